From an optimization exercise on the open Yosys and OpenROAD flow, aimed at small area, a short achievable clock period and few clock cycles per item; shortcuts taken in it are not production practice. RTL that was checked went through simulation tests only; none was proved equivalent to the original. Runs are listed by start time; runs that overlapped did not see each other's results, and the first one shown may already differ from the original design. The series may have gaps, and a smaller design here may also do less where the tests do not look. The RTL of runs 4, 6, 9, 11 and 12 was laid out without a check of its function.

`flow/run.sh`:
```
#!/bin/bash
# synth_recipe.tcl (not shown) runs the flow's synth.tcl, then flattens the netlist and writes it again
# the make line also repeats each setting of config.mk as NAME=value (left out here)
make -C /OpenROAD-flow-scripts/flow DESIGN_CONFIG=/design/flow/config.mk WORK_HOME=/design/flow/orfs CLKGATE_MAP_FILE= SYNTH_SCRIPT=/design/flow/synth_recipe.tcl finish
```
`flow/config.mk`:
```
export PLATFORM = sky130hd
export DESIGN_NAME = ghash_top
export DESIGN_NICKNAME = ghash_top
export VERILOG_FILES = /design/flow/design.v
export SDC_FILE = /design/flow/constraint.sdc
export NUM_CORES = 4
export LEC_CHECK = 0
export CAP_MARGIN = 20
export CORE_MARGIN = 5
export CORE_UTILIZATION = 45
export SETUP_SLACK_MARGIN = 0.2
export SLEW_MARGIN = 20
```
`flow/constraint.sdc`:
```
create_clock -name core_clock -period 7.0 [get_ports {clk}]
set_input_delay 1.4000 -clock core_clock [delete_from_list [all_inputs] [get_ports {clk}]]
set_output_delay 1.4000 -clock core_clock [all_outputs]
set_load 0.01 [all_outputs]
```
`flow/design.v`:
```
package ghash_pkg;
    localparam int BLOCK_W    = 128;               
    localparam int WORD_W     = 32;                
    localparam int ADDR_W     = 8;                 
    localparam int FIFO_DEPTH = 4;                 
    localparam int FIFO_CNT_W = 3;                 
    localparam int FIFO_PTR_W = 2;                 
    localparam int MUL_CNT_W  = 7;                 
    typedef logic [BLOCK_W-1:0]    block_t;
    typedef logic [WORD_W-1:0]     word_t;
    typedef logic [ADDR_W-1:0]     apb_addr_t;
    typedef logic [FIFO_CNT_W-1:0] fifo_cnt_t;
    typedef logic [FIFO_PTR_W-1:0] fifo_ptr_t;
    typedef logic [MUL_CNT_W-1:0]  mul_cnt_t;
    localparam block_t   GF_POLY_R = {8'hE1, 120'd0};  
    localparam mul_cnt_t MUL_LAST  = 7'd127;            
    localparam apb_addr_t REG_H0     = 8'h00;      
    localparam apb_addr_t REG_H1     = 8'h04;
    localparam apb_addr_t REG_H2     = 8'h08;
    localparam apb_addr_t REG_H3     = 8'h0C;
    localparam apb_addr_t REG_D0     = 8'h10;      
    localparam apb_addr_t REG_D1     = 8'h14;
    localparam apb_addr_t REG_D2     = 8'h18;
    localparam apb_addr_t REG_D3     = 8'h1C;      
    localparam apb_addr_t REG_CTRL   = 8'h20;
    localparam apb_addr_t REG_STATUS = 8'h24;
    localparam apb_addr_t REG_TAG0   = 8'h30;      
    localparam apb_addr_t REG_TAG1   = 8'h34;
    localparam apb_addr_t REG_TAG2   = 8'h38;
    localparam apb_addr_t REG_TAG3   = 8'h3C;
    localparam int CTRL_CLEAR_BIT  = 0;            
    localparam int STAT_FULL_BIT   = 0;            
    localparam int STAT_BUSY_BIT   = 1;            
    localparam int STAT_VALID_BIT  = 2;            
    typedef enum logic [1:0]
    {
        CORE_IDLE,                                 
        CORE_MUL,                                  
        CORE_DONE                                  
    } core_state_t;
endpackage
`timescale 1ns/1ps
import ghash_pkg::*;
module ghash_apb_regs
(
    input  logic      clk,
    input  logic      i_rst,
    input  logic      i_psel,
    input  logic      i_penable,
    input  logic      i_pwrite,
    input  ghash_pkg::apb_addr_t i_paddr,
    input  ghash_pkg::word_t     i_pwdata,
    input  logic      i_full,
    input  logic      i_empty,
    input  logic      i_busy,
    input  ghash_pkg::block_t    i_hash,
    input  logic      i_hash_folded,
    output ghash_pkg::word_t     o_prdata,
    output logic      o_pready,
    output logic      o_pslverr,
    output logic      o_push,
    output ghash_pkg::block_t    o_push_block,
    output ghash_pkg::block_t    o_h_key,
    output logic      o_clear
);
    ghash_pkg::block_t h_key_q;                               
    ghash_pkg::word_t  d0_q;                                  
    ghash_pkg::word_t  d1_q;
    ghash_pkg::word_t  d2_q;
    logic   clear_q;                               
    logic   access;                                
    logic   wr_acc;
    logic   rd_acc;
    logic   addr_ok;                               
    logic   d3_wr;                                 
    ghash_pkg::word_t  status_w;
    assign access = i_psel && i_penable;
    assign wr_acc = access && i_pwrite;
    assign rd_acc = access && !i_pwrite;
    assign d3_wr  = wr_acc && (i_paddr == REG_D3);
    assign o_pready  = !(d3_wr && i_full);
    assign o_pslverr = access && !addr_ok;         
    assign o_push    = d3_wr && !i_full;           
    assign o_push_block = {d0_q, d1_q, d2_q, i_pwdata};  
    assign o_h_key   = h_key_q;
    assign o_clear   = clear_q;
    always_comb
    begin
        case (i_paddr)
            REG_H0, REG_H1, REG_H2, REG_H3,
            REG_D0, REG_D1, REG_D2, REG_D3,
            REG_CTRL, REG_STATUS,
            REG_TAG0, REG_TAG1, REG_TAG2, REG_TAG3:
                addr_ok = 1'b1;
            default:
                addr_ok = 1'b0;
        endcase
    end
    always_comb
    begin
        status_w                 = '0;
        status_w[STAT_FULL_BIT]  = i_full;
        status_w[STAT_BUSY_BIT]  = i_busy;
        status_w[STAT_VALID_BIT] = i_empty && !i_busy && i_hash_folded;
    end
    always_ff @(posedge clk)
    begin
        if (wr_acc)
        begin
            case (i_paddr)
                REG_H0: h_key_q[127:96] <= i_pwdata;
                REG_H1: h_key_q[95:64]  <= i_pwdata;
                REG_H2: h_key_q[63:32]  <= i_pwdata;
                REG_H3: h_key_q[31:0]   <= i_pwdata;
                REG_D0: d0_q            <= i_pwdata;
                REG_D1: d1_q            <= i_pwdata;
                REG_D2: d2_q            <= i_pwdata;
                default: ;                         
            endcase
        end
    end
    always_ff @(posedge clk)
    begin
        if (i_rst)
            clear_q <= 1'b0;
        else
            clear_q <= wr_acc && (i_paddr == REG_CTRL) && i_pwdata[CTRL_CLEAR_BIT];
    end
    always_comb
    begin
        o_prdata = '0;
        if (rd_acc)
        begin
            case (i_paddr)
                REG_H0:     o_prdata = h_key_q[127:96];
                REG_H1:     o_prdata = h_key_q[95:64];
                REG_H2:     o_prdata = h_key_q[63:32];
                REG_H3:     o_prdata = h_key_q[31:0];
                REG_D0:     o_prdata = d0_q;
                REG_D1:     o_prdata = d1_q;
                REG_D2:     o_prdata = d2_q;
                REG_STATUS: o_prdata = status_w;
                REG_TAG0:   o_prdata = i_hash[127:96];
                REG_TAG1:   o_prdata = i_hash[95:64];
                REG_TAG2:   o_prdata = i_hash[63:32];
                REG_TAG3:   o_prdata = i_hash[31:0];
                default:    o_prdata = '0;         
            endcase
        end
    end
endmodule
`timescale 1ns/1ps
import ghash_pkg::*;
module ghash_block_fifo
(
    input  logic   clk,
    input  logic   i_rst,
    input  logic   i_push,
    input  ghash_pkg::block_t i_push_block,
    input  logic   i_pop,
    output ghash_pkg::block_t o_head_block,
    output logic   o_full,
    output logic   o_empty
);
    ghash_pkg::block_t    mem [FIFO_DEPTH];                   
    ghash_pkg::fifo_ptr_t wr_ptr;
    ghash_pkg::fifo_ptr_t rd_ptr;
    ghash_pkg::fifo_cnt_t count;                              
    logic      do_push;
    logic      do_pop;
    assign do_push = i_push && !o_full;            
    assign do_pop  = i_pop && !o_empty;            
    always_ff @(posedge clk)
    begin
        if (i_rst)
        begin
            wr_ptr <= '0;
            rd_ptr <= '0;
            count  <= '0;
        end
        else
        begin
            if (do_push)
                wr_ptr <= wr_ptr + 1'b1;           
            if (do_pop)
                rd_ptr <= rd_ptr + 1'b1;
            case ({do_push, do_pop})
                2'b10:   count <= count + 1'b1;
                2'b01:   count <= count - 1'b1;
                default: count <= count;           
            endcase
        end
    end
    always_ff @(posedge clk)
    begin
        if (do_push)
            mem[wr_ptr] <= i_push_block;
    end
    assign o_head_block = mem[rd_ptr];             
    assign o_full       = (count == ghash_pkg::fifo_cnt_t'(FIFO_DEPTH));
    assign o_empty      = (count == '0);
endmodule
`timescale 1ns/1ps
import ghash_pkg::*;
module ghash_core
(
    input  logic   clk,
    input  logic   i_rst,
    input  logic   i_clear,
    input  ghash_pkg::block_t i_h_key,
    input  logic   i_empty,
    input  ghash_pkg::block_t i_block,
    output logic   o_pop,
    output logic   o_busy,
    output ghash_pkg::block_t o_hash,
    output logic   o_hash_folded
);
    ghash_pkg::core_state_t state;
    logic        take_q;                           
    ghash_pkg::mul_cnt_t    bit_cnt;                          
    ghash_pkg::block_t      x_sh;                             
    ghash_pkg::block_t      v_acc;                            
    ghash_pkg::block_t      z_acc;                            
    always_ff @(posedge clk)
    begin
        if (i_rst || i_clear)
        begin
            state         <= CORE_IDLE;
            take_q        <= 1'b0;
            bit_cnt       <= '0;
            o_hash        <= '0;
            o_hash_folded <= 1'b0;
        end
        else
        begin
            case (state)
                CORE_IDLE:
                begin
                    if (take_q)
                    begin
                        take_q  <= 1'b0;           
                        bit_cnt <= '0;
                        state   <= CORE_MUL;
                    end
                    else
                        take_q <= !i_empty;        
                end
                CORE_MUL:
                begin
                    bit_cnt <= bit_cnt + 1'b1;
                    if (bit_cnt == MUL_LAST)
                        state <= CORE_DONE;        
                end
                CORE_DONE:
                begin
                    o_hash        <= z_acc;        
                    o_hash_folded <= 1'b1;
                    take_q        <= !i_empty;
                    state         <= CORE_IDLE;
                end
                default:
                    state <= CORE_IDLE;
            endcase
        end
    end
    always_ff @(posedge clk)
    begin
        if (o_pop)
        begin
            x_sh  <= o_hash ^ i_block;             
            v_acc <= i_h_key;
            z_acc <= '0;
        end
        else if (state == CORE_MUL)
        begin
            if (x_sh[BLOCK_W-1])
                z_acc <= z_acc ^ v_acc;            
            if (v_acc[0])
                v_acc <= (v_acc >> 1) ^ GF_POLY_R;
            else
                v_acc <= v_acc >> 1;
            x_sh <= x_sh << 1;                     
        end
    end
    assign o_pop  = take_q && (state == CORE_IDLE) && !i_clear;
    assign o_busy = (state != CORE_IDLE);
endmodule
`timescale 1ns/1ps
import ghash_pkg::*;
module ghash_top
(
    input  logic      clk,
    input  logic      i_rst,
    input  logic      i_psel,
    input  logic      i_penable,
    input  logic      i_pwrite,
    input  ghash_pkg::apb_addr_t i_paddr,
    input  ghash_pkg::word_t     i_pwdata,
    output ghash_pkg::word_t     o_prdata,
    output logic      o_pready,
    output logic      o_pslverr
);
    logic   push;                                  
    ghash_pkg::block_t push_block;
    logic   full;
    logic   empty;                                 
    ghash_pkg::block_t head_block;
    logic   pop;
    logic   busy;                                  
    ghash_pkg::block_t hash;
    logic   hash_folded;
    ghash_pkg::block_t h_key;
    logic   clear;
    ghash_apb_regs u_regs
    (
        .clk           (clk),
        .i_rst         (i_rst),
        .i_psel        (i_psel),
        .i_penable     (i_penable),
        .i_pwrite      (i_pwrite),
        .i_paddr       (i_paddr),
        .i_pwdata      (i_pwdata),
        .i_full        (full),
        .i_empty       (empty),
        .i_busy        (busy),
        .i_hash        (hash),
        .i_hash_folded (hash_folded),
        .o_prdata      (o_prdata),
        .o_pready      (o_pready),
        .o_pslverr     (o_pslverr),
        .o_push        (push),
        .o_push_block  (push_block),
        .o_h_key       (h_key),
        .o_clear       (clear)
    );
    ghash_block_fifo u_fifo
    (
        .clk          (clk),
        .i_rst        (i_rst),
        .i_push       (push),
        .i_push_block (push_block),
        .i_pop        (pop),
        .o_head_block (head_block),
        .o_full       (full),
        .o_empty      (empty)
    );
    ghash_core u_core
    (
        .clk           (clk),
        .i_rst         (i_rst),
        .i_clear       (clear),
        .i_h_key       (h_key),
        .i_empty       (empty),
        .i_block       (head_block),
        .o_pop         (pop),
        .o_busy        (busy),
        .o_hash        (hash),
        .o_hash_folded (hash_folded)
    );
endmodule
```
==> impl_metrics.yaml, run 1 <==
run_status:
  run_status: "complete, no violations"
logic_synthesis:
  synth_fp_nets: 3697
  syn_avg_cell_area_sq_um: 13.7
  synth_top_area_share_pct: 59.7
  yosysWarnings: 3
  yosys_register_bits: 1269
  postSynth.asyncResetShare_pct: 0
  netlist_instances: 3645
  yosysTopAreaCell: "edfxtp_1"
  synth_area_leaders: "edfxtp_1 (60%), dfxtp_1 (11%), nand2_1 (7.1%)"
  synth_top_flop_cell: "edfxtp_1"
  synth-edff-count: 992
  synth_cell_types: 64
  syn_area_sq_mm: 0.0499
  ys_seq_area_share_pct: 70.8
cts:
  cts_hold_buf: 0
  cts_made_buffers: 136
  root_buffer: "clkbuf_16"
  htreeDepth: 4
  cts_tree: "built"
  post-cts-setup-buffer-count: 0
  cts_sinks: 1269
  clk_latency_ns: 0.75
  ctsResizeCount: 0
  clock_path_buffers: 3
  path_clk_slew_ns: 0.06
detailed_routing:
  vias_per_cell: 5.72
  dr.first_iter.drc_count: 3397
  first_pass_iters: 8
  wl_per_cell_um: 28.1
  detail-route-antenna-nets: 0
  drc_errors: 0
  vias: 30600
  drt-total-wl_mm: 150
worst_hold_path:
  hold_class: "reg2reg"
  min_from: "u_core.z_acc[117]"
  whs_endpoint: "u_core.o_hash[117]"
  min_path_cells: 2
worst_setup_path:
  path_class: "in2out"
  reg2reg_slack_ns: 3.72
  reg2regPathDepth: 6
  worstPathArrival_ns: 5.34
  crit_fanout: 10
  critPathLaunchType: "input pin"
  r2r-start: "u_core.state[0]"
  critPathCaptureType: "output port"
  rr_endpoint: "u_core.v_acc[21]"
  required_ns: 5.60
timing:
  tns_ns: 0
  hold_viol: 0
  final-max-slew-violation-count: 0
  slew_headroom_pct: 22.3
  setup_viol: 0
  fmax_ghz: 0.148
  tightest_slew_ns: 1.17
  holdWs_ns: 0.448
  rsz0062_at_grt: "false"
  skew_ns: 0.0352
  period_share_pct: 96.2
  min_period_ns: 6.74
  fin_ws_ns: 0.263
finish:
  fin_nets: 3793
  area_delta_synth_final_pct: 14.5
  final_common_cell: "edfxtp_1"
  drive_gt1_share_pct: 12.1
  final_cell_mix: "edfxtp_1 (992), nand2_1 (943), dfxtp_1 (275), nor2_1 (183), a21oi_1 (161)"
  utilization_pct: 51.8
die:
  ioPinCount: 79
  die_height_um: 343
  die_w_um: 343
  core_area_sq_mm: 0.110
  dieArea_sq_mm: 0.118
  rows: 122
  start_util_pct: 45.2
global_route:
  overflow: 0
  grt_pass1_vias: 29400
  antenna_found_initial: 17
  grt_start_max_net_pins: 173
  grt_first_pass_wirelength_mm: 214
  grt_use_total_pct: 25.3
run:
  drv_cap: 0
place:
  place_congestion: 0.947
  numPortBuffers: 78
  pre_cts_slack_ns: 0.536
  dp_hpwl_mm: 97.1
==> synth_stat cells (all sizes together) (17+ instances only) <==
cell type  number
a31oi          24
a22oi          38
clkbuf        161
edfxtp        992
a21oi         161
nand3          17
buf            52
dfxtp         277
xnor2         133
o21ai         158
xor2          133
nand2         943
mux4          131
a22o           23
nor2          190
mux2i          46
a222oi         18
==> critical path, cell delays in order <==
cell             delay (ns)
clkdlybuf4s50_1        0.77
or4b_1                 0.68
nor2_1                 0.81
a222oi_1               0.25
a31oi_1                0.73
clkdlybuf4s50_1        0.68
==> how the worst max path moves through the flow <==
stage	start	endpoint	slack (ns)
final	i_paddr[1]	o_prdata[28]	0.26
after floorplan	i_paddr[4]	u_fifo.mem[0][0]	0.94
after CTS	i_paddr[1]	o_prdata[28]	0.53
after detailed placement	i_paddr[1]	o_prdata[28]	0.54
after global routing	i_paddr[1]	o_prdata[28]	0.26
after global placement	i_paddr[1]	o_prdata[28]	0.56
==> layer usage <==
metal  vias to the layer above  part of all wire [%]  track usage, %
met3                       264                    11            7.40
met5                         -                 0.071               0
met1                     15500                    41            35.6
met2                      1481                    45            38.4
met4                        16                   2.9            7.53
li1                      13400                     -               -
==> metrics by stage <==
stage,cells,area [sq um]
2_1_floorplan,3645,49900
3_3_place_gp,5091,52700
3_5_place_dp,5091,52700
4_1_cts,5340,57100
5_1_grt,5340,57100
6_report,5348,57100
==> cells by family (layout without fill, tap and decap cells) <==
group	count (synthesis)	in the layout	synth area share, %
adder cells (fa/ha/maj)	7	7	0.191
AO/OA/AOI/OAI	476	476	5.75
XOR/XNOR	266	266	4.67
multiplexers	183	183	6.97
AND/OR/NAND/NOR	1222	1222	9.77
buffers and inverters	222	429	1.82
flip-flops	1269	1269	70.8
other	0	8	0
==> layout make-up <==
| cell class | count | area, sq um |
|---|---|---|
| Clock inverter | 46 | 354 |
| Clock buffer | 203 | 4020 |
| Sequential cell | 1269 | 35300 |
| Tap cell | 1488 | 1860 |
| Antenna cell | 8 | 20.0 |
| Inverter | 9 | 33.8 |
| Fill cell | 9217 | 53200 |
| Multi-Input combinational cell | 2154 | 13800 |
| Timing Repair Buffer | 171 | 1690 |
==> sequential cells by signal (all words and copies together) (netlist names), named ones only <==
signal,cells
u_fifo.mem,512
u_core.o_hash,128
u_core.v_acc,128
u_core.x_sh,128
u_core.z_acc,128
u_regs.h_key_q,128
u_regs.d0_q,32
u_regs.d1_q,32
u_regs.d2_q,32
u_core.bit_cnt,7
u_fifo.count,3
u_core.state,2
u_fifo.rd_ptr,2
u_fifo.wr_ptr,2
u_core.o_hash_folded,1
u_core.take_q,1
u_regs.clear_q,1
Testbench counts, summed over its fixed seeds: cycles 211,370, blocks 1,592.
Power of run 1 is not shown: the default activity estimate is doubtful for this run.
==> run 2, diff against run 1 <==
==> flow/design.v (replaced) <==
package ghash_pkg;
    localparam int BLOCK_W    = 128;               
    localparam int WORD_W     = 32;                
    localparam int ADDR_W     = 8;                 
    localparam int DIGIT_W    = 16;                
    typedef logic [BLOCK_W-1:0]    block_t;
    typedef logic [WORD_W-1:0]     word_t;
    typedef logic [ADDR_W-1:0]     apb_addr_t;
    typedef logic [DIGIT_W-1:0]    digit_t;
    localparam block_t   GF_POLY_R = {8'hE1, 120'd0};  
    localparam apb_addr_t REG_H0     = 8'h00;      
    localparam apb_addr_t REG_H1     = 8'h04;
    localparam apb_addr_t REG_H2     = 8'h08;
    localparam apb_addr_t REG_H3     = 8'h0C;
    localparam apb_addr_t REG_D0     = 8'h10;      
    localparam apb_addr_t REG_D1     = 8'h14;
    localparam apb_addr_t REG_D2     = 8'h18;
    localparam apb_addr_t REG_D3     = 8'h1C;      
    localparam apb_addr_t REG_CTRL   = 8'h20;
    localparam apb_addr_t REG_STATUS = 8'h24;
    localparam apb_addr_t REG_TAG0   = 8'h30;      
    localparam apb_addr_t REG_TAG1   = 8'h34;
    localparam apb_addr_t REG_TAG2   = 8'h38;
    localparam apb_addr_t REG_TAG3   = 8'h3C;
    localparam int CTRL_CLEAR_BIT  = 0;            
    localparam int STAT_BUSY_BIT   = 1;            
    localparam int STAT_VALID_BIT  = 2;            
endpackage
`timescale 1ns/1ps
import ghash_pkg::*;
module ghash_top
(
    input  logic      clk,
    input  logic      i_rst,
    input  logic      i_psel,
    input  logic      i_penable,
    input  logic      i_pwrite,
    input  ghash_pkg::apb_addr_t i_paddr,
    input  ghash_pkg::word_t     i_pwdata,
    output ghash_pkg::word_t     o_prdata,
    output logic      o_pready,
    output logic      o_pslverr
);
    localparam int W_H0 = 0, W_H1 = 1, W_H2 = 2, W_H3 = 3;
    localparam int W_D0 = 4, W_D1 = 5, W_D2 = 6, W_D3 = 7;
    localparam int W_CLR = 8, W_N = 9;
    ghash_pkg::block_t h_q;                       
    ghash_pkg::word_t  d0_q, d1_q, d2_q;          
    ghash_pkg::block_t y_q;                       
    ghash_pkg::block_t acc_q;                     
    ghash_pkg::word_t  op_q;                      
    logic [1:0]        cnt_q;                     
    logic [1:0]        p_q;                       
    logic              first_q;                   
    logic              fin_q;                     
    logic              pend_q;                    
    logic              any_q;                     
    logic [W_N-1:0]    wsel_q;                    
    ghash_pkg::word_t  prdata_q;
    logic              rdy_q;
    logic              err_q;
    ghash_pkg::block_t acc_n;
    ghash_pkg::word_t  op_n;
    logic [1:0]        cnt_n;
    logic [1:0]        p_n;
    logic              first_n;
    logic              fin_n;
    logic              op_ld;
    logic              step;                      
    logic              finish;                    
    logic              d3_done;
    logic              d3_wait;
    logic              clr;
    logic              rdy_n;
    logic              free;                      
    ghash_pkg::word_t  d_sel;
    ghash_pkg::word_t  y_sel;
    ghash_pkg::block_t h_sh;                      
    ghash_pkg::word_t  y_w0, y_w1, y_w2, y_w3;
    logic              setup;
    logic [W_N-1:0]    wsel_n;
    logic              mapped;
    ghash_pkg::word_t  rd_n;
    function automatic logic [127:0] gf_mulx(input logic [127:0] v);
        gf_mulx = v[0] ? ((v >> 1) ^ GF_POLY_R) : (v >> 1);
    endfunction
    function automatic logic [127:0] gf_mulx_inv(input logic [127:0] w);
        logic [127:0] t;
        t = w[127] ? (w ^ GF_POLY_R) : w;
        gf_mulx_inv = {t[126:0], w[127]};
    endfunction
    function automatic logic [127:0] gf_mulx112(input logic [127:0] v);
        logic [127:0] t;
        t = v;
        for (int i = 0; i < 112; i++)
            t = gf_mulx(t);
        gf_mulx112 = t;
    endfunction
    function automatic logic [127:0] gf_mulx_inv16(input logic [127:0] v);
        logic [127:0] t;
        t = v;
        for (int i = 0; i < 16; i++)
            t = gf_mulx_inv(t);
        gf_mulx_inv16 = t;
    endfunction
    function automatic logic [127:0] gf_digit_mul(input logic [15:0] d, input logic [127:0] v);
        logic [127:0] z;
        logic [127:0] t;
        z = '0;
        t = v;
        for (int j = 0; j < 16; j++)
        begin
            z = z ^ (t & {128{d[15-j]}});
            t = gf_mulx(t);
        end
        gf_digit_mul = z;
    endfunction
    assign setup = i_psel && !i_penable;
    assign h_sh  = gf_mulx112(h_q);
    assign y_w0 = y_q[127:96];
    assign y_w1 = y_q[95:64];
    assign y_w2 = y_q[63:32];
    assign y_w3 = y_q[31:0];
    always_comb
    begin
        mapped = 1'b0;
        rd_n   = '0;
        case (i_paddr)
            REG_H0:     begin mapped = 1'b1; rd_n = h_q[127:96]; end
            REG_H1:     begin mapped = 1'b1; rd_n = h_q[95:64];  end
            REG_H2:     begin mapped = 1'b1; rd_n = h_q[63:32];  end
            REG_H3:     begin mapped = 1'b1; rd_n = h_q[31:0];   end
            REG_D0:     begin mapped = 1'b1; rd_n = d0_q;      end
            REG_D1:     begin mapped = 1'b1; rd_n = d1_q;      end
            REG_D2:     begin mapped = 1'b1; rd_n = d2_q;      end
            REG_D3:     mapped = 1'b1;
            REG_CTRL:   mapped = 1'b1;
            REG_STATUS:
            begin
                mapped = 1'b1;
                rd_n[STAT_VALID_BIT] = any_q && !pend_q;
                rd_n[STAT_BUSY_BIT]  = pend_q;
            end
            REG_TAG0:   begin mapped = 1'b1; rd_n = y_w0; end
            REG_TAG1:   begin mapped = 1'b1; rd_n = y_w1; end
            REG_TAG2:   begin mapped = 1'b1; rd_n = y_w2; end
            REG_TAG3:   begin mapped = 1'b1; rd_n = y_w3; end
            default:    ;
        endcase
    end
    always_comb
    begin
        wsel_n = '0;
        if (i_pwrite)
        begin
            case (i_paddr)
                REG_H0:   wsel_n[W_H0] = 1'b1;
                REG_H1:   wsel_n[W_H1] = 1'b1;
                REG_H2:   wsel_n[W_H2] = 1'b1;
                REG_H3:   wsel_n[W_H3] = 1'b1;
                REG_D0:   wsel_n[W_D0] = 1'b1;
                REG_D1:   wsel_n[W_D1] = 1'b1;
                REG_D2:   wsel_n[W_D2] = 1'b1;
                REG_D3:   wsel_n[W_D3] = 1'b1;
                REG_CTRL: wsel_n[W_CLR] = i_pwdata[CTRL_CLEAR_BIT];
                default:  ;
            endcase
        end
    end
    always_ff @(posedge clk)
    begin
        if (setup)
        begin
            prdata_q <= i_pwrite ? '0 : rd_n;
            err_q    <= !mapped;
        end
    end
    always_ff @(posedge clk)
    begin
        if (i_rst)
        begin
            wsel_q <= '0;
            rdy_q  <= 1'b1;
        end
        else if (setup)
        begin
            wsel_q <= wsel_n;
            rdy_q  <= !wsel_n[W_D3] || rdy_n;
        end
        else if (d3_wait)
            rdy_q  <= rdy_n;                      
        else
        begin
            wsel_q <= '0;                         
            rdy_q  <= 1'b1;
        end
    end
    assign o_prdata  = prdata_q;
    assign o_pready  = rdy_q;
    assign o_pslverr = err_q;
    assign d3_done = wsel_q[W_D3] && rdy_q;
    assign d3_wait = wsel_q[W_D3] && !rdy_q;
    assign clr     = wsel_q[W_CLR];
    assign step    = (cnt_q != 2'd0);
    assign finish  = fin_q && (cnt_q == 2'd1);
    always_comb
    begin
        case (p_q)
            2'd0:    begin d_sel = d0_q; y_sel = y_w0; end
            2'd1:    begin d_sel = d1_q; y_sel = y_w1; end
            default: begin d_sel = d2_q; y_sel = y_w2; end
        endcase
    end
    always_comb
    begin
        acc_n = gf_digit_mul(op_q[31:16], h_sh);
        if (!first_q)
            acc_n = acc_n ^ gf_mulx_inv16(acc_q);
    end
    always_comb
    begin
        free    = (cnt_q == 2'd0) || (cnt_q == 2'd1 && !fin_q);
        op_ld   = 1'b0;
        op_n    = {op_q[15:0], 16'h0};
        cnt_n   = step ? cnt_q - 2'd1 : cnt_q;
        first_n = step ? 1'b0 : first_q;
        fin_n   = finish ? 1'b0 : fin_q;
        p_n     = p_q;
        if (clr)
        begin
            cnt_n = '0;
            p_n   = '0;
            fin_n = 1'b0;
        end
        else if (wsel_q[W_H0] || wsel_q[W_H1] || wsel_q[W_H2] || wsel_q[W_H3])
            p_n   = '0;                           
        else if (wsel_q[W_D0])
        begin
            op_ld   = 1'b1;
            op_n    = i_pwdata ^ (finish ? acc_n[127:96] : y_w0);
            first_n = 1'b1;
            p_n     = 2'd1;
        end
        else if (wsel_q[W_D1] || wsel_q[W_D2])
        begin
            if (wsel_q[W_D1] ? (p_q == 2'd1) : (p_q == 2'd2))
            begin
                op_ld = 1'b1;
                op_n  = i_pwdata ^ (wsel_q[W_D1] ? y_w1 : y_w2);
                p_n   = p_q + 2'd1;
            end
            else if (wsel_q[W_D1] ? (p_q > 2'd1) : (p_q > 2'd2))
                p_n   = '0;                       
        end
        else if (d3_done)
        begin
            op_ld = 1'b1;
            op_n  = i_pwdata ^ y_w3;
            fin_n = 1'b1;
            p_n   = '0;
        end
        else if (d3_wait && p_q != 2'd3 && free)
        begin
            op_ld = 1'b1;
            op_n  = d_sel ^ y_sel;
            if (p_q == 2'd0)
                first_n = 1'b1;
            p_n   = p_q + 2'd1;
        end
        if (op_ld)
            cnt_n = 2'd2;
        rdy_n = (p_n == 2'd3) && ((cnt_n == 2'd0) || (cnt_n == 2'd1 && !fin_n));
    end
    always_ff @(posedge clk)
    begin
        if (wsel_q[W_H0]) h_q[127:96] <= i_pwdata;
        if (wsel_q[W_H1]) h_q[95:64]  <= i_pwdata;
        if (wsel_q[W_H2]) h_q[63:32]  <= i_pwdata;
        if (wsel_q[W_H3]) h_q[31:0]   <= i_pwdata;
        if (wsel_q[W_D0]) d0_q        <= i_pwdata;
        if (wsel_q[W_D1]) d1_q        <= i_pwdata;
        if (wsel_q[W_D2]) d2_q        <= i_pwdata;
    end
    always_ff @(posedge clk)
    begin
        if (op_ld || step)
            op_q <= op_n;
        if (step)
            acc_q <= acc_n;
    end
    always_ff @(posedge clk)
    begin
        if (i_rst)
        begin
            y_q     <= '0;
            cnt_q   <= '0;
            p_q     <= '0;
            first_q <= 1'b0;
            fin_q   <= 1'b0;
            pend_q  <= 1'b0;
            any_q   <= 1'b0;
        end
        else
        begin
            cnt_q   <= cnt_n;
            p_q     <= p_n;
            first_q <= first_n;
            fin_q   <= fin_n;
            if (clr)
            begin
                y_q    <= '0;
                pend_q <= 1'b0;
                any_q  <= 1'b0;
            end
            else
            begin
                if (finish)
                begin
                    y_q    <= acc_n;
                    pend_q <= 1'b0;
                end
                if (d3_done)
                begin
                    pend_q <= 1'b1;
                    any_q  <= 1'b1;
                end
            end
        end
    end
endmodule
==> impl_metrics.yaml, run 2 <==
worst_setup_path:
  required_ns: 7.37
  worstSetupStartpoint: "h_q[111]"
  path_delay_family: "XOR/XNOR gates"
  path_cells: "xor2_1 > xnor2_1 > nand2_1 > xnor2_1 > xnor2_1 > xnor2_1 > xnor2_1 > xnor2_1 > nand2_1 > mux2_2 > a21oi_1"
  reg2regPathDepth: 11
  crit_path_max_incr_delay_ns: 0.91
  crit_path_frequent_cell: "xnor2_1"
  rr_endpoint: "op_q[16]"
  critPathLaunchType: "register"
  slowest_stage: "edfxtp_1"
  reg2reg_slack_ns: 2.72
  path_class: "reg2reg"
  crit_fanout: 18
  r2r-start: "h_q[111]"
  critPathCaptureType: "register"
  crit_path_end: "op_q[16]"
  cp.depth: 11
  worstPathArrival_ns: 4.65
  critPathBufInv: 0
cts:
  root_buffer: "clkbuf_16"
  htreeDepth: 3
  cts_tree: "built"
  clock_path_buffers: 3
  cts_made_buffers: 69
  cts_sinks: 563
  clk_latency_ns: 0.66
  cts_hold_buf: 0
  path_clk_slew_ns: 0.07
  ctsResizeCount: 0
  post-cts-setup-buffer-count: 0
timing:
  skew_ns: 0.0406
  fmax_ghz: 0.234
  min_period_ns: 4.28
  slew_headroom_pct: 23.0
  tightest_slew_ns: 1.15
  tns_ns: 0
  period_share_pct: 61.1
  final-max-slew-violation-count: 0
  rsz0062_at_grt: "false"
  hold_viol: 0
  setup_viol: 0
global_route:
  grt_first_pass_wirelength_mm: 354
  antenna_found_initial: 3
  overflow: 0
  grt_start_max_net_pins: 105
  grt_use_total_pct: 36.6
  grt_pass1_vias: 47200
detailed_routing:
  vias: 50900
  first_pass_iters: 11
  drc_errors: 0
  drt-total-wl_mm: 249
  dr.first_iter.drc_count: 8229
  detail-route-antenna-nets: 0
  vias_per_cell: 5.99
  wl_per_cell_um: 29.2
logic_synthesis:
  syn_avg_cell_area_sq_um: 7.97
  ys_seq_area_share_pct: 27.8
  yosysWarnings: 1
  syn_area_sq_mm: 0.0556
  synth_compound_area_share_pct: 7.99
  synth_fp_nets: 7022
  synth_cell_types: 61
  synth-edff-count: 417
  synth-simple-area-share_pct: 18.4
  synth_top_flop_cell: "edfxtp_1"
  synth_top_area_share_pct: 31.5
  synth-xor-area-share_pct: 40.5
  synth.most_common_cell: "nand2_1"
  synth_comb_area_leader: "XOR/XNOR gates"
  yosysTopAreaCell: "xnor2_1"
  netlist_top_cells_count: "nand2_1 (2,274), xnor2_1 (2,000), xor2_1 (525), edfxtp_1 (417), clkbuf_1 (403)"
  synth.mux.area_fraction_pct: 1.38
  yosys_register_bits: 563
  synthAdderAreaFrac_pct: 0.0901
  netlist_instances: 6973
  postSynth.asyncResetShare_pct: 0
  synth_area_leaders: "xnor2_1 (32%), edfxtp_1 (23%), nand2_1 (15%)"
die:
  ioPinCount: 79
  rows: 129
  die_w_um: 361
  start_util_pct: 45.1
  core_area_sq_mm: 0.123
  dieArea_sq_mm: 0.131
  die_height_um: 361
place:
  place_congestion: 1.05
  dp_hpwl_mm: 164
  numPortBuffers: 78
  dp.cells: 8376
finish:
  final_cell_mix: "nand2_1 (2,274), xnor2_1 (1,973), xor2_1 (523), edfxtp_1 (417), a21oi_1 (251)"
  nFillCells: 11700
  largest_registers: "acc_q: 128 flops, h_q: 128 flops, y_q: 128 flops"
  final_cells: 8506
  drive_gt1_share_pct: 6.10
  area_delta_synth_final_pct: 9.61
  fin_nets: 6859
  final_common_cell: "nand2_1"
run_status:
  run_status: "complete, no violations"
run:
  drv_cap: 0
worst_hold_path:
  hold_class: "reg2reg"
run 2: through the flow:
stage               utilization [%]  hold WS, ns  area, sq um  worst slack [ns]
CTS                            49.4        0.509        60900              2.84
global route                   49.4        0.534        60900              2.61
detailed placement             47.5        0.501        58500              2.82
finish                         49.5        0.515        60900              2.72
global placement               47.5        0.494        58500              2.73
floorplan                         -        0.432        55600              3.13
run 2: worst min-delay path, cell delays in order (launching register included):
cell and delay [ns]:
dfxtp_1 0.34, nand2_1 0.07, a21oi_1 0.06
run 2: cell families after synthesis:
family / Yosys count
compound gates: 638
xor+xnor: 2544
fa+ha+maj: 4
buf+inv: 552
flops: 563
mux: 75
simple gates: 2597
run 2: worst min-delay path by stage:
stage                   from       end  slack (ns)  cells after the start
detailed placement  y_q[119]  y_q[119]        0.50                      2
global route        y_q[119]  y_q[119]        0.53                      2
floorplan              any_q     any_q        0.43                      2
CTS                 y_q[119]  y_q[119]        0.51                      2
finish              y_q[119]  y_q[119]        0.51                      2
global placement     y_q[68]   y_q[68]        0.49                      2
run 2: layout make-up:
| class | instances | area (sq um) | share of cell area [%] |
|---|---|---|---|
| timing repair buffer | 301 | 2660 | 4.36 |
| clock buffer | 93 | 1950 | 3.20 |
| antenna | 2 | 5.00 | 0.00822 |
| tap | 1637 | 2050 | 3.36 |
| sequential | 563 | 15500 | 25.4 |
| clock inverter | 35 | 383 | 0.629 |
| inverter | 17 | 68.8 | 0.113 |
| multi-input combinational | 5858 | 38300 | 62.9 |
run 2: routing by layer:
layer	share of wire [%]	up-vias	global-route usage, %	routed length, um
met5	0.0076	-	0	19
met4	7.1	2	20.2	17600
met2	41	3826	53.7	103000
li1	-	22000	-	-
met3	14	703	9.95	34900
met1	38	24400	48.8	93400
Testbench counts for the RTL of run 2, summed over its fixed seeds: cycles 15,872, blocks 1,592.
Power of run 2 is not shown: the default activity estimate is doubtful for this run.
==> run 3, diff against run 2 <==
--- a/flow/config.mk
+++ b/flow/config.mk
@@ -8,5 +8,5 @@
 export CAP_MARGIN = 20
 export CORE_MARGIN = 5
 export CORE_UTILIZATION = 45
-export SETUP_SLACK_MARGIN = 0.2
+export SETUP_SLACK_MARGIN = 3.0
 export SLEW_MARGIN = 20
==> impl_metrics.yaml, run 3 <==
worst_setup_path:
  worstPathArrival_ns: 4.49
  r2r-start: "h_q[8]"
  critPathCaptureType: "register"
  required_ns: 7.56
  rr_endpoint: "y_q[17]"
  critPathLaunchType: "register"
  reg2reg_slack_ns: 3.08
  crit_fanout: 9
  path_class: "reg2reg"
  reg2regPathDepth: 11
detailed_routing:
  vias_per_cell: 6.01
  wl_per_cell_um: 29.3
  vias: 51200
  detail-route-antenna-nets: 0
  dr.first_iter.drc_count: 8259
  drt-total-wl_mm: 250
  first_pass_iters: 10
  drc_errors: 0
die:
  start_util_pct: 45.1
  rows: 129
  core_area_sq_mm: 0.123
  ioPinCount: 79
  dieArea_sq_mm: 0.131
  die_height_um: 361
  die_w_um: 361
worst_hold_path:
  whs_endpoint: "y_q[119]"
  hold_class: "reg2reg"
  min_path_cells: 2
  min_from: "y_q[119]"
global_route:
  grt_pass1_vias: 47200
  antenna_found_initial: 3
  grt_first_pass_wirelength_mm: 354
  grt_start_max_net_pins: 105
  overflow: 0
  grt_use_total_pct: 36.6
timing:
  setup_viol: 0
  rsz0062_at_grt: "false"
  period_share_pct: 56.1
  slew_headroom_pct: 16.5
  fmax_ghz: 0.255
  tns_ns: 0
  tightest_slew_ns: 1.25
  fin_ws_ns: 3.08
  min_period_ns: 3.92
  hold_viol: 0
  skew_ns: 0.0419
  final-max-slew-violation-count: 0
  holdWs_ns: 0.511
logic_synthesis:
  synth_area_leaders: "xnor2_1 (32%), edfxtp_1 (23%), nand2_1 (15%)"
  synth_top_flop_cell: "edfxtp_1"
  netlist_instances: 6973
  synth_fp_nets: 7022
  yosysWarnings: 1
  synth-edff-count: 417
  yosysTopAreaCell: "xnor2_1"
  synth.most_common_cell: "nand2_1"
  ys_seq_area_share_pct: 27.8
  synth_top_area_share_pct: 31.5
  netlist_top_cells_count: "nand2_1 (2,274), xnor2_1 (2,000), xor2_1 (525), edfxtp_1 (417), clkbuf_1 (403)"
  yosys_register_bits: 563
  syn_avg_cell_area_sq_um: 7.97
  synth_cell_types: 61
  syn_area_sq_mm: 0.0556
  postSynth.asyncResetShare_pct: 0
place:
  dp_hpwl_mm: 164
  pre_cts_slack_ns: 2.82
  place_congestion: 1.05
  numPortBuffers: 78
run_status:
  run_status: "complete, no violations"
finish:
  largest_registers: "acc_q: 128 flops, h_q: 128 flops, y_q: 128 flops"
  drive_gt1_share_pct: 6.31
  utilization_pct: 49.6
  final_cell_mix: "nand2_1 (2,274), xnor2_1 (1,969), xor2_1 (522), edfxtp_1 (417), a21oi_1 (251)"
  area_delta_synth_final_pct: 9.88
  final_common_cell: "nand2_1"
  fin_nets: 6869
cts:
  cts_hold_buf: 0
  cts_made_buffers: 69
  htreeDepth: 3
  root_buffer: "clkbuf_16"
  cts_sinks: 563
  cts_tree: "built"
  clock_path_buffers: 3
  path_clk_slew_ns: 0.06
  clk_latency_ns: 0.66
run:
  drv_cap: 0
## run 3: cell families (layout without fill, tap and decap cells)
group,after synthesis,count (layout),share of synthesized area [%]
AND/OR/NAND/NOR,2597,2597,18.4
buffers and inverters,552,456,3.84
multiplexers,75,75,1.38
other,0,3,0
AO/OA/AOI/OAI,638,638,7.99
adder cells (fa/ha/maj),4,4,0.0901
XOR/XNOR,2544,2544,40.5
flip-flops,563,563,27.8
## run 3: how the worst max path moves through the flow
stage | startpoint | endpoint | cells past startpoint
after global placement | i_paddr[4] | prdata_q[9] | 9
after floorplan | i_penable | rdy_q | 6
after CTS | h_q[119] | op_q[28] | 11
after global routing | h_q[96] | op_q[10] | 12
final | h_q[8] | y_q[17] | 11
after detailed placement | i_paddr[4] | prdata_q[9] | 9
## run 3: stage by stage
| stage | instance area [sq um] | std cells |
|---|---|---|
| 2_1_floorplan | 55600 | 6973 |
| 3_5_place_dp | 58500 | 8376 |
| 5_1_grt | 61000 | 8514 |
| 3_3_place_gp | 58500 | 8376 |
| 6_report | 61000 | 8517 |
| 4_1_cts | 60900 | 8506 |
## run 3: area by class of cell
class | instances | area (sq um)
sequential | 563 | 15500
timing repair buffer | 311 | 2730
clock buffer | 93 | 1950
tap | 1637 | 2050
clock inverter | 35 | 383
inverter | 17 | 68.8
fill | 11700 | 62100
multi-input combinational | 5858 | 38400
antenna | 3 | 7.51
## run 3: what timing repair did
action                     CTS  global route
resized for setup            3             6
setup buffers                2             8
setup endpoints to repair    6            15
## run 3: metal layers
metal	GRT usage, %	part of all wire (%)	wire, um
met4	19.7	6.8	16900
met3	10.3	14	34800
met2	53.9	42	104000
met1	48.8	38	94000
met5	0	0	0
## run 3: critical path: stages (launching register included)
cell and delay, ns:
edfxtp_1 0.81, xnor2_1 0.24, xnor2_2 0.88, buf_4 0.33, nand2_1 0.08, xor2_1 0.18
xnor2_1 0.19, xnor2_1 0.17, xnor2_1 0.11, xnor2_1 0.56, nand2_1 0.13, a21oi_1 0.15
Power of run 3 is not shown: the default activity estimate is doubtful for this run.
==> run 4, diff against run 3 <==
--- a/flow/design.v
+++ b/flow/design.v
@@ -75,7 +75,10 @@
     logic              free;                      
     ghash_pkg::word_t  d_sel;
     ghash_pkg::word_t  y_sel;
-    ghash_pkg::block_t h_sh;                      
+    ghash_pkg::block_t hp_q;                      
+    logic              yfix_q;                    
+    logic              yfix_n;
+    logic [15:0]       dig;                       
     ghash_pkg::word_t  y_w0, y_w1, y_w2, y_w3;
     logic              setup;
     logic [W_N-1:0]    wsel_n;
@@ -116,7 +119,8 @@
         gf_digit_mul = z;
     endfunction
     assign setup = i_psel && !i_penable;
-    assign h_sh  = gf_mulx112(h_q);
+    always_ff @(posedge clk)
+        hp_q <= gf_mulx112(h_q);
     assign y_w0 = y_q[127:96];
     assign y_w1 = y_q[95:64];
     assign y_w2 = y_q[63:32];
@@ -169,11 +173,8 @@
     end
     always_ff @(posedge clk)
     begin
-        if (setup)
-        begin
-            prdata_q <= i_pwrite ? '0 : rd_n;
-            err_q    <= !mapped;
-        end
+        prdata_q <= rd_n;
+        err_q    <= !mapped;
     end
     always_ff @(posedge clk)
     begin
@@ -203,6 +204,7 @@
     assign clr     = wsel_q[W_CLR];
     assign step    = (cnt_q != 2'd0);
     assign finish  = fin_q && (cnt_q == 2'd1);
+    assign dig     = op_q[31:16] ^ (yfix_q ? y_q[127:112] : 16'h0);
     always_comb
     begin
         case (p_q)
@@ -213,7 +215,7 @@
     end
     always_comb
     begin
-        acc_n = gf_digit_mul(op_q[31:16], h_sh);
+        acc_n = gf_digit_mul(dig, hp_q);
         if (!first_q)
             acc_n = acc_n ^ gf_mulx_inv16(acc_q);
     end
@@ -221,7 +223,8 @@
     begin
         free    = (cnt_q == 2'd0) || (cnt_q == 2'd1 && !fin_q);
         op_ld   = 1'b0;
-        op_n    = {op_q[15:0], 16'h0};
+        op_n    = {op_q[15:0] ^ (yfix_q ? y_q[111:96] : 16'h0), 16'h0};
+        yfix_n  = 1'b0;
         cnt_n   = step ? cnt_q - 2'd1 : cnt_q;
         first_n = step ? 1'b0 : first_q;
         fin_n   = finish ? 1'b0 : fin_q;
@@ -237,7 +240,8 @@
         else if (wsel_q[W_D0])
         begin
             op_ld   = 1'b1;
-            op_n    = i_pwdata ^ (finish ? acc_n[127:96] : y_w0);
+            op_n    = i_pwdata;
+            yfix_n  = 1'b1;
             first_n = 1'b1;
             p_n     = 2'd1;
         end
@@ -283,8 +287,8 @@
     end
     always_ff @(posedge clk)
     begin
-        if (op_ld || step)
-            op_q <= op_n;
+        op_q   <= op_n;                          
+        yfix_q <= yfix_n;
         if (step)
             acc_q <= acc_n;
     end
==> impl_metrics.yaml, run 4 <==
run_status:
  run_status: "complete, no violations"
worst_setup_path:
  path_cells: "and3b_2 > buf_4 > o21ai_0 > xnor2_1 > xnor2_1 > xnor2_1 > xnor2_1 > xnor2_1 > nand2_1 > a21oi_1"
  reg2reg_slack_ns: 2.84
  reg2regPathDepth: 10
  worstPathArrival_ns: 4.80
  crit_path_max_incr_delay_ns: 0.66
  critPathBufInv: 1
  critPathCaptureType: "register"
  required_ns: 7.65
  path_class: "reg2reg"
  crit_fanout: 38
  critPathLaunchType: "register"
  path_delay_family: "XOR/XNOR gates"
  crit_path_frequent_cell: "xnor2_1"
  cp.depth: 10
  slowest_stage: "and3b_2"
timing:
  fmax_ghz: 0.241
  slew_headroom_pct: 20.7
  period_share_pct: 59.4
  tns_ns: 0
  final-max-slew-violation-count: 0
  skew_ns: 0.0733
  setup_viol: 0
  min_period_ns: 4.16
  rsz0062_at_grt: "true"
  hold_viol: 0
  tightest_slew_ns: 1.19
worst_hold_path:
  hold_class: "reg2reg"
  min_path_cells: 0
logic_synthesis:
  syn_area_sq_mm: 0.0596
  synth_top_flop_cell: "edfxtp_1"
  synth_top_area_share_pct: 28.5
  syn_avg_cell_area_sq_um: 8.20
  synth-edff-count: 352
  synth.most_common_cell: "xnor2_1"
  netlist_top_cells_count: "xnor2_1 (1,942), nand2_1 (1,282), o21ai_0 (1,000), xor2_1 (531), clkbuf_1 (484)"
  synth_fp_nets: 7318
  yosysWarnings: 1
  ys_seq_area_share_pct: 29.2
  yosysTopAreaCell: "xnor2_1"
  yosys_register_bits: 692
  netlist_instances: 7269
  postSynth.asyncResetShare_pct: 0
  synth_cell_types: 62
  synth_area_leaders: "xnor2_1 (29%), edfxtp_1 (18%), dfxtp_1 (11%)"
detailed_routing:
  drc_errors: 0
  vias: 56600
  vias_per_cell: 6.41
  first_pass_iters: 8
  drt-total-wl_mm: 286
  detail-route-antenna-nets: 0
  wl_per_cell_um: 32.4
  dr.first_iter.drc_count: 9793
cts:
  cts_made_buffers: 82
  root_buffer: "clkbuf_16"
  path_clk_slew_ns: 0.06
  clk_latency_ns: 0.74
  cts_sinks: 692
  cts_hold_buf: 0
  htreeDepth: 3
  cts_tree: "built"
  clock_path_buffers: 3
die:
  ioPinCount: 79
  core_area_sq_mm: 0.132
  start_util_pct: 45.3
  rows: 133
  die_height_um: 374
  dieArea_sq_mm: 0.140
  die_w_um: 374
global_route:
  grt_first_pass_wirelength_mm: 398
  grt_pass1_vias: 52700
  overflow: 0
  antenna_found_initial: 14
  grt_start_max_net_pins: 130
  grt_use_total_pct: 38.7
finish:
  fin_nets: 7047
  final_cell_mix: "xnor2_1 (1,935), nand2_1 (1,282), o21ai_0 (999), xor2_1 (530), edfxtp_1 (352)"
  final_common_cell: "xnor2_1"
  area_delta_synth_final_pct: 9.05
  utilization_pct: 49.4
  drive_gt1_share_pct: 6.51
place:
  place_congestion: 1.02
  dp_hpwl_mm: 183
  numPortBuffers: 78
run:
  drv_cap: 0
run 4: cell type report:
cell class | count | area, sq um
antenna | 9 | 22.5
tap | 1755 | 2200
inverter | 9 | 38.8
clock inverter | 52 | 727
fill | 12500 | 66600
clock buffer | 102 | 2240
multi-input combinational | 5945 | 40000
sequential | 692 | 17400
timing repair buffer | 268 | 2360
run 4: stage by stage:
stage	hold WS (ns)	setup WS [ns]	cells	area, sq um
after detailed placement	0.363	2.10	8654	61800
final	0.381	2.84	8832	65000
after global routing	0.388	2.90	8824	65000
after CTS	0.381	3.04	8814	64800
after global placement	0.361	2.16	8654	61800
after floorplan	0.348	3.45	7269	59600
run 4: worst paths after layout:
| path | end | from |
|---|---|---|
| setup reg to reg | y_q[6] | yfix_q |
| hold / removal | hp_q[2] | h_q[114] |
| hold reg to reg | hp_q[2] | h_q[114] |
| setup / recovery | y_q[6] | yfix_q |
run 4: cell families (layout without fill, tap and decap cells):
family	count (synthesis)	in the layout	synth area share [%]
AND/OR/NAND/NOR	1704	1711	11.8
flip-flops	692	692	29.2
AO/OA/AOI/OAI	1626	1628	15.3
other	0	9	0
buffers and inverters	641	431	4.37
adder cells (fa/ha/maj)	4	4	0.0840
multiplexers	94	94	1.65
XOR/XNOR	2508	2508	37.7
run 4: repair_timing:
action | CTS | global route
setup buffers | 1 | 4
setup endpoints to repair | 255 | 71
gates cloned | 5 | 4
resized for setup | 16 | 13
hold endpoints to repair | 0 | 0
pin swaps | 5 | 3
run 4: layer usage:
layer	up-vias	routed length [um]	global-route usage, %
li1	23400	-	-
met1	26900	100000	47.9
met2	4960	114000	54.9
met3	1393	45800	15.5
met4	8	25800	26.2
met5	-	193	0.549
Power of run 4 is not shown: the default activity estimate is doubtful for this run.
==> run 5, diff against run 4 <==
--- a/flow/design.v
+++ b/flow/design.v
@@ -78,6 +78,8 @@
     ghash_pkg::block_t hp_q;                      
     logic              yfix_q;                    
     logic              yfix_n;
+    logic [15:0]       ymask_q;                   
+    logic [15:0]       ymask_n;
     logic [15:0]       dig;                       
     ghash_pkg::word_t  y_w0, y_w1, y_w2, y_w3;
     logic              setup;
@@ -204,7 +206,7 @@
     assign clr     = wsel_q[W_CLR];
     assign step    = (cnt_q != 2'd0);
     assign finish  = fin_q && (cnt_q == 2'd1);
-    assign dig     = op_q[31:16] ^ (yfix_q ? y_q[127:112] : 16'h0);
+    assign dig     = op_q[31:16] ^ ymask_q;
     always_comb
     begin
         case (p_q)
@@ -225,6 +227,7 @@
         op_ld   = 1'b0;
         op_n    = {op_q[15:0] ^ (yfix_q ? y_q[111:96] : 16'h0), 16'h0};
         yfix_n  = 1'b0;
+        ymask_n = '0;
         cnt_n   = step ? cnt_q - 2'd1 : cnt_q;
         first_n = step ? 1'b0 : first_q;
         fin_n   = finish ? 1'b0 : fin_q;
@@ -242,6 +245,7 @@
             op_ld   = 1'b1;
             op_n    = i_pwdata;
             yfix_n  = 1'b1;
+            ymask_n = finish ? acc_n[127:112] : y_q[127:112];
             first_n = 1'b1;
             p_n     = 2'd1;
         end
@@ -288,15 +292,22 @@
     always_ff @(posedge clk)
     begin
         op_q   <= op_n;                          
-        yfix_q <= yfix_n;
+        yfix_q  <= yfix_n;
+        ymask_q <= ymask_n;
         if (step)
             acc_q <= acc_n;
     end
     always_ff @(posedge clk)
     begin
+        if (finish && !i_rst)
+            y_q <= acc_n;
+        else if (i_rst || clr)
+            y_q <= '0;
+    end
+    always_ff @(posedge clk)
+    begin
         if (i_rst)
         begin
-            y_q     <= '0;
             cnt_q   <= '0;
             p_q     <= '0;
             first_q <= 1'b0;
@@ -312,17 +323,13 @@
             fin_q   <= fin_n;
             if (clr)
             begin
-                y_q    <= '0;
                 pend_q <= 1'b0;
                 any_q  <= 1'b0;
             end
             else
             begin
                 if (finish)
-                begin
-                    y_q    <= acc_n;
                     pend_q <= 1'b0;
-                end
                 if (d3_done)
                 begin
                     pend_q <= 1'b1;
--- a/flow/config.mk
+++ b/flow/config.mk
@@ -8,5 +8,5 @@
 export CAP_MARGIN = 20
 export CORE_MARGIN = 5
 export CORE_UTILIZATION = 45
-export SETUP_SLACK_MARGIN = 3.0
+export SETUP_SLACK_MARGIN = 4.0
 export SLEW_MARGIN = 20
==> impl_metrics.yaml, run 5 <==
logic_synthesis:
  yosysTopAreaCell: "xnor2_1"
  netlist_instances: 6999
  synth_top_area_share_pct: 27.6
  syn_avg_cell_area_sq_um: 8.39
  syn_area_sq_mm: 0.0587
  ys_seq_area_share_pct: 32.3
  postSynth.asyncResetShare_pct: 0
  synth_top_flop_cell: "edfxtp_1"
  netlist_top_cells_count: "nand2_1 (1,999), xnor2_1 (1,852), xor2_1 (649), clkbuf_1 (518), edfxtp_1 (480)"
  synth.most_common_cell: "nand2_1"
  synth_cell_types: 55
  synth_area_leaders: "xnor2_1 (28%), edfxtp_1 (25%), nand2_1 (13%)"
  yosys_register_bits: 708
  yosysWarnings: 1
  synth-edff-count: 480
  synth_fp_nets: 7048
place:
  numPortBuffers: 78
  place_area_sq_mm: 0.0610
  dp_hpwl_mm: 160
  place_congestion: 1.01
timing:
  tns_ns: 0
  min_period_ns: 3.03
  slew_headroom_pct: 21.4
  rsz0062_at_grt: "true"
  tightest_slew_ns: 1.18
  skew_ns: 0.0350
  hold_viol: 0
  setup_viol: 0
  final-max-slew-violation-count: 0
  period_share_pct: 43.3
  fmax_ghz: 0.330
  holdWs_ns: 0.412
global_route:
  overflow: 0
  grt_pass1_vias: 46900
  antenna_found_initial: 17
  grt_start_max_net_pins: 83
  grt_first_pass_wirelength_mm: 357
  grt_use_total_pct: 35.8
worst_setup_path:
  slowest_stage: "clkdlybuf4s50_1"
  path_delay_family: "simple AND/OR/NAND/NOR gates"
  worstSetupStartpoint: "i_paddr[4]"
  cp.depth: 7
  critPathBufInv: 1
  critPathCaptureType: "register"
  reg2reg_slack_ns: 4.01
  worstPathArrival_ns: 3.55
  crit_fanout: 15
  crit_path_end: "prdata_q[28]"
  path_class: "in2reg"
  reg2regPathDepth: 10
  r2r-start: "op_q[28]"
  path_cells: "clkdlybuf4s50_1 > or3_1 > nor2_4 > nand2_2 > o22ai_1 > a221oi_1 > nand3_1"
  crit_path_max_incr_delay_ns: 0.65
  critPathLaunchType: "input pin"
  rr_endpoint: "y_q[14]"
  required_ns: 7.52
finish:
  finalInstanceArea_sq_mm: 0.0660
  fin_nets: 6822
  final_cell_mix: "nand2_1 (1,996), xnor2_1 (1,770), xor2_1 (626), edfxtp_1 (480), nor2_1 (217)"
  final-seq-area_sq_mm: 0.0190
  final_common_cell: "nand2_1"
  drive_gt1_share_pct: 8.07
  nFillCells: 12000
  area_delta_synth_final_pct: 12.3
  multi_input_area_sq_mm: 0.0387
cts:
  cts_sinks: 708
  path_clk_slew_ns: 0.06
  clock_path_buffers: 3
  clk_latency_ns: 0.68
  cts_tree: "built"
  htreeDepth: 3
  cts_made_buffers: 82
  root_buffer: "clkbuf_16"
detailed_routing:
  dr.first_iter.drc_count: 7524
  first_pass_iters: 6
  detail-route-antenna-nets: 0
  vias: 50500
  wl_per_cell_um: 30.0
  drt-total-wl_mm: 257
  drc_errors: 0
  vias_per_cell: 5.88
die:
  die_height_um: 371
  dieArea_sq_mm: 0.138
  start_util_pct: 45.3
  core_area_sq_mm: 0.130
  ioPinCount: 79
  die_w_um: 371
  rows: 132
run:
  drv_cap: 0
worst_hold_path:
  hold_class: "reg2reg"
run_status:
  run_status: "complete, no violations"
==> run 5: cell count changes in the layout (fill, tap and decap cells not counted), sizes merged, moves of 119 or more <==
cell / previous run / this run
nand2: 1282 / 2001
edfxtp: 352 / 480
xor2: 532 / 651
a21oi: 247 / 116
and2: 5 / 124
o21ai: 1052 / 74
==> run 5: cell type report <==
type	count	area share, %
Clock inverter	50	0.681
Sequential cell	708	28.8
Inverter	17	0.102
Tap cell	1742	3.30
Clock buffer	103	3.45
Timing Repair Buffer	285	4.90
Antenna cell	3	0.0114
Multi-Input combinational cell	5679	58.7
==> run 5: worst register-to-register path: cells and delay by family, from the launching register on <==
family / cells / cell delay [ns]
buffers and inverters: 2 / 0.55
flip-flops: 1 / 0.44
AND/OR/NAND/NOR: 2 / 0.41
XOR/XNOR: 6 / 1.47
==> run 5: layer usage <==
metal,up-vias,part of all wire (%),global-route usage [%]
met1,24400,37,46.9
li1,21700,-,-
met4,4,7.7,22.1
met5,-,0.010,0
met3,773,13,9.09
met2,3629,42,52.8
==> run 5: timing repair <==
action | CTS | global route
pin swaps | 22 | 17
resized for setup | 153 | 81
setup buffers | 46 | 28
hold buffers | 0 | 0
cloned | 11 | 5
endpoints found under the setup margin | 423 | 228
==> run 5: worst min-delay path by stage <==
| stage | slack (ns) | endpoint | cells after the start | from |
|---|---|---|---|---|
| after floorplan | 0.35 | hp_q[0] | 0 | h_q[112] |
| final | 0.41 | hp_q[7] | 0 | h_q[119] |
| after global placement | 0.39 | hp_q[8] | 0 | h_q[120] |
| after global routing | 0.41 | hp_q[8] | 0 | h_q[120] |
| after CTS | 0.41 | hp_q[8] | 0 | h_q[120] |
| after detailed placement | 0.40 | hp_q[8] | 0 | h_q[120] |
==> run 5: logic make-up (layout without fill, tap and decap cells) <==
family | after synthesis | after routing | share of synthesized area, %
XOR/XNOR | 2541 | 2541 | 38.8
AND/OR/NAND/NOR | 2536 | 2538 | 17.4
other | 0 | 3 | 0
AO/OA/AOI/OAI | 521 | 522 | 6.08
multiplexers | 74 | 74 | 1.33
flip-flops | 708 | 708 | 32.3
adder cells (fa/ha/maj) | 4 | 4 | 0.0852
buffers and inverters | 615 | 455 | 3.96
==> run 5: stage by stage <==
step	cells	setup slack, ns	util [%]
global placement	8341	2.59	47.0
finish	8587	3.97	50.9
detailed placement	8341	2.51	47.0
global route	8584	3.93	50.9
floorplan	6999	4.01	-
CTS	8551	3.88	50.3
Testbench counts for the RTL of run 5, summed over its fixed seeds: cycles 15,872, blocks 1,592.
Power of run 5 is not shown: the default activity estimate is doubtful for this run.
==> run 6, diff against run 5 <==
--- a/flow/design.v
+++ b/flow/design.v
@@ -121,8 +121,7 @@
         gf_digit_mul = z;
     endfunction
     assign setup = i_psel && !i_penable;
-    always_ff @(posedge clk)
-        hp_q <= gf_mulx112(h_q);
+    assign hp_q = gf_mulx112(h_q);
     assign y_w0 = y_q[127:96];
     assign y_w1 = y_q[95:64];
     assign y_w2 = y_q[63:32];
==> impl_metrics.yaml, run 6 <==
timing:
  final-max-slew-violation-count: 0
  slew_headroom_pct: 21.3
  rsz0062_at_grt: "true"
  skew_ns: 0.0443
  fmax_ghz: 0.321
  min_period_ns: 3.12
  tightest_slew_ns: 1.18
  setup_viol: 0
  hold_viol: 0
  tns_ns: 0
  period_share_pct: 44.6
logic_synthesis:
  synthAdderAreaFrac_pct: 0.0889
  syn_area_sq_mm: 0.0563
  synth_area_leaders: "xnor2_1 (34%), edfxtp_1 (26%), nor2_1 (14%)"
  synth_top_area_share_pct: 33.5
  netlist_top_cells_count: "xnor2_1 (2,153), nor2_1 (2,082), edfxtp_1 (480), xor2_1 (343), clkbuf_1 (311)"
  synth.mux.area_fraction_pct: 1.06
  synth_top_flop_cell: "edfxtp_1"
  synth_fp_nets: 6894
  synth_comb_area_leader: "XOR/XNOR gates"
  syn_avg_cell_area_sq_um: 8.22
  netlist_instances: 6845
  synth_cell_types: 52
  synth_compound_area_share_pct: 6.35
  synth-edff-count: 480
  yosys_register_bits: 580
  synth-xor-area-share_pct: 40.8
  postSynth.asyncResetShare_pct: 0
  synth-simple-area-share_pct: 18.9
  synth.most_common_cell: "xnor2_1"
  yosysWarnings: 1
  ys_seq_area_share_pct: 29.2
  yosysTopAreaCell: "xnor2_1"
global_route:
  overflow: 0
  grt_start_max_net_pins: 129
  grt_pass1_vias: 48000
  grt_first_pass_wirelength_mm: 382
  antenna_found_initial: 21
  grt_use_total_pct: 40.3
worst_setup_path:
  crit_path_frequent_cell: "xnor2_1"
  critPathCaptureType: "register"
  crit_fanout: 16
  path_delay_family: "XOR/XNOR gates"
  critPathLaunchType: "register"
  critPathBufInv: 2
  crit_path_max_incr_delay_ns: 0.54
  slowest_stage: "edfxtp_1"
  required_ns: 7.41
  path_class: "reg2reg"
  worstPathArrival_ns: 3.53
  path_cells: "xnor2_1 > xnor2_1 > buf_4 > nor2_1 > xnor2_1 > xnor2_1 > xnor2_1 > xnor2_1 > xnor2_2 > buf_4 > and2_1"
detailed_routing:
  drc_errors: 0
  first_pass_iters: 8
  drt-total-wl_mm: 277
  dr.first_iter.drc_count: 8867
  wl_per_cell_um: 31.9
  vias: 52500
  vias_per_cell: 6.04
  detail-route-antenna-nets: 0
die:
  rows: 129
  dieArea_sq_mm: 0.132
  start_util_pct: 45.4
  core_area_sq_mm: 0.124
  die_w_um: 364
  ioPinCount: 79
  die_height_um: 364
worst_hold_path:
  hold_class: "reg2reg"
finish:
  nFillCells: 11200
  multi_input_area_sq_mm: 0.0404
  final_cell_mix: "nor2_1 (2,069), xnor2_1 (1,908), edfxtp_1 (480), buf_4 (342), xor2_1 (336)"
  final-seq-area_sq_mm: 0.0164
  drive_gt1_share_pct: 13.1
  largest_registers: "acc_q: 128 flops, h_q: 128 flops, y_q: 128 flops"
  final_common_cell: "nor2_1"
  area_delta_synth_final_pct: 19.6
  fin_nets: 7024
cts:
  cts_hold_buf: 0
  htreeDepth: 3
  cts_made_buffers: 75
  path_clk_slew_ns: 0.06
  clock_path_buffers: 3
  cts_sinks: 580
  root_buffer: "clkbuf_16"
  cts_tree: "built"
  clk_latency_ns: 0.69
place:
  numPortBuffers: 78
  dp_hpwl_mm: 173
  place_congestion: 1.02
run:
  drv_cap: 0
run_status:
  run_status: "complete, no violations"
-- run 6: cell count changes in the layout (fill, tap and decap cells not counted), sizes merged, moves of 20 or more --
cell,previous run,this run
buf,202,458
a22o,69,99
xnor2,1854,2158
mux2,34,4
a22oi,153,49
xor2,651,344
nand2,2001,213
a222oi,5,38
dfxtp,228,100
a21oi,116,163
nor2,229,2084
a221oi,35,15
o211ai,2,24
-- run 6: final cells by class --
cell class | count | area share [%]
timing repair buffer | 547 | 8.39
inverter | 11 | 0.0669
clock inverter | 46 | 0.972
clock buffer | 94 | 3.00
multi-input combinational | 5760 | 60.0
sequential | 580 | 24.4
antenna | 19 | 0.0707
tap | 1637 | 3.04
-- run 6: layer usage --
metal / vias to the layer above / part of all wire, % / global-route usage [%]
met3: 781 / 14 / 10.3
li1: 22100 / - / -
met1: 25400 / 38 / 55.3
met2: 4247 / 41 / 58.7
met4: 10 / 6.4 / 20.4
met5: - / 0.022 / 0
-- run 6: final timing paths --
check / startpoint / end / slack (ns) / cells after the start
max: h_q[83] / y_q[95] / 3.88 / 11
min: pend_q / pend_q / 0.53 / 2
max reg2reg: h_q[83] / y_q[95] / 3.88 / 11
min reg2reg: pend_q / pend_q / 0.53 / 2
-- run 6: worst register-to-register path: cells and delay by family, from the launching register on --
| family | cells | cell delay (ns) |
|---|---|---|
| simple gates | 2 | 0.25 |
| buf+inv | 2 | 0.52 |
| xor+xnor | 7 | 1.54 |
| flops | 1 | 0.54 |
-- run 6: what timing repair did --
item                                    4_1_cts  5_1_grt
pin swaps                                    38       35
setup buffers                               155       89
endpoints found under the setup margin      361      208
resized for setup                           265      134
cloned                                       14        4
-- run 6: kinds of logic (layout without fill, tap and decap cells) --
family / after synthesis / count (layout)
simple gates: 2630 / 2631
xor+xnor: 2546 / 2547
flops: 580 / 580
compound gates: 519 / 519
buf+inv: 507 / 698
mux: 59 / 59
fa+ha+maj: 4 / 4
other cells: 0 / 19
-- run 6: per-stage QoR --
step	area, sq um	hold WS (ns)	util (%)	instances	worst slack [ns]
final	67300	0.532	54.3	8694	3.88
after floorplan	56300	0.445	-	6845	4.01
after detailed placement	59500	0.508	48.0	8273	2.15
after global placement	59500	0.499	48.0	8273	2.26
after global routing	67200	0.543	54.3	8677	3.87
after CTS	65800	0.525	53.0	8582	3.96
Power of run 6 is not shown: the default activity estimate is doubtful for this run.
==> run 7, diff against run 6 <==
--- a/flow/design.v
+++ b/flow/design.v
@@ -121,7 +121,8 @@
         gf_digit_mul = z;
     endfunction
     assign setup = i_psel && !i_penable;
-    assign hp_q = gf_mulx112(h_q);
+    always_ff @(posedge clk)
+        hp_q <= gf_mulx112(h_q);
     assign y_w0 = y_q[127:96];
     assign y_w1 = y_q[95:64];
     assign y_w2 = y_q[63:32];
--- a/flow/config.mk
+++ b/flow/config.mk
@@ -5,6 +5,7 @@
 export SDC_FILE = /design/flow/constraint.sdc
 export NUM_CORES = 4
 export LEC_CHECK = 0
+export ABC_AREA = 1
 export CAP_MARGIN = 20
 export CORE_MARGIN = 5
 export CORE_UTILIZATION = 45
==> impl_metrics.yaml, run 7 <==
cts:
  htreeDepth: 3
  root_buffer: "clkbuf_16"
  cts_hold_buf: 0
  cts_made_buffers: 84
  clk_latency_ns: 0.69
  cts_tree: "built"
  clock_path_buffers: 3
  cts_sinks: 708
  path_clk_slew_ns: 0.06
worst_setup_path:
  crit_path_frequent_cell: "nand2_4"
  critPathCaptureType: "register"
  path_delay_family: "simple AND/OR/NAND/NOR gates"
  path_class: "reg2reg"
  critPathBufInv: 3
  worstPathArrival_ns: 3.58
  crit_path_max_incr_delay_ns: 0.53
  critPathLaunchType: "register"
  slowest_stage: "edfxtp_1"
  required_ns: 7.43
  path_cells: "inv_4 > nand2_4 > nand2_2 > buf_4 > xor2_4 > inv_1 > nand3_4 > nand2_4 > nand2_4 > nand3_4 > nand2_4 > nand2_4 > nand2_4 > nand2_2 > nand2_2 > nand2_2 > nand2_4 > nand2_2 > nand2_2 > nand3b_1 > nand2_4 > nor2_1"
  crit_fanout: 7
finish:
  final_cell_mix: "nor2_1 (1,794), xnor2_1 (1,397), xor2_1 (925), nand2_1 (785), edfxtp_1 (480)"
  drive_gt1_share_pct: 11.6
  final_cells: 9431
  nFillCells: 12100
  fin_nets: 7658
  final_common_cell: "nor2_1"
  area_delta_synth_final_pct: 17.7
logic_synthesis:
  synth_area_leaders: "edfxtp_1 (25%), xnor2_1 (21%), xor2_1 (15%)"
  synth_compound_area_share_pct: 5.81
  syn_area_sq_mm: 0.0588
  synth-simple-area-share_pct: 19.3
  synth_comb_area_leader: "XOR/XNOR gates"
  synth.most_common_cell: "nor2_1"
  synth_top_flop_cell: "edfxtp_1"
  synth_fp_nets: 7610
  synth-edff-count: 480
  syn_avg_cell_area_sq_um: 7.78
  postSynth.asyncResetShare_pct: 0
  netlist_top_cells_count: "nor2_1 (1,816), xnor2_1 (1,429), xor2_1 (1,001), nand2_1 (867), edfxtp_1 (480)"
  yosys_register_bits: 708
  synth_cell_types: 45
  synth_top_area_share_pct: 24.5
  synth-xor-area-share_pct: 36.4
  ys_seq_area_share_pct: 32.3
  netlist_instances: 7561
  synth.mux.area_fraction_pct: 0
  yosysWarnings: 1
  yosysTopAreaCell: "edfxtp_1"
  synthAdderAreaFrac_pct: 0.0851
die:
  rows: 132
  die_height_um: 372
  dieArea_sq_mm: 0.138
  core_area_sq_mm: 0.130
  start_util_pct: 45.4
  ioPinCount: 79
  die_w_um: 372
timing:
  period_share_pct: 45.0
  setup_viol: 0
  final-max-slew-violation-count: 0
  hold_viol: 0
  holdWs_ns: 0.526
  tightest_slew_ns: 0.977
  rsz0062_at_grt: "true"
  min_period_ns: 3.15
  fmax_ghz: 0.317
  skew_ns: 0.0244
  fin_ws_ns: 3.85
  tns_ns: 0
  slew_headroom_pct: 34.9
global_route:
  grt_pass1_vias: 49100
  antenna_found_initial: 14
  overflow: 0
  grt_use_total_pct: 39.9
  grt_start_max_net_pins: 72
  grt_first_pass_wirelength_mm: 391
place:
  numPortBuffers: 78
  place_congestion: 1.02
  dp.cells: 9016
  dp_hpwl_mm: 188
  pre_cts_slack_ns: 2.67
run:
  drv_cap: 0
run_status:
  run_status: "complete, no violations"
detailed_routing:
  wl_per_cell_um: 31.4
  vias: 55100
  dr.first_iter.drc_count: 8418
  drc_errors: 0
  drt-total-wl_mm: 296
  detail-route-antenna-nets: 0
  vias_per_cell: 5.84
  first_pass_iters: 6
worst_hold_path:
  hold_class: "reg2reg"
run 7: tightest hold or removal path, cell delays in order (launching register included):
cell      delay (ns)
edfxtp_1        0.34
a221oi_1        0.09
nand3_1         0.07
run 7: area by class of cell:
type / instances / area, sq um / share of cell area, %
Multi-Input combinational cell: 5937 / 38600 / 55.8
Clock inverter: 46 / 617 / 0.891
Tap cell: 1742 / 2180 / 3.15
Antenna cell: 9 / 22.5 / 0.0325
Sequential cell: 708 / 19000 / 27.5
Inverter: 485 / 2050 / 2.95
Clock buffer: 111 / 2320 / 3.35
Timing Repair inverter: 4 / 30.0 / 0.0434
Timing Repair Buffer: 389 / 4360 / 6.30
run 7: kinds of logic (layout without fill, tap and decap cells):
kind of cell / Yosys count / count (layout)
AND/OR/NAND/NOR: 2907 / 2931
XOR/XNOR: 2434 / 2434
buffers and inverters: 940 / 1035
flip-flops: 708 / 708
AO/OA/AOI/OAI: 568 / 568
adder cells (fa/ha/maj): 4 / 4
other: 0 / 9
run 7: worst paths after layout:
kind	from	endpoint	slack, ns	cells after the start
worst max register to register	acc_q[127]	y_q[122]	3.85	22
worst max-delay path	acc_q[127]	y_q[122]	3.85	22
worst min register to register	d0_q[3]	prdata_q[3]	0.53	2
worst min-delay path	d0_q[3]	prdata_q[3]	0.53	2
run 7: routing by layer:
| metal | global-route usage [%] | routed length (um) | share of wire [%] | vias to the layer above |
|---|---|---|---|---|
| met3 | 10.6 | 40400 | 14 | 990 |
| met5 | 0 | 35 | 0.012 | - |
| met2 | 56.7 | 119000 | 40 | 4147 |
| met1 | 53.2 | 111000 | 37 | 26500 |
| li1 | - | - | - | 23500 |
| met4 | 26.3 | 26000 | 8.8 | 8 |
run 7: per-stage QoR:
stage / utilization, % / area [sq um]
floorplan: - / 58800
global placement: 47.0 / 61000
finish: 53.4 / 69200
CTS: 51.5 / 66800
global route: 53.4 / 69200
detailed placement: 47.0 / 61000
run 7: what timing repair did:
item                       in CTS  in global routing
hold endpoints to repair        0                  0
resized for setup             328                287
setup buffers                  99                 97
cloned                         32                 21
setup endpoints to repair     413                260
pin swaps                      60                102
Testbench counts for the RTL of run 7, summed over its fixed seeds: cycles 15,872, blocks 1,592.
Power of run 7 is not shown: the default activity estimate is doubtful for this run.
==> run 8, diff against run 7 <==
--- a/flow/design.v
+++ b/flow/design.v
@@ -53,6 +53,7 @@
     logic [1:0]        p_q;                       
     logic              first_q;                   
     logic              fin_q;                     
+    logic              done_q;                    
     logic              pend_q;                    
     logic              any_q;                     
     logic [W_N-1:0]    wsel_q;                    
@@ -219,13 +220,13 @@
     begin
         acc_n = gf_digit_mul(dig, hp_q);
         if (!first_q)
-            acc_n = acc_n ^ gf_mulx_inv16(acc_q);
+            acc_n = acc_n ^ (step ? gf_mulx_inv16(acc_q) : acc_q);
     end
     always_comb
     begin
-        free    = (cnt_q == 2'd0) || (cnt_q == 2'd1 && !fin_q);
+        free    = ((cnt_q == 2'd0) || (cnt_q == 2'd1 && !fin_q)) && !done_q;
         op_ld   = 1'b0;
-        op_n    = {op_q[15:0] ^ (yfix_q ? y_q[111:96] : 16'h0), 16'h0};
+        op_n    = {op_q[15:0] ^ (yfix_q ? (done_q ? acc_q[111:96] : y_q[111:96]) : 16'h0), 16'h0};
         yfix_n  = 1'b0;
         ymask_n = '0;
         cnt_n   = step ? cnt_q - 2'd1 : cnt_q;
@@ -245,7 +246,7 @@
             op_ld   = 1'b1;
             op_n    = i_pwdata;
             yfix_n  = 1'b1;
-            ymask_n = finish ? acc_n[127:112] : y_q[127:112];
+            ymask_n = finish ? acc_n[127:112] : (done_q ? acc_q[127:112] : y_q[127:112]);
             first_n = 1'b1;
             p_n     = 2'd1;
         end
@@ -294,15 +295,14 @@
         op_q   <= op_n;                          
         yfix_q  <= yfix_n;
         ymask_q <= ymask_n;
-        if (step)
-            acc_q <= acc_n;
+        acc_q   <= acc_n;
     end
     always_ff @(posedge clk)
     begin
-        if (finish && !i_rst)
-            y_q <= acc_n;
-        else if (i_rst || clr)
+        if (i_rst || clr)
             y_q <= '0;
+        else if (done_q)
+            y_q <= acc_q;
     end
     always_ff @(posedge clk)
     begin
@@ -312,6 +312,7 @@
             p_q     <= '0;
             first_q <= 1'b0;
             fin_q   <= 1'b0;
+            done_q  <= 1'b0;
             pend_q  <= 1'b0;
             any_q   <= 1'b0;
         end
@@ -321,6 +322,7 @@
             p_q     <= p_n;
             first_q <= first_n;
             fin_q   <= fin_n;
+            done_q  <= finish && !clr;
             if (clr)
             begin
                 pend_q <= 1'b0;
--- a/flow/config.mk
+++ b/flow/config.mk
@@ -5,7 +5,6 @@
 export SDC_FILE = /design/flow/constraint.sdc
 export NUM_CORES = 4
 export LEC_CHECK = 0
-export ABC_AREA = 1
 export CAP_MARGIN = 20
 export CORE_MARGIN = 5
 export CORE_UTILIZATION = 45
==> impl_metrics.yaml, run 8 <==
run_status:
  run_status: "complete, no violations"
cts:
  clk_latency_ns: 0.70
  cts_sinks: 709
  cts_hold_buf: 0
  cts_made_buffers: 83
  htreeDepth: 3
  clock_path_buffers: 3
  cts_tree: "built"
  root_buffer: "clkbuf_16"
  path_clk_slew_ns: 0.06
logic_synthesis:
  netlist_instances: 7350
  synth_fp_nets: 7399
  synth_top_area_share_pct: 27.5
  yosys_register_bits: 709
  synth_area_leaders: "xnor2_1 (27%), dfxtp_1 (17%), nand2_1 (14%)"
  syn_avg_cell_area_sq_um: 7.97
  syn_area_sq_mm: 0.0586
  yosysTopAreaCell: "xnor2_1"
  netlist_top_cells_count: "nand2_1 (2,201), xnor2_1 (1,838), xor2_1 (627), dfxtp_1 (485), clkbuf_1 (437)"
  synth.most_common_cell: "nand2_1"
  yosysWarnings: 1
  synth_top_flop_cell: "dfxtp_1"
  ys_seq_area_share_pct: 28.1
  synth_cell_types: 68
  synth-edff-count: 224
  postSynth.asyncResetShare_pct: 0
worst_setup_path:
  r2r-start: "cnt_q[1]"
  path_delay_family: "XOR/XNOR gates"
  crit_path_max_incr_delay_ns: 0.55
  rr_endpoint: "ymask_q[0]"
  critPathLaunchType: "register"
  reg2reg_slack_ns: 3.98
  crit_fanout: 8
  critPathCaptureType: "register"
  path_cells: "or3b_2 > a21oi_2 > xor3_1 > xor2_1 > xnor3_1 > xnor2_2 > nor2_1 > a211oi_1"
  slowest_stage: "or3b_2"
  reg2regPathDepth: 8
  required_ns: 7.56
  path_class: "reg2reg"
  critPathBufInv: 0
  worstPathArrival_ns: 3.58
timing:
  min_period_ns: 3.02
  fmax_ghz: 0.332
  final-max-slew-violation-count: 0
  slew_headroom_pct: 27.8
  period_share_pct: 43.1
  tns_ns: 0
  tightest_slew_ns: 1.08
  rsz0062_at_grt: "true"
  setup_viol: 0
  hold_viol: 0
  skew_ns: 0.0409
global_route:
  grt_first_pass_wirelength_mm: 366
  grt_start_max_net_pins: 120
  grt_use_total_pct: 36.4
  grt_pass1_vias: 47700
  overflow: 0
  antenna_found_initial: 16
detailed_routing:
  vias_per_cell: 5.94
  detail-route-antenna-nets: 0
  vias: 52800
  drt-total-wl_mm: 265
  first_pass_iters: 9
  wl_per_cell_um: 29.8
  drc_errors: 0
  dr.first_iter.drc_count: 8190
finish:
  nFillCells: 12400
  finalInstanceArea_sq_mm: 0.0646
  final_common_cell: "nand2_1"
  drive_gt1_share_pct: 6.65
  multi_input_area_sq_mm: 0.0402
  final-seq-area_sq_mm: 0.0165
  area_delta_synth_final_pct: 10.3
  final_cell_mix: "nand2_1 (2,200), xnor2_1 (1,836), xor2_1 (606), dfxtp_1 (466), nor2_1 (351)"
  fin_nets: 7106
die:
  rows: 132
  ioPinCount: 79
  core_area_sq_mm: 0.129
  die_w_um: 371
  start_util_pct: 45.2
  die_height_um: 371
  dieArea_sq_mm: 0.137
worst_hold_path:
  hold_class: "reg2reg"
  min_path_cells: 0
  whs_endpoint: "hp_q[6]"
  min_from: "h_q[118]"
place:
  dp_hpwl_mm: 167
  place_area_sq_mm: 0.0604
  place_congestion: 0.983
  numPortBuffers: 78
run:
  drv_cap: 0
==> run 8: cell count changes after synthesis, sizes merged, moves of 63 or more <==
cell / before / now
nor2: 1816 / 362
inv: 469 / 7
xnor2: 1429 / 1840
clkbuf: 316 / 437
mux2i: 0 / 163
nand3: 115 / 18
a221oi: 86 / 23
nand2: 888 / 2201
edfxtp: 480 / 224
dfxtp: 228 / 485
xor2: 1005 / 631
a21oi: 167 / 253
o21ai: 199 / 44
==> run 8: final cells by class <==
| cell class | count | share of cell area (%) |
|---|---|---|
| antenna | 8 | 0.0310 |
| clock buffer | 108 | 3.68 |
| clock inverter | 47 | 0.955 |
| inverter | 7 | 0.0407 |
| multi-input combinational | 6007 | 62.3 |
| sequential | 709 | 25.5 |
| tap | 1742 | 3.37 |
| timing repair buffer | 249 | 4.14 |
==> run 8: worst reg2reg max path, delay by kind of cell (launching register included) <==
kind / cells / cell delay [ns]
xor+xnor: 4 / 1.25
compound gates: 2 / 0.52
flops: 1 / 0.49
simple gates: 2 / 0.65
==> run 8: how the worst max path moves through the flow <==
stage                from            to  slack, ns  cells after the start
6_report         cnt_q[1]    ymask_q[0]       3.98                      8
5_1_grt           hp_q[0]    ymask_q[7]       3.89                      8
4_1_cts        i_paddr[6]  prdata_q[28]       3.98                      8
3_5_place_dp   i_paddr[2]  prdata_q[28]       2.62                      7
3_3_place_gp   i_paddr[6]  prdata_q[28]       2.61                      9
2_1_floorplan  i_paddr[6]   prdata_q[6]       4.00                      9
==> run 8: metrics by stage <==
step | hold WS (ns) | setup WS [ns] | instances | util, %
2_1_floorplan | 0.343 | 4.00 | 7350 | -
3_3_place_gp | 0.396 | 2.61 | 8637 | 46.6
3_5_place_dp | 0.390 | 2.62 | 8637 | 46.6
4_1_cts | 0.403 | 3.98 | 8838 | 49.5
5_1_grt | 0.410 | 3.89 | 8869 | 49.9
6_report | 0.408 | 3.98 | 8877 | 49.9
==> run 8: kinds of logic after synthesis <==
| family | synth area share [%] |
|---|---|
| AND/OR/NAND/NOR | 17.5 |
| AO/OA/AOI/OAI | 6.74 |
| buffers and inverters | 4.33 |
| flip-flops | 28.1 |
| XOR/XNOR | 38.9 |
| multiplexers | 4.42 |
| adder cells (fa/ha/maj) | 0.0854 |
==> run 8: repair_timing <==
item / 4_1_cts / 5_1_grt
setup endpoints to repair: 196 / 131
hold endpoints to repair: 0 / 0
cloned: 9 / 7
pin swaps: 11 / 14
gates resized for setup: 78 / 55
setup buffers: 37 / 24
==> run 8: layer usage <==
metal	routed length (um)	part of all wire [%]	GRT usage, %
met3	35600	13	10.0
met5	304	0.11	0
met4	20400	7.7	20.9
met2	106000	40	51.4
met1	103000	39	49.7
Testbench counts for the RTL of run 8, summed over its fixed seeds: cycles 15,872, blocks 1,592.
Power of run 8 is not shown: the default activity estimate is doubtful for this run.
==> run 9, diff against run 8 <==
--- a/flow/design.v
+++ b/flow/design.v
@@ -57,6 +57,7 @@
     logic              pend_q;                    
     logic              any_q;                     
     logic [W_N-1:0]    wsel_q;                    
+    logic              ldbus_q;                   
     ghash_pkg::word_t  prdata_q;
     logic              rdy_q;
     logic              err_q;
@@ -74,6 +75,7 @@
     logic              clr;
     logic              rdy_n;
     logic              free;                      
+    logic              fb;                        
     ghash_pkg::word_t  d_sel;
     ghash_pkg::word_t  y_sel;
     ghash_pkg::block_t hp_q;                      
@@ -183,20 +185,27 @@
     begin
         if (i_rst)
         begin
-            wsel_q <= '0;
-            rdy_q  <= 1'b1;
+            wsel_q  <= '0;
+            ldbus_q <= 1'b0;
+            rdy_q   <= 1'b1;
         end
         else if (setup)
         begin
-            wsel_q <= wsel_n;
-            rdy_q  <= !wsel_n[W_D3] || rdy_n;
+            wsel_q  <= wsel_n;
+            ldbus_q <= wsel_n[W_D0] || (wsel_n[W_D1] && p_q == 2'd1) ||
+                       (wsel_n[W_D2] && p_q == 2'd2) || (wsel_n[W_D3] && rdy_n);
+            rdy_q   <= !wsel_n[W_D3] || rdy_n;
         end
         else if (d3_wait)
-            rdy_q  <= rdy_n;                      
+        begin
+            ldbus_q <= rdy_n;                     
+            rdy_q   <= rdy_n;
+        end
         else
         begin
-            wsel_q <= '0;                         
-            rdy_q  <= 1'b1;
+            wsel_q  <= '0;                        
+            ldbus_q <= 1'b0;
+            rdy_q   <= 1'b1;
         end
     end
     assign o_prdata  = prdata_q;
@@ -225,6 +234,7 @@
     always_comb
     begin
         free    = ((cnt_q == 2'd0) || (cnt_q == 2'd1 && !fin_q)) && !done_q;
+        fb      = d3_wait && p_q != 2'd3 && free;
         op_ld   = 1'b0;
         op_n    = {op_q[15:0] ^ (yfix_q ? (done_q ? acc_q[111:96] : y_q[111:96]) : 16'h0), 16'h0};
         yfix_n  = 1'b0;
@@ -268,7 +278,7 @@
             fin_n = 1'b1;
             p_n   = '0;
         end
-        else if (d3_wait && p_q != 2'd3 && free)
+        else if (fb)
         begin
             op_ld = 1'b1;
             op_n  = d_sel ^ y_sel;
@@ -276,8 +286,11 @@
                 first_n = 1'b1;
             p_n   = p_q + 2'd1;
         end
-        if (op_ld)
+        if (ldbus_q || fb)
             cnt_n = 2'd2;
+        if (ldbus_q)
+            op_n = i_pwdata ^ ({32{wsel_q[W_D1]}} & y_w1) ^ ({32{wsel_q[W_D2]}} & y_w2) ^
+                   ({32{wsel_q[W_D3]}} & y_w3);
         rdy_n = (p_n == 2'd3) && ((cnt_n == 2'd0) || (cnt_n == 2'd1 && !fin_n));
     end
     always_ff @(posedge clk)
--- a/flow/config.mk
+++ b/flow/config.mk
@@ -8,5 +8,5 @@
 export CAP_MARGIN = 20
 export CORE_MARGIN = 5
 export CORE_UTILIZATION = 45
-export SETUP_SLACK_MARGIN = 4.0
+export SETUP_SLACK_MARGIN = 4.5
 export SLEW_MARGIN = 20
==> impl_metrics.yaml, run 9 <==
run_status:
  run_status: "complete, no violations"
worst_setup_path:
  worstPathArrival_ns: 3.50
  critPathCaptureType: "register"
  crit_fanout: 4
  critPathLaunchType: "register"
  critPathBufInv: 1
  path_class: "reg2reg"
  crit_path_max_incr_delay_ns: 0.46
  required_ns: 7.61
  path_delay_family: "XOR/XNOR gates"
  path_cells: "xnor2_4 > xnor3_2 > xnor3_2 > xnor2_4 > xor2_2 > buf_4 > xor2_1 > o21ai_1 > xnor2_1 > o21a_1"
  slowest_stage: "xnor3_2"
run:
  drv_cap: 0
global_route:
  grt_first_pass_wirelength_mm: 411
  grt_pass1_vias: 52200
  grt_use_total_pct: 40.5
  antenna_found_initial: 22
  grt_start_max_net_pins: 85
  overflow: 0
detailed_routing:
  dr.first_iter.drc_count: 9868
  drc_errors: 0
  first_pass_iters: 10
  drt-total-wl_mm: 307
  wl_per_cell_um: 32.6
  vias: 58200
  detail-route-antenna-nets: 0
  vias_per_cell: 6.18
timing:
  rsz0062_at_grt: "true"
  period_share_pct: 41.3
  tightest_slew_ns: 1.06
  setup_viol: 0
  min_period_ns: 2.89
  final-max-slew-violation-count: 0
  fmax_ghz: 0.346
  tns_ns: 0
  hold_viol: 0
  slew_headroom_pct: 29.3
  skew_ns: 0.0516
die:
  ioPinCount: 79
  start_util_pct: 45.3
  rows: 133
  dieArea_sq_mm: 0.140
  die_w_um: 374
  core_area_sq_mm: 0.131
  die_height_um: 374
logic_synthesis:
  syn_area_sq_mm: 0.0595
  synth_top_flop_cell: "dfxtp_1"
  synth.most_common_cell: "nand2_1"
  postSynth.asyncResetShare_pct: 0
  netlist_top_cells_count: "nand2_1 (2,303), xnor2_1 (1,941), xor2_1 (663), clkbuf_1 (506), dfxtp_1 (486)"
  syn_avg_cell_area_sq_um: 7.82
  yosysTopAreaCell: "xnor2_1"
  yosys_register_bits: 710
  yosysWarnings: 1
  netlist_instances: 7614
  ys_seq_area_share_pct: 27.7
  synth_cell_types: 59
  synth_top_area_share_pct: 28.6
  synth-edff-count: 224
  synth_fp_nets: 7663
  synth_area_leaders: "xnor2_1 (29%), dfxtp_1 (16%), nand2_1 (15%)"
worst_hold_path:
  hold_class: "reg2reg"
place:
  place_congestion: 1.03
  numPortBuffers: 78
  dp_hpwl_mm: 173
finish:
  multi_input_area_sq_mm: 0.0426
  nFillCells: 12000
  final_common_cell: "nand2_1"
  fin_nets: 7637
  final_cell_mix: "nand2_1 (2,295), xnor2_1 (1,873), xor2_1 (631), dfxtp_1 (390), nor2_1 (309)"
  final-seq-area_sq_mm: 0.0167
  drive_gt1_share_pct: 13.0
  utilization_pct: 54.1
  area_delta_synth_final_pct: 19.5
cts:
  htreeDepth: 3
  clk_latency_ns: 0.72
  cts_made_buffers: 82
  root_buffer: "clkbuf_16"
  cts_sinks: 710
  path_clk_slew_ns: 0.07
  cts_tree: "built"
  clock_path_buffers: 3
run 9: cell types whose count changed in the layout (fill, tap and decap cells not counted), moves of 32 or more:
cell	before	now
xnor2_2	2	60
dfxtp_1	466	390
buf_4	112	256
buf_6	18	94
clkdlybuf4s50_1	46	14
xnor2_1	1836	1873
nand2_1	2200	2295
buf_16	2	38
a22o_1	74	118
o21ai_1	2	41
nor2_1	351	309
dfxtp_4	6	61
run 9: path summary, 6_finish.rpt:
| path | from | to | slack [ns] | depth (start not counted) |
|---|---|---|---|---|
| setup / recovery | acc_q[123] | ymask_q[9] | 4.11 | 10 |
| hold / removal | h_q[120] | hp_q[8] | 0.48 | 0 |
| setup reg to reg | acc_q[123] | ymask_q[9] | 4.11 | 10 |
| hold reg to reg | h_q[120] | hp_q[8] | 0.48 | 0 |
run 9: cell families after synthesis:
family          after synthesis  synth area share, %
buf+inv                     658                 4.22
mux                         171                 2.92
compound gates              683                 7.71
simple gates               2748                 17.8
xor+xnor                   2640                 39.7
fa+ha+maj                     4               0.0841
flops                       710                 27.7
run 9: worst register-to-register path, stage by stage, from the launching register on:
cell and delay (ns):
dfxtp_4 0.40, xnor2_4 0.23, xnor3_2 0.41, xnor3_2 0.46
xnor2_4 0.25, xor2_2 0.28, buf_4 0.19, xor2_1 0.16
o21ai_1 0.09, xnor2_1 0.14, o21a_1 0.18
run 9: cell type report:
type	instances	share of cell area [%]
tap	1755	3.09
inverter	8	0.0458
multi-input combinational	6263	59.9
clock inverter	54	1.03
timing repair buffer	523	9.22
clock buffer	100	3.14
antenna	13	0.0458
sequential	710	23.5
run 9: timing repair:
action	4_1_cts	5_1_grt
resized for setup	608	218
gates cloned	51	20
setup buffers	214	75
setup endpoints to repair	384	271
pin swaps	137	153
hold buffers	0	0
run 9: per-stage QoR:
stage	cell area (sq um)	hold slack, ns	worst slack (ns)	std cells
after floorplan	59800	0.348	4.01	7614
after global placement	61500	0.438	2.39	8899
after detailed placement	61500	0.435	2.34	8899
after CTS	69200	0.449	4.26	9318
after global routing	71100	0.469	4.07	9413
final	71100	0.478	4.11	9426
run 9: layer usage:
metal | GRT usage (%) | vias to the layer above | share of wire [%]
met5 | 0 | - | 0.034
met4 | 29.7 | 16 | 10
met1 | 51.4 | 27700 | 35
met3 | 13.2 | 1350 | 16
met2 | 57.3 | 5149 | 39
li1 | - | 24000 | -
Power of run 9 is not shown: the default activity estimate is doubtful for this run.
==> run 10, diff against run 9 <==
==> flow/design.v: back to that of run 8 <==
==> impl_metrics.yaml, run 10 <==
cts:
  cts_hold_buf: 0
  cts_sinks: 709
  clock_path_buffers: 3
  htreeDepth: 3
  path_clk_slew_ns: 0.06
  clk_latency_ns: 0.70
  cts_made_buffers: 82
  root_buffer: "clkbuf_16"
  cts_tree: "built"
die:
  ioPinCount: 79
  rows: 132
  die_height_um: 371
  die_w_um: 371
  start_util_pct: 45.2
  core_area_sq_mm: 0.129
  dieArea_sq_mm: 0.137
detailed_routing:
  dr.first_iter.drc_count: 9181
  drc_errors: 0
  first_pass_iters: 9
  vias: 55600
  drt-total-wl_mm: 296
  vias_per_cell: 6.11
  wl_per_cell_um: 32.5
  detail-route-antenna-nets: 0
timing:
  skew_ns: 0.0291
  min_period_ns: 2.65
  period_share_pct: 37.9
  hold_viol: 0
  holdWs_ns: 0.422
  slew_headroom_pct: 26.9
  tns_ns: 0
  final-max-slew-violation-count: 0
  fin_ws_ns: 4.35
  rsz0062_at_grt: "true"
  fmax_ghz: 0.377
  tightest_slew_ns: 1.10
  setup_viol: 0
logic_synthesis:
  synth_cell_types: 68
  yosys_register_bits: 709
  syn_area_sq_mm: 0.0586
  synth_comb_area_leader: "XOR/XNOR gates"
  netlist_instances: 7350
  ys_seq_area_share_pct: 28.1
  synthAdderAreaFrac_pct: 0.0854
  synth.mux.area_fraction_pct: 4.42
  syn_avg_cell_area_sq_um: 7.97
  synth_top_area_share_pct: 27.5
  synth.most_common_cell: "nand2_1"
  synth_top_flop_cell: "dfxtp_1"
  synth_fp_nets: 7399
  synth_compound_area_share_pct: 6.74
  synth-xor-area-share_pct: 38.9
  yosysWarnings: 1
  yosysTopAreaCell: "xnor2_1"
  netlist_top_cells_count: "nand2_1 (2,201), xnor2_1 (1,838), xor2_1 (627), dfxtp_1 (485), clkbuf_1 (437)"
  synth_area_leaders: "xnor2_1 (27%), dfxtp_1 (17%), nand2_1 (14%)"
  synth-edff-count: 224
  postSynth.asyncResetShare_pct: 0
  synth-simple-area-share_pct: 17.5
worst_setup_path:
  worstSetupStartpoint: "hp_q[5]"
  critPathCaptureType: "register"
  crit_fanout: 7
  crit_path_end: "ymask_q[13]"
  worstPathArrival_ns: 3.20
  path_class: "reg2reg"
  r2r-start: "hp_q[5]"
  reg2regPathDepth: 11
  required_ns: 7.55
  critPathLaunchType: "register"
  reg2reg_slack_ns: 4.35
  rr_endpoint: "ymask_q[13]"
place:
  dp_hpwl_mm: 169
  pre_cts_slack_ns: 2.62
  numPortBuffers: 78
  place_congestion: 1.01
finish:
  final_cell_mix: "nand2_1 (2,197), xnor2_1 (1,804), xor2_1 (598), dfxtp_1 (396), nor2_1 (326)"
  fin_nets: 7320
  final_common_cell: "nand2_1"
  drive_gt1_share_pct: 12.4
  area_delta_synth_final_pct: 17.4
global_route:
  grt_start_max_net_pins: 134
  antenna_found_initial: 23
  grt_first_pass_wirelength_mm: 397
  grt_pass1_vias: 50300
  overflow: 0
  grt_use_total_pct: 40.2
run_status:
  run_status: "complete, no violations"
run:
  drv_cap: 0
worst_hold_path:
  hold_class: "reg2reg"
  min_path_cells: 0
## run 10: worst max-delay path, stage by stage (launching register included)
cell	delay, ns
dfxtp_2	0.34
buf_12	0.12
xnor3_2	0.47
buf_4	0.18
buf_4	0.14
nor2_2	0.10
xnor2_1	0.14
xnor2_1	0.11
xnor2_1	0.23
xnor3_1	0.47
nor2_1	0.15
a211oi_2	0.05
## run 10: what timing repair did
action	4_1_cts	5_1_grt
gates cloned	38	17
resized for setup	549	165
endpoints found under the setup margin	388	319
pin swaps	109	75
setup buffers	161	64
## run 10: worst min-delay path by stage
stage / start / end / slack (ns)
2_1_floorplan: h_q[112] / hp_q[0] / 0.34
3_3_place_gp: h_q[117] / hp_q[5] / 0.41
3_5_place_dp: h_q[117] / hp_q[5] / 0.40
4_1_cts: h_q[117] / hp_q[5] / 0.41
5_1_grt: h_q[117] / hp_q[5] / 0.43
6_report: h_q[117] / hp_q[5] / 0.42
## run 10: per-layer routing
layer / track usage (%) / up-vias / wire (um)
met3: 14.1 / 1232 / 46400
met1: 52.1 / 26700 / 107000
met4: 28.2 / 16 / 28500
met2: 55.4 / 4666 / 114000
met5: 0 / - / 214
li1: - / 23100 / -
## run 10: per-stage QoR
step	utilization, %	std cells	instance area (sq um)
after global routing	53.1	9084	68700
final	53.1	9102	68800
after floorplan	-	7350	58800
after detailed placement	46.7	8649	60500
after CTS	51.9	9001	67200
after global placement	46.7	8649	60400
## run 10: logic make-up after synthesis
family,count (synthesis)
AO/OA/AOI/OAI,593
XOR/XNOR,2517
adder cells (fa/ha/maj),4
buffers and inverters,640
flip-flops,709
multiplexers,217
AND/OR/NAND/NOR,2670
## run 10: final cells by class
| class | count | area [sq um] |
|---|---|---|
| repair buffers | 464 | 6010 |
| multi-input cells | 6007 | 41000 |
| clock buffers | 116 | 2330 |
| flip-flops and latches | 709 | 16600 |
| well taps | 1742 | 2180 |
| fillers | 11800 | 60700 |
| diodes | 20 | 50.0 |
| clock inverters | 37 | 518 |
| inverters | 7 | 30.0 |
Testbench counts for the RTL of run 10, summed over its fixed seeds: cycles 15,872, blocks 1,592.
Power of run 10 is not shown: the default activity estimate is doubtful for this run.
==> run 11, diff against run 10 <==
--- a/flow/design.v
+++ b/flow/design.v
@@ -54,6 +54,8 @@
     logic              first_q;                   
     logic              fin_q;                     
     logic              done_q;                    
+    logic              sh_q;                      
+    logic              hold_q;                    
     logic              pend_q;                    
     logic              any_q;                     
     logic [W_N-1:0]    wsel_q;                    
@@ -218,9 +220,8 @@
     end
     always_comb
     begin
-        acc_n = gf_digit_mul(dig, hp_q);
-        if (!first_q)
-            acc_n = acc_n ^ (step ? gf_mulx_inv16(acc_q) : acc_q);
+        acc_n = gf_digit_mul(dig, hp_q) ^ ({128{sh_q}} & gf_mulx_inv16(acc_q)) ^
+                ({128{hold_q}} & acc_q);
     end
     always_comb
     begin
@@ -313,6 +314,8 @@
             first_q <= 1'b0;
             fin_q   <= 1'b0;
             done_q  <= 1'b0;
+            sh_q    <= 1'b0;
+            hold_q  <= 1'b0;
             pend_q  <= 1'b0;
             any_q   <= 1'b0;
         end
@@ -323,6 +326,8 @@
             first_q <= first_n;
             fin_q   <= fin_n;
             done_q  <= finish && !clr;
+            sh_q    <= (cnt_n != 2'd0) && !first_n;
+            hold_q  <= (cnt_n == 2'd0) && !first_n;
             if (clr)
             begin
                 pend_q <= 1'b0;
==> impl_metrics.yaml, run 11 <==
worst_setup_path:
  path_delay_family: "XOR/XNOR gates"
  r2r-start: "acc_q[124]"
  critPathLaunchType: "register"
  worstSetupStartpoint: "acc_q[124]"
  path_cells: "xnor3_2 > xnor2_2 > xnor3_2 > xor2_4 > xor3_1 > mux2i_2 > xor2_2 > o21a_1"
  critPathBufInv: 0
  required_ns: 7.61
  worstPathArrival_ns: 3.30
  critPathCaptureType: "register"
  reg2reg_slack_ns: 4.31
  crit_path_frequent_cell: "xnor3_2"
  path_class: "reg2reg"
  crit_fanout: 4
  crit_path_max_incr_delay_ns: 0.45
  slowest_stage: "xnor3_2"
timing:
  holdWs_ns: 0.489
  min_period_ns: 2.69
  period_share_pct: 38.4
  setup_viol: 0
  tns_ns: 0
  final-max-slew-violation-count: 0
  slew_headroom_pct: 14.9
  rsz0062_at_grt: "true"
  hold_viol: 0
  skew_ns: 0.0296
  fmax_ghz: 0.372
  tightest_slew_ns: 1.27
worst_hold_path:
  hold_class: "reg2reg"
  min_from: "any_q"
logic_synthesis:
  synth_fp_nets: 7508
  synth_cell_types: 54
  syn_area_sq_mm: 0.0592
  postSynth.asyncResetShare_pct: 0
  netlist_top_cells_count: "nand2_1 (2,226), xnor2_1 (2,058), xor2_1 (526), clkbuf_1 (501), dfxtp_1 (487)"
  ys_seq_area_share_pct: 27.8
  synth.most_common_cell: "nand2_1"
  synth_area_leaders: "xnor2_1 (30%), dfxtp_1 (16%), nand2_1 (14%)"
  yosysTopAreaCell: "xnor2_1"
  synth_top_flop_cell: "dfxtp_1"
  syn_avg_cell_area_sq_um: 7.93
  yosys_register_bits: 711
  netlist_instances: 7459
  synth-edff-count: 224
  yosysWarnings: 1
  synth_top_area_share_pct: 30.5
global_route:
  antenna_found_initial: 21
  overflow: 0
  top_usage_layer: "met2"
  grt_pass1_vias: 50400
  gr-usage-met1_pct: 53.7
  grt_first_pass_wirelength_mm: 399
  met3_usage_pct: 11.2
  use_met2_pct: 55.4
  grt_start_max_net_pins: 70
  grt_use_total_pct: 39.4
detailed_routing:
  vias: 55800
  vias_per_cell: 6.02
  wl_per_cell_um: 32.1
  drc_errors: 0
  first_pass_iters: 6
  dr.first_iter.drc_count: 9151
  detail-route-antenna-nets: 0
  drt-total-wl_mm: 298
die:
  start_util_pct: 45.1
  rows: 133
  die_height_um: 373
  dieArea_sq_mm: 0.139
  die_w_um: 373
  ioPinCount: 79
  core_area_sq_mm: 0.131
finish:
  final_cells: 9268
  fin_nets: 7478
  final_cell_mix: "nand2_1 (2,213), xnor2_1 (2,012), xor2_1 (491), dfxtp_1 (386), nor2_1 (347)"
  area_delta_synth_final_pct: 18.6
  finalInstanceArea_sq_mm: 0.0702
  nFillCells: 12000
  final_common_cell: "nand2_1"
  drive_gt1_share_pct: 13.1
cts:
  cts_hold_buf: 0
  path_clk_slew_ns: 0.07
  htreeDepth: 3
  cts_made_buffers: 84
  cts_sinks: 711
  root_buffer: "clkbuf_16"
  cts_tree: "built"
  clk_latency_ns: 0.68
  clock_path_buffers: 3
place:
  dp.cells: 8806
  place_congestion: 1.05
  numPortBuffers: 78
  place_area_sq_mm: 0.0615
  dp_hpwl_mm: 184
run:
  drv_cap: 0
run_status:
  run_status: "complete, no violations"
==> run 11: final timing paths <==
path | end | cells past startpoint
setup / recovery | ymask_q[15] | 8
hold / removal | any_q | 2
hold reg to reg | any_q | 2
setup reg to reg | ymask_q[15] | 8
==> run 11: metrics by stage <==
step	setup slack [ns]	utilization, %
after floorplan	4.28	-
after global placement	2.74	46.9
after detailed placement	2.73	46.9
after CTS	4.27	52.1
after global routing	4.25	53.5
final	4.31	53.5
==> run 11: timing repair <==
item	4_1_cts	5_1_grt
setup buffers	167	77
pin swaps	101	65
gates resized for setup	602	177
endpoints found under the setup margin	357	312
gates cloned	26	22
==> run 11: worst min-delay path, delay by kind of cell (launching register included) <==
kind / cells / cell delay, ns
DFF: 1 / 0.33
and+or+nand+nor: 2 / 0.12
==> run 11: area by class of cell <==
cell class | count | area, sq um | area share [%]
antenna | 16 | 40.0 | 0.0571
clock inverter | 51 | 556 | 0.792
sequential | 711 | 16700 | 23.8
clock buffer | 103 | 2280 | 3.25
timing repair buffer | 504 | 6320 | 9.01
tap | 1755 | 2200 | 3.13
multi-input combinational | 6121 | 42000 | 59.9
inverter | 7 | 26.3 | 0.0374
==> run 11: kinds of logic (layout without fill, tap and decap cells) <==
| group | count (synthesis) | in the layout | synth area share [%] |
|---|---|---|---|
| mux | 216 | 216 | 3.77 |
| compound gates | 530 | 530 | 6.18 |
| buf+inv | 632 | 665 | 4.03 |
| flops | 711 | 711 | 27.8 |
| xor+xnor | 2640 | 2641 | 40.4 |
| simple gates | 2726 | 2730 | 17.7 |
| fa+ha+maj | 4 | 4 | 0.0846 |
| other cells | 0 | 16 | 0 |
==> run 11: routing by layer <==
layer / share of wire [%] / vias up
li1: - / 23400
met1: 38 / 26900
met2: 40 / 4623
met3: 15 / 904
met4: 7.8 / 12
met5: 0.026 / -
Power of run 11 is not shown: the default activity estimate is doubtful for this run.
==> run 12, diff against run 11 <==
--- a/flow/design.v
+++ b/flow/design.v
@@ -54,8 +54,6 @@
     logic              first_q;                   
     logic              fin_q;                     
     logic              done_q;                    
-    logic              sh_q;                      
-    logic              hold_q;                    
     logic              pend_q;                    
     logic              any_q;                     
     logic [W_N-1:0]    wsel_q;                    
@@ -78,7 +76,9 @@
     logic              free;                      
     ghash_pkg::word_t  d_sel;
     ghash_pkg::word_t  y_sel;
-    ghash_pkg::block_t hp_q;                      
+    ghash_pkg::block_t v_q;                       
+    ghash_pkg::block_t v_n;
+    logic              restart;                   
     logic              yfix_q;                    
     logic              yfix_n;
     logic [15:0]       ymask_q;                   
@@ -92,24 +92,12 @@
     function automatic logic [127:0] gf_mulx(input logic [127:0] v);
         gf_mulx = v[0] ? ((v >> 1) ^ GF_POLY_R) : (v >> 1);
     endfunction
-    function automatic logic [127:0] gf_mulx_inv(input logic [127:0] w);
-        logic [127:0] t;
-        t = w[127] ? (w ^ GF_POLY_R) : w;
-        gf_mulx_inv = {t[126:0], w[127]};
-    endfunction
-    function automatic logic [127:0] gf_mulx112(input logic [127:0] v);
-        logic [127:0] t;
-        t = v;
-        for (int i = 0; i < 112; i++)
-            t = gf_mulx(t);
-        gf_mulx112 = t;
-    endfunction
-    function automatic logic [127:0] gf_mulx_inv16(input logic [127:0] v);
+    function automatic logic [127:0] gf_mulx16(input logic [127:0] v);
         logic [127:0] t;
         t = v;
         for (int i = 0; i < 16; i++)
-            t = gf_mulx_inv(t);
-        gf_mulx_inv16 = t;
+            t = gf_mulx(t);
+        gf_mulx16 = t;
     endfunction
     function automatic logic [127:0] gf_digit_mul(input logic [15:0] d, input logic [127:0] v);
         logic [127:0] z;
@@ -124,8 +112,6 @@
         gf_digit_mul = z;
     endfunction
     assign setup = i_psel && !i_penable;
-    always_ff @(posedge clk)
-        hp_q <= gf_mulx112(h_q);
     assign y_w0 = y_q[127:96];
     assign y_w1 = y_q[95:64];
     assign y_w2 = y_q[63:32];
@@ -220,13 +206,15 @@
     end
     always_comb
     begin
-        acc_n = gf_digit_mul(dig, hp_q) ^ ({128{sh_q}} & gf_mulx_inv16(acc_q)) ^
-                ({128{hold_q}} & acc_q);
+        acc_n = gf_digit_mul(dig, v_q);
+        if (!first_q)
+            acc_n = acc_n ^ acc_q;
     end
     always_comb
     begin
         free    = ((cnt_q == 2'd0) || (cnt_q == 2'd1 && !fin_q)) && !done_q;
         op_ld   = 1'b0;
+        restart = 1'b0;
         op_n    = {op_q[15:0] ^ (yfix_q ? (done_q ? acc_q[111:96] : y_q[111:96]) : 16'h0), 16'h0};
         yfix_n  = 1'b0;
         ymask_n = '0;
@@ -245,6 +233,7 @@
         else if (wsel_q[W_D0])
         begin
             op_ld   = 1'b1;
+            restart = 1'b1;
             op_n    = i_pwdata;
             yfix_n  = 1'b1;
             ymask_n = finish ? acc_n[127:112] : (done_q ? acc_q[127:112] : y_q[127:112]);
@@ -274,7 +263,10 @@
             op_ld = 1'b1;
             op_n  = d_sel ^ y_sel;
             if (p_q == 2'd0)
+            begin
                 first_n = 1'b1;
+                restart = 1'b1;
+            end
             p_n   = p_q + 2'd1;
         end
         if (op_ld)
@@ -294,6 +286,10 @@
     always_ff @(posedge clk)
     begin
         op_q   <= op_n;                          
+        if (restart)
+            v_q <= h_q;
+        else if (step)
+            v_q <= gf_mulx16(v_q);
         yfix_q  <= yfix_n;
         ymask_q <= ymask_n;
         acc_q   <= acc_n;
@@ -314,8 +310,6 @@
             first_q <= 1'b0;
             fin_q   <= 1'b0;
             done_q  <= 1'b0;
-            sh_q    <= 1'b0;
-            hold_q  <= 1'b0;
             pend_q  <= 1'b0;
             any_q   <= 1'b0;
         end
@@ -326,8 +320,6 @@
             first_q <= first_n;
             fin_q   <= fin_n;
             done_q  <= finish && !clr;
-            sh_q    <= (cnt_n != 2'd0) && !first_n;
-            hold_q  <= (cnt_n == 2'd0) && !first_n;
             if (clr)
             begin
                 pend_q <= 1'b0;
==> impl_metrics.yaml, run 12 <==
run_status:
  run_status: "complete, no violations"
detailed_routing:
  drc_errors: 0
  vias_per_cell: 6.23
  detail-route-antenna-nets: 0
  dr.first_iter.drc_count: 9296
  first_pass_iters: 8
  drt-total-wl_mm: 299
  wl_per_cell_um: 33.3
  vias: 56100
logic_synthesis:
  syn_avg_cell_area_sq_um: 7.96
  yosysTopAreaCell: "xnor2_1"
  yosysWarnings: 1
  synth_top_flop_cell: "dfxtp_1"
  synth-edff-count: 352
  synth_fp_nets: 7303
  syn_area_sq_mm: 0.0578
  synth_top_area_share_pct: 25.8
  netlist_instances: 7254
  postSynth.asyncResetShare_pct: 0
  synth.most_common_cell: "nand2_1"
  synth_area_leaders: "xnor2_1 (26%), edfxtp_1 (18%), nand2_1 (15%)"
  yosys_register_bits: 709
  netlist_top_cells_count: "nand2_1 (2,341), xnor2_1 (1,700), clkbuf_1 (441), xor2_1 (440), dfxtp_1 (357)"
  synth_cell_types: 68
  ys_seq_area_share_pct: 30.7
cts:
  cts_sinks: 709
  htreeDepth: 3
  cts_tree: "built"
  clk_latency_ns: 0.70
  path_clk_slew_ns: 0.06
  root_buffer: "clkbuf_16"
  cts_made_buffers: 86
  clock_path_buffers: 3
die:
  start_util_pct: 45.3
  die_height_um: 368
  dieArea_sq_mm: 0.136
  die_w_um: 368
  core_area_sq_mm: 0.128
  rows: 131
  ioPinCount: 79
timing:
  tns_ns: 0
  setup_viol: 0
  rsz0062_at_grt: "true"
  min_period_ns: 2.74
  holdWs_ns: 0.491
  period_share_pct: 39.1
  tightest_slew_ns: 1.36
  hold_viol: 0
  final-max-slew-violation-count: 0
  fmax_ghz: 0.365
  skew_ns: 0.0516
  slew_headroom_pct: 8.86
worst_setup_path:
  worstPathArrival_ns: 3.35
  critPathLaunchType: "register"
  critPathCaptureType: "register"
  required_ns: 7.61
  path_class: "reg2reg"
  crit_fanout: 17
run:
  drv_cap: 0
place:
  dp_hpwl_mm: 163
  numPortBuffers: 78
  place_congestion: 0.999
global_route:
  grt_first_pass_wirelength_mm: 395
  antenna_found_initial: 20
  grt_start_max_net_pins: 129
  overflow: 0
  grt_pass1_vias: 50300
  grt_use_total_pct: 40.2
finish:
  final_cell_mix: "nand2_1 (2,334), xnor2_1 (1,658), xor2_1 (405), edfxtp_1 (352), nor2_1 (316)"
  final_common_cell: "nand2_1"
  nFillCells: 11400
  multi_input_area_sq_mm: 0.0395
  fin_nets: 7291
  area_delta_synth_final_pct: 20.5
  final-seq-area_sq_mm: 0.0179
  drive_gt1_share_pct: 14.2
worst_hold_path:
  hold_class: "reg2reg"
==> run 12: critical path, stage by stage (launching register included) <==
cell      delay [ns]
edfxtp_1        1.10
nand2_1         0.16
xnor2_1         0.27
xnor2_1         0.17
xnor3_1         0.33
xnor3_1         0.42
a211oi_2        0.20
==> run 12: layout make-up <==
cell class | count | area share [%]
Timing Repair Buffer | 529 | 10.0
Inverter | 21 | 0.126
Clock buffer | 103 | 3.38
Tap cell | 1662 | 2.99
Sequential cell | 709 | 25.7
Multi-Input combinational cell | 5895 | 56.7
Clock inverter | 57 | 1.09
Antenna cell | 15 | 0.0539
==> run 12: per-stage QoR <==
stage | cell area (sq um) | cells | util, % | setup WS, ns
after floorplan | 58100 | 7254 | - | 3.97
after global placement | 59700 | 8482 | 46.8 | 2.68
after detailed placement | 59800 | 8484 | 46.9 | 2.62
after CTS | 67400 | 8871 | 52.8 | 4.35
after global routing | 69600 | 8978 | 54.6 | 4.25
final | 69600 | 8991 | 54.6 | 4.26
==> run 12: worst paths after layout <==
kind | from | end | slack, ns | depth (start not counted)
worst max-delay path | v_q[116] | ymask_q[4] | 4.26 | 6
worst min-delay path | acc_q[87] | y_q[87] | 0.49 | 2
worst max register to register | v_q[116] | ymask_q[4] | 4.26 | 6
worst min register to register | acc_q[87] | y_q[87] | 0.49 | 2
==> run 12: kinds of logic after synthesis <==
kind of cell             synth area share (%)
adder cells (fa/ha/maj)                0.0867
AO/OA/AOI/OAI                            6.63
AND/OR/NAND/NOR                          20.1
flip-flops                               30.7
XOR/XNOR                                 34.3
multiplexers                             3.75
buffers and inverters                    4.50
==> run 12: repair_timing <==
action / CTS / global route
hold buffers: 0 / 0
resized for setup: 602 / 209
pin swaps: 93 / 133
setup endpoints to repair: 640 / 431
setup buffers: 185 / 75
gates cloned: 42 / 27
==> run 12: layer usage <==
layer	track usage, %	vias up	share of wire, %
met5	0	-	0.025
met4	25.5	12	9.3
met3	12.9	1264	16
met2	57.3	4939	39
met1	52.5	26900	36
li1	-	23000	-
Power of run 12 is not shown: the default activity estimate is doubtful for this run.
==> run 13, diff against run 12 <==
==> flow/design.v: back to that of run 8 <==
==> flow/config.mk (replaced) <==
export PLATFORM = sky130hd
export DESIGN_NAME = ghash_top
export DESIGN_NICKNAME = ghash_top
export VERILOG_FILES = /design/flow/design.v
export SDC_FILE = /design/flow/constraint.sdc
export NUM_CORES = 4
export LEC_CHECK = 0
export CAP_MARGIN = 10
export CORE_MARGIN = 5
export CORE_UTILIZATION = 45
export SETUP_SLACK_MARGIN = 4.4
export SLEW_MARGIN = 10
==> impl_metrics.yaml, run 13 <==
logic_synthesis:
  synth_top_area_share_pct: 27.5
  syn_area_sq_mm: 0.0586
  synth.most_common_cell: "nand2_1"
  synth_cell_types: 68
  yosys_register_bits: 709
  synth-edff-count: 224
  syn_avg_cell_area_sq_um: 7.97
  yosysTopAreaCell: "xnor2_1"
  synth_area_leaders: "xnor2_1 (27%), dfxtp_1 (17%), nand2_1 (14%)"
  synth_fp_nets: 7399
  postSynth.asyncResetShare_pct: 0
  synth_top_flop_cell: "dfxtp_1"
  netlist_top_cells_count: "nand2_1 (2,201), xnor2_1 (1,838), xor2_1 (627), dfxtp_1 (485), clkbuf_1 (437)"
  yosysWarnings: 1
  netlist_instances: 7350
  ys_seq_area_share_pct: 28.1
worst_setup_path:
  critPathLaunchType: "register"
  worstPathArrival_ns: 3.25
  crit_path_max_incr_delay_ns: 0.56
  critPathCaptureType: "register"
  critPathBufInv: 0
  crit_fanout: 5
  required_ns: 7.57
  path_cells: "xnor3_1 > xor2_1 > xnor3_1 > xor2_1 > nand2_1 > a21oi_1 > xnor2_1 > o21a_1"
  slowest_stage: "xnor3_1"
  reg2reg_slack_ns: 4.31
  path_delay_family: "XOR/XNOR gates"
  path_class: "reg2reg"
place:
  dp.cells: 8637
  numPortBuffers: 78
  place_congestion: 1.01
  place_area_sq_mm: 0.0604
  dp_hpwl_mm: 164
cts:
  clock_path_buffers: 3
  htreeDepth: 3
  root_buffer: "clkbuf_16"
  cts_sinks: 709
  cts_made_buffers: 81
  path_clk_slew_ns: 0.06
  clk_latency_ns: 0.69
  cts_tree: "built"
timing:
  min_period_ns: 2.69
  setup_viol: 0
  period_share_pct: 38.4
  final-max-slew-violation-count: 0
  tightest_slew_ns: 1.07
  rsz0062_at_grt: "true"
  fmax_ghz: 0.372
  hold_viol: 0
  tns_ns: 0
  slew_headroom_pct: 28.8
  skew_ns: 0.0379
finish:
  drive_gt1_share_pct: 11.0
  fin_nets: 7254
  final_cell_mix: "nand2_1 (2,197), xnor2_1 (1,812), xor2_1 (599), dfxtp_1 (410), nor2_1 (342)"
  multi_input_area_sq_mm: 0.0409
  final_cells: 9025
  final-seq-area_sq_mm: 0.0166
  nFillCells: 12000
  final_common_cell: "nand2_1"
  finalInstanceArea_sq_mm: 0.0673
  area_delta_synth_final_pct: 14.9
global_route:
  met3_usage_pct: 12.9
  gr-usage-met1_pct: 50.9
  antenna_found_initial: 19
  use_met2_pct: 54.4
  grt_use_total_pct: 39.2
  overflow: 0
  grt_pass1_vias: 49500
  top_usage_layer: "met2"
  grt_first_pass_wirelength_mm: 388
  grt_start_max_net_pins: 113
die:
  core_area_sq_mm: 0.129
  dieArea_sq_mm: 0.137
  start_util_pct: 45.2
  die_w_um: 371
  rows: 132
  die_height_um: 371
  ioPinCount: 79
run_status:
  run_status: "complete, no violations"
detailed_routing:
  first_pass_iters: 9
  wl_per_cell_um: 32.0
  vias: 55200
  drc_errors: 0
  drt-total-wl_mm: 289
  vias_per_cell: 6.11
  dr.first_iter.drc_count: 9372
  detail-route-antenna-nets: 0
run:
  drv_cap: 0
worst_hold_path:
  hold_class: "reg2reg"
[run 13: final cells by class]
cell class / instances / area share (%)
multi-input cells: 6012 / 60.7
flip-flops and latches: 709 / 24.7
repair buffers: 394 / 7.06
clock buffers: 111 / 3.50
well taps: 1742 / 3.24
clock inverters: 38 / 0.727
inverters: 7 / 0.0446
diodes: 12 / 0.0446
[run 13: final timing paths]
kind                 endpoint  cells after the start  startpoint
hold / removal        hp_q[5]                      0    h_q[117]
setup / recovery  ymask_q[15]                      8  acc_q[122]
setup reg to reg  ymask_q[15]                      8  acc_q[122]
hold reg to reg       hp_q[5]                      0    h_q[117]
[run 13: what timing repair did]
item / 4_1_cts / 5_1_grt
cloned: 37 / 18
pin swaps: 57 / 71
hold buffers: 0 / 0
setup endpoints to repair: 387 / 163
setup buffers: 114 / 58
gates resized for setup: 416 / 144
[run 13: kinds of logic (layout without fill, tap and decap cells)]
logic type,count (synthesis),after routing,share of synthesized area [%]
and+or+nand+nor,2670,2678,17.5
muxes,217,217,4.42
other,0,12,0
AOI/OAI and AO/OA,593,594,6.74
DFF,709,709,28.1
adders and majority gates,4,4,0.0854
buffers and inverters,640,550,4.33
xor gates and xnor gates,2517,2519,38.9
[run 13: per-stage QoR]
| stage | utilization [%] | worst slack [ns] | hold WS, ns |
|---|---|---|---|
| 6_report | 52.0 | 4.31 | 0.444 |
| 3_5_place_dp | 46.6 | 2.68 | 0.419 |
| 4_1_cts | 51.0 | 4.30 | 0.416 |
| 5_1_grt | 52.0 | 4.26 | 0.444 |
| 2_1_floorplan | - | 4.06 | 0.343 |
| 3_3_place_gp | 46.6 | 2.74 | 0.428 |
[run 13: routing by layer]
| metal | wire length [um] | share of wire, % |
|---|---|---|
| met1 | 105000 | 36 |
| met2 | 112000 | 39 |
| met3 | 44400 | 15 |
| met4 | 27400 | 9.5 |
| met5 | 55 | 0.019 |
Testbench counts for the RTL of run 13, summed over its fixed seeds: cycles 15,872, blocks 1,592.
Power of run 13 is not shown: the default activity estimate is doubtful for this run.
==> run 14, diff against run 13 <==
--- a/flow/config.mk
+++ b/flow/config.mk
@@ -5,8 +5,8 @@
 export SDC_FILE = /design/flow/constraint.sdc
 export NUM_CORES = 4
 export LEC_CHECK = 0
-export CAP_MARGIN = 10
+export CAP_MARGIN = 20
 export CORE_MARGIN = 5
 export CORE_UTILIZATION = 45
 export SETUP_SLACK_MARGIN = 4.4
-export SLEW_MARGIN = 10
+export SLEW_MARGIN = 20
==> impl_metrics.yaml, run 14 <==
timing:
  hold_viol: 0
  period_share_pct: 38.4
  final-max-slew-violation-count: 0
  slew_headroom_pct: 28.8
  rsz0062_at_grt: "true"
  fmax_ghz: 0.372
  min_period_ns: 2.69
  tns_ns: 0
  setup_viol: 0
  skew_ns: 0.0379
  tightest_slew_ns: 1.07
global_route:
  antenna_found_initial: 19
  grt_pass1_vias: 49500
  grt_use_total_pct: 39.2
  grt_start_max_net_pins: 113
  overflow: 0
  grt_first_pass_wirelength_mm: 388
logic_synthesis:
  synth_cell_types: 68
  yosys_register_bits: 709
  synth_area_leaders: "xnor2_1 (27%), dfxtp_1 (17%), nand2_1 (14%)"
  synth_top_area_share_pct: 27.5
  yosysWarnings: 1
  yosysTopAreaCell: "xnor2_1"
  synth-edff-count: 224
  synth_top_flop_cell: "dfxtp_1"
  synth_fp_nets: 7399
  netlist_top_cells_count: "nand2_1 (2,201), xnor2_1 (1,838), xor2_1 (627), dfxtp_1 (485), clkbuf_1 (437)"
  netlist_instances: 7350
  postSynth.asyncResetShare_pct: 0
  ys_seq_area_share_pct: 28.1
  syn_avg_cell_area_sq_um: 7.97
  synth.most_common_cell: "nand2_1"
  syn_area_sq_mm: 0.0586
worst_setup_path:
  critPathCaptureType: "register"
  worstPathArrival_ns: 3.25
  path_class: "reg2reg"
  path_cells: "xnor3_1 > xor2_1 > xnor3_1 > xor2_1 > nand2_1 > a21oi_1 > xnor2_1 > o21a_1"
  crit_fanout: 5
  critPathLaunchType: "register"
  path_delay_family: "XOR/XNOR gates"
  critPathBufInv: 0
  required_ns: 7.57
  crit_path_max_incr_delay_ns: 0.56
  slowest_stage: "xnor3_1"
detailed_routing:
  vias: 55200
  drc_errors: 0
  vias_per_cell: 6.11
  first_pass_iters: 9
  detail-route-antenna-nets: 0
  dr.first_iter.drc_count: 9372
  drt-total-wl_mm: 289
  wl_per_cell_um: 32.0
finish:
  nFillCells: 12000
  multi_input_area_sq_mm: 0.0409
  drive_gt1_share_pct: 11.0
  final_common_cell: "nand2_1"
  area_delta_synth_final_pct: 14.9
  final-seq-area_sq_mm: 0.0166
  fin_nets: 7254
  final_cell_mix: "nand2_1 (2,197), xnor2_1 (1,812), xor2_1 (599), dfxtp_1 (410), nor2_1 (342)"
cts:
  clock_path_buffers: 3
  path_clk_slew_ns: 0.06
  clk_latency_ns: 0.69
  htreeDepth: 3
  root_buffer: "clkbuf_16"
  cts_made_buffers: 81
  cts_sinks: 709
  cts_tree: "built"
die:
  dieArea_sq_mm: 0.137
  die_height_um: 371
  rows: 132
  start_util_pct: 45.2
  die_w_um: 371
  core_area_sq_mm: 0.129
  ioPinCount: 79
worst_hold_path:
  hold_class: "reg2reg"
run_status:
  run_status: "complete, no violations"
place:
  dp_hpwl_mm: 164
  numPortBuffers: 78
  place_congestion: 1.01
run:
  drv_cap: 0
==> run 14: cell counts after synthesis <==
No cell type changed its count.
==> run 14: cells by family after synthesis <==
logic type / after synthesis / synth area share [%]
buf+inv: 640 / 4.33
xor+xnor: 2517 / 38.9
compound gates: 593 / 6.74
flops: 709 / 28.1
fa+ha+maj: 4 / 0.0854
simple gates: 2670 / 17.5
mux: 217 / 4.42
==> run 14: what timing repair did <==
action	CTS	global route
gates cloned	37	18
endpoints found under the setup margin	387	163
pin swaps	57	71
hold buffers	0	0
setup buffers	114	58
gates resized for setup	416	144
hold endpoints to repair	0	0
==> run 14: worst paths after layout <==
kind	start	endpoint	slack, ns	cells after the start
hold reg to reg	h_q[117]	hp_q[5]	0.44	0
hold / removal	h_q[117]	hp_q[5]	0.44	0
setup / recovery	acc_q[122]	ymask_q[15]	4.31	8
setup reg to reg	acc_q[122]	ymask_q[15]	4.31	8
==> run 14: area by class of cell <==
type,count,share of cell area [%]
sequential,709,24.7
inverter,7,0.0446
antenna,12,0.0446
clock inverter,38,0.727
timing repair buffer,394,7.06
tap,1742,3.24
clock buffer,111,3.50
multi-input combinational,6012,60.7
==> run 14: worst reg2reg max path: cells and delay by family, from the launching register on <==
| family | cells | cell delay [ns] |
|---|---|---|
| and+or+nand+nor | 1 | 0.07 |
| DFF | 1 | 0.48 |
| xor gates and xnor gates | 5 | 1.61 |
| AOI/OAI and AO/OA | 2 | 0.43 |
==> run 14: routing by layer <==
| layer | share of wire [%] | up-vias | track usage, % |
|---|---|---|---|
| met1 | 36 | 26300 | 50.9 |
| met2 | 39 | 4752 | 54.4 |
| met5 | 0.019 | - | 0.142 |
| met4 | 9.5 | 8 | 27.3 |
| li1 | - | 22900 | - |
| met3 | 15 | 1140 | 12.9 |
==> run 14: stage by stage <==
stage	setup WS, ns	cells	hold WS, ns	area, sq um	utilization (%)
after floorplan	4.06	7350	0.343	58800	-
after global placement	2.74	8637	0.428	60400	46.6
after detailed placement	2.68	8637	0.419	60400	46.6
after CTS	4.30	8937	0.416	66000	51.0
after global routing	4.26	9016	0.444	67300	52.0
final	4.31	9025	0.444	67300	52.0
Power of run 14 is not shown: the default activity estimate is doubtful for this run.
==> run 15, diff against run 14 <==
--- a/flow/config.mk
+++ b/flow/config.mk
@@ -7,6 +7,6 @@
 export LEC_CHECK = 0
 export CAP_MARGIN = 20
 export CORE_MARGIN = 5
-export CORE_UTILIZATION = 45
+export CORE_UTILIZATION = 52
 export SETUP_SLACK_MARGIN = 4.4
 export SLEW_MARGIN = 20
==> impl_metrics.yaml, run 15 <==
logic_synthesis:
  netlist_top_cells_count: "nand2_1 (2,201), xnor2_1 (1,838), xor2_1 (627), dfxtp_1 (485), clkbuf_1 (437)"
  syn_area_sq_mm: 0.0586
  netlist_instances: 7350
  yosys_register_bits: 709
  synth.most_common_cell: "nand2_1"
  synth-edff-count: 224
  syn_avg_cell_area_sq_um: 7.97
  synth.mux.area_fraction_pct: 4.42
  postSynth.asyncResetShare_pct: 0
  synth_area_leaders: "xnor2_1 (27%), dfxtp_1 (17%), nand2_1 (14%)"
  ys_seq_area_share_pct: 28.1
  yosysTopAreaCell: "xnor2_1"
  synth-simple-area-share_pct: 17.5
  synth_top_area_share_pct: 27.5
  synth_top_flop_cell: "dfxtp_1"
  synthAdderAreaFrac_pct: 0.0854
  synth_comb_area_leader: "XOR/XNOR gates"
  synth_fp_nets: 7399
  synth_cell_types: 68
  synth_compound_area_share_pct: 6.74
  synth-xor-area-share_pct: 38.9
  yosysWarnings: 1
timing:
  rsz0062_at_grt: "true"
  tns_ns: 0
  period_share_pct: 38.6
  skew_ns: 0.0580
  hold_viol: 0
  slew_headroom_pct: 27.6
  final-max-slew-violation-count: 0
  min_period_ns: 2.70
  fin_ws_ns: 4.30
  setup_viol: 0
  tightest_slew_ns: 1.08
  fmax_ghz: 0.370
worst_setup_path:
  path_class: "reg2reg"
  worstPathArrival_ns: 3.30
  crit_fanout: 7
  path_cells: "xnor3_2 > nor2_2 > xnor3_1 > xnor3_1 > xnor3_2 > xnor2_2 > nor2_2 > a211oi_2"
  slowest_stage: "xnor3_2"
  path_delay_family: "XOR/XNOR gates"
  required_ns: 7.59
  critPathLaunchType: "register"
  crit_path_max_incr_delay_ns: 0.58
  critPathCaptureType: "register"
  critPathBufInv: 0
finish:
  drive_gt1_share_pct: 10.8
  final_cell_mix: "nand2_1 (2,197), xnor2_1 (1,814), xor2_1 (602), dfxtp_1 (415), nor2_1 (346)"
  fin_nets: 7248
  area_delta_synth_final_pct: 14.6
  final_common_cell: "nand2_1"
cts:
  cts_tree: "built"
  path_clk_slew_ns: 0.06
  htreeDepth: 3
  cts_hold_buf: 0
  cts_sinks: 709
  cts_made_buffers: 84
  root_buffer: "clkbuf_16"
  clk_latency_ns: 0.71
  clock_path_buffers: 3
die:
  die_height_um: 346
  dieArea_sq_mm: 0.119
  start_util_pct: 52.2
  rows: 123
  die_w_um: 346
  core_area_sq_mm: 0.112
  ioPinCount: 79
detailed_routing:
  vias_per_cell: 6.31
  wl_per_cell_um: 33.0
  drc_errors: 0
  first_pass_iters: 8
  detail-route-antenna-nets: 0
  vias: 55500
  dr.first_iter.drc_count: 9182
  drt-total-wl_mm: 290
global_route:
  antenna_found_initial: 18
  grt_first_pass_wirelength_mm: 392
  grt_pass1_vias: 49800
  grt_start_max_net_pins: 103
  gr-usage-met1_pct: 56.3
  grt_use_total_pct: 45.1
  met3_usage_pct: 18.4
  overflow: 0
  use_met2_pct: 62.3
  top_usage_layer: "met2"
place:
  dp_hpwl_mm: 161
  place_congestion: 1.06
  pre_cts_slack_ns: 2.39
  numPortBuffers: 78
run_status:
  run_status: "complete, no violations"
run:
  drv_cap: 0
worst_hold_path:
  hold_class: "reg2reg"
==> run 15: changes by cell type in the layout (fill, tap and decap cells not counted), sizes merged, moves of 3 or more <==
| cell | previous run | this run |
|---|---|---|
| buf | 323 | 316 |
| dlygate4sd2 | 10 | 7 |
| bufbuf | 13 | 18 |
| clkinv | 21 | 28 |
| clkbuf | 132 | 135 |
| dlymetal6s2s | 6 | 11 |
==> run 15: path summary, 6_finish.rpt <==
kind,endpoint,slack [ns],start,cells after the start
hold / removal,hp_q[6],0.44,h_q[118],0
hold reg to reg,hp_q[6],0.44,h_q[118],0
setup / recovery,ymask_q[9],4.30,hp_q[1],8
setup reg to reg,ymask_q[9],4.30,hp_q[1],8
==> run 15: worst reg2reg max path, stage by stage, from the launching register on <==
cell,delay [ns]
dfxtp_4,0.42
xnor3_2,0.59
nor2_2,0.17
xnor3_1,0.41
xnor3_1,0.27
xnor3_2,0.33
xnor2_2,0.20
nor2_2,0.06
a211oi_2,0.14
==> run 15: routing by layer <==
| layer | share of wire [%] | vias to the layer above |
|---|---|---|
| met4 | 10 | 7 |
| li1 | - | 22900 |
| met1 | 35 | 26500 |
| met5 | 0.071 | - |
| met2 | 39 | 4737 |
| met3 | 16 | 1289 |
==> run 15: cell type report <==
cell class	instances	area, sq um
clock buffer	117	2340
fill	9770	45000
sequential	709	16600
multi-input combinational	6009	40800
timing repair buffer	388	4860
inverter	7	33.8
tap	1500	1880
antenna	14	35.0
clock inverter	41	552
==> run 15: cell families after synthesis <==
family,Yosys count
adder cells (fa/ha/maj),4
XOR/XNOR,2517
buffers and inverters,640
multiplexers,217
AO/OA/AOI/OAI,593
AND/OR/NAND/NOR,2670
flip-flops,709
==> run 15: stage by stage <==
step / area, sq um / std cells / utilization (%) / hold slack [ns]
4_1_cts: 66100 / 8701 / 58.9 / 0.438
5_1_grt: 67100 / 8772 / 59.8 / 0.450
3_3_place_gp: 60100 / 8390 / 53.6 / 0.416
3_5_place_dp: 60100 / 8390 / 53.6 / 0.421
6_report: 67100 / 8785 / 59.9 / 0.444
2_1_floorplan: 58800 / 7350 / - / 0.343
==> run 15: repair_timing <==
action / 4_1_cts / 5_1_grt
gates resized for setup: 425 / 133
endpoints found under the setup margin: 347 / 174
pin swaps: 57 / 52
setup buffers: 112 / 59
cloned: 41 / 10
Power of run 15 is not shown: the default activity estimate is doubtful for this run.
==> run 16, diff against run 15 <==
--- a/flow/config.mk
+++ b/flow/config.mk
@@ -7,6 +7,6 @@
 export LEC_CHECK = 0
 export CAP_MARGIN = 20
 export CORE_MARGIN = 5
-export CORE_UTILIZATION = 52
+export CORE_UTILIZATION = 40
 export SETUP_SLACK_MARGIN = 4.4
 export SLEW_MARGIN = 20
==> impl_metrics.yaml, run 16 <==
global_route:
  antenna_found_initial: 15
  grt_first_pass_wirelength_mm: 390
  grt_start_max_net_pins: 111
  grt_use_total_pct: 35.1
  grt_pass1_vias: 49600
  overflow: 0
logic_synthesis:
  synth_cell_types: 68
  netlist_top_cells_count: "nand2_1 (2,201), xnor2_1 (1,838), xor2_1 (627), dfxtp_1 (485), clkbuf_1 (437)"
  synth_top_area_share_pct: 27.5
  netlist_instances: 7350
  yosys_register_bits: 709
  syn_avg_cell_area_sq_um: 7.97
  synth_top_flop_cell: "dfxtp_1"
  yosysTopAreaCell: "xnor2_1"
  synth.most_common_cell: "nand2_1"
  yosysWarnings: 1
  ys_seq_area_share_pct: 28.1
  synth-edff-count: 224
  synth_fp_nets: 7399
  postSynth.asyncResetShare_pct: 0
  syn_area_sq_mm: 0.0586
  synth_area_leaders: "xnor2_1 (27%), dfxtp_1 (17%), nand2_1 (14%)"
cts:
  root_buffer: "clkbuf_16"
  cts_made_buffers: 80
  path_clk_slew_ns: 0.06
  cts_tree: "built"
  htreeDepth: 3
  clock_path_buffers: 3
  clk_latency_ns: 0.68
  cts_sinks: 709
  cts_hold_buf: 0
timing:
  final-max-slew-violation-count: 0
  tns_ns: 0
  rsz0062_at_grt: "true"
  setup_viol: 0
  min_period_ns: 2.71
  hold_viol: 0
  fmax_ghz: 0.369
  period_share_pct: 38.8
  slew_headroom_pct: 24.5
  tightest_slew_ns: 1.13
  skew_ns: 0.0312
worst_setup_path:
  critPathCaptureType: "register"
  path_class: "reg2reg"
  worstPathArrival_ns: 3.25
  path_delay_family: "XOR/XNOR gates"
  critPathLaunchType: "register"
  path_cells: "buf_12 > xnor3_2 > buf_12 > buf_4 > nor2_4 > xor2_2 > xnor2_2 > xnor2_2 > xnor2_2 > xnor2_2 > o211a_1"
  required_ns: 7.54
  crit_fanout: 7
  critPathBufInv: 3
  slowest_stage: "xnor3_2"
  crit_path_max_incr_delay_ns: 0.55
  crit_path_frequent_cell: "xnor2_2"
detailed_routing:
  vias: 55100
  detail-route-antenna-nets: 0
  vias_per_cell: 5.99
  wl_per_cell_um: 31.4
  drt-total-wl_mm: 288
  dr.first_iter.drc_count: 8896
  first_pass_iters: 7
  drc_errors: 0
die:
  die_w_um: 393
  rows: 140
  die_height_um: 393
  ioPinCount: 79
  dieArea_sq_mm: 0.154
  start_util_pct: 40.2
  core_area_sq_mm: 0.146
finish:
  fin_nets: 7251
  drive_gt1_share_pct: 11.2
  final_common_cell: "nand2_1"
  area_delta_synth_final_pct: 15.8
  final_cell_mix: "nand2_1 (2,197), xnor2_1 (1,797), xor2_1 (597), dfxtp_1 (417), nor2_1 (341)"
run:
  drv_cap: 0
run_status:
  run_status: "complete, no violations"
worst_hold_path:
  hold_class: "reg2reg"
place:
  place_congestion: 0.996
  dp_hpwl_mm: 168
  numPortBuffers: 78
## run 16: cells by family (layout without fill, tap and decap cells)
kind of cell	after synthesis	in the layout	share of synthesized area, %
compound gates	593	593	6.74
buf+inv	640	551	4.33
mux	217	217	4.42
fa+ha+maj	4	4	0.0854
xor+xnor	2517	2519	38.9
simple gates	2670	2676	17.5
other cells	0	10	0
flops	709	709	28.1
## run 16: area by class of cell
cell class	count	area, sq um
Multi-Input combinational cell	6009	41100
Tap cell	1917	2400
Timing Repair Buffer	395	4960
Clock buffer	110	2320
Fill cell	13800	77700
Inverter	7	30.0
Antenna cell	10	25.0
Sequential cell	709	16600
Clock inverter	39	393
## run 16: path summary, 6_finish.rpt
| path | endpoint | start | cells past startpoint | slack (ns) |
|---|---|---|---|---|
| worst max-delay path | ymask_q[11] | hp_q[4] | 11 | 4.29 |
| worst min-delay path | hp_q[6] | h_q[118] | 0 | 0.42 |
| worst max register to register | ymask_q[11] | hp_q[4] | 11 | 4.29 |
| worst min register to register | hp_q[6] | h_q[118] | 0 | 0.42 |
## run 16: layer usage
layer / wire length [um] / vias to the layer above / global-route usage, %
met5: 54 / - / 0
met4: 24500 / 8 / 22.1
met3: 43800 / 1038 / 11.1
met2: 115000 / 4503 / 50.0
met1: 106000 / 26600 / 45.8
li1: - / 22900 / -
## run 16: what timing repair did
action                                  CTS  global route
endpoints found under the setup margin  347           177
pin swaps                                46            75
setup buffers                           102            72
gates resized for setup                 423           168
cloned                                   32            21
## run 16: metrics by stage
stage                     hold slack, ns  utilization, %  setup slack, ns  area (sq um)  cells
final                              0.421            46.6             4.29         67800   9196
after global routing               0.417            46.6             4.23         67800   9186
after CTS                          0.400            45.4             4.35         66100   9093
after detailed placement           0.386            41.6             2.42         60600   8810
after global placement             0.407            41.6             2.41         60600   8810
after floorplan                    0.343               -             4.06         58800   7350
Power of run 16 is not shown: the default activity estimate is doubtful for this run.
==> run 17, diff against run 16 <==
--- a/flow/config.mk
+++ b/flow/config.mk
@@ -7,6 +7,6 @@
 export LEC_CHECK = 0
 export CAP_MARGIN = 20
 export CORE_MARGIN = 5
-export CORE_UTILIZATION = 40
-export SETUP_SLACK_MARGIN = 4.4
+export CORE_UTILIZATION = 45
+export SETUP_SLACK_MARGIN = 4.45
 export SLEW_MARGIN = 20
==> impl_metrics.yaml, run 17 <==
run_status:
  run_status: "complete, no violations"
cts:
  htreeDepth: 3
  cts_tree: "built"
  cts_hold_buf: 0
  cts_made_buffers: 81
  clock_path_buffers: 3
  root_buffer: "clkbuf_16"
  path_clk_slew_ns: 0.07
  clk_latency_ns: 0.71
  cts_sinks: 709
finish:
  final_cell_mix: "nand2_1 (2,198), xnor2_1 (1,809), xor2_1 (601), dfxtp_1 (395), nor2_1 (339)"
  fin_nets: 7292
  final_common_cell: "nand2_1"
  drive_gt1_share_pct: 12.0
  nFillCells: 11900
  area_delta_synth_final_pct: 16.2
timing:
  holdWs_ns: 0.445
  min_period_ns: 2.67
  setup_viol: 0
  tightest_slew_ns: 1.19
  slew_headroom_pct: 20.9
  period_share_pct: 38.2
  fmax_ghz: 0.374
  skew_ns: 0.0392
  rsz0062_at_grt: "true"
  tns_ns: 0
  final-max-slew-violation-count: 0
  hold_viol: 0
global_route:
  grt_first_pass_wirelength_mm: 389
  overflow: 0
  grt_use_total_pct: 39.3
  grt_start_max_net_pins: 103
  antenna_found_initial: 20
  grt_pass1_vias: 49500
worst_setup_path:
  required_ns: 7.56
  worstPathArrival_ns: 3.23
  path_class: "reg2reg"
  critPathCaptureType: "register"
  critPathLaunchType: "register"
  crit_fanout: 3
logic_synthesis:
  synth_area_leaders: "xnor2_1 (27%), dfxtp_1 (17%), nand2_1 (14%)"
  synth_top_flop_cell: "dfxtp_1"
  syn_area_sq_mm: 0.0586
  synth.most_common_cell: "nand2_1"
  synth-edff-count: 224
  yosys_register_bits: 709
  postSynth.asyncResetShare_pct: 0
  netlist_top_cells_count: "nand2_1 (2,201), xnor2_1 (1,838), xor2_1 (627), dfxtp_1 (485), clkbuf_1 (437)"
  ys_seq_area_share_pct: 28.1
  synth_fp_nets: 7399
  netlist_instances: 7350
  yosysWarnings: 1
  synth_top_area_share_pct: 27.5
  synth_cell_types: 68
  yosysTopAreaCell: "xnor2_1"
  syn_avg_cell_area_sq_um: 7.97
run:
  drv_cap: 0
detailed_routing:
  vias: 54900
  wl_met2_mm: 113
  drt-met1-wl_mm: 107
  vias_per_cell: 6.06
  drc_errors: 0
  detail-route-antenna-nets: 0
  wl_per_cell_um: 31.7
  first_pass_iters: 9
  drt-total-wl_mm: 287
  top_layer: "met5"
  wl_met3_mm: 41.9
  dr.first_iter.drc_count: 8740
place:
  place_congestion: 1.02
  numPortBuffers: 78
  dp_hpwl_mm: 166
die:
  rows: 132
  start_util_pct: 45.2
  dieArea_sq_mm: 0.137
  ioPinCount: 79
  die_w_um: 371
  die_height_um: 371
  core_area_sq_mm: 0.129
worst_hold_path:
  hold_class: "reg2reg"
==> run 17: cell count changes in the layout (fill, tap and decap cells not counted), moves of 7 or more <==
cell	previous run	this run
buf_16	28	37
dfxtp_1	417	395
buf_2	24	2
xnor2_1	1797	1809
dfxtp_2	39	55
buf_6	36	60
xnor2_2	37	28
buf_4	182	218
clkinv_4	2	9
==> run 17: final timing paths <==
kind / from / endpoint / slack, ns / depth (start not counted)
worst min-delay path: h_q[117] / hp_q[5] / 0.44 / 0
worst max-delay path: hp_q[7] / ymask_q[9] / 4.33 / 9
worst min register to register: h_q[117] / hp_q[5] / 0.44 / 0
worst max register to register: hp_q[7] / ymask_q[9] / 4.33 / 9
==> run 17: critical path, cell delays in order, from the launching register on <==
cell      delay (ns)
dfxtp_2         0.34
buf_12          0.11
xnor3_2         0.46
nor2_1          0.12
xnor3_1         0.39
xnor3_2         0.44
xnor3_2         0.31
xnor2_2         0.16
nor2_1          0.14
a211oi_2        0.05
==> run 17: cell type report <==
cell class	instances	area (sq um)	share of cell area (%)
repair buffers	434	5390	7.91
well taps	1742	2180	3.20
diodes	12	30.0	0.0441
flip-flops and latches	709	16600	24.4
clock buffers	106	2290	3.37
inverters	7	35.0	0.0515
multi-input cells	6010	41000	60.3
clock inverters	43	502	0.737
==> run 17: cell families (layout without fill, tap and decap cells) <==
kind of cell | Yosys count | count (layout) | synth area share (%)
buf+inv | 640 | 590 | 4.33
mux | 217 | 217 | 4.42
other cells | 0 | 12 | 0
simple gates | 2670 | 2676 | 17.5
xor+xnor | 2517 | 2520 | 38.9
flops | 709 | 709 | 28.1
compound gates | 593 | 593 | 6.74
fa+ha+maj | 4 | 4 | 0.0854
==> run 17: metrics by stage <==
| step | worst slack (ns) | instances | cell area (sq um) | util [%] |
|---|---|---|---|---|
| 2_1_floorplan | 4.06 | 7350 | 58800 | - |
| 3_3_place_gp | 2.40 | 8638 | 60400 | 46.6 |
| 3_5_place_dp | 2.32 | 8639 | 60400 | 46.6 |
| 4_1_cts | 4.32 | 8963 | 66700 | 51.5 |
| 5_1_grt | 4.29 | 9051 | 68100 | 52.6 |
| 6_report | 4.33 | 9063 | 68100 | 52.6 |
==> run 17: per-layer routing <==
metal / track usage (%) / vias to the layer above
met2: 54.5 / 4498
met4: 26.8 / 16
li1: - / 23000
met3: 12.4 / 993
met5: 0 / -
met1: 51.7 / 26400
==> run 17: timing repair <==
item	4_1_cts	5_1_grt
pin swaps	76	78
endpoints found under the setup margin	388	203
setup buffers	139	71
gates cloned	36	17
gates resized for setup	512	161
Power of run 17 is not shown: the default activity estimate is doubtful for this run.
==> run 18, diff against run 17 <==
--- a/flow/config.mk
+++ b/flow/config.mk
@@ -7,6 +7,6 @@
 export LEC_CHECK = 0
 export CAP_MARGIN = 20
 export CORE_MARGIN = 5
-export CORE_UTILIZATION = 45
-export SETUP_SLACK_MARGIN = 4.45
+export CORE_UTILIZATION = 48
+export SETUP_SLACK_MARGIN = 4.5
 export SLEW_MARGIN = 20
==> impl_metrics.yaml, run 18 <==
cts:
  cts_sinks: 709
  htreeDepth: 3
  clk_latency_ns: 0.69
  cts_made_buffers: 81
  root_buffer: "clkbuf_16"
  cts_tree: "built"
  path_clk_slew_ns: 0.06
  clock_path_buffers: 3
die:
  rows: 128
  start_util_pct: 48.2
  die_height_um: 359
  core_area_sq_mm: 0.122
  dieArea_sq_mm: 0.129
  ioPinCount: 79
  die_w_um: 359
worst_setup_path:
  path_delay_family: "XOR/XNOR gates"
  required_ns: 7.56
  crit_path_frequent_cell: "xnor2_1"
  reg2reg_slack_ns: 4.30
  crit_path_max_incr_delay_ns: 0.52
  r2r-start: "acc_q[119]"
  crit_fanout: 5
  path_class: "reg2reg"
  slowest_stage: "xor3_2"
  path_cells: "xor3_2 > xnor2_4 > xnor2_2 > xnor3_1 > a211oi_2 > xnor2_1 > xnor2_1 > buf_4 > o21a_1"
  critPathCaptureType: "register"
  worstSetupStartpoint: "acc_q[119]"
  critPathBufInv: 1
  worstPathArrival_ns: 3.26
  critPathLaunchType: "register"
detailed_routing:
  vias_per_cell: 6.29
  vias: 56400
  drc_errors: 0
  first_pass_iters: 9
  wl_per_cell_um: 33.0
  drt-total-wl_mm: 296
  detail-route-antenna-nets: 0
  dr.first_iter.drc_count: 10200
logic_synthesis:
  ys_seq_area_share_pct: 28.1
  syn_area_sq_mm: 0.0586
  postSynth.asyncResetShare_pct: 0
  synth_area_leaders: "xnor2_1 (27%), dfxtp_1 (17%), nand2_1 (14%)"
  syn_avg_cell_area_sq_um: 7.97
  synth-edff-count: 224
  yosysWarnings: 1
  netlist_instances: 7350
  synth_top_area_share_pct: 27.5
  synth_fp_nets: 7399
  synth_top_flop_cell: "dfxtp_1"
  yosys_register_bits: 709
  synth.most_common_cell: "nand2_1"
  synth_cell_types: 68
  netlist_top_cells_count: "nand2_1 (2,201), xnor2_1 (1,838), xor2_1 (627), dfxtp_1 (485), clkbuf_1 (437)"
  yosysTopAreaCell: "xnor2_1"
timing:
  tightest_slew_ns: 1.04
  rsz0062_at_grt: "true"
  min_period_ns: 2.70
  skew_ns: 0.0413
  fmax_ghz: 0.370
  setup_viol: 0
  tns_ns: 0
  period_share_pct: 38.6
  slew_headroom_pct: 30.2
  hold_viol: 0
  final-max-slew-violation-count: 0
finish:
  fin_nets: 7320
  final_common_cell: "nand2_1"
  final_cell_mix: "nand2_1 (2,199), xnor2_1 (1,807), xor2_1 (601), dfxtp_1 (393), nor2_1 (338)"
  area_delta_synth_final_pct: 17.0
  drive_gt1_share_pct: 12.4
global_route:
  grt_use_total_pct: 42.0
  grt_first_pass_wirelength_mm: 395
  overflow: 0
  grt_start_max_net_pins: 68
  grt_pass1_vias: 50200
  antenna_found_initial: 25
run_status:
  run_status: "complete, no violations"
place:
  dp_hpwl_mm: 162
  numPortBuffers: 78
  place_congestion: 1.04
run:
  drv_cap: 0
worst_hold_path:
  hold_class: "reg2reg"
  min_from: "h_q[115]"
-- run 18: changes by cell type in the layout (fill, tap and decap cells not counted), moves of 5 or more --
cell,before,now
buf_16,37,47
clkbuf_16,99,108
buf_4,218,226
clkbuf_8,16,9
clkdlybuf4s50_1,17,10
clkinv_2,12,19
dfxtp_4,35,41
dlygate4sd2_1,10,16
buf_12,38,43
-- run 18: kinds of logic (layout without fill, tap and decap cells) --
group / after synthesis / in the layout / share of synthesized area [%]
flip-flops: 709 / 709 / 28.1
other: 0 / 10 / 0
multiplexers: 217 / 217 / 4.42
AO/OA/AOI/OAI: 593 / 593 / 6.74
AND/OR/NAND/NOR: 2670 / 2679 / 17.5
adder cells (fa/ha/maj): 4 / 4 / 0.0854
XOR/XNOR: 2517 / 2518 / 38.9
buffers and inverters: 640 / 613 / 4.33
-- run 18: cell type report --
class	count	area [sq um]
tap	1625	2030
timing repair buffer	461	6030
inverter	7	32.5
clock inverter	44	488
clock buffer	101	2260
sequential	709	16700
multi-input combinational	6011	41000
fill	10700	53000
antenna	10	25.0
-- run 18: through the flow --
| step | utilization (%) | instances | cell area, sq um | hold slack, ns | setup WS, ns |
|---|---|---|---|---|---|
| CTS | 54.9 | 8855 | 66800 | 0.435 | 4.37 |
| finish | 56.4 | 8968 | 68600 | 0.465 | 4.30 |
| global route | 56.4 | 8958 | 68500 | 0.442 | 4.26 |
| detailed placement | 49.5 | 8513 | 60200 | 0.424 | 2.28 |
| global placement | 49.5 | 8513 | 60200 | 0.429 | 2.35 |
| floorplan | - | 7350 | 58800 | 0.343 | 4.06 |
-- run 18: final timing paths --
kind | endpoint | cells past startpoint
setup / recovery | ymask_q[14] | 9
hold / removal | hp_q[3] | 0
setup reg to reg | ymask_q[14] | 9
hold reg to reg | hp_q[3] | 0
-- run 18: what timing repair did --
item | 4_1_cts | 5_1_grt
endpoints found under the hold margin | 0 | 0
resized for setup | 519 | 170
gates cloned | 51 | 23
pin swaps | 69 | 102
hold buffers | 0 | 0
setup buffers | 146 | 80
setup endpoints to repair | 380 | 222
-- run 18: routing by layer --
layer / wire, um / vias to the layer above / GRT usage (%)
met5: 96 / - / 0
met4: 31000 / 12 / 30.9
met3: 49900 / 1439 / 16.8
met2: 113000 / 5244 / 57.4
met1: 103000 / 26600 / 53.0
li1: - / 23100 / -
Power of run 18 is not shown: the default activity estimate is doubtful for this run.

## re-timing with driven ports
How much do the figures lean on ideal ports? The routed layouts below were timed once more, with nothing changed but the port constraints. Step 1 assumes that a clkbuf_16 drives the clock port and a buf_2 every other input. Step 2 moves the port delays by t, midway between the first and last clock arrival at a register: inputs arrive t later, outputs are due t later. That takes back most of the time a late clock gives input paths. Three values: ideal, step 1, step 2; two values: the first two.
| run | shift t [ns] | slack for setup (ns) | clock arrival spread, ns |
|---|---|---|---|
| run 1 | 0.802 | 0.263 / 0.230 / 0.230 | 0.039 / 0.038 |
| run 2 | 0.709 | 2.720 / 2.720 / 2.638 | 0.044 / 0.044 |
| run 3 | 0.714 | 3.075 / 3.075 / 2.617 | 0.044 / 0.044 |
| run 4 | 0.779 | 2.845 / 2.845 / 2.410 | 0.073 / 0.074 |
| run 5 | 0.745 | 3.969 / 3.924 / 3.281 | 0.039 / 0.038 |
| run 6 | 0.747 | 3.881 / 3.881 / 3.289 | 0.046 / 0.046 |
| run 7 | 0.750 | 3.848 / 3.848 / 3.299 | 0.027 / 0.027 |
| run 8 | 0.740 | 3.985 / 3.974 / 3.306 | 0.043 / 0.043 |
| run 9 | 0.765 | 4.108 / 4.108 / 3.669 | 0.053 / 0.054 |
| run 10 | 0.756 | 4.346 / 4.296 / 3.727 | 0.030 / 0.029 |
| run 11 | 0.738 | 4.313 / 4.313 / 3.687 | 0.033 / 0.033 |
| run 12 | 0.764 | 4.260 / 4.260 / 3.666 | 0.052 / 0.053 |
| run 13 | 0.748 | 4.312 / 4.308 / 3.687 | 0.038 / 0.038 |
| run 14 | 0.748 | 4.312 / 4.308 / 3.687 | 0.038 / 0.038 |
| run 15 | 0.748 | 4.299 / 4.290 / 3.663 | 0.059 / 0.059 |
| run 16 | 0.723 | 4.287 / 4.287 / 3.648 | 0.031 / 0.032 |
| run 17 | 0.758 | 4.329 / 4.303 / 3.722 | 0.041 / 0.040 |
| run 18 | 0.732 | 4.298 / 4.298 / 3.645 | 0.041 / 0.042 |
After both steps setup and hold are still met in every run listed. The setup slack of run 5, which loses most, moves by -0.045 ns with the drivers and by -0.688 ns with both steps.
